Context: an optimization exercise on an open-source flow, tuned for a short achievable clock period and few clock cycles. The choices shown serve that exercise and are no tape-out recipe. Where RTL was checked, it was by simulation tests only, not by an equivalence proof against the original. Order is by start time. A run may have started before the one above it ended, and the first run may already hold edits. Some runs may be left out. An edit can pass the tests and still lose a function that they never use. No functional check of the RTL was part of run 2. Power and IR drop assume default switching activity.

--- run.sh ---
#!/bin/bash
# synth_recipe.tcl (not shown) runs the flow's synth.tcl, then flattens the netlist and writes it again
# the make line also repeats each setting of config.mk as NAME=value (left out here)
make -C /OpenROAD-flow-scripts/flow DESIGN_CONFIG=/design/flow/config.mk WORK_HOME=/design/flow/orfs CLKGATE_MAP_FILE= SYNTH_SCRIPT=/design/flow/synth_recipe.tcl finish
--- config.mk ---
export PLATFORM = sky130hd
export DESIGN_NAME = cpu
export DESIGN_NICKNAME = cpu
export VERILOG_FILES = /design/flow/design.v
export SDC_FILE = /design/flow/constraint.sdc
export NUM_CORES = 4
export LEC_CHECK = 0
export CAP_MARGIN = 20
export CORE_MARGIN = 2
export CORE_UTILIZATION = 40
export SLEW_MARGIN = 20
--- constraint.sdc ---
create_clock -name core_clock -period 4.4 [get_ports {clk}]
set_input_delay 0.8800 -clock core_clock [delete_from_list [all_inputs] [get_ports {clk}]]
set_output_delay 0.8800 -clock core_clock [all_outputs]
set_load 0.01 [all_outputs]
--- design.v ---
`default_nettype none
package lc3b_types;
	typedef logic [15:0] lc3b_word;
	typedef logic [$clog2(8)-1:0] lc3b_reg;
	typedef logic [2:0] lc3b_nzp;
	typedef logic [128-1:0] lc3b_line;
	typedef logic [15-4:0] lc3b_wb_adr;
	typedef logic [128/8-1:0] lc3b_sel;
	typedef enum logic [3:0] {
		op_br  = 4'b0000,
		op_add = 4'b0001,
		op_and = 4'b0101,
		op_ldr = 4'b0110,
		op_str = 4'b0111,
		op_not = 4'b1001
	} lc3b_opcode;
	typedef struct packed {
		lc3b_opcode opcode;
		lc3b_reg dr;
		lc3b_reg sr1;
		logic imm_flag;
		logic [1:0] unused;
		lc3b_reg sr2;
	} lc3b_instr_reg;
	typedef struct packed {
		lc3b_opcode opcode;
		lc3b_reg dr;
		lc3b_reg sr1;
		logic imm_flag;
		logic [4:0] imm5;
	} lc3b_instr_imm;
	typedef struct packed {
		lc3b_opcode opcode;
		lc3b_reg dr_sr;
		lc3b_reg base;
		logic [5:0] offset6;
	} lc3b_instr_mem;
	typedef struct packed {
		lc3b_opcode opcode;
		lc3b_nzp nzp;
		logic [8:0] offset9;
	} lc3b_instr_br;
	typedef union packed {
		lc3b_instr_reg r;
		lc3b_instr_imm i;
		lc3b_instr_mem m;
		lc3b_instr_br b;
	} lc3b_instr;
endpackage
`default_nettype wire
`default_nettype none
package lc3b_ctrl_types;
	typedef enum logic [1:0] {alu_add, alu_and, alu_not, alu_pass} lc3b_aluop;
	typedef enum logic [1:0] {alumux_reg, alumux_off6, alumux_zero} lc3b_alumux_sel;
	typedef enum logic {sr2mux_reg, sr2mux_imm} lc3b_sr2mux_sel;
	typedef enum logic {wbmux_alu, wbmux_mem} lc3b_wbmux_sel;
	typedef enum logic {mem_idle, mem_access} lc3b_mem_state;
	typedef struct packed {
		lc3b_aluop aluop;
		lc3b_alumux_sel alumux_sel;
		lc3b_sr2mux_sel sr2mux_sel;
		lc3b_wbmux_sel wbmux_sel;
		logic load_cc;
		logic load_regfile;
		logic mem_read;
		logic mem_write;
		logic is_br;
	} lc3b_control_word;
endpackage
`default_nettype wire
`default_nettype none
`timescale 1ns/1ps
module cpu (
	input logic clk,
	input logic reset,
	input logic [127:0] ifetch_rdata,
	output logic [11:0] ifetch_address,
	input logic [127:0] mem_rdata,
	input logic mem_resp,
	output logic mem_read,
	output logic mem_write,
	output logic [127:0] mem_wdata,
	output logic [11:0] mem_address,
	output logic [15:0] mem_sel
);
	logic [15:0] pc;
	logic        d_valid;
	logic [15:0] d_ir;
	logic [15:0] d_pc2;
	logic        e_valid;
	logic        e_and;      
	logic        e_wr;       
	logic        e_ld;
	logic        e_st;
	logic [15:0] e_a;
	logic [15:0] e_b;
	logic [15:0] e_sd;
	logic [2:0]  e_dr;
	logic        m_rd;
	logic        m_wr;
	logic [15:0] m_addr;
	logic [15:0] m_sel;
	logic [15:0] m_sd;
	logic [2:0]  m_dr;
	logic [2:0]  cc;
	logic [15:0] rf [0:7];
	logic [15:0] fword;
	assign ifetch_address = pc[15:4];
	assign fword = ifetch_rdata[pc[3:1]*16 +: 16];
	logic [3:0] op;
	logic is_add, is_and, is_not, is_ldr, is_str, is_br;
	logic [2:0] nzp;
	logic [15:0] ra, rb, rs;
	logic [15:0] imm5, off6, off9;
	logic [15:0] target;
	assign op = d_ir[15:12];
	assign nzp = d_ir[11:9];
	assign is_add = (op == 4'b0001);
	assign is_and = (op == 4'b0101);
	assign is_not = (op == 4'b1001);
	assign is_ldr = (op == 4'b0110);
	assign is_str = (op == 4'b0111);
	assign is_br  = (op == 4'b0000) && (nzp != 3'b000);
	assign ra = rf[d_ir[8:6]];
	assign rb = rf[d_ir[2:0]];
	assign rs = rf[d_ir[11:9]];
	assign imm5 = {{11{d_ir[4]}}, d_ir[4:0]};
	assign off6 = {{9{d_ir[5]}}, d_ir[5:0], 1'b0};
	assign off9 = {{6{d_ir[8]}}, d_ir[8:0], 1'b0};
	assign target = d_pc2 + off9;
	logic [15:0] sum, res;
	logic [2:0] alu_cc;
	assign sum = e_a + e_b;
	assign res = e_and ? (e_a & e_b) : sum;
	assign alu_cc = {res[15], res == 16'h0, !res[15] && res != 16'h0};
	logic [15:0] ld_word;
	logic [2:0] ld_cc;
	logic stall;
	assign mem_read = m_rd;
	assign mem_write = m_wr;
	assign mem_address = m_addr[15:4];
	assign mem_sel = m_sel;
	assign mem_wdata = {8{m_sd}};
	assign ld_word = mem_rdata[m_addr[3:1]*16 +: 16];
	assign ld_cc = {ld_word[15], ld_word == 16'h0, !ld_word[15] && ld_word != 16'h0};
	assign stall = (m_rd || m_wr) && !mem_resp;
	logic flags_wait;
	logic [2:0] flags;
	logic br_wait, br_taken;
	always_comb begin
		flags_wait = 1'b0;
		flags = cc;
		if (e_valid && e_wr) flags = alu_cc;
		else if ((e_valid && e_ld) || m_rd) flags_wait = 1'b1;
	end
	assign br_wait = d_valid && is_br && flags_wait;
	assign br_taken = d_valid && is_br && !flags_wait && ((nzp & flags) != 3'b000);
	always_ff @(posedge clk) begin
		if (reset) begin
			pc <= 16'h0;
			d_valid <= 1'b0;
			e_valid <= 1'b0;
			m_rd <= 1'b0;
			m_wr <= 1'b0;
			cc <= 3'b010;
		end else if (!stall) begin
			if (br_taken) begin
				pc <= target;
				d_valid <= 1'b0;
			end else if (!br_wait) begin
				pc <= pc + 16'd2;
				d_valid <= 1'b1;
			end
			e_valid <= d_valid && !br_wait && (is_add || is_and || is_not || is_ldr || is_str);
			m_rd <= e_valid && e_ld;
			m_wr <= e_valid && e_st;
			if (e_valid && e_wr) cc <= alu_cc;
			else if (m_rd) cc <= ld_cc;
		end
	end
	always_ff @(posedge clk) begin
		if (!stall) begin
			if (!br_wait) begin
				d_ir <= fword;
				d_pc2 <= pc + 16'd2;
			end
			e_and <= is_and || is_not;
			e_wr <= is_add || is_and || is_not;
			e_ld <= is_ldr;
			e_st <= is_str;
			e_a <= is_not ? ~ra : ra;
			e_b <= (is_ldr || is_str) ? off6 : is_not ? 16'hFFFF : d_ir[5] ? imm5 : rb;
			e_sd <= rs;
			e_dr <= d_ir[11:9];
			m_addr <= sum;
			m_sel <= 16'h0003 << {sum[3:1], 1'b0};
			m_sd <= e_sd;
			m_dr <= e_dr;
		end
	end
	always_ff @(posedge clk) begin
		if (reset) begin
			for (int i = 0; i < 8; i++) rf[i] <= 16'h0;
		end else begin
			for (int i = 0; i < 8; i++) begin
				if (e_valid && e_wr && e_dr == 3'(i)) rf[i] <= res;
				else if (m_rd && mem_resp && m_dr == 3'(i)) rf[i] <= ld_word;
			end
		end
	end
endmodule
`default_nettype wire
==> results.rst, run 1 <==
.. list-table::
   :header-rows: 1

   * - Metric
     - Value
   * - Number of buffers inserted for hold repair after clock tree synthesis
     - 0
   * - Synth async-reset ratio
     - 0
   * - Slowest stage cell, crit path
     - or4_1
   * - Critical path origin
     - e_a[0]$_DFFE_PN_
   * - Final antenna-violating net count
     - 0
   * - Number of endpoints with negative hold slack in the final report
     - 0
   * - Largest family of logic cells by synthesized area
     - compound AO/OA/AOI/OAI gates
   * - Top delay family on crit path
     - simple AND/OR/NAND/NOR gates
   * - Placement-stage cell area
     - 22990 sq um
   * - Synth Net Count
     - ~2400
   * - Number of clock sinks
     - 278
   * - Share of synthesized area spent on multiplexers
     - 0.1619
   * - Clock tree from TritonCTS
     - built
   * - Most frequent cells after synthesis
     - 351 x nor2_1, 196 x a21oi_1, 150 x dfxtp_1
   * - Post-synthesis adder-cell area fraction
     - 0.02265
   * - Die area
     - around 49000 sq um
   * - Number of fill cells in the layout
     - about 4200
   * - Wire length of the first global-routing pass
     - around 110000 um
   * - Multi-input gate area
     - 10350 sq um
   * - Final core utilization
     - 0.5170
   * - Number of diodes
     - 0
   * - Clock network power share
     - 0.207
   * - Fmax
     - about 240 MHz
   * - Buffer depth of the longest clock path
     - 3
   * - Cell chain of the critical path
     - ha_1 > fa_2 > xnor2_2 > inv_2 > mux2_4 > or4_1 > or3_1 > nor4_2 > nand4_1 > buf_6 > mux2i_4 > buf_12 > o21ai_1 > a2111oi_2
   * - Core area
     - 46560 sq um
   * - CTS Root Buffer Type
     - clkbuf_16
   * - Die W
     - roughly 220 um
   * - Worst Setup Path Type
     - reg2reg
   * - Net switching fraction of the power
     - 0.4223
   * - Slew margin rel.
     - 0.2214
   * - Count of endpoints failing setup in the final report
     - 0
   * - Yosys top cell area share
     - 0.2035
   * - Max FO, Critical Path
     - 11
   * - CTS buffer count
     - 34
   * - Crit path setup slack, layout
     - 190.1 ps
   * - Count of unique library cells instantiated by Yosys
     - a little under 70
   * - Via count of the first global-routing pass
     - approximately 17000
   * - Fin crit period
     - ~4200 ps
   * - Largest net degree at the start of global routing
     - 100
   * - 1st-iter DRT viols
     - 2060
   * - I/O pin count
     - 429
   * - Data arrival time of the critical path
     - 4650 ps
   * - Part of the Yosys area used for sequential elements
     - 0.3624
   * - Largest cells by area after synthesis
     - edfxtp_1 20%, dfxtp_1 16%, mux4_2 11%, nor2_1 7.0%, buf_4 5.8%
   * - Ys Warns
     - 2
   * - Remaining global-route overflow
     - 0
   * - Fraction of synthesized cell area in xor and xnor cells
     - 0.02450
   * - Source of the worst register-to-register timing path
     - e_a[0]$_DFFE_PN_
   * - Clk_skew
     - 29.93 ps
   * - First-pass DRT Iterations
     - 5
   * - Reg clk slew, reported paths
     - ~60 ps
   * - Req. time, crit path
     - 4840 ps
   * - Overall Power
     - 13.02 mW
   * - Final weighted congestion in routability-driven placement
     - 0.9195
   * - Period Utilization, post-route
     - 0.9568
   * - Combinational share of power
     - 0.516
   * - Most frequent cell after synthesis
     - nor2_1
   * - Class of the most critical hold timing path
     - reg2reg
   * - # port buffers
     - 428
   * - Most used DFF post-synth
     - dfxtp_1
   * - Via density per instance
     - 6.103
   * - Critical path's largest stage delay
     - between 400 and 500 ps
   * - Sequential standard cell area
     - roughly 6800 sq um
   * - Post-Place Cells
     - about 2900
   * - Total detailed-routing wirelength
     - 71600 um
   * - Critical hold path startpoint
     - e_sd[9]$_DFFE_PN_
   * - Pins over their slew limit
     - 0
   * - CP Capture Type
     - register
   * - Static Leakage
     - 8.436 nW
   * - Category of the worst setup path launch point
     - register
   * - Total routing usage reported by global routing
     - 0.2805
   * - Gate Count Post-Synth
     - 2070
   * - Layout Cell Area excl Fill
     - about 24000 sq um
   * - Sequential group share of total power
     - 0.277
   * - H-tree levels
     - 2
   * - Mean instance size in the synthesized netlist
     - 9.127 sq um
   * - Power Internal
     - 7.520 mW
   * - Die H
     - about 220 um
   * - Fraction of layout instances using a drive strength above 1
     - 0.1285
   * - Rows
     - 79
   * - Count of max-cap constraint violations
     - 0
   * - Via Count
     - roughly 18000
   * - Non-filler instance count after layout
     - 2950
   * - Net switching component of the power
     - about 5.5 mW
   * - Layout Nets
     - between 2000 and 3000
   * - Slew at the pin closest to its max-slew limit
     - 1165 ps
   * - Initial antenna violation count
     - 2
   * - Yosys reg bits
     - 278
   * - Buffers & Inverters on Critical Path
     - 3
   * - Library cell occupying the most area in the post-synthesis netlist
     - edfxtp_1
   * - Detailed-route DRC error count
     - 0
   * - Fraction of the mapped netlist area in compound gates
     - 0.2015
   * - Syn Std Cell Area
     - ~19000 sq um
   * - Post-synth EDFFs
     - about 130
   * - Power Dens Cells
     - 540.8 nW/um^2
   * - Signed area change from the synthesized netlist to the final layout
     - 27.41%
   * - IR Drop Worst-Case VDD
     - 0.4177 mV
   * - Average wire per cell in the routed design
     - 24.27 um
   * - Setup slack at placement
     - 38.56 ps
   * - DPL Wire Length
     - 49200 um
   * - Worst-skew pair later-pin latency
     - approximately 560 ps
   * - Outcome
     - finished clean
   * - Initial Utilization
     - 0.4058
   * - Simple logic cell fraction of the synthesized area
     - 0.1313
==> power groups by stage <==
stage                     Clock [mW]  Combinational (mW)  Sequential [mW]
final                           2.70                6.71             3.61
after global routing            2.83                7.03             3.67
after CTS                       2.74                6.59             3.62
after detailed placement           0                6.57             3.67
after global placement             0                6.52             3.65
after floorplan                    0                3.95             3.52
==> metal layers <==
| metal | vias up | global-route usage | part of all wire |
|---|---|---|---|
| met2 | 1216 | 0.4543 | 0.46 |
| met5 | - | 0 | 0.00018 |
| met1 | 8562 | 0.3522 | 0.37 |
| met3 | 200 | 0.06520 | 0.12 |
| met4 | 2 | 0.1370 | 0.049 |
| li1 | 8023 | - | - |
==> layout by cell type, fill, tap and decap left out, types with 10 or more instances in the layout <==
master / count
xor2_1: 10
nand3_1: 35
and3_1: 12
a22oi_1: 10
dfxtp_1: 149
mux2_2: 52
xnor2_1: 41
ha_1: 31
clkbuf_1: 10
nand2_1: 105
o22ai_1: 24
clkdlybuf4s50_1: 427
nor2_1: 347
mux2i_1: 44
buf_4: 76
a211oi_1: 129
clkbuf_16: 36
o21ai_0: 104
o211ai_1: 11
a21o_1: 15
edfxtp_1: 128
inv_1: 35
a221oi_1: 13
nor3_1: 29
mux4_2: 89
a21oi_1: 196
==> path summary, 6_finish.rpt <==
| kind | cells after the start | slack, ps | to |
|---|---|---|---|
| worst max register to register | 14 | 190 | pc[10]$_SDFFE_PP0P_ |
| worst min register to register | 0 | 420 | m_sd[9]$_DFFE_PN_ |
| worst min-delay path | 0 | 420 | m_sd[9]$_DFFE_PN_ |
| worst max-delay path | 14 | 190 | pc[10]$_SDFFE_PP0P_ |
==> state kept, by name, summed over array words and instances, names as in the netlist <==
| name | cells |
|---|---|
| d_valid | 1 |
| m_addr | 15 |
| e_wr | 1 |
| e_sd | 16 |
| e_b | 16 |
| e_st | 1 |
| m_dr | 3 |
| rf | 128 |
| d_ir | 16 |
| pc | 15 |
| cc | 3 |
| e_dr | 3 |
| e_a | 16 |
| d_pc2 | 15 |
| m_sel | 8 |
| e_valid | 1 |
| m_sd | 16 |
| e_and | 1 |
| e_ld | 1 |
| m_wr | 1 |
| m_rd | 1 |
==> cells by family (layout without fill, tap and decap cells) <==
kind of cell    Yosys count  in the layout
simple gates            589            589
mux                     187            187
buf+inv                 335            608
flops                   278            278
compound gates          596            596
fa+ha+maj                33             33
xor+xnor                 52             52
==> through the flow <==
| stage | setup TNS [ps] | hold slack (ps) |
|---|---|---|
| 2_1_floorplan | 0 | 400.3 |
| 3_3_place_gp | 0 | 400.7 |
| 3_5_place_dp | 0 | 404.5 |
| 4_1_cts | 0 | 418.4 |
| 5_1_grt | -9.696 | 424.1 |
| 6_report | 0 | 417.5 |
==> worst reg2reg max path: cells and delay by family (launching register included) <==
| family | cells | cell delay [ps] |
|---|---|---|
| mux | 2 | 540 |
| simple gates | 4 | 1410 |
| flops | 1 | 370 |
| fa+ha+maj | 2 | 660 |
| compound gates | 2 | 470 |
| xor+xnor | 1 | 180 |
| buf+inv | 3 | 470 |
==> layout make-up <==
cell class / count / share of cell area
Clock buffer: 46 / 0.03852
Sequential cell: 278 / 0.2845
Tap cell: 607 / 0.03155
Timing Repair Buffer: 507 / 0.2044
Inverter: 40 / 0.006342
Multi-Input combinational cell: 1457 / 0.4300
Clock inverter: 15 / 0.004626
==> timing repair <==
action	4_1_cts	5_1_grt
setup buffers	0	0
endpoints found under the setup margin	0	12
endpoints found under the hold margin	0	0
resized for setup	0	4
Testbench counts, summed over its fixed seeds: cycles 42,788.
==> inputs of run 2 (changes only) <==
--- a/design.v
+++ b/design.v
@@ -93,14 +93,24 @@
 	logic        e_ld;
 	logic        e_st;
+	logic        e_lcc;      
 	logic [15:0] e_a;
 	logic [15:0] e_b;
 	logic [15:0] e_sd;
 	logic [2:0]  e_dr;
-	logic        m_rd;
-	logic        m_wr;
-	logic [15:0] m_addr;
-	logic [15:0] m_sel;
-	logic [15:0] m_sd;
-	logic [2:0]  m_dr;
+	logic        h_rd;
+	logic        h_wr;
+	logic        h_lcc;
+	logic [15:0] h_addr;
+	logic [15:0] h_sel;
+	logic [15:0] h_sd;
+	logic [2:0]  h_dr;
+	logic        b_rd;
+	logic        b_wr;
+	logic        b_lcc;
+	logic [15:0] b_addr;
+	logic [15:0] b_sel;
+	logic [15:0] b_sd;
+	logic [2:0]  b_dr;
+	logic [7:0]  pend;       
 	logic [2:0]  cc;
 	logic [15:0] rf [0:7];
@@ -109,9 +119,10 @@
 	assign fword = ifetch_rdata[pc[3:1]*16 +: 16];
 	logic [3:0] op;
-	logic is_add, is_and, is_not, is_ldr, is_str, is_br;
+	logic is_add, is_and, is_not, is_ldr, is_str, is_br, is_alu;
 	logic [2:0] nzp;
 	logic [15:0] ra, rb, rs;
 	logic [15:0] imm5, off6, off9;
 	logic [15:0] target;
+	logic use_sr1, use_sr2, use_sr, use_dr, hazard;
 	assign op = d_ir[15:12];
 	assign nzp = d_ir[11:9];
@@ -122,4 +133,5 @@
 	assign is_str = (op == 4'b0111);
 	assign is_br  = (op == 4'b0000) && (nzp != 3'b000);
+	assign is_alu = is_add || is_and || is_not;
 	assign ra = rf[d_ir[8:6]];
 	assign rb = rf[d_ir[2:0]];
@@ -129,4 +141,10 @@
 	assign off9 = {{6{d_ir[8]}}, d_ir[8:0], 1'b0};
 	assign target = d_pc2 + off9;
+	assign use_sr1 = is_alu || is_ldr || is_str;
+	assign use_sr2 = (is_add || is_and) && !d_ir[5];
+	assign use_sr = is_str;
+	assign use_dr = is_alu || is_ldr;
+	assign hazard = d_valid && ((use_sr1 && pend[d_ir[8:6]]) || (use_sr2 && pend[d_ir[2:0]]) ||
+		((use_sr || use_dr) && pend[d_ir[11:9]]));
 	logic [15:0] sum, res;
 	logic [2:0] alu_cc;
@@ -136,24 +154,28 @@
 	logic [15:0] ld_word;
 	logic [2:0] ld_cc;
-	logic stall;
-	assign mem_read = m_rd;
-	assign mem_write = m_wr;
-	assign mem_address = m_addr[15:4];
-	assign mem_sel = m_sel;
-	assign mem_wdata = {8{m_sd}};
-	assign ld_word = mem_rdata[m_addr[3:1]*16 +: 16];
+	logic h_busy, pop, e_mem, e_stall, mem_in, h_take;
+	assign mem_read = h_rd;
+	assign mem_write = h_wr;
+	assign mem_address = h_addr[15:4];
+	assign mem_sel = h_sel;
+	assign mem_wdata = {8{h_sd}};
+	assign ld_word = mem_rdata[h_addr[3:1]*16 +: 16];
 	assign ld_cc = {ld_word[15], ld_word == 16'h0, !ld_word[15] && ld_word != 16'h0};
-	assign stall = (m_rd || m_wr) && !mem_resp;
+	assign h_busy = h_rd || h_wr;
+	assign pop = h_busy && mem_resp;
+	assign e_mem = e_valid && (e_ld || e_st);
+	assign e_stall = e_mem && h_busy && (b_rd || b_wr) && !mem_resp;
+	assign mem_in = e_mem && !e_stall;
+	assign h_take = !h_busy || mem_resp;
 	logic flags_wait;
 	logic [2:0] flags;
-	logic br_wait, br_taken;
-	always_comb begin
-		flags_wait = 1'b0;
-		flags = cc;
-		if (e_valid && e_wr) flags = alu_cc;
-		else if ((e_valid && e_ld) || m_rd) flags_wait = 1'b1;
-	end
+	logic br_wait, br_taken, d_stall, dispatch, alu_disp;
+	assign flags_wait = e_lcc || h_lcc || b_lcc;
+	assign flags = (e_valid && e_wr) ? alu_cc : cc;
 	assign br_wait = d_valid && is_br && flags_wait;
 	assign br_taken = d_valid && is_br && !flags_wait && ((nzp & flags) != 3'b000);
+	assign d_stall = br_wait || hazard;
+	assign dispatch = d_valid && !d_stall && !e_stall && (is_alu || is_ldr || is_str);
+	assign alu_disp = dispatch && is_alu;
 	always_ff @(posedge clk) begin
 		if (reset) begin
@@ -161,30 +183,28 @@
 			d_valid <= 1'b0;
 			e_valid <= 1'b0;
-			m_rd <= 1'b0;
-			m_wr <= 1'b0;
 			cc <= 3'b010;
-		end else if (!stall) begin
+		end else if (!e_stall) begin
 			if (br_taken) begin
 				pc <= target;
 				d_valid <= 1'b0;
-			end else if (!br_wait) begin
+			end else if (!d_stall) begin
 				pc <= pc + 16'd2;
 				d_valid <= 1'b1;
 			end
-			e_valid <= d_valid && !br_wait && (is_add || is_and || is_not || is_ldr || is_str);
-			m_rd <= e_valid && e_ld;
-			m_wr <= e_valid && e_st;
+			e_valid <= dispatch;
 			if (e_valid && e_wr) cc <= alu_cc;
-			else if (m_rd) cc <= ld_cc;
-		end
-	end
-	always_ff @(posedge clk) begin
-		if (!stall) begin
-			if (!br_wait) begin
+			else if (h_rd && h_lcc && mem_resp) cc <= ld_cc;
+		end else begin
+			if (h_rd && h_lcc && mem_resp) cc <= ld_cc;
+		end
+	end
+	always_ff @(posedge clk) begin
+		if (!e_stall) begin
+			if (!d_stall) begin
 				d_ir <= fword;
 				d_pc2 <= pc + 16'd2;
 			end
 			e_and <= is_and || is_not;
-			e_wr <= is_add || is_and || is_not;
+			e_wr <= is_alu;
 			e_ld <= is_ldr;
 			e_st <= is_str;
@@ -193,8 +213,76 @@
 			e_sd <= rs;
 			e_dr <= d_ir[11:9];
-			m_addr <= sum;
-			m_sel <= 16'h0003 << {sum[3:1], 1'b0};
-			m_sd <= e_sd;
-			m_dr <= e_dr;
+		end
+	end
+	always_ff @(posedge clk) begin
+		if (reset) begin
+			e_lcc <= 1'b0;
+		end else if (!e_stall) begin
+			e_lcc <= dispatch && is_ldr;
+		end
+	end
+	always_ff @(posedge clk) begin
+		if (reset) begin
+			h_rd <= 1'b0;
+			h_wr <= 1'b0;
+			h_lcc <= 1'b0;
+			b_rd <= 1'b0;
+			b_wr <= 1'b0;
+			b_lcc <= 1'b0;
+		end else begin
+			if (h_take) begin
+				if (b_rd || b_wr) begin
+					h_rd <= b_rd;
+					h_wr <= b_wr;
+					h_lcc <= b_lcc && !alu_disp;
+					b_rd <= mem_in && e_ld;
+					b_wr <= mem_in && e_st;
+					b_lcc <= mem_in && e_lcc && !alu_disp;
+				end else begin
+					h_rd <= mem_in && e_ld;
+					h_wr <= mem_in && e_st;
+					h_lcc <= mem_in && e_lcc && !alu_disp;
+				end
+			end else begin
+				h_lcc <= h_lcc && !alu_disp;
+				if (mem_in) begin
+					b_rd <= e_ld;
+					b_wr <= e_st;
+					b_lcc <= e_lcc && !alu_disp;
+				end else begin
+					b_lcc <= b_lcc && !alu_disp;
+				end
+			end
+		end
+	end
+	always_ff @(posedge clk) begin
+		if (h_take) begin
+			if (b_rd || b_wr) begin
+				h_addr <= b_addr;
+				h_sel <= b_sel;
+				h_sd <= b_sd;
+				h_dr <= b_dr;
+			end else begin
+				h_addr <= sum;
+				h_sel <= 16'h0003 << {sum[3:1], 1'b0};
+				h_sd <= e_sd;
+				h_dr <= e_dr;
+			end
+		end
+		if (mem_in && (h_take ? (b_rd || b_wr) : 1'b1)) begin
+			b_addr <= sum;
+			b_sel <= 16'h0003 << {sum[3:1], 1'b0};
+			b_sd <= e_sd;
+			b_dr <= e_dr;
+		end
+	end
+	always_ff @(posedge clk) begin
+		if (reset) begin
+			pend <= 8'h0;
+		end else begin
+			for (int i = 0; i < 8; i++) begin
+				if (dispatch && is_ldr && d_ir[11:9] == 3'(i)) pend[i] <= 1'b1;
+				else if (h_rd && mem_resp && h_dr == 3'(i)) pend[i] <= 1'b0;
+			end
 		end
 	end
@@ -205,5 +293,5 @@
 			for (int i = 0; i < 8; i++) begin
 				if (e_valid && e_wr && e_dr == 3'(i)) rf[i] <= res;
-				else if (m_rd && mem_resp && m_dr == 3'(i)) rf[i] <= ld_word;
+				else if (h_rd && mem_resp && h_dr == 3'(i)) rf[i] <= ld_word;
 			end
 		end
--- a/config.mk
+++ b/config.mk
@@ -9,3 +9,4 @@
 export CORE_MARGIN = 2
 export CORE_UTILIZATION = 40
+export SETUP_SLACK_MARGIN = 2.2
 export SLEW_MARGIN = 20
==> results.rst, run 2 <==
.. list-table::
   :header-rows: 1

   * - Metric
     - Value
   * - Req. time, crit path
     - 4860 ps
   * - Yosys top cell area share
     - 0.2342
   * - Critical path's largest stage delay
     - approximately 560 ps
   * - Number of clock sinks
     - 333
   * - Crit path setup slack, layout
     - slightly above 600 ps
   * - Worst-skew pair later-pin latency
     - around 570 ps
   * - Max FO, Critical Path
     - 8
   * - Setup slack at placement
     - 313.2 ps
   * - Number of buffers inserted for hold repair after clock tree synthesis
     - 0
   * - Data arrival time of the critical path
     - 4250 ps
   * - Remaining global-route overflow
     - 0
   * - Most used DFF post-synth
     - edfxtp_1
   * - Depth of the most critical reg-to-reg path
     - 13
   * - Net switching component of the power
     - 9.649 mW
   * - Clk_skew
     - 19.97 ps
   * - Core area
     - around 54000 sq um
   * - Category of the worst setup path launch point
     - register
   * - Initial antenna violation count
     - 7
   * - I/O pin count
     - 429
   * - Outcome
     - finished clean
   * - Slew margin rel.
     - 0.3361
   * - Sequential group share of total power
     - 0.210
   * - Class of the most critical hold timing path
     - reg2reg
   * - Capturing instance or port of the critical path
     - pc[11]$_SDFFE_PP0P_
   * - CTS Root Buffer Type
     - clkbuf_16
   * - Destination of the worst register-to-register timing path
     - pc[11]$_SDFFE_PP0P_
   * - Cell chain of the critical path
     - ha_2 > fa_2 > a211o_1 > a21oi_2 > o311ai_4 > or4_1 > nor4_1 > nand4b_1 > buf_6 > o21a_4 > o21a_4 > or4_4 > o311ai_2
   * - Fin crit period
     - 3784 ps
   * - Via count of the first global-routing pass
     - roughly 20000
   * - Die area
     - about 56000 sq um
   * - Ys Warns
     - 2
   * - Via Count
     - 21520
   * - Most used cell along the critical path
     - o21a_4
   * - Rows
     - 85
   * - Min-Delay Path Depth
     - 0
   * - First-pass DRT Iterations
     - 6
   * - Flip-flop count of the largest register, all copies and words added
     - 128
   * - Gate Count Post-Synth
     - 2392
   * - Post-synth EDFFs
     - 170
   * - Largest cells by area after synthesis
     - edfxtp_1 23%, dfxtp_1 15%, mux4_2 9.6%, nor2_1 5.9%, a21oi_1 5.1%
   * - Signed area change from the synthesized netlist to the final layout
     - 42.56%
   * - Static Leakage
     - 11.90 nW
   * - Mean instance size in the synthesized netlist
     - 9.113 sq um
   * - Clock network power share
     - 0.146
   * - Buffer depth of the longest clock path
     - 3
   * - Unrepaired setup endpoints after global routing
     - true
   * - Number of endpoints with negative hold slack in the final report
     - 0
   * - Clock tree from TritonCTS
     - built
   * - Source of the worst register-to-register timing path
     - e_a[0]$_DFFE_PN_
   * - Combinational share of power
     - 0.644
   * - Most common cell after layout, fill and taps aside
     - nor2_1
   * - Final weighted congestion in routability-driven placement
     - 0.9504
   * - Power Internal
     - 12.30 mW
   * - Register with the highest flop count
     - rf
   * - Total detailed-routing wirelength
     - ~87000 um
   * - Slowest stage cell, crit path
     - or4_1
   * - IR Drop Worst-Case VDD
     - 0.4078 mV
   * - Period Utilization, post-route
     - 0.8600
   * - Slew at the pin closest to its max-slew limit
     - 995.9 ps
   * - Via density per instance
     - 6.073
   * - Final antenna-violating net count
     - 0
   * - Synth Net Count
     - 2684
   * - Worst Setup Path Type
     - reg2reg
   * - Die H
     - about 240 um
   * - Reg clk slew, reported paths
     - 60 ps
   * - Count of endpoints failing setup in the final report
     - 0
   * - Average wire per cell in the routed design
     - 24.61 um
   * - Leading cell types in the layout, fill and taps excluded
     - 316 x nor2_1, 256 x clkdlybuf4s50_1, 222 x nand2_1, 170 x edfxtp_1
   * - Fraction of layout instances using a drive strength above 1
     - 0.3197
   * - CP Capture Type
     - register
   * - Part of the Yosys area used for sequential elements
     - 0.3839
   * - # port buffers
     - 428
   * - Setup TNS
     - 0 ps
   * - Critical path origin
     - e_a[0]$_DFFE_PN_
   * - Largest net degree at the start of global routing
     - 83
   * - Yosys reg bits
     - approximately 330
   * - Power Dens Cells
     - 706.4 nW/um^2
   * - Detailed-route DRC error count
     - 0
   * - Synth async-reset ratio
     - 0
   * - Pins over their slew limit
     - 0
   * - FF-to-FF setup slack
     - 620 ps
   * - Most frequent cells after synthesis
     - 342 x nor2_1, 237 x nand2_1, 221 x a21oi_1
   * - Count of unique library cells instantiated by Yosys
     - 73
   * - Die W
     - 237.4 um
   * - Count of max-cap constraint violations
     - 0
   * - Library cell occupying the most area in the post-synthesis netlist
     - edfxtp_1
   * - 1st-iter DRT viols
     - 2520
   * - H-tree levels
     - 2
   * - Net switching fraction of the power
     - 0.4395
   * - Layout Nets
     - around 3100
   * - CTS buffer count
     - 39
   * - Wire length of the first global-routing pass
     - 126500 um
   * - Most frequent cell after synthesis
     - nor2_1
   * - DPL Wire Length
     - 54810 um
   * - Total routing usage reported by global routing
     - 0.2933
   * - Initial Utilization
     - 0.4051
   * - Syn Std Cell Area
     - 21800 sq um
   * - Fmax
     - 264.3 MHz
## run 2: cell type report
type | count | area [sq um]
Tap cell | 696 | 870.8
Clock inverter | 18 | 172.7
Timing Repair Buffer | 702 | 7106
Fill cell | 4523 | 22740
Multi-Input combinational cell | 1689 | 13230
Sequential cell | 333 | 8387
Antenna cell | 1 | 2.502
Timing Repair inverter | 2 | 27.53
Inverter | 50 | 221.5
Clock buffer | 52 | 1055
## run 2: critical path, delay by kind of cell (launching register included)
kind                       cells  cell delay [ps]
AOI/OAI and AO/OA              6             1190
adders and majority gates      2              610
buffers and inverters          1              170
DFF                            1              370
and+or+nand+nor                4             1330
## run 2: timing repair
item	CTS	global route
endpoints found under the setup margin	528	448
endpoints found under the hold margin	0	0
setup buffers	110	74
pin swaps	49	80
gates resized for setup	784	330
gates cloned	8	8
## run 2: through the flow
| stage | instance area, sq um | power (mW) | util | std cells | hold slack (ps) |
|---|---|---|---|---|---|
| 2_1_floorplan | 22200 | 11.00 | - | 2392 | 424.4 |
| 3_3_place_gp | 26250 | 14.78 | 0.4878 | 3272 | 432.3 |
| 3_5_place_dp | 26250 | 14.89 | 0.4878 | 3272 | 431.2 |
| 4_1_cts | 29310 | 19.86 | 0.5446 | 3460 | 446.0 |
| 5_1_grt | 31070 | 22.71 | 0.5774 | 3542 | 460.8 |
| 6_report | 31080 | 21.95 | 0.5775 | 3543 | 445.8 |
## run 2: worst min path at each step
stage / end / slack (ps) / from
after floorplan: e_dr[0]$_DFFE_PN_ / 420 / d_ir[9]$_DFFE_PP_
after global placement: b_sd[8]$_DFFE_PP_ / 430 / e_sd[8]$_DFFE_PN_
after detailed placement: b_sd[10]$_DFFE_PP_ / 430 / e_sd[10]$_DFFE_PN_
after CTS: b_sd[10]$_DFFE_PP_ / 450 / e_sd[10]$_DFFE_PN_
after global routing: b_sd[10]$_DFFE_PP_ / 460 / e_sd[10]$_DFFE_PN_
final: b_sd[10]$_DFFE_PP_ / 450 / e_sd[10]$_DFFE_PN_
## run 2: routing by layer
metal | up-vias | global-route usage | routed length (um)
met2 | 1263 | 0.4568 | 39120
met1 | 10450 | 0.3899 | 34790
li1 | 9540 | - | -
met4 | 6 | 0.1178 | 3626
met3 | 262 | 0.07548 | 9626
met5 | - | 0 | 37
## run 2: cells by family after synthesis
family | Yosys count | synth area share
adders and majority gates | 33 | 0.01963
and+or+nand+nor | 776 | 0.1546
DFF | 333 | 0.3839
AOI/OAI and AO/OA | 622 | 0.1814
buffers and inverters | 374 | 0.08943
xor gates and xnor gates | 50 | 0.02043
muxes | 204 | 0.1506
## run 2: power by group through the flow
stage          clock network [mW]  logic [mW]  registers, mW
3_3_place_gp                    0        10.0           4.75
2_1_floorplan                   0        6.46           4.54
4_1_cts                      3.24        12.0           4.59
5_1_grt                      3.36        14.7           4.69
6_report                     3.20        14.1           4.62
3_5_place_dp                    0        10.1           4.78
==> inputs of run 3 (changes only) <==
==> design.v (replaced) <==
`default_nettype none
package lc3b_types;
	typedef logic [15:0] lc3b_word;
	typedef logic [$clog2(8)-1:0] lc3b_reg;
	typedef logic [2:0] lc3b_nzp;
	typedef logic [128-1:0] lc3b_line;
	typedef logic [15-4:0] lc3b_wb_adr;
	typedef logic [128/8-1:0] lc3b_sel;
	typedef enum logic [3:0] {
		op_br  = 4'b0000,
		op_add = 4'b0001,
		op_and = 4'b0101,
		op_ldr = 4'b0110,
		op_str = 4'b0111,
		op_not = 4'b1001
	} lc3b_opcode;
	typedef struct packed {
		lc3b_opcode opcode;
		lc3b_reg dr;
		lc3b_reg sr1;
		logic imm_flag;
		logic [1:0] unused;
		lc3b_reg sr2;
	} lc3b_instr_reg;
	typedef struct packed {
		lc3b_opcode opcode;
		lc3b_reg dr;
		lc3b_reg sr1;
		logic imm_flag;
		logic [4:0] imm5;
	} lc3b_instr_imm;
	typedef struct packed {
		lc3b_opcode opcode;
		lc3b_reg dr_sr;
		lc3b_reg base;
		logic [5:0] offset6;
	} lc3b_instr_mem;
	typedef struct packed {
		lc3b_opcode opcode;
		lc3b_nzp nzp;
		logic [8:0] offset9;
	} lc3b_instr_br;
	typedef union packed {
		lc3b_instr_reg r;
		lc3b_instr_imm i;
		lc3b_instr_mem m;
		lc3b_instr_br b;
	} lc3b_instr;
endpackage
`default_nettype wire
`default_nettype none
package lc3b_ctrl_types;
	typedef enum logic [1:0] {alu_add, alu_and, alu_not, alu_pass} lc3b_aluop;
	typedef enum logic [1:0] {alumux_reg, alumux_off6, alumux_zero} lc3b_alumux_sel;
	typedef enum logic {sr2mux_reg, sr2mux_imm} lc3b_sr2mux_sel;
	typedef enum logic {wbmux_alu, wbmux_mem} lc3b_wbmux_sel;
	typedef enum logic {mem_idle, mem_access} lc3b_mem_state;
	typedef struct packed {
		lc3b_aluop aluop;
		lc3b_alumux_sel alumux_sel;
		lc3b_sr2mux_sel sr2mux_sel;
		lc3b_wbmux_sel wbmux_sel;
		logic load_cc;
		logic load_regfile;
		logic mem_read;
		logic mem_write;
		logic is_br;
	} lc3b_control_word;
endpackage
`default_nettype wire
`default_nettype none
`timescale 1ns/1ps
module cpu (
	input logic clk,
	input logic reset,
	input logic [127:0] ifetch_rdata,
	output logic [11:0] ifetch_address,
	input logic [127:0] mem_rdata,
	input logic mem_resp,
	output logic mem_read,
	output logic mem_write,
	output logic [127:0] mem_wdata,
	output logic [11:0] mem_address,
	output logic [15:0] mem_sel
);
	localparam int QD = 3;
	logic [15:0] pc;
	logic        d_valid;
	logic [15:0] d_ir;
	logic        d_alu;      
	logic        d_ldr;
	logic        d_str;
	logic        d_br;       
	logic [7:0]  d_src;      
	logic        e_valid;
	logic        e_and;      
	logic        e_wr;       
	logic        e_ld;
	logic        e_st;
	logic        e_lcc;      
	logic [15:0] e_a;
	logic [15:0] e_b;
	logic [15:0] e_sd;
	logic [2:0]  e_dr;
	logic        w_valid;
	logic [2:0]  w_dr;
	logic [15:0] w_res;
	logic        q_rd  [0:QD-1];
	logic        q_wr  [0:QD-1];
	logic        q_lcc [0:QD-1];    
	logic        q_nw  [0:QD-1];    
	logic [15:0] q_addr[0:QD-1];
	logic [15:0] q_sel [0:QD-1];
	logic [15:0] q_sd  [0:QD-1];
	logic [7:0]  q_dr  [0:QD-1];    
	logic [7:0]  pend;       
	logic [2:0]  cc;
	logic [15:0] rf [0:7];
	function automatic logic [7:0] onehot(input logic [2:0] r);
		onehot = 8'b1 << r;
	endfunction
	function automatic logic [15:0] ks_add(input logic [15:0] a, input logic [15:0] b, input logic cin);
		logic [15:0] g, p, gg, pp, gn, pn;
		g = a & b;
		p = a ^ b;
		gg = g;
		pp = p;
		gg[0] = g[0] | (p[0] & cin);
		for (int d = 1; d < 16; d = d * 2) begin
			gn = gg;
			pn = pp;
			for (int i = d; i < 16; i++) begin
				gn[i] = gg[i] | (pp[i] & gg[i - d]);
				pn[i] = pp[i] & pp[i - d];
			end
			gg = gn;
			pp = pn;
		end
		ks_add = p ^ {gg[14:0], cin};
	endfunction
	logic [15:0] fword;
	logic [7:0] f_src;
	logic f_alu, f_ldr, f_str, f_br;
	logic [7:0]  k_src [0:7];
	logic [3:0]  k_cls [0:7];    
	assign ifetch_address = pc[15:4];
	always_comb begin
		for (int k = 0; k < 8; k++) begin
			logic [15:0] w;
			logic [3:0] o;
			logic add, andi, noti, ldr, str;
			w = ifetch_rdata[k*16 +: 16];
			o = w[15:12];
			add = (o == 4'b0001);
			andi = (o == 4'b0101);
			noti = (o == 4'b1001);
			ldr = (o == 4'b0110);
			str = (o == 4'b0111);
			k_src[k] = ((add || andi || noti || ldr || str) ? onehot(w[8:6]) : 8'h0) |
				((add || andi) && !w[5] ? onehot(w[2:0]) : 8'h0) |
				(str ? onehot(w[11:9]) : 8'h0);
			k_cls[k] = {add || andi || noti, ldr, str, (o == 4'b0000) && (w[11:9] != 3'b000)};
		end
	end
	assign fword = ifetch_rdata[pc[3:1]*16 +: 16];
	assign f_src = k_src[pc[3:1]];
	assign {f_alu, f_ldr, f_str, f_br} = k_cls[pc[3:1]];
	logic [15:0] ld_word;
	logic [2:0] ld_cc;
	logic ld_now, pop, e_mem, e_stall, mem_in;
	assign mem_read = q_rd[0];
	assign mem_write = q_wr[0];
	assign mem_address = q_addr[0][15:4];
	assign mem_sel = q_sel[0];
	assign mem_wdata = {8{q_sd[0]}};
	always_comb begin
		ld_word = 16'h0;
		for (int k = 0; k < 8; k++)
			ld_word = ld_word | (mem_rdata[k*16 +: 16] & {16{q_sel[0][2*k]}});
	end
	assign ld_cc = {ld_word[15], ld_word == 16'h0, !ld_word[15] && ld_word != 16'h0};
	assign pop = (q_rd[0] || q_wr[0]) && mem_resp;
	assign ld_now = q_rd[0] && !q_nw[0] && mem_resp;
	logic [3:0] op;
	logic [2:0] nzp;
	logic fwd1, fwd2, fwds;
	logic [15:0] ra, rb, rs;
	logic [15:0] imm5, off6;
	logic hazard;
	assign op = d_ir[15:12];
	assign nzp = d_ir[11:9];
	assign fwd1 = ld_now && q_dr[0][d_ir[8:6]];
	assign fwd2 = ld_now && q_dr[0][d_ir[2:0]];
	assign fwds = ld_now && q_dr[0][d_ir[11:9]];
	assign ra = fwd1 ? ld_word : rf[d_ir[8:6]];
	assign rb = fwd2 ? ld_word : rf[d_ir[2:0]];
	assign rs = fwds ? ld_word : rf[d_ir[11:9]];
	assign imm5 = {{11{d_ir[4]}}, d_ir[4:0]};
	assign off6 = {{9{d_ir[5]}}, d_ir[5:0], 1'b0};
	logic [15:0] tgt;
	assign tgt = pc + {{6{d_ir[8]}}, d_ir[8:0], 1'b0};
	assign hazard = d_valid && ((d_src & pend & ~(ld_now ? q_dr[0] : 8'h0)) != 8'h0);
	logic [15:0] sum, andv, res;
	assign sum = ks_add(e_a, e_b, 1'b0);
	assign andv = e_a & e_b;
	assign res = e_and ? andv : sum;
	logic [2:0] w_cc, curcc;
	assign w_cc = {w_res[15], w_res == 16'h0, !w_res[15] && w_res != 16'h0};
	assign curcc = w_valid ? w_cc : cc;
	assign e_mem = e_valid && (e_ld || e_st);
	logic [QD-1:0] qv;
	logic q_room;
	always_comb begin
		for (int j = 0; j < QD; j++) qv[j] = q_rd[j] || q_wr[j];
	end
	assign q_room = !qv[QD-2] || (!qv[QD-1] && (!e_mem || pop)) || (pop && !e_mem);
	assign e_stall = 1'b0;
	assign mem_in = e_mem;
	logic any_lcc, flags_wait, e_setcc, pred, br_res, br_taken, br_wait;
	logic d_stall, dispatch, alu_disp, wr_disp;
	logic v_valid, v_pred, v_mis;
	logic [2:0] v_nzp;
	logic [15:0] v_alt;
	always_comb begin
		any_lcc = e_lcc;
		for (int i = 0; i < QD; i++) any_lcc = any_lcc || q_lcc[i];
	end
	assign flags_wait = any_lcc;
	assign e_setcc = e_valid && e_wr;
	assign pred = d_ir[8] || (nzp == 3'b111) || (nzp == 3'b101);
	assign br_wait = d_valid && d_br && flags_wait;
	assign br_res = d_valid && d_br && !flags_wait;
	assign br_taken = br_res && (e_setcc ? pred : ((nzp & curcc) != 3'b000));
	assign v_mis = v_valid && (((v_nzp & curcc) != 3'b000) != v_pred);
	assign d_stall = br_wait || hazard || (d_valid && (d_ldr || d_str) && !q_room);
	assign dispatch = d_valid && !d_stall && !e_stall && !v_mis && (d_alu || d_ldr || d_str);
	assign alu_disp = dispatch && d_alu;
	assign wr_disp = dispatch && (d_alu || d_ldr);
	always_ff @(posedge clk) begin
		if (reset) begin
			pc <= 16'h0;
			d_valid <= 1'b0;
			v_valid <= 1'b0;
			e_valid <= 1'b0;
			w_valid <= 1'b0;
			cc <= 3'b010;
		end else begin
			v_valid <= 1'b0;
			if (v_mis) begin
				pc <= v_alt;
				d_valid <= 1'b0;
			end else if (!e_stall) begin
				v_valid <= br_res && e_setcc;
				if (br_taken) begin
					pc <= tgt;
					d_valid <= 1'b0;
				end else if (!d_stall) begin
					pc <= pc + 16'd2;
					d_valid <= 1'b1;
				end
			end
			if (!e_stall) e_valid <= dispatch;
			w_valid <= e_valid && e_wr;
			if (w_valid) cc <= w_cc;
			else if (q_rd[0] && q_lcc[0] && mem_resp) cc <= ld_cc;
		end
	end
	always_ff @(posedge clk) begin
		v_pred <= pred;
		v_nzp <= nzp;
		v_alt <= pred ? pc : tgt;
		if (!e_stall && !d_stall) begin
			d_ir <= fword;
			d_alu <= f_alu;
			d_ldr <= f_ldr;
			d_str <= f_str;
			d_br <= f_br;
			d_src <= f_src;
		end
		if (!e_stall) begin
			e_and <= (op == 4'b0101) || (op == 4'b1001);
			e_wr <= d_alu;
			e_ld <= d_ldr;
			e_st <= d_str;
			e_a <= (op == 4'b1001) ? ~ra : ra;
			e_b <= (d_ldr || d_str) ? off6 : (op == 4'b1001) ? 16'hFFFF : d_ir[5] ? imm5 : rb;
			e_sd <= rs;
			e_dr <= d_ir[11:9];
		end
		w_dr <= e_dr;
		w_res <= res;
	end
	always_ff @(posedge clk) begin
		if (reset) begin
			e_lcc <= 1'b0;
		end else if (!e_stall) begin
			e_lcc <= dispatch && d_ldr;
		end
	end
	logic sh_v [0:QD];
	logic [7:0] wr_oh;
	assign wr_oh = wr_disp ? onehot(d_ir[11:9]) : 8'h0;
	always_comb begin
		for (int j = 0; j < QD; j++)
			sh_v[j] = pop ? (j + 1 < QD ? (q_rd[j + 1] || q_wr[j + 1]) : 1'b0) : (q_rd[j] || q_wr[j]);
		sh_v[QD] = 1'b0;
	end
	always_ff @(posedge clk) begin
		for (int j = 0; j < QD; j++) begin
			if (reset) begin
				q_rd[j] <= 1'b0;
				q_wr[j] <= 1'b0;
				q_lcc[j] <= 1'b0;
				q_nw[j] <= 1'b0;
			end else if (mem_in && !sh_v[j] && (j == 0 || sh_v[j == 0 ? 0 : j - 1])) begin
				q_rd[j] <= e_ld;
				q_wr[j] <= e_st;
				q_lcc[j] <= e_lcc && !alu_disp;
				q_nw[j] <= (wr_oh & onehot(e_dr)) != 8'h0;
			end else if (pop) begin
				q_rd[j] <= j + 1 < QD ? q_rd[j + 1] : 1'b0;
				q_wr[j] <= j + 1 < QD ? q_wr[j + 1] : 1'b0;
				q_lcc[j] <= j + 1 < QD ? q_lcc[j + 1] && !alu_disp : 1'b0;
				q_nw[j] <= j + 1 < QD ? q_nw[j + 1] || ((wr_oh & q_dr[j + 1 < QD ? j + 1 : j]) != 8'h0) : 1'b0;
			end else begin
				q_lcc[j] <= q_lcc[j] && !alu_disp;
				q_nw[j] <= q_nw[j] || ((wr_oh & q_dr[j]) != 8'h0);
			end
		end
	end
	always_ff @(posedge clk) begin
		for (int j = 0; j < QD; j++) begin
			if (mem_in && !sh_v[j] && (j == 0 || sh_v[j == 0 ? 0 : j - 1])) begin
				q_addr[j] <= sum;
				q_sel[j] <= 16'h0003 << {sum[3:1], 1'b0};
				q_sd[j] <= e_sd;
				q_dr[j] <= onehot(e_dr);
			end else if (pop && j + 1 < QD) begin
				q_addr[j] <= q_addr[j + 1 < QD ? j + 1 : j];
				q_sel[j] <= q_sel[j + 1 < QD ? j + 1 : j];
				q_sd[j] <= q_sd[j + 1 < QD ? j + 1 : j];
				q_dr[j] <= q_dr[j + 1 < QD ? j + 1 : j];
			end
		end
	end
	always_ff @(posedge clk) begin
		if (reset) begin
			pend <= 8'h0;
		end else begin
			for (int i = 0; i < 8; i++) begin
				if (wr_oh[i]) pend[i] <= d_ldr;
				else if (ld_now && q_dr[0][i]) pend[i] <= 1'b0;
			end
		end
	end
	always_ff @(posedge clk) begin
		if (reset) begin
			for (int i = 0; i < 8; i++) rf[i] <= 16'h0;
		end else begin
			for (int i = 0; i < 8; i++) begin
				if (w_valid && w_dr == 3'(i)) rf[i] <= w_res;
				else if (ld_now && q_dr[0][i]) rf[i] <= ld_word;
			end
		end
	end
endmodule
`default_nettype wire
==> results.rst, run 3 <==
.. list-table::
   :header-rows: 1

   * - Metric
     - Value
   * - Outcome
     - finished clean
   * - Syn Std Cell Area
     - between 20000 and 30000 sq um
   * - Synth async-reset ratio
     - 0
   * - Fraction of layout instances using a drive strength above 1
     - 0.3177
   * - Power Dens Cells
     - 423.0 nW/um^2
   * - Most frequent cell after synthesis
     - nor2_1
   * - Class of the most critical hold timing path
     - reg2reg
   * - Via count of the first global-routing pass
     - 28230
   * - Total routing usage reported by global routing
     - 0.3365
   * - First-pass DRT Iterations
     - 6
   * - Overall Power
     - ~17 mW
   * - Most common cell after layout, fill and taps aside
     - nor2_1
   * - DPL Wire Length
     - 82070 um
   * - Via Count
     - 29820
   * - Unrepaired setup endpoints after global routing
     - true
   * - Detailed-route DRC error count
     - 0
   * - Layout Nets
     - approximately 4100
   * - Count of unique library cells instantiated by Yosys
     - 83
   * - Largest registers in the final layout
     - rf x128, q_sd x48, q_addr x36
   * - Clock tree from TritonCTS
     - built
   * - Worst Setup Path Type
     - reg2reg
   * - Reg clk slew, reported paths
     - 60 ps
   * - Clk_skew
     - 26.73 ps
   * - Die W
     - 265.3 um
   * - Die H
     - 265.3 um
   * - Setup slack at placement
     - 407.9 ps
   * - Buffer depth of the longest clock path
     - 3
   * - Register with the highest flop count
     - rf
   * - I/O pin count
     - 429
   * - Number of diodes
     - 0
   * - CTS buffer count
     - 47
   * - Initial antenna violation count
     - 2
   * - Category of the worst setup path launch point
     - register
   * - Number of buffers inserted for hold repair after clock tree synthesis
     - 0
   * - Core area
     - around 67000 sq um
   * - Gate Count Post-Synth
     - ~3300
   * - IR Drop Worst-Case VDD
     - between 0.3 and 0.4 mV
   * - Flip-flop count of the largest register, all copies and words added
     - around 130
   * - Worst-skew pair later-pin latency
     - 610 ps
   * - Total detailed-routing wirelength
     - roughly 130000 um
   * - Remaining global-route overflow
     - 0
   * - Number of clock sinks
     - 421
   * - Fin crit period
     - approximately 2600 ps
   * - Final antenna-violating net count
     - 0
   * - Number of endpoints with negative hold slack in the final report
     - 0
   * - Destination of the worst register-to-register timing path
     - q_nw[1]$_SDFF_PP0_
   * - CTS Root Buffer Type
     - clkbuf_16
   * - Yosys top cell area share
     - 0.1914
   * - Count of endpoints failing setup in the final report
     - 0
   * - Wire length of the first global-routing pass
     - 180300 um
   * - Leading cell types in the layout, fill and taps excluded
     - 382 x nor2_1, 357 x nand2_1, 235 x buf_4, 233 x buf_6, 225 x a21oi_1
   * - H-tree levels
     - 2
   * - Period Utilization, post-route
     - 0.5965
   * - Yosys reg bits
     - 421
   * - Synth Net Count
     - between 3000 and 4000
   * - Library cell occupying the most area in the post-synthesis netlist
     - dfxtp_1
   * - Most used DFF post-synth
     - dfxtp_1
   * - Setup TNS
     - 0 ps
   * - Post-synth EDFFs
     - 160
   * - Pins over their slew limit
     - 0
   * - Most frequent cells after synthesis
     - 414 x nor2_1, 390 x nand2_1, 261 x dfxtp_1
   * - Slew at the pin closest to its max-slew limit
     - 1125 ps
   * - Rows
     - 95
   * - Fmax
     - 381.0 MHz
   * - Slew margin rel.
     - 0.2493
   * - Largest net degree at the start of global routing
     - 120
   * - Depth of the most critical reg-to-reg path
     - 7
   * - Via density per instance
     - 6.317
   * - FF-to-FF setup slack
     - about 1800 ps
   * - End point of the most critical hold path
     - pc[2]$_SDFFE_PP0P_
   * - Most used cell along the critical path
     - nor2_1
   * - Min-Delay Path Depth
     - 2
   * - Source of the worst register-to-register timing path
     - d_ir[9]$_DFFE_PN_
   * - Average wire per cell in the routed design
     - 27.10 um
   * - Number of fill cells in the layout
     - 5738
   * - Die area
     - roughly 70000 sq um
   * - Max FO, Critical Path
     - 33
   * - Critical hold path startpoint
     - v_alt[2]$_DFF_P_
   * - # port buffers
     - 428
   * - Count of max-cap constraint violations
     - 0
   * - Final weighted congestion in routability-driven placement
     - 0.9861
   * - Ys Warns
     - 13
   * - Static Leakage
     - between 15 and 20 nW
   * - Cell chain of the critical path
     - buf_4 > nor2_1 > a221oi_1 > o21ai_0 > a21o_1 > nor2_1 > o41ai_2
   * - Largest cells by area after synthesis
     - dfxtp_1 19%, edfxtp_1 18%, nor2_1 5.7%, nand2_1 5.4%, mux4_2 5.3%
   * - Mean instance size in the synthesized netlist
     - 8.329 sq um
   * - CP Capture Type
     - register
   * - Data arrival time of the critical path
     - 3110 ps
   * - Part of the Yosys area used for sequential elements
     - 0.3673
   * - Critical path's largest stage delay
     - 660 ps
   * - Slowest stage cell, crit path
     - o21ai_0
   * - Signed area change from the synthesized netlist to the final layout
     - 45.21%
   * - Initial Utilization
     - 0.4051
   * - 1st-iter DRT viols
     - 3612
   * - Req. time, crit path
     - 4890 ps
   * - Crit path setup slack, layout
     - around 1800 ps
run 3: worst max path at each step:
stage / startpoint / end / slack (ps) / cells past startpoint
3_5_place_dp: mem_resp / q_nw[1]$_SDFF_PP0_ / 410 / 10
5_1_grt: q_sel[0][3]$_DFFE_PP_ / cc[0]$_SDFFE_PP0P_ / 1710 / 10
2_1_floorplan: mem_resp / d_alu$_DFFE_PN_ / 1320 / 8
4_1_cts: q_sel[0][1]$_DFFE_PP_ / cc[0]$_SDFFE_PP0P_ / 1820 / 10
3_3_place_gp: mem_resp / q_nw[1]$_SDFF_PP0_ / 490 / 10
6_report: d_ir[9]$_DFFE_PN_ / q_nw[1]$_SDFF_PP0_ / 1780 / 7
run 3: per-stage QoR:
step	util	area [sq um]	hold WS [ps]	instances
final	0.5883	39650	430.4	4720
after global routing	0.5883	39650	458.9	4720
after CTS	0.5511	37140	432.7	4614
after detailed placement	0.4703	31700	430.6	4280
after global placement	0.4703	31700	420.8	4280
after floorplan	-	27600	346.2	3278
run 3: per-layer routing:
layer / wire (um) / vias to the layer above / track usage
met5: 23 / - / 0
met4: 6949 / 4 / 0.1437
met3: 14770 / 494 / 0.08489
met2: 57140 / 2047 / 0.5345
met1: 49040 / 14350 / 0.4346
li1: - / 12930 / -
run 3: layout make-up:
class                   instances  area (sq um)  share of cell area
well taps                     873          1092             0.02755
clock inverters                20         294.0            0.007416
flip-flops and latches        421         10110              0.2550
inverters                      72         300.3            0.007574
repair inverters                1         6.256           0.0001578
repair buffers                863          8837              0.2229
clock buffers                  68          1338             0.03374
multi-input cells            2402         17670              0.4457
run 3: repair_timing:
item | CTS | global route
cloned | 11 | 9
gates resized for setup | 1226 | 478
pin swaps | 128 | 137
setup buffers | 235 | 97
setup endpoints to repair | 669 | 509
run 3: critical path, delay by kind of cell (launching register included):
kind | cells | cell delay [ps]
compound gates | 4 | 1280
buf+inv | 1 | 290
flops | 1 | 430
simple gates | 2 | 510
run 3: power by group:
part	internal (mW)	total [mW]	switching [mW]	leakage, nW
registers	4.65	5.25	0.596	3.66
clock network	2.53	4.23	1.70	0.787
logic	3.16	7.29	4.14	10.9
total	10.3	16.8	6.43	15.4
run 3: logic make-up (layout without fill, tap and decap cells):
kind of cell               Yosys count  count (layout)  synth area share
and+or+nand+nor                   1217            1227            0.2058
AOI/OAI and AO/OA                  904             904            0.2120
buffers and inverters              465            1024           0.08336
DFF                                421             421            0.3673
muxes                              171             171           0.09358
xor gates and xnor gates            61              61           0.01957
adders and majority gates           39              39           0.01833
Testbench counts for the RTL of run 3, summed over its fixed seeds: cycles 37,641.
==> inputs of run 4 (changes only) <==
--- a/design.v
+++ b/design.v
@@ -139,31 +139,57 @@
 		ks_add = p ^ {gg[14:0], cin};
 	endfunction
-	logic [15:0] fword;
+	logic [127:0] L;
+	logic [11:0]  L_line;
+	logic         L_v;
+	logic [15:0]  LT [0:7];
+	logic         d_tgt_ok;
+	logic [15:0]  d_tgt;
+	logic bt, pc_in_L, use_L, f_ok;
+	logic nd_valid, d_load;
+	logic [11:0] fa;
+	logic [2:0] ws;
+	logic [15:0] rword, lword, fword;
 	logic [7:0] f_src;
 	logic f_alu, f_ldr, f_str, f_br;
-	logic [7:0]  k_src [0:7];
-	logic [3:0]  k_cls [0:7];    
-	assign ifetch_address = pc[15:4];
-	always_comb begin
-		for (int k = 0; k < 8; k++) begin
-			logic [15:0] w;
-			logic [3:0] o;
-			logic add, andi, noti, ldr, str;
-			w = ifetch_rdata[k*16 +: 16];
-			o = w[15:12];
-			add = (o == 4'b0001);
-			andi = (o == 4'b0101);
-			noti = (o == 4'b1001);
-			ldr = (o == 4'b0110);
-			str = (o == 4'b0111);
-			k_src[k] = ((add || andi || noti || ldr || str) ? onehot(w[8:6]) : 8'h0) |
-				((add || andi) && !w[5] ? onehot(w[2:0]) : 8'h0) |
-				(str ? onehot(w[11:9]) : 8'h0);
-			k_cls[k] = {add || andi || noti, ldr, str, (o == 4'b0000) && (w[11:9] != 3'b000)};
-		end
-	end
-	assign fword = ifetch_rdata[pc[3:1]*16 +: 16];
-	assign f_src = k_src[pc[3:1]];
-	assign {f_alu, f_ldr, f_str, f_br} = k_cls[pc[3:1]];
+	logic [15:0] ft;
+	assign fa = pc[15:4];
+	assign ifetch_address = fa;
+	assign rword = ifetch_rdata[pc[3:1]*16 +: 16];
+	assign lword = L[ft[3:1]*16 +: 16];
+	assign pc_in_L = L_v && (L_line == ft[15:4]);
+	function automatic logic [11:0] predec(input logic [15:0] w);
+		logic [3:0] o;
+		logic add, andi, noti, ldr, str;
+		logic [7:0] src;
+		o = w[15:12];
+		add = (o == 4'b0001);
+		andi = (o == 4'b0101);
+		noti = (o == 4'b1001);
+		ldr = (o == 4'b0110);
+		str = (o == 4'b0111);
+		src = ((add || andi || noti || ldr || str) ? onehot(w[8:6]) : 8'h0) |
+			((add || andi) && !w[5] ? onehot(w[2:0]) : 8'h0) |
+			(str ? onehot(w[11:9]) : 8'h0);
+		predec = {src, add || andi || noti, ldr, str, (o == 4'b0000) && (w[11:9] != 3'b000)};
+	endfunction
+	logic [11:0] pre_l, pre_r;
+	logic [11:0] LP [0:7];    
+	assign pre_l = LP[ft[3:1]];
+	assign pre_r = predec(rword);
+	always_ff @(posedge clk) begin
+		if (reset) begin
+			L_v <= 1'b0;
+		end else if (!bt) begin
+			L_v <= 1'b1;
+		end
+		if (!bt) begin
+			L <= ifetch_rdata;
+			L_line <= pc[15:4];
+			for (int k = 0; k < 8; k++)
+				LP[k] <= predec(ifetch_rdata[k*16 +: 16]);
+			for (int k = 0; k < 8; k++)
+				LT[k] <= {{pc[15:4], 3'(k)} + {{6{ifetch_rdata[k*16+8]}}, ifetch_rdata[k*16 +: 9]} + 15'd1, 1'b0};
+		end
+	end
 	logic [15:0] ld_word;
 	logic [2:0] ld_cc;
@@ -193,11 +219,11 @@
 	assign fwd2 = ld_now && q_dr[0][d_ir[2:0]];
 	assign fwds = ld_now && q_dr[0][d_ir[11:9]];
-	assign ra = fwd1 ? ld_word : rf[d_ir[8:6]];
-	assign rb = fwd2 ? ld_word : rf[d_ir[2:0]];
-	assign rs = fwds ? ld_word : rf[d_ir[11:9]];
+	assign ra = fwd1 ? ld_word : (w_valid && w_dr == d_ir[8:6]) ? w_res : rf[d_ir[8:6]];
+	assign rb = fwd2 ? ld_word : (w_valid && w_dr == d_ir[2:0]) ? w_res : rf[d_ir[2:0]];
+	assign rs = fwds ? ld_word : (w_valid && w_dr == d_ir[11:9]) ? w_res : rf[d_ir[11:9]];
 	assign imm5 = {{11{d_ir[4]}}, d_ir[4:0]};
 	assign off6 = {{9{d_ir[5]}}, d_ir[5:0], 1'b0};
 	logic [15:0] tgt;
-	assign tgt = pc + {{6{d_ir[8]}}, d_ir[8:0], 1'b0};
+	assign tgt = ft + {{6{d_ir[8]}}, d_ir[8:0], 1'b0};
 	assign hazard = d_valid && ((d_src & pend & ~(ld_now ? q_dr[0] : 8'h0)) != 8'h0);
 	logic [15:0] sum, andv, res;
@@ -205,6 +231,8 @@
 	assign andv = e_a & e_b;
 	assign res = e_and ? andv : sum;
+	logic e_z, w_z;
+	assign e_z = e_and ? (andv == 16'h0) : ((e_a ^ e_b) == {e_a[14:0] | e_b[14:0], 1'b0});
 	logic [2:0] w_cc, curcc;
-	assign w_cc = {w_res[15], w_res == 16'h0, !w_res[15] && w_res != 16'h0};
+	assign w_cc = {w_res[15], w_z, !w_res[15] && !w_z};
 	assign curcc = w_valid ? w_cc : cc;
 	assign e_mem = e_valid && (e_ld || e_st);
@@ -222,4 +250,7 @@
 	logic [2:0] v_nzp;
 	logic [15:0] v_alt;
+	logic rd_valid, v_tok;
+	logic [15:0] r_tgt, r_ft, r_dtgt;
+	assign v_alt = v_pred ? r_ft : (v_tok ? r_dtgt : r_tgt);
 	always_comb begin
 		any_lcc = e_lcc;
@@ -233,5 +264,19 @@
 	assign br_taken = br_res && (e_setcc ? pred : ((nzp & curcc) != 3'b000));
 	assign v_mis = v_valid && (((v_nzp & curcc) != 3'b000) != v_pred);
+	assign use_L = pc_in_L && !(bt && br_taken);
+	assign f_ok = use_L || !bt || br_taken;
+	assign fword = use_L ? lword : rword;
+	assign {f_src, f_alu, f_ldr, f_str, f_br} = use_L ? pre_l : pre_r;
 	assign d_stall = br_wait || hazard || (d_valid && (d_ldr || d_str) && !q_room);
+	assign d_load = !e_stall && !d_stall;
+	always_comb begin
+		nd_valid = d_valid;
+		if (v_mis || rd_valid) nd_valid = 1'b0;
+		else if (!e_stall) begin
+			if (br_taken && bt) nd_valid = 1'b1;
+			else if (br_taken) nd_valid = 1'b0;
+			else if (!d_stall) nd_valid = f_ok;
+		end
+	end
 	assign dispatch = d_valid && !d_stall && !e_stall && !v_mis && (d_alu || d_ldr || d_str);
 	assign alu_disp = dispatch && d_alu;
@@ -240,6 +285,9 @@
 		if (reset) begin
 			pc <= 16'h0;
+			ft <= 16'h0;
 			d_valid <= 1'b0;
+			bt <= 1'b0;
 			v_valid <= 1'b0;
+			rd_valid <= 1'b0;
 			e_valid <= 1'b0;
 			w_valid <= 1'b0;
@@ -247,15 +295,23 @@
 		end else begin
 			v_valid <= 1'b0;
+			d_valid <= nd_valid;
+			bt <= nd_valid && (d_load ? (f_br && use_L) : (d_br && d_tgt_ok));
+			rd_valid <= 1'b0;
 			if (v_mis) begin
 				pc <= v_alt;
-				d_valid <= 1'b0;
+				ft <= v_alt;
+			end else if (rd_valid) begin
+				pc <= r_tgt;
+				ft <= r_tgt;
 			end else if (!e_stall) begin
 				v_valid <= br_res && e_setcc;
-				if (br_taken) begin
-					pc <= tgt;
-					d_valid <= 1'b0;
-				end else if (!d_stall) begin
+				if (br_taken && bt) begin
 					pc <= pc + 16'd2;
-					d_valid <= 1'b1;
+					ft <= pc + 16'd2;
+				end else if (br_taken) begin
+					rd_valid <= 1'b1;
+				end else if (!d_stall) begin
+					pc <= !f_ok ? ft : (f_br && use_L) ? LT[ft[3:1]] : ft + 16'd2;
+					if (f_ok) ft <= ft + 16'd2;
 				end
 			end
@@ -269,7 +325,12 @@
 		v_pred <= pred;
 		v_nzp <= nzp;
-		v_alt <= pred ? pc : tgt;
-		if (!e_stall && !d_stall) begin
+		r_ft <= ft;
+		r_tgt <= tgt;
+		r_dtgt <= d_tgt;
+		v_tok <= d_tgt_ok;
+		if (d_load) begin
 			d_ir <= fword;
+			d_tgt <= LT[ft[3:1]];
+			d_tgt_ok <= use_L;
 			d_alu <= f_alu;
 			d_ldr <= f_ldr;
@@ -290,4 +351,5 @@
 		w_dr <= e_dr;
 		w_res <= res;
+		w_z <= e_z;
 	end
 	always_ff @(posedge clk) begin
==> results.rst, run 4 <==
.. list-table::
   :header-rows: 1

   * - Metric
     - Value
   * - Gate Count Post-Synth
     - between 4000 and 5000
   * - Total detailed-routing wirelength
     - 199300 um
   * - # port buffers
     - approximately 430
   * - Slew margin rel.
     - 0.2490
   * - Largest cells by area after synthesis
     - edfxtp_1 33%, dfxtp_1 13%, nor2_1 4.3%, ha_1 4.3%, mux4_2 4.1%
   * - Static Leakage
     - 26.93 nW
   * - Post-synth EDFFs
     - 525
   * - Fmax
     - 371.1 MHz
   * - Yosys reg bits
     - 836
   * - Initial Utilization
     - 0.4024
   * - Power Dens Cells
     - around 630 nW/um^2
   * - Max FO, Critical Path
     - 7
   * - Detailed-route DRC error count
     - 0
   * - Total routing usage reported by global routing
     - 0.2975
   * - Leading cell types in the layout, fill and taps excluded
     - 525 x edfxtp_1, 504 x nor2_1, 438 x buf_4, 436 x nand2_1, 374 x buf_6
   * - Initial antenna violation count
     - 7
   * - Clock tree from TritonCTS
     - built
   * - Number of endpoints with negative hold slack in the final report
     - 0
   * - Count of endpoints failing setup in the final report
     - 0
   * - Buffer depth of the longest clock path
     - 3
   * - Data arrival time of the critical path
     - between 3000 and 4000 ps
   * - Outcome
     - finished clean
   * - Placement-stage cell area
     - 54280 sq um
   * - Mean instance size in the synthesized netlist
     - about 10 sq um
   * - Synth async-reset ratio
     - 0
   * - Remaining global-route overflow
     - 0
   * - Req. time, crit path
     - 4960 ps
   * - CP Capture Type
     - register
   * - Average wire per cell in the routed design
     - 26.69 um
   * - Synth Net Count
     - 5338
   * - Final weighted congestion in routability-driven placement
     - 0.9401
   * - H-tree levels
     - 3
   * - Largest net degree at the start of global routing
     - 154
   * - Most used DFF post-synth
     - edfxtp_1
   * - Most frequent cell after synthesis
     - nor2_1
   * - Unrepaired setup endpoints after global routing
     - true
   * - Slew at the pin closest to its max-slew limit
     - 1127 ps
   * - Worst-skew pair later-pin latency
     - 710 ps
   * - Count of max-cap constraint violations
     - 0
   * - Die H
     - approximately 350 um
   * - Number of fill cells in the layout
     - ~10000
   * - Number of buffers inserted for hold repair after clock tree synthesis
     - 0
   * - Core area
     - 119800 sq um
   * - Period Utilization, post-route
     - 0.6124
   * - Fin crit period
     - 2695 ps
   * - Die area
     - 123300 sq um
   * - Signed area change from the synthesized netlist to the final layout
     - 41.69%
   * - Class of the most critical hold timing path
     - reg2reg
   * - IR Drop Worst-Case VDD
     - 0.4296 mV
   * - Category of the worst setup path launch point
     - register
   * - Layout Cell Area excl Fill
     - 68310 sq um
   * - Fraction of layout instances using a drive strength above 1
     - 0.3360
   * - Pins over their slew limit
     - 0
   * - Rows
     - 127
   * - Count of unique library cells instantiated by Yosys
     - 90
   * - Via Count
     - 45480
   * - Overall Power
     - 42.79 mW
   * - Reg clk slew, reported paths
     - roughly 70 ps
   * - Part of the Yosys area used for sequential elements
     - 0.4562
   * - I/O pin count
     - roughly 430
   * - Most common cell after layout, fill and taps aside
     - edfxtp_1
   * - Via count of the first global-routing pass
     - between 40000 and 50000
   * - Ys Warns
     - 13
   * - CTS Root Buffer Type
     - clkbuf_16
   * - Clk_skew
     - approximately 27 ps
   * - Yosys top cell area share
     - 0.3270
   * - Library cell occupying the most area in the post-synthesis netlist
     - edfxtp_1
   * - Final antenna-violating net count
     - 0
   * - Wire length of the first global-routing pass
     - 275200 um
   * - First-pass DRT Iterations
     - 10
   * - Die W
     - 351.2 um
   * - Via density per instance
     - 6.089
   * - Worst Setup Path Type
     - reg2reg
   * - DPL Wire Length
     - 121900 um
   * - Most frequent cells after synthesis
     - 547 x nor2_1, 525 x edfxtp_1, 451 x nand2_1
   * - CTS buffer count
     - between 90 and 100
   * - Layout Nets
     - 6203
   * - 1st-iter DRT viols
     - about 5600
   * - Number of clock sinks
     - about 840
   * - Syn Std Cell Area
     - slightly below 50000 sq um
   * - Largest registers in the final layout
     - L x128, rf x128, LT x113
==> run 4: changes by cell type in the layout (fill, tap and decap cells not counted), sizes merged, moves of 40 or more <==
cell,change
buf,+389
clkbuf,+45
nand2,+60
nor2,+132
ha,+128
a21oi,+108
inv,+103
nand3,+41
xnor2,+104
edfxtp,+365
o22ai,-40
dfxtp,+50
==> run 4: report_power, final <==
| group | switching, mW | internal, mW |
|---|---|---|
| Sequential | 1.43 | 10.8 |
| Clock | 3.55 | 4.90 |
| Combinational | 12.0 | 10.1 |
| Total | 17.0 | 25.8 |
==> run 4: path summary, 6_finish.rpt <==
kind	startpoint	endpoint	slack (ps)	depth (start not counted)
worst max-delay path	ft[1]$_SDFFE_PP0P_	pc[4]$_SDFFE_PP0P_	1710	10
worst min-delay path	d_tgt[2]$_DFFE_PN_	r_dtgt[2]$_DFF_P_	340	0
worst max register to register	ft[1]$_SDFFE_PP0P_	pc[4]$_SDFFE_PP0P_	1710	10
worst min register to register	d_tgt[2]$_DFFE_PN_	r_dtgt[2]$_DFF_P_	340	0
==> run 4: area by class of cell <==
class | count | area (sq um) | share of cell area
Clock buffer | 126 | 2689 | 0.03936
Tap cell | 1612 | 2017 | 0.02953
Timing Repair inverter | 4 | 60.06 | 0.0008792
Timing Repair Buffer | 1242 | 13020 | 0.1906
Inverter | 168 | 718.2 | 0.01051
Sequential cell | 836 | 22100 | 0.3236
Clock inverter | 49 | 575.6 | 0.008426
Multi-Input combinational cell | 3430 | 27120 | 0.3970
Antenna cell | 2 | 5.005 | 0.00007327
==> run 4: timing repair <==
item / CTS / global route
setup buffers: 422 / 178
pin swaps: 268 / 263
gates cloned: 30 / 18
setup endpoints to repair: 955 / 624
resized for setup: 1640 / 494
==> run 4: logic make-up (layout without fill, tap and decap cells) <==
logic type,after synthesis,after routing,synth area share
adder cells (fa/ha/maj),169,169,0.04443
AO/OA/AOI/OAI,1294,1294,0.1826
XOR/XNOR,197,197,0.03579
buffers and inverters,656,1589,0.06242
AND/OR/NAND/NOR,1521,1532,0.1450
other,0,2,0
multiplexers,238,238,0.07358
flip-flops,836,836,0.4562
==> run 4: metrics by stage <==
stage               hold WS, ps  utilization  TNS (ps)  setup slack (ps)  instances
global route              353.8       0.5701         0              1642       7468
detailed placement        326.9       0.4531         0             449.4       6644
floorplan                 323.3            -   -706750             -2609       4911
global placement          324.3       0.4531         0             463.7       6644
finish                    342.1       0.5701         0              1705       7469
CTS                       343.3       0.5391         0              1783       7271
==> run 4: per-layer routing <==
metal,global-route usage,wire [um],vias up
met2,0.4869,92100,2770
li1,-,-,19880
met1,0.3729,75410,22060
met5,0,260,-
met3,0.04828,17550,758
met4,0.1703,14030,14
==> run 4: worst max-delay path, cell delays in order, from the launching register on <==
cell and delay (ps):
dfxtp_4 450, inv_4 70, ha_4 230, and2_4 210, buf_12 140, a222oi_1 450, a41oi_2 270, mux2_4 340
o22ai_2 140, a21o_1 140, a311oi_1 100
Testbench counts for the RTL of run 4, summed over its fixed seeds: cycles 36,156.
==> inputs of run 5 (changes only) <==
--- a/design.v
+++ b/design.v
@@ -139,5 +139,6 @@
 		ks_add = p ^ {gg[14:0], cin};
 	endfunction
-	logic [127:0] L;
+	logic [15:0]  EW [0:7];
+	logic [15:0]  NFA [0:7];
 	logic [11:0]  L_line;
 	logic         L_v;
@@ -156,5 +157,5 @@
 	assign ifetch_address = fa;
 	assign rword = ifetch_rdata[pc[3:1]*16 +: 16];
-	assign lword = L[ft[3:1]*16 +: 16];
+	assign lword = EW[ft[3:1]];
 	assign pc_in_L = L_v && (L_line == ft[15:4]);
 	function automatic logic [11:0] predec(input logic [15:0] w);
@@ -177,4 +178,16 @@
 	assign pre_l = LP[ft[3:1]];
 	assign pre_r = predec(rword);
+	logic [11:0] kp [0:7];
+	logic [15:0] kt [0:7];
+	logic [2:0]  nx [0:7];
+	always_comb begin
+		for (int k = 0; k < 8; k++) begin
+			kp[k] = predec(ifetch_rdata[k*16 +: 16]);
+			kt[k] = {{pc[15:4], 3'(k)} + {{6{ifetch_rdata[k*16+8]}}, ifetch_rdata[k*16 +: 9]} + 15'd1, 1'b0};
+		end
+		nx[7] = 3'd7;
+		for (int k = 0; k < 7; k++)
+			nx[k] = (kp[k][3:0] == 4'h0) ? 3'(k + 1) : 3'(k);
+	end
 	always_ff @(posedge clk) begin
 		if (reset) begin
@@ -184,10 +197,11 @@
 		end
 		if (!bt) begin
-			L <= ifetch_rdata;
 			L_line <= pc[15:4];
-			for (int k = 0; k < 8; k++)
-				LP[k] <= predec(ifetch_rdata[k*16 +: 16]);
-			for (int k = 0; k < 8; k++)
-				LT[k] <= {{pc[15:4], 3'(k)} + {{6{ifetch_rdata[k*16+8]}}, ifetch_rdata[k*16 +: 9]} + 15'd1, 1'b0};
+			for (int k = 0; k < 8; k++) begin
+				EW[k] <= ifetch_rdata[nx[k]*16 +: 16];
+				LP[k] <= kp[nx[k]];
+				LT[k] <= kt[nx[k]];
+				NFA[k] <= (nx[k] == 3'd7) ? {pc[15:4] + 12'd1, 4'h0} : {pc[15:4], nx[k] + 3'd1, 1'b0};
+			end
 		end
 	end
@@ -226,5 +240,6 @@
 	logic [15:0] tgt;
 	assign tgt = ft + {{6{d_ir[8]}}, d_ir[8:0], 1'b0};
-	assign hazard = d_valid && ((d_src & pend & ~(ld_now ? q_dr[0] : 8'h0)) != 8'h0);
+	assign hazard = d_valid && (((d_src & pend & ~(ld_now ? q_dr[0] : 8'h0)) != 8'h0) ||
+		(e_valid && e_wr && d_src[e_dr]));
 	logic [15:0] sum, andv, res;
 	assign sum = ks_add(e_a, e_b, 1'b0);
@@ -312,6 +327,6 @@
 					rd_valid <= 1'b1;
 				end else if (!d_stall) begin
-					pc <= !f_ok ? ft : (f_br && use_L) ? LT[ft[3:1]] : ft + 16'd2;
-					if (f_ok) ft <= ft + 16'd2;
+					pc <= !f_ok ? ft : use_L ? (f_br ? LT[ft[3:1]] : NFA[ft[3:1]]) : ft + 16'd2;
+					if (f_ok) ft <= use_L ? NFA[ft[3:1]] : ft + 16'd2;
 				end
 			end
==> results.rst, run 5 <==
.. list-table::
   :header-rows: 1

   * - Metric
     - Value
   * - Die area
     - 138900 sq um
   * - Mean instance size in the synthesized netlist
     - 9.214 sq um
   * - Initial antenna violation count
     - 9
   * - Die W
     - roughly 370 um
   * - Power Internal
     - 27.63 mW
   * - Via density per instance
     - 6.263
   * - Share of synthesized area spent on multiplexers
     - 0.08174
   * - H-tree levels
     - 3
   * - # port buffers
     - 428
   * - Largest cells by area after synthesis
     - edfxtp_1 31%, dfxtp_1 11%, nand2_1 5.6%, nor2_1 4.1%, ha_1 3.8%
   * - Clock tree from TritonCTS
     - built
   * - Total routing usage reported by global routing
     - 0.3206
   * - Layout Nets
     - around 7200
   * - Net switching component of the power
     - ~19 mW
   * - Syn Std Cell Area
     - 54360 sq um
   * - Core area
     - about 140000 sq um
   * - Final antenna-violating net count
     - 0
   * - Via count of the first global-routing pass
     - between 50000 and 60000
   * - Synth Net Count
     - ~6300
   * - Part of the Yosys area used for sequential elements
     - 0.4256
   * - Most frequent cells after synthesis
     - 816 x nand2_1, 594 x nor2_1, 563 x edfxtp_1
   * - Die H
     - 372.6 um
   * - IR Drop Worst-Case VDD
     - 0.3644 mV
   * - Slew margin rel.
     - 0.1480
   * - Period Utilization, post-route
     - 0.6359
   * - Rows
     - 135
   * - I/O pin count
     - 429
   * - 1st-iter DRT viols
     - 6949
   * - Worst-skew pair later-pin latency
     - 710 ps
   * - Fraction of synthesized cell area in xor and xnor cells
     - 0.03545
   * - Post-synthesis adder-cell area fraction
     - 0.03987
   * - Total detailed-routing wirelength
     - between 200000 and 250000 um
   * - CP Capture Type
     - register
   * - Post-synth EDFFs
     - about 560
   * - Yosys top cell area share
     - 0.3110
   * - Worst Setup Path Type
     - reg2reg
   * - Number of endpoints with negative hold slack in the final report
     - 0
   * - Yosys reg bits
     - 874
   * - Detailed-route DRC error count
     - 0
   * - Synth async-reset ratio
     - 0
   * - Remaining global-route overflow
     - 0
   * - Setup TNS
     - 0 ps
   * - Leading cell types in the layout, fill and taps excluded
     - 778 x nand2_1, 563 x edfxtp_1, 541 x nor2_1, 469 x buf_4, 381 x buf_6
   * - Via Count
     - 53850
   * - Slew at the pin closest to its max-slew limit
     - 1278 ps
   * - CTS buffer count
     - 99
   * - Ys Warns
     - 18
   * - Number of clock sinks
     - 874
   * - Most frequent cell after synthesis
     - nand2_1
   * - Depth of the most critical reg-to-reg path
     - 10
   * - Sequential group share of total power
     - 0.273
   * - Power Dens Cells
     - 613.0 nW/um^2
   * - Class of the most critical hold timing path
     - reg2reg
   * - Reg clk slew, reported paths
     - roughly 70 ps
   * - Source of the worst register-to-register timing path
     - ft[1]$_SDFFE_PP0P_
   * - Fmax
     - 357.4 MHz
   * - Buffer depth of the longest clock path
     - 3
   * - Critical path origin
     - ft[1]$_SDFFE_PP0P_
   * - Most used DFF post-synth
     - edfxtp_1
   * - Static Leakage
     - 30.26 nW
   * - Unrepaired setup endpoints after global routing
     - true
   * - Destination of the worst register-to-register timing path
     - pc[3]$_SDFFE_PP0P_
   * - Fraction of the mapped netlist area in compound gates
     - 0.1912
   * - Pins over their slew limit
     - 0
   * - Fin crit period
     - 2798 ps
   * - Initial Utilization
     - 0.4023
   * - Wire length of the first global-routing pass
     - 336800 um
   * - Final weighted congestion in routability-driven placement
     - 0.9716
   * - Count of max-cap constraint violations
     - 0
   * - Overall Power
     - 46.96 mW
   * - Fraction of layout instances using a drive strength above 1
     - 0.3330
   * - Average wire per cell in the routed design
     - 28.05 um
   * - FF-to-FF setup slack
     - 1600 ps
   * - Gate Count Post-Synth
     - between 5000 and 6000
   * - Simple logic cell fraction of the synthesized area
     - 0.1627
   * - Most common cell after layout, fill and taps aside
     - nand2_1
   * - CTS Root Buffer Type
     - clkbuf_16
   * - Combinational share of power
     - 0.541
   * - Req. time, crit path
     - 4950 ps
   * - Worst Hold Slack
     - ~340 ps
   * - Count of unique library cells instantiated by Yosys
     - 107
   * - Net switching fraction of the power
     - 0.4116
   * - Largest family of logic cells by synthesized area
     - compound AO/OA/AOI/OAI gates
   * - Data arrival time of the critical path
     - between 3000 and 4000 ps
   * - DPL Wire Length
     - 151200 um
   * - Outcome
     - finished clean
   * - Largest net degree at the start of global routing
     - 191
   * - Capturing instance or port of the critical path
     - pc[3]$_SDFFE_PP0P_
   * - Library cell occupying the most area in the post-synthesis netlist
     - edfxtp_1
   * - Critical hold path startpoint
     - d_tgt[12]$_DFFE_PN_
   * - Signed area change from the synthesized netlist to the final layout
     - 40.94%
   * - Max FO, Critical Path
     - 6
   * - First-pass DRT Iterations
     - 9
   * - Count of endpoints failing setup in the final report
     - 0
   * - Largest registers in the final layout
     - EW x128, rf x128, LT x117
   * - Category of the worst setup path launch point
     - register
   * - Clk_skew
     - 25.66 ps
   * - Clock network power share
     - 0.186
==> run 5: changes by cell type after synthesis, moves of 35 or more <==
| cell | change |
|---|---|
| nand2_1 | +365 |
| a31oi_1 | +48 |
| clkbuf_1 | +59 |
| mux2_2 | +66 |
| edfxtp_1 | +38 |
| o21ai_0 | +156 |
| a21o_1 | +35 |
| nor2_1 | +47 |
==> run 5: area by class of cell <==
class	count	area, sq um
Inverter	170	734.5
Multi-Input combinational cell	4279	33060
Clock buffer	134	2755
Timing Repair Buffer	1299	13940
Tap cell	1781	2228
Clock inverter	51	601.8
Fill cell	11320	58520
Sequential cell	874	23250
Timing Repair inverter	3	30.03
Antenna cell	6	15.01
==> run 5: metrics by stage <==
step / worst slack [ps] / utilization / area, sq um / instances
final: 1602 / 0.5669 / 76610 / 8597
after global routing: 1552 / 0.5669 / 76600 / 8595
after CTS: 1727 / 0.5350 / 72300 / 8398
after detailed placement: 351.2 / 0.4484 / 60600 / 7745
after global placement: 384.2 / 0.4484 / 60600 / 7745
after floorplan: 1547 / - / 55410 / 5899
==> run 5: how the worst min path moves through the flow <==
stage	slack (ps)	end	depth (start not counted)
finish	340	r_dtgt[12]$_DFF_P_	0
global route	350	r_dtgt[5]$_DFF_P_	0
CTS	340	r_dtgt[12]$_DFF_P_	0
detailed placement	330	r_dtgt[8]$_DFF_P_	0
global placement	320	r_dtgt[7]$_DFF_P_	0
floorplan	320	r_dtgt[10]$_DFF_P_	0
==> run 5: logic make-up (layout without fill, tap and decap cells) <==
| kind of cell | count (synthesis) | in the layout |
|---|---|---|
| adder cells (fa/ha/maj) | 171 | 171 |
| flip-flops | 874 | 874 |
| other | 0 | 6 |
| XOR/XNOR | 220 | 220 |
| AND/OR/NAND/NOR | 1985 | 1997 |
| multiplexers | 323 | 323 |
| buffers and inverters | 758 | 1657 |
| AO/OA/AOI/OAI | 1568 | 1568 |
==> run 5: critical path, cell delays in order, from the launching register on <==
cell and delay (ps):
dfxtp_4 400, inv_2 80, ha_4 190, and2_4 210, buf_6 160, a222oi_1 750
a31oi_2 250, mux2i_1 190, o211ai_1 120, a21oi_2 190, a221oi_2 90
==> run 5: power by group through the flow <==
stage	logic [mW]	registers, mW	clock network, mW
CTS	21.7	12.7	8.75
global placement	15.8	13.1	0
detailed placement	16.0	13.2	0
finish	25.4	12.8	8.73
global route	26.4	13.0	9.08
floorplan	11.2	12.0	0
==> run 5: layer usage <==
metal / up-vias / global-route usage / routed length (um)
met1: 25890 / 0.3935 / 86820
met3: 945 / 0.07171 / 25930
li1: 23310 / - / -
met2: 3698 / 0.5138 / 110200
met4: 8 / 0.1950 / 18160
met5: - / 0 / 52
==> run 5: what timing repair did <==
item / 4_1_cts / 5_1_grt
resized for setup: 1877 / 643
endpoints found under the setup margin: 1239 / 731
gates cloned: 34 / 14
setup buffers: 434 / 179
hold buffers: 0 / 0
pin swaps: 279 / 280
Testbench counts for the RTL of run 5, summed over its fixed seeds: cycles 35,439.
==> inputs of run 6 (changes only) <==
--- a/design.v
+++ b/design.v
@@ -139,6 +139,5 @@
 		ks_add = p ^ {gg[14:0], cin};
 	endfunction
-	logic [15:0]  EW [0:7];
-	logic [15:0]  NFA [0:7];
+	logic [127:0] L;
 	logic [11:0]  L_line;
 	logic         L_v;
@@ -157,5 +156,5 @@
 	assign ifetch_address = fa;
 	assign rword = ifetch_rdata[pc[3:1]*16 +: 16];
-	assign lword = EW[ft[3:1]];
+	assign lword = L[ft[3:1]*16 +: 16];
 	assign pc_in_L = L_v && (L_line == ft[15:4]);
 	function automatic logic [11:0] predec(input logic [15:0] w);
@@ -178,16 +177,4 @@
 	assign pre_l = LP[ft[3:1]];
 	assign pre_r = predec(rword);
-	logic [11:0] kp [0:7];
-	logic [15:0] kt [0:7];
-	logic [2:0]  nx [0:7];
-	always_comb begin
-		for (int k = 0; k < 8; k++) begin
-			kp[k] = predec(ifetch_rdata[k*16 +: 16]);
-			kt[k] = {{pc[15:4], 3'(k)} + {{6{ifetch_rdata[k*16+8]}}, ifetch_rdata[k*16 +: 9]} + 15'd1, 1'b0};
-		end
-		nx[7] = 3'd7;
-		for (int k = 0; k < 7; k++)
-			nx[k] = (kp[k][3:0] == 4'h0) ? 3'(k + 1) : 3'(k);
-	end
 	always_ff @(posedge clk) begin
 		if (reset) begin
@@ -197,11 +184,10 @@
 		end
 		if (!bt) begin
+			L <= ifetch_rdata;
 			L_line <= pc[15:4];
-			for (int k = 0; k < 8; k++) begin
-				EW[k] <= ifetch_rdata[nx[k]*16 +: 16];
-				LP[k] <= kp[nx[k]];
-				LT[k] <= kt[nx[k]];
-				NFA[k] <= (nx[k] == 3'd7) ? {pc[15:4] + 12'd1, 4'h0} : {pc[15:4], nx[k] + 3'd1, 1'b0};
-			end
+			for (int k = 0; k < 8; k++)
+				LP[k] <= predec(ifetch_rdata[k*16 +: 16]);
+			for (int k = 0; k < 8; k++)
+				LT[k] <= {{pc[15:4], 3'(k)} + {{6{ifetch_rdata[k*16+8]}}, ifetch_rdata[k*16 +: 9]} + 15'd1, 1'b0};
 		end
 	end
@@ -219,5 +205,11 @@
 			ld_word = ld_word | (mem_rdata[k*16 +: 16] & {16{q_sel[0][2*k]}});
 	end
-	assign ld_cc = {ld_word[15], ld_word == 16'h0, !ld_word[15] && ld_word != 16'h0};
+	logic ld_z;
+	always_comb begin
+		ld_z = 1'b0;
+		for (int k = 0; k < 8; k++)
+			ld_z = ld_z | (q_sel[0][2*k] && mem_rdata[k*16 +: 16] == 16'h0);
+	end
+	assign ld_cc = {ld_word[15], ld_z, !ld_word[15] && !ld_z};
 	assign pop = (q_rd[0] || q_wr[0]) && mem_resp;
 	assign ld_now = q_rd[0] && !q_nw[0] && mem_resp;
@@ -230,16 +222,27 @@
 	assign op = d_ir[15:12];
 	assign nzp = d_ir[11:9];
-	assign fwd1 = ld_now && q_dr[0][d_ir[8:6]];
-	assign fwd2 = ld_now && q_dr[0][d_ir[2:0]];
-	assign fwds = ld_now && q_dr[0][d_ir[11:9]];
-	assign ra = fwd1 ? ld_word : (w_valid && w_dr == d_ir[8:6]) ? w_res : rf[d_ir[8:6]];
-	assign rb = fwd2 ? ld_word : (w_valid && w_dr == d_ir[2:0]) ? w_res : rf[d_ir[2:0]];
-	assign rs = fwds ? ld_word : (w_valid && w_dr == d_ir[11:9]) ? w_res : rf[d_ir[11:9]];
+	logic [7:0] d_s1, d_s2, d_ss, w_droh;
+	logic [15:0] rf1, rf2, rfs;
+	always_comb begin
+		rf1 = 16'h0;
+		rf2 = 16'h0;
+		rfs = 16'h0;
+		for (int i = 0; i < 8; i++) begin
+			rf1 = rf1 | (rf[i] & {16{d_s1[i]}});
+			rf2 = rf2 | (rf[i] & {16{d_s2[i]}});
+			rfs = rfs | (rf[i] & {16{d_ss[i]}});
+		end
+	end
+	assign fwd1 = ld_now && ((q_dr[0] & d_s1) != 8'h0);
+	assign fwd2 = ld_now && ((q_dr[0] & d_s2) != 8'h0);
+	assign fwds = ld_now && ((q_dr[0] & d_ss) != 8'h0);
+	assign ra = fwd1 ? ld_word : (w_valid && (w_droh & d_s1) != 8'h0) ? w_res : rf1;
+	assign rb = fwd2 ? ld_word : (w_valid && (w_droh & d_s2) != 8'h0) ? w_res : rf2;
+	assign rs = fwds ? ld_word : (w_valid && (w_droh & d_ss) != 8'h0) ? w_res : rfs;
 	assign imm5 = {{11{d_ir[4]}}, d_ir[4:0]};
 	assign off6 = {{9{d_ir[5]}}, d_ir[5:0], 1'b0};
 	logic [15:0] tgt;
 	assign tgt = ft + {{6{d_ir[8]}}, d_ir[8:0], 1'b0};
-	assign hazard = d_valid && (((d_src & pend & ~(ld_now ? q_dr[0] : 8'h0)) != 8'h0) ||
-		(e_valid && e_wr && d_src[e_dr]));
+	assign hazard = d_valid && ((d_src & pend & ~(ld_now ? q_dr[0] : 8'h0)) != 8'h0);
 	logic [15:0] sum, andv, res;
 	assign sum = ks_add(e_a, e_b, 1'b0);
@@ -327,6 +330,6 @@
 					rd_valid <= 1'b1;
 				end else if (!d_stall) begin
-					pc <= !f_ok ? ft : use_L ? (f_br ? LT[ft[3:1]] : NFA[ft[3:1]]) : ft + 16'd2;
-					if (f_ok) ft <= use_L ? NFA[ft[3:1]] : ft + 16'd2;
+					pc <= !f_ok ? ft : (f_br && use_L) ? LT[ft[3:1]] : ft + 16'd2;
+					if (f_ok) ft <= ft + 16'd2;
 				end
 			end
@@ -353,4 +356,7 @@
 			d_br <= f_br;
 			d_src <= f_src;
+			d_s1 <= onehot(fword[8:6]);
+			d_s2 <= onehot(fword[2:0]);
+			d_ss <= onehot(fword[11:9]);
 		end
 		if (!e_stall) begin
@@ -365,4 +371,5 @@
 		end
 		w_dr <= e_dr;
+		w_droh <= onehot(e_dr);
 		w_res <= res;
 		w_z <= e_z;
==> results.rst, run 6 <==
.. list-table::
   :header-rows: 1

   * - Metric
     - Value
   * - Worst Setup Path Type
     - reg2reg
   * - Unrepaired setup endpoints after global routing
     - true
   * - Slew margin rel.
     - 0.2916
   * - Most common cell after layout, fill and taps aside
     - edfxtp_1
   * - DPL Wire Length
     - 129500 um
   * - Period Utilization, post-route
     - 0.6780
   * - CP Capture Type
     - register
   * - Final antenna-violating net count
     - 0
   * - Number of endpoints with negative hold slack in the final report
     - 0
   * - CTS buffer count
     - 96
   * - IR Drop Worst-Case VDD
     - 0.5213 mV
   * - Ys Warns
     - 13
   * - Mean instance size in the synthesized netlist
     - approximately 10 sq um
   * - Synth Net Count
     - 5319
   * - Post-synth EDFFs
     - between 500 and 600
   * - Via density per instance
     - 6.312
   * - Via Count
     - 46390
   * - Fraction of layout instances using a drive strength above 1
     - 0.3021
   * - End point of the most critical hold path
     - r_dtgt[10]$_DFF_P_
   * - Slew at the pin closest to its max-slew limit
     - approximately 1100 ps
   * - # port buffers
     - between 400 and 500
   * - Data arrival time of the critical path
     - 3540 ps
   * - Clk_skew
     - 31.98 ps
   * - Die area
     - between 100000 and 150000 sq um
   * - CTS Root Buffer Type
     - clkbuf_16
   * - Most frequent cell after synthesis
     - edfxtp_1
   * - Number of buffers inserted for hold repair after clock tree synthesis
     - 0
   * - Fin crit period
     - between 2000 and 3000 ps
   * - Critical hold path startpoint
     - d_tgt[10]$_DFFE_PN_
   * - Most frequent cells after synthesis
     - 549 x edfxtp_1, 449 x nor2_1, 431 x nand2_1
   * - Most used DFF post-synth
     - edfxtp_1
   * - Largest cells by area after synthesis
     - edfxtp_1 34%, dfxtp_1 13%, ha_1 4.2%, a22oi_1 3.5%, nor2_1 3.4%
   * - Power Dens Cells
     - 596.6 nW/um^2
   * - Count of max-cap constraint violations
     - 0
   * - Critical path origin
     - ft[2]$_SDFFE_PP0P_
   * - Number of clock sinks
     - a little under 900
   * - Source of the worst register-to-register timing path
     - ft[2]$_SDFFE_PP0P_
   * - Depth of the most critical reg-to-reg path
     - 12
   * - Average wire per cell in the routed design
     - 28.75 um
   * - Worst-skew pair later-pin latency
     - 710 ps
   * - Yosys reg bits
     - 868
   * - Crit path setup slack, layout
     - 1417 ps
   * - Part of the Yosys area used for sequential elements
     - 0.4665
   * - Buffer depth of the longest clock path
     - 3
   * - Category of the worst setup path launch point
     - register
   * - Via count of the first global-routing pass
     - 44390
   * - Layout Nets
     - 6066
   * - H-tree levels
     - 3
   * - Outcome
     - finished clean
   * - Fmax
     - approximately 340 MHz
   * - I/O pin count
     - 429
   * - Static Leakage
     - 26.19 nW
   * - Rows
     - 128
   * - Total detailed-routing wirelength
     - between 200000 and 250000 um
   * - Wire length of the first global-routing pass
     - 295500 um
   * - Largest registers in the final layout
     - L x128, rf x128, LT x113
   * - Synth async-reset ratio
     - 0
   * - Initial antenna violation count
     - 13
   * - Reg clk slew, reported paths
     - 60 ps
   * - Max FO, Critical Path
     - 5
   * - Setup slack at placement
     - 431.0 ps
   * - Remaining global-route overflow
     - 0
   * - Library cell occupying the most area in the post-synthesis netlist
     - edfxtp_1
   * - Count of unique library cells instantiated by Yosys
     - between 100 and 150
   * - Gate Count Post-Synth
     - 4892
   * - FF-to-FF setup slack
     - 1420 ps
   * - Die H
     - 354.1 um
   * - Syn Std Cell Area
     - 49030 sq um
   * - Total routing usage reported by global routing
     - 0.3147
   * - Die W
     - about 350 um
   * - Count of endpoints failing setup in the final report
     - 0
   * - Largest net degree at the start of global routing
     - 185
   * - Destination of the worst register-to-register timing path
     - pc[8]$_SDFFE_PP0P_
   * - Class of the most critical hold timing path
     - reg2reg
   * - First-pass DRT Iterations
     - 7
   * - Signed area change from the synthesized netlist to the final layout
     - 37.43%
   * - Core area
     - 121700 sq um
   * - Initial Utilization
     - 0.4028
   * - Setup TNS
     - 0 ps
   * - Clock tree from TritonCTS
     - built
   * - Req. time, crit path
     - 4960 ps
   * - Final weighted congestion in routability-driven placement
     - 0.9816
   * - Pins over their slew limit
     - 0
   * - 1st-iter DRT viols
     - 6337
   * - Detailed-route DRC error count
     - 0
   * - Leading cell types in the layout, fill and taps excluded
     - 549 x edfxtp_1, 430 x nor2_1, 413 x nand2_1, 381 x buf_4, 343 x buf_6
   * - Yosys top cell area share
     - 0.3362
   * - Min-Delay Path Depth
     - 0
==> run 6: cell types whose count changed after synthesis, sizes merged, moves of 53 or more <==
cell    previous run  this run
o21ai            352       189
a22oi            109       226
nand2            817       433
mux2             124        49
a31oi             81        28
a21oi            369       299
nor2             596       453
clkbuf           353       284
==> run 6: layout make-up <==
| cell class | instances | area (sq um) |
|---|---|---|
| fill | 10130 | 54330 |
| multi-input combinational | 3404 | 26690 |
| sequential | 868 | 22990 |
| timing repair buffer | 1108 | 11550 |
| clock buffer | 131 | 2718 |
| tap | 1625 | 2033 |
| clock inverter | 51 | 688.2 |
| inverter | 157 | 663.1 |
| timing repair inverter | 4 | 57.56 |
| antenna | 1 | 2.502 |
==> run 6: how the worst max path moves through the flow <==
stage | cells after the start | slack [ps] | endpoint
floorplan | 11 | 710 | pc[3]$_SDFFE_PP0P_
global placement | 10 | 460 | bt$_SDFF_PP0_
detailed placement | 10 | 430 | bt$_SDFF_PP0_
CTS | 12 | 1560 | pc[7]$_SDFFE_PP0P_
global route | 13 | 1400 | pc[8]$_SDFFE_PP0P_
finish | 12 | 1420 | pc[8]$_SDFFE_PP0P_
==> run 6: metal layers <==
| metal | vias up | wire (um) | global-route usage |
|---|---|---|---|
| li1 | 19890 | - | - |
| met1 | 22300 | 75060 | 0.3743 |
| met2 | 3191 | 97740 | 0.5134 |
| met3 | 989 | 21250 | 0.06689 |
| met4 | 16 | 17100 | 0.2106 |
| met5 | - | 104 | 0 |
==> run 6: timing repair <==
action / 4_1_cts / 5_1_grt
cloned: 31 / 9
setup buffers: 363 / 107
gates resized for setup: 1593 / 403
setup endpoints to repair: 819 / 611
pin swaps: 217 / 168
==> run 6: critical path: stages, from the launching register on <==
cell      delay [ps]
dfxtp_4          380
ha_4             190
ha_4             160
buf_12           130
a222oi_1         640
a31oi_4          300
buf_6            200
buf_6            120
buf_6            120
nand4_1          120
o21ai_2           80
a211oi_2         260
o32ai_2          120
==> run 6: per-stage QoR <==
| stage | power [mW] | utilization | area (sq um) | std cells | hold slack [ps] |
|---|---|---|---|---|---|
| floorplan | 20.61 | - | 49790 | 4892 | 323.3 |
| global placement | 24.91 | 0.4511 | 54910 | 6656 | 324.0 |
| detailed placement | 25.05 | 0.4511 | 54910 | 6656 | 326.9 |
| CTS | 38.05 | 0.5302 | 64530 | 7232 | 339.8 |
| global route | 41.40 | 0.5536 | 67390 | 7348 | 346.1 |
| finish | 40.20 | 0.5536 | 67390 | 7349 | 340.8 |
==> run 6: cell families after synthesis <==
family	after synthesis	synth area share
XOR/XNOR	191	0.03412
multiplexers	187	0.05718
flip-flops	868	0.4665
AND/OR/NAND/NOR	1486	0.1454
buffers and inverters	633	0.06037
AO/OA/AOI/OAI	1359	0.1930
adder cells (fa/ha/maj)	168	0.04348
==> run 6: power by group <==
| part | switching (mW) | leakage [nW] | internal, mW |
|---|---|---|---|
| sequential | 1.53 | 8.48 | 11.2 |
| clock | 3.64 | 1.66 | 5.13 |
| combinational | 10.5 | 16.0 | 8.26 |
Testbench counts for the RTL of run 6, summed over its fixed seeds: cycles 36,156.
==> inputs of run 7 (changes only) <==
--- a/design.v
+++ b/design.v
@@ -143,4 +143,5 @@
 	logic         L_v;
 	logic [15:0]  LT [0:7];
+	logic [15:0]  LT2 [0:7];    
 	logic         d_tgt_ok;
 	logic [15:0]  d_tgt;
@@ -190,4 +191,6 @@
 			for (int k = 0; k < 8; k++)
 				LT[k] <= {{pc[15:4], 3'(k)} + {{6{ifetch_rdata[k*16+8]}}, ifetch_rdata[k*16 +: 9]} + 15'd1, 1'b0};
+			for (int k = 0; k < 8; k++)
+				LT2[k] <= {{pc[15:4], 3'(k)} + {{6{ifetch_rdata[k*16+8]}}, ifetch_rdata[k*16 +: 9]} + 15'd2, 1'b0};
 		end
 	end
@@ -271,4 +274,7 @@
 	logic [15:0] r_tgt, r_ft, r_dtgt;
 	assign v_alt = v_pred ? r_ft : (v_tok ? r_dtgt : r_tgt);
+	logic [15:0] pc2, ft2, v_alt2, r_tgt2;
+	assign v_alt2 = v_alt + 16'd2;
+	assign r_tgt2 = r_tgt + 16'd2;
 	always_comb begin
 		any_lcc = e_lcc;
@@ -304,4 +310,6 @@
 			pc <= 16'h0;
 			ft <= 16'h0;
+			pc2 <= 16'h2;
+			ft2 <= 16'h2;
 			d_valid <= 1'b0;
 			bt <= 1'b0;
@@ -319,17 +327,27 @@
 				pc <= v_alt;
 				ft <= v_alt;
+				pc2 <= v_alt2;
+				ft2 <= v_alt2;
 			end else if (rd_valid) begin
 				pc <= r_tgt;
 				ft <= r_tgt;
+				pc2 <= r_tgt2;
+				ft2 <= r_tgt2;
 			end else if (!e_stall) begin
 				v_valid <= br_res && e_setcc;
 				if (br_taken && bt) begin
-					pc <= pc + 16'd2;
-					ft <= pc + 16'd2;
+					pc <= pc2;
+					ft <= pc2;
+					pc2 <= pc2 + 16'd2;
+					ft2 <= pc2 + 16'd2;
 				end else if (br_taken) begin
 					rd_valid <= 1'b1;
 				end else if (!d_stall) begin
-					pc <= !f_ok ? ft : (f_br && use_L) ? LT[ft[3:1]] : ft + 16'd2;
-					if (f_ok) ft <= ft + 16'd2;
+					pc <= !f_ok ? ft : (f_br && use_L) ? LT[ft[3:1]] : ft2;
+					pc2 <= !f_ok ? ft2 : (f_br && use_L) ? LT2[ft[3:1]] : ft2 + 16'd2;
+					if (f_ok) begin
+						ft <= ft2;
+						ft2 <= ft2 + 16'd2;
+					end
 				end
 			end
==> results.rst, run 7 <==
.. list-table::
   :header-rows: 1

   * - Metric
     - Value
   * - Critical hold path startpoint
     - d_tgt[14]$_DFFE_PN_
   * - Fraction of the mapped netlist area in compound gates
     - 0.1788
   * - Syn Std Cell Area
     - ~60000 sq um
   * - Post-synth EDFFs
     - 666
   * - Most frequent cell after synthesis
     - edfxtp_1
   * - Buffer depth of the longest clock path
     - 3
   * - Detailed-route DRC error count
     - 0
   * - Number of endpoints with negative hold slack in the final report
     - 0
   * - Depth of the most critical reg-to-reg path
     - 11
   * - Synth async-reset ratio
     - 0
   * - Slowest stage cell, crit path
     - dfxtp_4
   * - Placement-stage cell area
     - 66790 sq um
   * - Leading cell types in the layout, fill and taps excluded
     - 666 x edfxtp_1, 538 x buf_4, 498 x nor2_1, 478 x buf_6, 450 x nand2_1
   * - Number of clock sinks
     - 1015
   * - Critical path's largest stage delay
     - 410 ps
   * - Power Dens Cells
     - ~650 nW/um^2
   * - GRT Max-Usage Layer
     - met2
   * - # port buffers
     - 428
   * - Worst Hold Slack
     - 340.4 ps
   * - Pins over their slew limit
     - 0
   * - Signed area change from the synthesized netlist to the final layout
     - 41.84%
   * - Ys Warns
     - 14
   * - Count of max-cap constraint violations
     - 0
   * - Static Leakage
     - 32.75 nW
   * - Share of synthesized area spent on multiplexers
     - 0.05753
   * - Layout Cell Area excl Fill
     - roughly 84000 sq um
   * - Mean instance size in the synthesized netlist
     - 9.901 sq um
   * - Largest cells by area after synthesis
     - edfxtp_1 34%, dfxtp_1 12%, ha_1 4.0%, nor2_1 3.8%, xnor2_1 3.7%
   * - Part of the Yosys area used for sequential elements
     - 0.4534
   * - Fraction of layout instances using a drive strength above 1
     - 0.3422
   * - Setup TNS
     - 0 ps
   * - Most frequent cells after synthesis
     - 666 x edfxtp_1, 597 x nor2_1, 524 x nand2_1
   * - Met1 Usage GRT
     - 0.3967
   * - Initial Utilization
     - 0.4031
   * - Count of endpoints failing setup in the final report
     - 0
   * - Wire length of the first global-routing pass
     - 363600 um
   * - First-pass DRT Iterations
     - 12
   * - H-tree levels
     - 3
   * - Slew at the pin closest to its max-slew limit
     - between 1000 and 1500 ps
   * - Class of the most critical hold timing path
     - reg2reg
   * - Req. time, crit path
     - about 4900 ps
   * - IR Drop Worst-Case VDD
     - 0.4141 mV
   * - Synth Net Count
     - around 6500
   * - Post-synthesis adder-cell area fraction
     - 0.04166
   * - Via Count
     - approximately 56000
   * - Source of the worst register-to-register timing path
     - pc[4]$_SDFFE_PP0P_
   * - Met2 Track Usage GR
     - 0.5256
   * - 1st-iter DRT viols
     - 7062
   * - Fmax
     - 324.8 MHz
   * - End point of the most critical hold path
     - r_dtgt[14]$_DFF_P_
   * - Final antenna-violating net count
     - 0
   * - Worst-skew pair later-pin latency
     - 750 ps
   * - CTS Root Buffer Type
     - clkbuf_16
   * - Clock tree from TritonCTS
     - built
   * - Total routing usage reported by global routing
     - 0.3230
   * - Period Utilization, post-route
     - 0.6997
   * - Data arrival time of the critical path
     - 3570 ps
   * - Fraction of synthesized cell area in xor and xnor cells
     - 0.05945
   * - Cell chain of the critical path
     - buf_12 > buf_12 > ha_4 > or3_4 > or3b_4 > and2_4 > a311oi_4 > xnor2_2 > and3_4 > nand4_1 > xor2_1
   * - Slew margin rel.
     - 0.2834
   * - Most used DFF post-synth
     - edfxtp_1
   * - Via count of the first global-routing pass
     - around 53000
   * - Initial antenna violation count
     - 6
   * - Number of buffers inserted for hold repair after clock tree synthesis
     - 0
   * - Max FO, Critical Path
     - 4
   * - Final weighted congestion in routability-driven placement
     - 0.9597
   * - CTS buffer count
     - 111
   * - Die area
     - approximately 150000 sq um
   * - DPL Wire Length
     - 167200 um
   * - Total detailed-routing wirelength
     - ~260000 um
   * - Remaining global-route overflow
     - 0
   * - Die H
     - roughly 390 um
   * - M3 GR Usage
     - 0.06535
   * - Largest family of logic cells by synthesized area
     - compound AO/OA/AOI/OAI gates
   * - Simple logic cell fraction of the synthesized area
     - 0.1549
   * - Average wire per cell in the routed design
     - 28.65 um
   * - Min-Delay Path Depth
     - 0
   * - Library cell occupying the most area in the post-synthesis netlist
     - edfxtp_1
   * - Unrepaired setup endpoints after global routing
     - true
   * - Most common cell after layout, fill and taps aside
     - edfxtp_1
   * - Die W
     - 389.8 um
   * - Count of unique library cells instantiated by Yosys
     - 93
   * - Category of the worst setup path launch point
     - register
   * - Destination of the worst register-to-register timing path
     - LT2[3][15]$_DFFE_PN_
   * - Most used cell along the critical path
     - buf_12
   * - Yosys top cell area share
     - 0.3360
   * - Yosys reg bits
     - 1015
   * - Layout Nets
     - roughly 7500
   * - Outcome
     - finished clean
   * - Largest registers in the final layout
     - L x128, rf x128, LT x116
   * - Fin crit period
     - 3079 ps
   * - I/O pin count
     - 429
   * - Largest net degree at the start of global routing
     - around 150
   * - FF-to-FF setup slack
     - 1320 ps
   * - Gate Count Post-Synth
     - ~6000
   * - CP Capture Type
     - register
   * - Via density per instance
     - just over 6
   * - Reg clk slew, reported paths
     - 60 ps
   * - Rows
     - roughly 140
   * - Core area
     - 147700 sq um
   * - Worst Setup Path Type
     - reg2reg
   * - Clk_skew
     - around 23 ps
==> run 7: cell types whose count changed after synthesis, sizes merged, moves of 30 or more <==
cell    change
nor2b      +30
xnor2     +119
edfxtp    +117
dfxtp      +30
a21oi      +45
clkbuf     +30
nand2      +91
nand2b     +30
a221oi     +38
nor2      +145
xor2       +94
nor3       +53
==> run 7: per-layer routing <==
| metal | vias up | wire [um] |
|---|---|---|
| met3 | 915 | 24300 |
| met1 | 27290 | 95220 |
| met2 | 3430 | 119700 |
| met4 | 6 | 20240 |
| met5 | - | 41 |
| li1 | 24450 | - |
==> run 7: how the worst max path moves through the flow <==
| stage | endpoint | startpoint | cells after the start |
|---|---|---|---|
| finish | LT2[3][15]$_DFFE_PN_ | pc[4]$_SDFFE_PP0P_ | 11 |
| global route | LT2[2][15]$_DFFE_PN_ | pc[4]$_SDFFE_PP0P_ | 12 |
| CTS | LT[0][15]$_DFFE_PN_ | ifetch_rdata[5] | 10 |
| detailed placement | ft2[11]$_SDFFE_PP0P_ | mem_resp | 11 |
| global placement | ft2[10]$_SDFFE_PP0P_ | mem_resp | 11 |
| floorplan | ft2[3]$_SDFFE_PP0P_ | mem_resp | 11 |
==> run 7: final cells by class <==
class | count | area (sq um)
Fill cell | 12000 | 63240
Multi-Input combinational cell | 4300 | 35320
Sequential cell | 1015 | 27120
Timing Repair Buffer | 1431 | 14940
Clock buffer | 129 | 2915
Tap cell | 1930 | 2415
Clock inverter | 82 | 983.4
Inverter | 170 | 711.9
Timing Repair inverter | 1 | 16.27
Antenna cell | 2 | 5.005
==> run 7: power by group <==
part | total [mW] | switching (mW) | internal [mW]
Sequential | 15.5 | 1.94 | 13.6
Clock | 10.1 | 4.28 | 5.80
Combinational | 29.5 | 16.1 | 13.4
==> run 7: worst max-delay path: cells and delay by family, from the launching register on <==
family	cells	cell delay, ps
AOI/OAI and AO/OA	1	240
DFF	1	410
buffers and inverters	2	290
adders and majority gates	1	150
and+or+nand+nor	5	1360
xor gates and xnor gates	2	360
==> run 7: cell families (layout without fill, tap and decap cells) <==
| logic type | count (synthesis) | after routing |
|---|---|---|
| buffers and inverters | 703 | 1813 |
| AND/OR/NAND/NOR | 1930 | 1936 |
| AO/OA/AOI/OAI | 1535 | 1535 |
| XOR/XNOR | 404 | 404 |
| adder cells (fa/ha/maj) | 196 | 196 |
| flip-flops | 1015 | 1015 |
| multiplexers | 229 | 229 |
| other | 0 | 2 |
==> run 7: stage by stage <==
step / setup WS [ps] / util / total power, mW / std cells
after floorplan: 972.8 / - / 26.43 / 6012
after global placement: 258.8 / 0.4523 / 33.66 / 8137
after detailed placement: 227.8 / 0.4523 / 33.83 / 8137
after CTS: 1394 / 0.5406 / 50.71 / 8859
after global routing: 1232 / 0.5717 / 56.78 / 9058
final: 1321 / 0.5717 / 55.08 / 9060
==> run 7: timing repair <==
action / in CTS / in global routing
gates resized for setup: 1903 / 659
endpoints found under the setup margin: 1079 / 893
setup buffers: 473 / 194
cloned: 38 / 5
pin swaps: 314 / 315
Testbench counts for the RTL of run 7, summed over its fixed seeds: cycles 36,156.
==> inputs of run 8 (changes only) <==
--- a/design.v
+++ b/design.v
@@ -143,5 +143,4 @@
 	logic         L_v;
 	logic [15:0]  LT [0:7];
-	logic [15:0]  LT2 [0:7];    
 	logic         d_tgt_ok;
 	logic [15:0]  d_tgt;
@@ -191,6 +190,4 @@
 			for (int k = 0; k < 8; k++)
 				LT[k] <= {{pc[15:4], 3'(k)} + {{6{ifetch_rdata[k*16+8]}}, ifetch_rdata[k*16 +: 9]} + 15'd1, 1'b0};
-			for (int k = 0; k < 8; k++)
-				LT2[k] <= {{pc[15:4], 3'(k)} + {{6{ifetch_rdata[k*16+8]}}, ifetch_rdata[k*16 +: 9]} + 15'd2, 1'b0};
 		end
 	end
@@ -274,7 +271,4 @@
 	logic [15:0] r_tgt, r_ft, r_dtgt;
 	assign v_alt = v_pred ? r_ft : (v_tok ? r_dtgt : r_tgt);
-	logic [15:0] pc2, ft2, v_alt2, r_tgt2;
-	assign v_alt2 = v_alt + 16'd2;
-	assign r_tgt2 = r_tgt + 16'd2;
 	always_comb begin
 		any_lcc = e_lcc;
@@ -310,6 +304,4 @@
 			pc <= 16'h0;
 			ft <= 16'h0;
-			pc2 <= 16'h2;
-			ft2 <= 16'h2;
 			d_valid <= 1'b0;
 			bt <= 1'b0;
@@ -327,27 +319,17 @@
 				pc <= v_alt;
 				ft <= v_alt;
-				pc2 <= v_alt2;
-				ft2 <= v_alt2;
 			end else if (rd_valid) begin
 				pc <= r_tgt;
 				ft <= r_tgt;
-				pc2 <= r_tgt2;
-				ft2 <= r_tgt2;
 			end else if (!e_stall) begin
 				v_valid <= br_res && e_setcc;
 				if (br_taken && bt) begin
-					pc <= pc2;
-					ft <= pc2;
-					pc2 <= pc2 + 16'd2;
-					ft2 <= pc2 + 16'd2;
+					pc <= pc + 16'd2;
+					ft <= pc + 16'd2;
 				end else if (br_taken) begin
 					rd_valid <= 1'b1;
 				end else if (!d_stall) begin
-					pc <= !f_ok ? ft : (f_br && use_L) ? LT[ft[3:1]] : ft2;
-					pc2 <= !f_ok ? ft2 : (f_br && use_L) ? LT2[ft[3:1]] : ft2 + 16'd2;
-					if (f_ok) begin
-						ft <= ft2;
-						ft2 <= ft2 + 16'd2;
-					end
+					pc <= !f_ok ? ft : (f_br && use_L) ? LT[ft[3:1]] : ft + 16'd2;
+					if (f_ok) ft <= ft + 16'd2;
 				end
 			end
==> flow/run.sh (new file) <==
#!/bin/bash
# Layout flow: the standard synthesis; then the combinational logic is
# re-mapped by ABC for delay (flow/resynth.tcl, flow/abc.script), keeping
# every register as the standard synthesis made it; then the standard
# layout from the floorplan on. Each tool's output goes to its own log here.
set -euo pipefail
HERE=$(pwd)
bash standard.sh synth > synth.log 2>&1
R=$HERE/orfs/results/$FLOW_PLATFORM/cpu/base
cp "$R/1_2_yosys.v" "$HERE/1_2_yosys_standard.v"
YOSYS=$(command -v yosys || echo "$FLOW_HOME/../tools/install/yosys/bin/yosys")
RS_IN="$HERE/1_2_yosys_standard.v" RS_OUT="$R/1_2_yosys.v" RS_TOP="$FLOW_TOP" \
	RS_LIB="$FLOW_HOME/platforms/$FLOW_PLATFORM/lib/sky130_fd_sc_hd__tt_025C_1v80.lib" \
	RS_SCRIPT="$HERE/flow/abc.script" "$YOSYS" -c "$HERE/flow/resynth.tcl" > resynth.log 2>&1
bash standard.sh > layout.log 2>&1
==> flow/abc.script (new file) <==
strash
dch -f
map -D 1000
buffer -p
upsize -D 1000
dnsize -D 1000
==> flow/resynth.tcl (new file) <==
# Re-map the combinational logic of the standard synthesis with ABC for
# delay. Every sequential cell (so every register, with its name and cell
# type) is kept as it is; only the logic between them changes.
# env: RS_IN RS_OUT RS_TOP RS_LIB RS_SCRIPT
yosys -import
set lib $::env(RS_LIB)
read_liberty -ignore_miss_func -ignore_miss_dir $lib
blackbox sky130_fd_sc_hd__*df* sky130_fd_sc_hd__*dl* sky130_fd_sc_hd__*sdf* sky130_fd_sc_hd__conb_1
read_verilog $::env(RS_IN)
hierarchy -top $::env(RS_TOP)
flatten
opt_clean -purge
set dont_use {}
foreach c {sky130_fd_sc_hd__probe_p_8 sky130_fd_sc_hd__probec_p_8 sky130_fd_sc_hd__lpflow_*} { lappend dont_use -dont_use $c }
set f [open abc.constr w]
puts $f "set_driving_cell sky130_fd_sc_hd__buf_1"
puts $f "set_load 5"
close $f
abc -script $::env(RS_SCRIPT) -liberty $lib {*}$dont_use -constr abc.constr
read_liberty -lib -ignore_redef $lib
opt_clean -purge
hilomap -singleton -hicell sky130_fd_sc_hd__conb_1 HI -locell sky130_fd_sc_hd__conb_1 LO
insbuf -buf sky130_fd_sc_hd__buf_4 A X
splitnets
opt_clean -purge
stat -liberty $lib
check -assert -mapped
write_verilog -noattr -nohex -nodec $::env(RS_OUT)
==> standard.sh (new file) <==
#!/bin/bash
# synth_recipe.tcl (not shown) runs the flow's synth.tcl, then flattens the netlist and writes it again
# the make line also repeats each setting of config.mk as NAME=value (left out here)
make -C /OpenROAD-flow-scripts/flow DESIGN_CONFIG=/design/flow/config.mk WORK_HOME=/design/flow/orfs CLKGATE_MAP_FILE= SYNTH_SCRIPT=/design/flow/synth_recipe.tcl "${@:-finish}"
removed: run.sh
==> results.rst, run 8 <==
.. list-table::
   :header-rows: 1

   * - Metric
     - Value
   * - Req. time, crit path
     - approximately 5000 ps
   * - CP Capture Type
     - register
   * - Most used cell along the critical path
     - buf_6
   * - Number of clock sinks
     - 868
   * - Worst-skew pair later-pin latency
     - 730 ps
   * - Worst Setup Path Type
     - reg2reg
   * - Cell chain of the critical path
     - nor3b_4 > o21ai_2 > nand3b_1 > buf_6 > buf_6 > nand3_4 > buf_4 > nor2_4 > nand2_1 > o211ai_1 > o21ai_1 > a32oi_1
   * - 1st-iter DRT viols
     - 7993
   * - Leading cell types in the layout, fill and taps excluded
     - 780 x nand2_1, 638 x nor2_1, 549 x edfxtp_1, 455 x buf_4, 419 x inv_1
   * - Worst Hold Slack
     - 331.0 ps
   * - I/O pin count
     - 429
   * - M3 GR Usage
     - 0.1017
   * - Layout Nets
     - 6946
   * - Initial antenna violation count
     - 7
   * - Reg clk slew, reported paths
     - 60 ps
   * - Via Count
     - around 53000
   * - Static Leakage
     - around 28 nW
   * - Die W
     - 351.7 um
   * - Remaining global-route overflow
     - 0
   * - Detailed-route DRC error count
     - 0
   * - Critical path's largest stage delay
     - 560 ps
   * - Overall Power
     - between 40 and 50 mW
   * - # port buffers
     - 428
   * - Total routing usage reported by global routing
     - 0.3742
   * - GRT Max-Usage Layer
     - met2
   * - FF-to-FF setup slack
     - 1780 ps
   * - Rows
     - 127
   * - Clk_skew
     - 39.80 ps
   * - Count of max-cap constraint violations
     - 0
   * - Final core utilization
     - 0.5752
   * - Fraction of layout instances using a drive strength above 1
     - 0.2946
   * - First-pass DRT Iterations
     - 14
   * - Unrepaired setup endpoints after global routing
     - true
   * - Pins over their slew limit
     - 0
   * - Number of fill cells in the layout
     - 10370
   * - Outcome
     - finished clean
   * - Die H
     - 351.7 um
   * - Final antenna-violating net count
     - 0
   * - Power Dens Cells
     - 603.1 nW/um^2
   * - Slowest stage cell, crit path
     - edfxtp_1
   * - Category of the worst setup path launch point
     - register
   * - Synth Net Count
     - approximately 6000
   * - Clock tree from TritonCTS
     - built
   * - Data arrival time of the critical path
     - 3250 ps
   * - Fmax
     - 381.5 MHz
   * - Via count of the first global-routing pass
     - just under 50000
   * - Wire length of the first global-routing pass
     - 337100 um
   * - Largest registers in the final layout
     - L x128, rf x128, LT x113
   * - Crit path setup slack, layout
     - 1779 ps
   * - Setup slack at placement
     - 434.5 ps
   * - Number of endpoints with negative hold slack in the final report
     - 0
   * - Max FO, Critical Path
     - 4
   * - Average wire per cell in the routed design
     - 29.41 um
   * - Die area
     - 123700 sq um
   * - Slew at the pin closest to its max-slew limit
     - 1353 ps
   * - Met1 Usage GRT
     - 0.4429
   * - Slew margin rel.
     - 0.09824
   * - Gate Count Post-Synth
     - slightly below 6000
   * - Initial Utilization
     - 0.4032
   * - DPL Wire Length
     - 159600 um
   * - Buffer depth of the longest clock path
     - 3
   * - Syn Std Cell Area
     - about 48000 sq um
   * - IR Drop Worst-Case VDD
     - 0.4045 mV
   * - Ys Warns
     - 13
   * - Via density per instance
     - 6.315
   * - Core area
     - 120000 sq um
   * - Period Utilization, post-route
     - 0.5957
   * - Final weighted congestion in routability-driven placement
     - 1.064
   * - Signed area change from the synthesized netlist to the final layout
     - 42.65%
   * - Met2 Track Usage GR
     - 0.5785
   * - Mean instance size in the synthesized netlist
     - 8.362 sq um
   * - Class of the most critical hold timing path
     - reg2reg
   * - Setup TNS
     - 0 ps
   * - Total detailed-routing wirelength
     - 246700 um
   * - Fin crit period
     - 2621 ps
   * - CTS Root Buffer Type
     - clkbuf_16
   * - Count of endpoints failing setup in the final report
     - 0
   * - H-tree levels
     - 3
   * - CTS buffer count
     - 99
   * - Most common cell after layout, fill and taps aside
     - nand2_1
   * - Largest net degree at the start of global routing
     - 180
-- run 8: layout make-up --
type | instances | area [sq um] | area share
multi-input combinational | 3967 | 25650 | 0.3717
sequential | 868 | 22980 | 0.3330
timing repair buffer | 1226 | 12780 | 0.1852
clock buffer | 128 | 2688 | 0.03895
inverter | 520 | 2221 | 0.03218
tap | 1612 | 2017 | 0.02923
clock inverter | 58 | 621.8 | 0.009012
timing repair inverter | 5 | 38.79 | 0.0005621
antenna | 4 | 10.01 | 0.0001451
-- run 8: power by group --
part           total, mW  leakage [nW]  internal [mW]  switching [mW]
clock               8.69          1.62           4.97            3.72
sequential          12.7          8.47           11.1            1.58
combinational       20.2          17.5           7.59            12.6
-- run 8: repair_timing --
action | in CTS | in global routing
setup buffers | 379 | 207
resized for setup | 1547 | 792
hold buffers | 0 | 0
gates cloned | 29 | 13
pin swaps | 152 | 253
endpoints found under the setup margin | 816 | 619
-- run 8: final timing paths --
kind,depth (start not counted),start,endpoint
setup / recovery,12,d_ir[9]$_DFFE_PN_,ft[1]$_SDFFE_PP0P_
hold / removal,0,d_tgt[10]$_DFFE_PN_,r_dtgt[10]$_DFF_P_
setup reg to reg,12,d_ir[9]$_DFFE_PN_,ft[1]$_SDFFE_PP0P_
hold reg to reg,0,d_tgt[10]$_DFFE_PN_,r_dtgt[10]$_DFF_P_
-- run 8: layer usage --
metal / part of all wire / vias up / routed length, um
li1: - / 22470 / -
met4: 0.10 / 12 / 25050
met5: 0.00045 / - / 112
met2: 0.43 / 4073 / 106600
met3: 0.12 / 1352 / 29490
met1: 0.35 / 25060 / 85450
-- run 8: through the flow --
stage,cell area [sq um],instances
2_1_floorplan,48980,5785
3_3_place_gp,54460,7570
3_5_place_dp,54460,7570
4_1_cts,64140,8164
5_1_grt,68990,8384
6_report,69000,8388
-- run 8: critical path: cells and delay by family, from the launching register on --
kind,cells,cell delay [ps]
buf+inv,3,390
simple gates,5,790
compound gates,4,790
flops,1,560
Testbench counts for the RTL of run 8, summed over its fixed seeds: cycles 36,156.
==> inputs of run 9 (changes only) <==
==> design.v: back to that of run 5 <==
==> results.rst, run 9 <==
.. list-table::
   :header-rows: 1

   * - Metric
     - Value
   * - Outcome
     - finished clean
   * - Number of endpoints with negative hold slack in the final report
     - 0
   * - Fin crit period
     - 2594 ps
   * - Die W
     - 371.2 um
   * - DPL Wire Length
     - 192400 um
   * - Worst Hold Slack
     - 323.5 ps
   * - Mean instance size in the synthesized netlist
     - between 7 and 8 sq um
   * - Leading cell types in the layout, fill and taps excluded
     - 1092 x nand2_1, 695 x nor2_1, 604 x buf_4, 563 x edfxtp_1, 455 x o21ai_0
   * - Wire length of the first global-routing pass
     - 394000 um
   * - Buffer depth of the longest clock path
     - 3
   * - Die area
     - 137800 sq um
   * - Unrepaired setup endpoints after global routing
     - true
   * - Req. time, crit path
     - 5060 ps
   * - Source of the worst register-to-register timing path
     - ft[4]$_SDFFE_PP0P_
   * - Clock tree from TritonCTS
     - built
   * - IR Drop Worst-Case VDD
     - 0.3771 mV
   * - Final core utilization
     - 0.5815
   * - Max FO, Critical Path
     - 9
   * - Layout Cell Area excl Fill
     - 77710 sq um
   * - Static Leakage
     - between 30 and 40 nW
   * - Remaining global-route overflow
     - 0
   * - Reg clk slew, reported paths
     - 60 ps
   * - Critical path origin
     - ft[4]$_SDFFE_PP0P_
   * - 1st-iter DRT viols
     - 8812
   * - Critical hold path startpoint
     - d_tgt[1]$_DFFE_PN_
   * - CP Capture Type
     - register
   * - Signed area change from the synthesized netlist to the final layout
     - 44.05%
   * - Count of endpoints failing setup in the final report
     - 0
   * - Initial Utilization
     - 0.4037
   * - Die H
     - 371.2 um
   * - Average wire per cell in the routed design
     - 29.61 um
   * - Detailed-route DRC error count
     - 0
   * - Ys Warns
     - 18
   * - Total detailed-routing wirelength
     - 289900 um
   * - Worst-skew pair later-pin latency
     - 760 ps
   * - Via Count
     - 61840
   * - Final antenna-violating net count
     - 0
   * - First-pass DRT Iterations
     - 12
   * - Slew at the pin closest to its max-slew limit
     - 1032 ps
   * - Period Utilization, post-route
     - 0.5895
   * - Power Dens Cells
     - 644.4 nW/um^2
   * - Category of the worst setup path launch point
     - register
   * - Largest net degree at the start of global routing
     - 138
   * - Gate Count Post-Synth
     - 6946
   * - Class of the most critical hold timing path
     - reg2reg
   * - Pins over their slew limit
     - 0
   * - Largest registers in the final layout
     - EW x128, rf x128, LT x117
   * - Via count of the first global-routing pass
     - around 56000
   * - Data arrival time of the critical path
     - about 3300 ps
   * - Number of fill cells in the layout
     - 11720
   * - CTS buffer count
     - around 100
   * - Layout Nets
     - 8192
   * - CTS Root Buffer Type
     - clkbuf_16
   * - Count of max-cap constraint violations
     - 0
   * - Most common cell after layout, fill and taps aside
     - nand2_1
   * - Fraction of layout instances using a drive strength above 1
     - 0.3093
   * - Total routing usage reported by global routing
     - 0.3911
   * - Placement-stage cell area
     - 60290 sq um
   * - Final weighted congestion in routability-driven placement
     - 1.027
   * - Setup TNS
     - 0 ps
   * - Via density per instance
     - 6.315
   * - Number of clock sinks
     - 874
   * - I/O pin count
     - between 400 and 500
   * - Core area
     - between 100000 and 150000 sq um
   * - Syn Std Cell Area
     - between 50000 and 60000 sq um
   * - Post-Place Cells
     - just under 9000
   * - Fmax
     - 385.5 MHz
   * - Clk_skew
     - 48.45 ps
   * - Non-filler instance count after layout
     - between 9000 and 10000
   * - H-tree levels
     - 3
   * - Worst Setup Path Type
     - reg2reg
   * - # port buffers
     - 428
   * - Initial antenna violation count
     - 15
   * - Rows
     - 134
   * - Slew margin rel.
     - 0.3117
   * - Synth Net Count
     - between 7000 and 8000
==> run 9: cell types whose count changed in the layout (fill, tap and decap cells not counted), sizes merged, moves of 24 or more <==
cell	previous run	this run
a21oi	291	503
a22oi	323	206
a31oi	62	86
buf	958	1154
inv	481	532
nand2	902	1246
nand3	375	320
nor2	769	841
o21ai	304	624
o22ai	65	98
==> run 9: worst paths after layout <==
path / to / slack [ps] / cells past startpoint
setup / recovery: pc[6]$_SDFFE_PP0P_ / 1810 / 10
hold / removal: r_dtgt[1]$_DFF_P_ / 320 / 0
setup reg to reg: pc[6]$_SDFFE_PP0P_ / 1810 / 10
hold reg to reg: r_dtgt[1]$_DFF_P_ / 320 / 0
==> run 9: timing repair <==
action	4_1_cts	5_1_grt
hold buffers	0	0
setup buffers	421	263
pin swaps	198	391
cloned	20	21
endpoints found under the setup margin	1204	837
resized for setup	1928	913
hold endpoints to repair	0	0
==> run 9: layer usage <==
layer,GRT usage,share of wire,vias to the layer above
met4,0.2790,0.097,20
met1,0.4602,0.34,29110
met5,0.003497,0.00046,-
met2,0.6125,0.43,4795
met3,0.1109,0.13,1386
li1,-,-,26520
==> run 9: critical path, cell delays in order (launching register included) <==
cell and delay [ps]:
dfxtp_2 570, inv_1 190, a21oi_1 220, nor3b_2 210, buf_4 230, nand3_4 270, buf_12 250, buf_4 160
o211ai_1 110, o2111ai_1 160, a21oi_1 150
==> run 9: layout make-up <==
class,count,area (sq um),share of cell area
flip-flops and latches,874,23240,0.2991
clock buffers,138,2898,0.03729
clock inverters,52,564.3,0.007262
multi-input cells,4934,31500,0.4054
inverters,588,2507,0.03227
diodes,4,10.01,0.0001288
repair buffers,1431,14760,0.1899
repair inverters,2,12.51,0.0001610
well taps,1768,2212,0.02847
==> run 9: metrics by stage <==
stage                     worst slack (ps)  total power, mW
final                                 1806            50.08
after detailed placement             460.3            30.75
after global placement               470.3            30.68
after CTS                             1975            44.45
after floorplan                       1632            22.47
after global routing                  1759            51.26
==> run 9: where the power goes <==
group          total [mW]  switching, mW  internal, mW
logic                28.1           17.5          10.6
registers            12.9           1.79          11.2
clock network        9.03           3.87          5.16
Testbench counts for the RTL of run 9, summed over its fixed seeds: cycles 35,439.
==> inputs of run 10 (changes only) <==
--- a/design.v
+++ b/design.v
@@ -287,5 +287,6 @@
 	always_comb begin
 		nd_valid = d_valid;
-		if (v_mis || rd_valid) nd_valid = 1'b0;
+		if (v_mis) nd_valid = rec;
+		else if (rd_valid) nd_valid = 1'b0;
 		else if (!e_stall) begin
 			if (br_taken && bt) nd_valid = 1'b1;
@@ -295,4 +296,17 @@
 	end
 	assign dispatch = d_valid && !d_stall && !e_stall && !v_mis && (d_alu || d_ldr || d_str);
+	logic v_bt, a_fok, rec;
+	logic [15:0] a_tw, a_fw, a_t2, a_f2, aw, a2;
+	logic [11:0] a_tpre, a_fpre, apre;
+	logic ld_any;
+	logic [15:0] dw;
+	logic [11:0] dpre;
+	assign rec = v_mis && v_bt && (!v_pred || a_fok);
+	assign aw = v_pred ? a_fw : a_tw;
+	assign apre = v_pred ? a_fpre : a_tpre;
+	assign a2 = v_pred ? a_f2 : a_t2;
+	assign ld_any = d_load || rec;
+	assign dw = rec ? aw : fword;
+	assign dpre = rec ? apre : {f_src, f_alu, f_ldr, f_str, f_br};
 	assign alu_disp = dispatch && d_alu;
 	assign wr_disp = dispatch && (d_alu || d_ldr);
@@ -311,9 +325,9 @@
 			v_valid <= 1'b0;
 			d_valid <= nd_valid;
-			bt <= nd_valid && (d_load ? (f_br && use_L) : (d_br && d_tgt_ok));
+			bt <= nd_valid && (ld_any ? (!rec && f_br && use_L) : (d_br && d_tgt_ok));
 			rd_valid <= 1'b0;
 			if (v_mis) begin
-				pc <= v_alt;
-				ft <= v_alt;
+				pc <= rec ? a2 : v_alt;
+				ft <= rec ? a2 : v_alt;
 			end else if (rd_valid) begin
 				pc <= r_tgt;
@@ -339,4 +353,12 @@
 	always_ff @(posedge clk) begin
 		v_pred <= pred;
+		v_bt <= bt;
+		a_tw <= rword;
+		a_tpre <= pre_r;
+		a_t2 <= pc + 16'd2;
+		a_fw <= lword;
+		a_fpre <= pre_l;
+		a_fok <= pc_in_L;
+		a_f2 <= NFA[ft[3:1]];
 		v_nzp <= nzp;
 		r_ft <= ft;
@@ -344,13 +366,9 @@
 		r_dtgt <= d_tgt;
 		v_tok <= d_tgt_ok;
-		if (d_load) begin
-			d_ir <= fword;
+		if (ld_any) begin
+			d_ir <= dw;
 			d_tgt <= LT[ft[3:1]];
-			d_tgt_ok <= use_L;
-			d_alu <= f_alu;
-			d_ldr <= f_ldr;
-			d_str <= f_str;
-			d_br <= f_br;
-			d_src <= f_src;
+			d_tgt_ok <= use_L && !rec;
+			{d_src, d_alu, d_ldr, d_str, d_br} <= dpre;
 		end
 		if (!e_stall) begin
==> results.rst, run 10 <==
.. list-table::
   :header-rows: 1

   * - Metric
     - Value
   * - Post-Place Cells
     - 9206
   * - Critical path's largest stage delay
     - 890 ps
   * - Power Internal
     - ~30 mW
   * - Final antenna-violating net count
     - 0
   * - IR Drop Worst-Case VDD
     - 0.4273 mV
   * - Number of endpoints with negative hold slack in the final report
     - 0
   * - Clk_skew
     - 23.83 ps
   * - Buffers & Inverters on Critical Path
     - 4
   * - Final weighted congestion in routability-driven placement
     - 1.056
   * - Via Count
     - 64040
   * - Pins over their slew limit
     - 0
   * - Net switching component of the power
     - ~25 mW
   * - 1st-iter DRT viols
     - 9110
   * - Mean instance size in the synthesized netlist
     - 7.903 sq um
   * - Die area
     - 144300 sq um
   * - Wire length of the first global-routing pass
     - 406100 um
   * - Worst-skew pair later-pin latency
     - about 770 ps
   * - Layout Nets
     - ~8400
   * - Static Leakage
     - 32.89 nW
   * - CTS Root Buffer Type
     - clkbuf_16
   * - CP Capture Type
     - register
   * - Leading cell types in the layout, fill and taps excluded
     - 1093 x nand2_1, 668 x nor2_1, 589 x buf_4, 563 x edfxtp_1, 533 x inv_1
   * - Via density per instance
     - 6.335
   * - Setup TNS
     - 0 ps
   * - Detailed-route DRC error count
     - 0
   * - Cell chain of the critical path
     - buf_12 > clkinvlp_4 > buf_4 > bufbuf_16 > o21ai_0 > o221ai_1 > a221oi_2 > a21oi_1
   * - Remaining global-route overflow
     - 0
   * - Final core utilization
     - 0.5825
   * - Average wire per cell in the routed design
     - 29.36 um
   * - Reg clk slew, reported paths
     - 70 ps
   * - Slew at the pin closest to its max-slew limit
     - 1125 ps
   * - Category of the worst setup path launch point
     - register
   * - Fmax
     - 382.3 MHz
   * - Clock network power share
     - 0.181
   * - Die W
     - 379.9 um
   * - Ys Warns
     - 18
   * - Power Dens Cells
     - 680.0 nW/um^2
   * - Net switching fraction of the power
     - 0.4529
   * - I/O pin count
     - 429
   * - First-pass DRT Iterations
     - 7
   * - Data arrival time of the critical path
     - 3300 ps
   * - Rows
     - 137
   * - Slowest stage cell, crit path
     - o221ai_1
   * - Max FO, Critical Path
     - 11
   * - Multi-input gate area
     - 32460 sq um
   * - Sequential standard cell area
     - 25010 sq um
   * - Initial antenna violation count
     - 10
   * - Combinational share of power
     - 0.559
   * - Gate Count Post-Synth
     - about 7000
   * - Req. time, crit path
     - 5090 ps
   * - Syn Std Cell Area
     - between 50000 and 60000 sq um
   * - Class of the most critical hold timing path
     - reg2reg
   * - Number of clock sinks
     - slightly below 1000
   * - Via count of the first global-routing pass
     - 58340
   * - Count of max-cap constraint violations
     - 0
   * - Initial Utilization
     - 0.4040
   * - DPL Wire Length
     - 198000 um
   * - Signed area change from the synthesized netlist to the final layout
     - 44.18%
   * - Top delay family on crit path
     - compound AO/OA/AOI/OAI gates
   * - Core area
     - approximately 140000 sq um
   * - Overall Power
     - roughly 55 mW
   * - Slew margin rel.
     - 0.2500
   * - Die H
     - 379.9 um
   * - Total detailed-routing wirelength
     - about 300000 um
   * - Total routing usage reported by global routing
     - 0.3797
   * - Count of endpoints failing setup in the final report
     - 0
   * - Buffer depth of the longest clock path
     - 3
   * - Fin crit period
     - 2616 ps
   * - Setup slack at placement
     - 646.9 ps
   * - Non-filler instance count after layout
     - roughly 10000
   * - Crit path setup slack, layout
     - 1784 ps
   * - Sequential group share of total power
     - 0.260
   * - Number of fill cells in the layout
     - roughly 12000
   * - Synth Net Count
     - 7410
   * - Fraction of layout instances using a drive strength above 1
     - 0.3040
   * - Largest registers in the final layout
     - EW x128, rf x128, LT x117
   * - # port buffers
     - 428
   * - Outcome
     - finished clean
   * - Period Utilization, post-route
     - 0.5945
   * - Most common cell after layout, fill and taps aside
     - nand2_1
   * - Clock tree from TritonCTS
     - built
   * - Worst Setup Path Type
     - reg2reg
   * - CTS buffer count
     - about 110
   * - H-tree levels
     - 3
   * - Largest net degree at the start of global routing
     - 184
   * - Unrepaired setup endpoints after global routing
     - true
run 10: area by class of cell:
| type | instances | area share |
|---|---|---|
| timing repair buffer | 1414 | 0.1833 |
| multi-input combinational | 4976 | 0.3984 |
| clock inverter | 66 | 0.01004 |
| inverter | 662 | 0.03420 |
| sequential | 962 | 0.3069 |
| clock buffer | 145 | 0.03765 |
| timing repair inverter | 5 | 0.0005989 |
| antenna | 2 | 0.00006142 |
| tap | 1876 | 0.02881 |
run 10: timing repair:
| item | 4_1_cts | 5_1_grt |
|---|---|---|
| gates resized for setup | 1866 | 983 |
| hold buffers | 0 | 0 |
| endpoints found under the setup margin | 983 | 866 |
| pin swaps | 156 | 366 |
| cloned | 29 | 18 |
| setup buffers | 394 | 247 |
run 10: final timing paths:
kind | startpoint | to | slack, ps | cells after the start
max | d_ir[9]$_DFFE_PN_ | e_sd[2]$_DFF_P_ | 1780 | 8
min | d_tgt[12]$_DFFE_PN_ | r_dtgt[12]$_DFF_P_ | 340 | 0
max reg2reg | d_ir[9]$_DFFE_PN_ | e_sd[2]$_DFF_P_ | 1780 | 8
min reg2reg | d_tgt[12]$_DFFE_PN_ | r_dtgt[12]$_DFF_P_ | 340 | 0
run 10: power groups by stage:
stage	Clock, mW	Combinational, mW	Sequential [mW]
floorplan	0	12.3	13.1
global placement	0	19.7	14.5
detailed placement	0	19.8	14.5
CTS	10.0	25.5	14.2
global route	10.4	32.0	14.5
finish	10.0	31.0	14.4
run 10: per-stage QoR:
step,instance area (sq um),hold WS (ps)
4_1_cts,75090,340.1
2_1_floorplan,57160,323.3
3_3_place_gp,63390,325.2
6_report,81480,336.8
3_5_place_dp,63390,329.9
5_1_grt,81480,347.3
run 10: worst reg2reg max path: stages (launching register included):
cell        delay [ps]
edfxtp_1           460
buf_12             190
clkinvlp_4         130
buf_4              140
bufbuf_16          290
o21ai_0            110
o221ai_1           890
a221oi_2           150
a21oi_1            180
run 10: per-layer routing:
layer	vias up	global-route usage	share of wire
met5	-	0	0.00023
met4	12	0.2723	0.099
met3	1450	0.08728	0.12
met2	4988	0.6055	0.44
met1	30270	0.4508	0.34
li1	27310	-	-
Testbench counts for the RTL of run 10, summed over its fixed seeds: cycles 34,924.
==> inputs of run 11 (changes only) <==
--- a/design.v
+++ b/design.v
@@ -213,5 +213,6 @@
 	assign mem_address = q_addr[0][15:4];
 	assign mem_sel = q_sel[0];
-	assign mem_wdata = {8{q_sd[0]}};
+	logic [127:0] h_wd;
+	assign mem_wdata = h_wd;
 	always_comb begin
 		ld_word = 16'h0;
@@ -424,5 +425,12 @@
 		end
 	end
+	logic [15:0] e_sel;
+	assign e_sel = 16'h0003 << {sum[3:1], 1'b0};
 	always_ff @(posedge clk) begin
+		if (mem_in && !sh_v[0]) begin
+			for (int k = 0; k < 8; k++) h_wd[k*16 +: 16] <= e_sd & {16{e_sel[2*k]}};
+		end else if (pop) begin
+			for (int k = 0; k < 8; k++) h_wd[k*16 +: 16] <= q_sd[1] & {16{q_sel[1][2*k]}};
+		end
 		for (int j = 0; j < QD; j++) begin
 			if (mem_in && !sh_v[j] && (j == 0 || sh_v[j == 0 ? 0 : j - 1])) begin
--- a/flow/run.sh
+++ b/flow/run.sh
@@ -10,6 +10,11 @@
 cp "$R/1_2_yosys.v" "$HERE/1_2_yosys_standard.v"
 YOSYS=$(command -v yosys || echo "$FLOW_HOME/../tools/install/yosys/bin/yosys")
-RS_IN="$HERE/1_2_yosys_standard.v" RS_OUT="$R/1_2_yosys.v" RS_TOP="$FLOW_TOP" \
+# if the re-mapping fails, the standard netlist is laid out as it is
+if ! RS_IN="$HERE/1_2_yosys_standard.v" RS_OUT="$HERE/1_2_yosys_remapped.v" RS_TOP="$FLOW_TOP" \
 	RS_LIB="$FLOW_HOME/platforms/$FLOW_PLATFORM/lib/sky130_fd_sc_hd__tt_025C_1v80.lib" \
-	RS_SCRIPT="$HERE/flow/abc.script" "$YOSYS" -c "$HERE/flow/resynth.tcl" > resynth.log 2>&1
+	RS_SCRIPT="$HERE/flow/abc.script" "$YOSYS" -c "$HERE/flow/resynth.tcl" > resynth.log 2>&1; then
+	echo "re-mapping failed; keeping the standard netlist" >> resynth.log
+else
+	cp "$HERE/1_2_yosys_remapped.v" "$R/1_2_yosys.v"
+fi
 bash standard.sh > layout.log 2>&1
==> flow/abc.script (replaced) <==
strash
dch -f
map -D 1000
topo
buffer -p
upsize -D 1000
dnsize -D 1000
==> results.rst, run 11 <==
.. list-table::
   :header-rows: 1

   * - Metric
     - Value
   * - Fmax
     - between 300 and 400 MHz
   * - DPL Wire Length
     - 215400 um
   * - H-tree levels
     - 3
   * - Final weighted congestion in routability-driven placement
     - 1.080
   * - Wire length of the first global-routing pass
     - approximately 440000 um
   * - Total routing usage reported by global routing
     - 0.4019
   * - Category of the worst setup path launch point
     - register
   * - Leading cell types in the layout, fill and taps excluded
     - 1073 x nand2_1, 675 x edfxtp_1, 650 x buf_4, 638 x nor2_1, 528 x inv_1
   * - Largest registers in the final layout
     - EW x128, h_wd x128, rf x128
   * - 1st-iter DRT viols
     - 10070
   * - Sequential standard cell area
     - 28380 sq um
   * - Post-Place Cells
     - 9444
   * - Clk_skew
     - 51.70 ps
   * - Class of the most critical hold timing path
     - reg2reg
   * - Period Utilization, post-route
     - 0.6035
   * - CTS buffer count
     - 120
   * - Die H
     - around 400 um
   * - Power Dens Cells
     - 663.3 nW/um^2
   * - I/O pin count
     - 429
   * - Count of max-cap constraint violations
     - 0
   * - Average wire per cell in the routed design
     - 31.67 um
   * - Max FO, Critical Path
     - 6
   * - Reg clk slew, reported paths
     - about 70 ps
   * - Count of endpoints failing setup in the final report
     - 0
   * - Outcome
     - finished clean
   * - Buffer depth of the longest clock path
     - 3
   * - Core area
     - 147700 sq um
   * - Worst-skew pair later-pin latency
     - 810 ps
   * - Pins over their slew limit
     - 0
   * - Placement-stage cell area
     - 67260 sq um
   * - Ys Warns
     - 18
   * - Number of clock sinks
     - 1074
   * - Req. time, crit path
     - 5090 ps
   * - Fraction of layout instances using a drive strength above 1
     - 0.3161
   * - Fin crit period
     - 2655 ps
   * - Via density per instance
     - approximately 6.5
   * - Static Leakage
     - between 30 and 40 nW
   * - CP Capture Type
     - register
   * - Rows
     - 141
   * - Multi-input gate area
     - 33440 sq um
   * - Signed area change from the synthesized netlist to the final layout
     - 46.24%
   * - First-pass DRT Iterations
     - 8
   * - Initial Utilization
     - 0.4028
   * - Die area
     - 151800 sq um
   * - Initial antenna violation count
     - 20
   * - Unrepaired setup endpoints after global routing
     - true
   * - Detailed-route DRC error count
     - 0
   * - Layout Nets
     - 8677
   * - Setup TNS
     - 0 ps
   * - Largest net degree at the start of global routing
     - 115
   * - Via Count
     - 67810
   * - Number of endpoints with negative hold slack in the final report
     - 0
   * - Most common cell after layout, fill and taps aside
     - nand2_1
   * - Number of fill cells in the layout
     - 12510
   * - Remaining global-route overflow
     - 0
   * - # port buffers
     - 428
   * - Worst Setup Path Type
     - reg2reg
   * - Via count of the first global-routing pass
     - 62540
   * - CTS Root Buffer Type
     - clkbuf_16
   * - IR Drop Worst-Case VDD
     - 0.4327 mV
   * - Clock tree from TritonCTS
     - built
   * - Overall Power
     - between 50 and 60 mW
   * - Crit path setup slack, layout
     - between 1500 and 2000 ps
   * - Setup slack at placement
     - 378.8 ps
   * - Gate Count Post-Synth
     - between 7000 and 8000
   * - Layout Cell Area excl Fill
     - 86980 sq um
   * - Syn Std Cell Area
     - 59480 sq um
   * - Total detailed-routing wirelength
     - 331500 um
   * - Slew at the pin closest to its max-slew limit
     - 1302 ps
   * - Mean instance size in the synthesized netlist
     - 8.267 sq um
   * - Non-filler instance count after layout
     - 10470
   * - Final antenna-violating net count
     - 0
   * - Synth Net Count
     - 7454
   * - Slew margin rel.
     - 0.1251
   * - Data arrival time of the critical path
     - 3350 ps
   * - Die W
     - between 300 and 400 um
-- run 11: cell count changes in the layout (fill, tap and decap cells not counted), moves of 20 or more --
cell / before / now
buf_2: 43 / 127
buf_4: 589 / 650
buf_6: 324 / 242
edfxtp_1: 563 / 675
nand2_1: 1093 / 1073
nand2_2: 76 / 114
nand3_1: 288 / 259
nand3_2: 63 / 96
nand4_1: 174 / 138
nor2_1: 668 / 638
o21ai_0: 417 / 373
o21ai_1: 69 / 89
o22ai_1: 76 / 233
-- run 11: report_power, final --
| part | switching, mW | internal, mW | leakage [nW] | total, mW |
|---|---|---|---|---|
| registers | 1.91 | 13.4 | 10.3 | 15.3 |
| logic | 19.2 | 12.1 | 22.4 | 31.4 |
| clock network | 4.77 | 6.25 | 2.06 | 11.0 |
| total | 25.9 | 31.8 | 34.8 | 57.7 |
-- run 11: repair_timing --
action	CTS	global route
setup buffers	460	257
setup endpoints to repair	1566	1112
pin swaps	238	367
hold buffers	0	0
resized for setup	1971	1012
cloned	41	24
-- run 11: worst max-delay path: stages, from the launching register on --
cell     delay (ps)
dfxtp_4         500
nand2_8         170
nor2_4          250
a22oi_2         140
o21ai_4         140
nand4_1         560
nand2_2         330
nand3_2          90
o21a_1          200
a41oi_2         170
-- run 11: per-stage QoR --
stage	util	hold slack [ps]
6_report	0.5891	342.7
5_1_grt	0.5889	348.9
4_1_cts	0.5442	340.8
3_5_place_dp	0.4555	326.9
3_3_place_gp	0.4555	325.7
2_1_floorplan	-	323.3
-- run 11: metal layers --
metal,global-route usage,wire length [um],up-vias
met1,0.4659,109800,32200
met4,0.3029,35350,18
met2,0.6455,145900,5520
met5,0,122,-
li1,-,-,28320
met3,0.09587,40370,1752
-- run 11: path summary, 6_finish.rpt --
kind / startpoint / end / slack, ps / cells after the start
worst min register to register: d_tgt[1]$_DFFE_PN_ / r_dtgt[1]$_DFF_P_ / 340 / 0
worst min-delay path: d_tgt[1]$_DFFE_PN_ / r_dtgt[1]$_DFF_P_ / 340 / 0
worst max-delay path: ft[2]$_SDFFE_PP0P_ / pc[13]$_SDFFE_PP0P_ / 1740 / 9
worst max register to register: ft[2]$_SDFFE_PP0P_ / pc[13]$_SDFFE_PP0P_ / 1740 / 9
-- run 11: cell type report --
class / count / area share
timing repair buffer: 1496 / 0.1757
inverter: 681 / 0.03494
antenna: 12 / 0.0003452
timing repair inverter: 11 / 0.001136
clock inverter: 68 / 0.01026
sequential: 1074 / 0.3262
multi-input combinational: 5034 / 0.3844
clock buffer: 162 / 0.03913
tap: 1930 / 0.02776
Testbench counts for the RTL of run 11, summed over its fixed seeds: cycles 34,924.
==> inputs of run 12 (changes only) <==
--- a/design.v
+++ b/design.v
@@ -213,6 +213,5 @@
 	assign mem_address = q_addr[0][15:4];
 	assign mem_sel = q_sel[0];
-	logic [127:0] h_wd;
-	assign mem_wdata = h_wd;
+	assign mem_wdata = {8{q_sd[0]}};
 	always_comb begin
 		ld_word = 16'h0;
@@ -425,12 +424,5 @@
 		end
 	end
-	logic [15:0] e_sel;
-	assign e_sel = 16'h0003 << {sum[3:1], 1'b0};
 	always_ff @(posedge clk) begin
-		if (mem_in && !sh_v[0]) begin
-			for (int k = 0; k < 8; k++) h_wd[k*16 +: 16] <= e_sd & {16{e_sel[2*k]}};
-		end else if (pop) begin
-			for (int k = 0; k < 8; k++) h_wd[k*16 +: 16] <= q_sd[1] & {16{q_sel[1][2*k]}};
-		end
 		for (int j = 0; j < QD; j++) begin
 			if (mem_in && !sh_v[j] && (j == 0 || sh_v[j == 0 ? 0 : j - 1])) begin
==> flow/abc.script (replaced) <==
strash
dch -f
map -D 700
topo
buffer -p
upsize -D 700
dnsize -D 700
==> results.rst, run 12 <==
.. list-table::
   :header-rows: 1

   * - Metric
     - Value
   * - Outcome
     - finished clean
   * - Total detailed-routing wirelength
     - 304000 um
   * - Unrepaired setup endpoints after global routing
     - true
   * - Setup slack at placement
     - roughly 640 ps
   * - DPL Wire Length
     - about 200000 um
   * - Class of the most critical hold timing path
     - reg2reg
   * - Die area
     - 144300 sq um
   * - Via Count
     - 63730
   * - Number of fill cells in the layout
     - around 12000
   * - Min-Delay Path Depth
     - 0
   * - Crit path setup slack, layout
     - 1888 ps
   * - Number of endpoints with negative hold slack in the final report
     - 0
   * - Synth Net Count
     - 7410
   * - Syn Std Cell Area
     - 56510 sq um
   * - CP Capture Type
     - register
   * - Most common cell after layout, fill and taps aside
     - nand2_1
   * - Final core utilization
     - 0.5826
   * - I/O pin count
     - 429
   * - Power Dens Cells
     - just under 700 nW/um^2
   * - Total routing usage reported by global routing
     - 0.3882
   * - Final antenna-violating net count
     - 0
   * - Core area
     - between 100000 and 150000 sq um
   * - Fmax
     - 398.0 MHz
   * - Slew margin rel.
     - 0.3082
   * - CTS Root Buffer Type
     - clkbuf_16
   * - Layout Cell Area excl Fill
     - 81480 sq um
   * - Pins over their slew limit
     - 0
   * - Signed area change from the synthesized netlist to the final layout
     - 44.20%
   * - Via count of the first global-routing pass
     - about 59000
   * - Largest registers in the final layout
     - EW x128, rf x128, LT x117
   * - # port buffers
     - 428
   * - Initial Utilization
     - 0.4040
   * - Multi-input gate area
     - 32570 sq um
   * - Count of endpoints failing setup in the final report
     - 0
   * - Clk_skew
     - 27.31 ps
   * - Number of buffers inserted for hold repair after clock tree synthesis
     - 0
   * - Number of clock sinks
     - 962
   * - Req. time, crit path
     - ~5000 ps
   * - Slowest stage cell, crit path
     - nand4_1
   * - Buffer depth of the longest clock path
     - 3
   * - Period Utilization, post-route
     - 0.5710
   * - Largest net degree at the start of global routing
     - 158
   * - Fraction of layout instances using a drive strength above 1
     - 0.3036
   * - Gate Count Post-Synth
     - 7151
   * - Die W
     - 379.9 um
   * - Category of the worst setup path launch point
     - register
   * - Placement-stage cell area
     - between 60000 and 70000 sq um
   * - Detailed-route DRC error count
     - 0
   * - Count of max-cap constraint violations
     - 0
   * - Depth of the most critical reg-to-reg path
     - 13
   * - Max FO, Critical Path
     - 4
   * - Average wire per cell in the routed design
     - 30.16 um
   * - Data arrival time of the critical path
     - approximately 3200 ps
   * - Worst Hold Slack
     - 337.6 ps
   * - Remaining global-route overflow
     - 0
   * - Critical path's largest stage delay
     - 430 ps
   * - Mean instance size in the synthesized netlist
     - 7.902 sq um
   * - IR Drop Worst-Case VDD
     - 0.4064 mV
   * - H-tree levels
     - 3
   * - Static Leakage
     - 32.86 nW
   * - Sequential standard cell area
     - 25000 sq um
   * - Cell chain of the critical path
     - buf_6 > buf_8 > nand2_8 > buf_12 > nor2_4 > inv_2 > buf_12 > o21ai_2 > a221oi_2 > nand4_1 > a21oi_2 > a21oi_2 > buf_4
   * - CTS buffer count
     - 109
   * - Slew at the pin closest to its max-slew limit
     - 1038 ps
   * - Overall Power
     - around 55 mW
   * - Wire length of the first global-routing pass
     - 413500 um
   * - Initial antenna violation count
     - 11
   * - 1st-iter DRT viols
     - 8772
   * - Fin crit period
     - 2512 ps
   * - Via density per instance
     - 6.322
   * - Worst-skew pair later-pin latency
     - 760 ps
   * - Final weighted congestion in routability-driven placement
     - 1.020
   * - Reg clk slew, reported paths
     - 70 ps
   * - Rows
     - 137
   * - Clock tree from TritonCTS
     - built
   * - Layout Nets
     - 8359
   * - Die H
     - 379.9 um
   * - Worst Setup Path Type
     - reg2reg
   * - Ys Warns
     - 18
   * - First-pass DRT Iterations
     - 9
   * - Leading cell types in the layout, fill and taps excluded
     - 1077 x nand2_1, 685 x nor2_1, 563 x edfxtp_1, 543 x buf_4, 539 x inv_1
-- run 12: path summary, 6_finish.rpt --
path	from	to	slack [ps]
setup / recovery	d_ir[9]$_DFFE_PN_	e_sd[3]$_DFF_P_	1890
hold / removal	d_tgt[2]$_DFFE_PN_	r_dtgt[2]$_DFF_P_	340
setup reg to reg	d_ir[9]$_DFFE_PN_	e_sd[3]$_DFF_P_	1890
hold reg to reg	d_tgt[2]$_DFFE_PN_	r_dtgt[2]$_DFF_P_	340
-- run 12: critical path: cells and delay by family (launching register included) --
| kind | cells | cell delay, ps |
|---|---|---|
| AOI/OAI and AO/OA | 4 | 580 |
| buffers and inverters | 6 | 810 |
| and+or+nand+nor | 3 | 540 |
| DFF | 1 | 420 |
-- run 12: power breakdown --
group	internal, mW	switching (mW)
Clock	5.68	4.33
Sequential	12.3	2.00
Combinational	11.9	19.0
Total	29.9	25.3
-- run 12: area by class of cell --
cell class / instances / share of cell area
multi-input cells: 4977 / 0.3997
flip-flops and latches: 962 / 0.3068
repair buffers: 1384 / 0.1819
clock buffers: 135 / 0.03744
inverters: 661 / 0.03433
well taps: 1876 / 0.02881
clock inverters: 73 / 0.01017
repair inverters: 5 / 0.0005681
diodes: 7 / 0.0002150
-- run 12: through the flow --
stage,setup TNS (ps),cells
floorplan,-909770,7151
global placement,0,9216
detailed placement,0,9216
CTS,0,9800
global route,0,10070
finish,0,10080
-- run 12: metal layers --
metal  vias up  track usage  part of all wire
li1      27230            -                 -
met1     30440       0.4699              0.36
met2      4757       0.6205              0.44
met3      1284      0.07692              0.11
met4        12       0.2715             0.090
met5         -            0           0.00027
-- run 12: timing repair --
item | 4_1_cts | 5_1_grt
resized for setup | 1895 | 1034
hold endpoints to repair | 0 | 0
gates cloned | 24 | 27
setup buffers | 352 | 246
endpoints found under the setup margin | 991 | 705
pin swaps | 194 | 368
Testbench counts for the RTL of run 12, summed over its fixed seeds: cycles 34,924.
==> inputs of run 13 (changes only) <==
==> flow/abc.script (replaced) <==
strash
dch -f
map -D 500
topo
buffer -p
upsize -D 500
dnsize -D 500
==> results.rst, run 13 <==
.. list-table::
   :header-rows: 1

   * - Metric
     - Value
   * - Synth Net Count
     - 7410
   * - Overall Power
     - ~55 mW
   * - Die W
     - 379.9 um
   * - Layout Cell Area excl Fill
     - roughly 80000 sq um
   * - Reg clk slew, reported paths
     - 70 ps
   * - Detailed-route DRC error count
     - 0
   * - Worst-skew pair later-pin latency
     - 760 ps
   * - Critical hold path startpoint
     - d_tgt[2]$_DFFE_PN_
   * - Req. time, crit path
     - 5040 ps
   * - Die H
     - 379.9 um
   * - Gate Count Post-Synth
     - 7151
   * - Destination of the worst register-to-register timing path
     - e_sd[3]$_DFF_P_
   * - Syn Std Cell Area
     - 56510 sq um
   * - Final antenna-violating net count
     - 0
   * - Layout Nets
     - 8359
   * - Total detailed-routing wirelength
     - 304000 um
   * - Count of endpoints failing setup in the final report
     - 0
   * - Largest registers in the final layout
     - EW x128, rf x128, LT x117
   * - FF-to-FF setup slack
     - 1890 ps
   * - Depth of the most critical reg-to-reg path
     - 13
   * - Pins over their slew limit
     - 0
   * - CTS Root Buffer Type
     - clkbuf_16
   * - I/O pin count
     - around 430
   * - Fin crit period
     - approximately 2500 ps
   * - Fraction of layout instances using a drive strength above 1
     - 0.3036
   * - Clk_skew
     - 27.31 ps
   * - End point of the most critical hold path
     - r_dtgt[2]$_DFF_P_
   * - Slew margin rel.
     - 0.3082
   * - Total routing usage reported by global routing
     - 0.3882
   * - Slew at the pin closest to its max-slew limit
     - about 1000 ps
   * - Initial antenna violation count
     - 11
   * - Initial Utilization
     - 0.4040
   * - Clock tree from TritonCTS
     - built
   * - Met1 Usage GRT
     - 0.4699
   * - Via density per instance
     - 6.322
   * - Period Utilization, post-route
     - 0.5710
   * - Static Leakage
     - 32.86 nW
   * - Class of the most critical hold timing path
     - reg2reg
   * - Final weighted congestion in routability-driven placement
     - ~1
   * - Min-Delay Path Depth
     - 0
   * - Most common cell after layout, fill and taps aside
     - nand2_1
   * - Average wire per cell in the routed design
     - 30.16 um
   * - Category of the worst setup path launch point
     - register
   * - # port buffers
     - 428
   * - Remaining global-route overflow
     - 0
   * - Source of the worst register-to-register timing path
     - d_ir[9]$_DFFE_PN_
   * - IR Drop Worst-Case VDD
     - between 0.4 and 0.5 mV
   * - Data arrival time of the critical path
     - 3150 ps
   * - DPL Wire Length
     - 204700 um
   * - Rows
     - 137
   * - First-pass DRT Iterations
     - 9
   * - Placement-stage cell area
     - 63400 sq um
   * - Core area
     - approximately 140000 sq um
   * - Via count of the first global-routing pass
     - 58500
   * - Fmax
     - 398.0 MHz
   * - Leading cell types in the layout, fill and taps excluded
     - 1077 x nand2_1, 685 x nor2_1, 563 x edfxtp_1, 543 x buf_4, 539 x inv_1
   * - Mean instance size in the synthesized netlist
     - 7.902 sq um
   * - Number of clock sinks
     - 962
   * - Ys Warns
     - 18
   * - Met2 Track Usage GR
     - 0.6205
   * - Unrepaired setup endpoints after global routing
     - true
   * - Max FO, Critical Path
     - 4
   * - H-tree levels
     - 3
   * - Buffer depth of the longest clock path
     - 3
   * - CP Capture Type
     - register
   * - Wire length of the first global-routing pass
     - 413500 um
   * - 1st-iter DRT viols
     - about 8800
   * - Final core utilization
     - 0.5826
   * - Power Dens Cells
     - 677.4 nW/um^2
   * - Via Count
     - 63730
   * - Signed area change from the synthesized netlist to the final layout
     - 44.20%
   * - Setup TNS
     - 0 ps
   * - Die area
     - 144300 sq um
   * - CTS buffer count
     - 109
   * - Number of endpoints with negative hold slack in the final report
     - 0
   * - Worst Setup Path Type
     - reg2reg
   * - Count of max-cap constraint violations
     - 0
   * - Outcome
     - finished clean
   * - GRT Max-Usage Layer
     - met2
   * - Largest net degree at the start of global routing
     - 158
   * - M3 GR Usage
     - 0.07692
-- run 13: area by class of cell --
type                            count  area, sq um
Sequential cell                   962        25000
Multi-Input combinational cell   4977        32570
Antenna cell                        7        17.52
Fill cell                       12400        58390
Timing Repair Buffer             1384        14830
Inverter                          661         2798
Tap cell                         1876         2347
Clock buffer                      135         3050
Timing Repair inverter              5        46.29
Clock inverter                     73        828.3
-- run 13: routing by layer --
layer,part of all wire,up-vias
li1,-,27230
met1,0.36,30440
met2,0.44,4757
met3,0.11,1284
met4,0.090,12
met5,0.00027,-
-- run 13: worst max-delay path by stage --
stage | startpoint | endpoint | slack [ps] | depth (start not counted)
floorplan | bt$_SDFF_PP0_ | ft[14]$_SDFFE_PP0P_ | -2490 | 6
CTS | d_ir[9]$_DFFE_PN_ | e_sd[8]$_DFF_P_ | 1980 | 11
detailed placement | ifetch_rdata[60] | LT[3][9]$_DFFE_PN_ | 640 | 11
finish | d_ir[9]$_DFFE_PN_ | e_sd[3]$_DFF_P_ | 1890 | 13
global placement | ifetch_rdata[60] | LT[3][8]$_DFFE_PN_ | 660 | 11
global route | pc[1]$_SDFFE_PP0P_ | d_src[1]$_DFFE_PN_ | 1830 | 10
-- run 13: through the flow --
step           hold slack [ps]  instances  setup WS [ps]
2_1_floorplan            323.3       7151          -2491
3_3_place_gp             324.7       9216          657.6
3_5_place_dp             326.9       9216          645.0
4_1_cts                  339.2       9800           1983
5_1_grt                  351.5      10070           1827
6_report                 337.6      10080           1888
-- run 13: power by group --
part           switching (mW)  internal (mW)  total, mW
sequential               2.00           12.3       14.3
clock                    4.33           5.68       10.0
combinational            19.0           11.9       30.9
-- run 13: worst max-delay path: stages (launching register included) --
cell	delay [ps]
edfxtp_1	420
buf_6	160
buf_8	140
nand2_8	70
buf_12	150
nor2_4	40
inv_2	90
buf_12	120
o21ai_2	50
a221oi_2	170
nand4_1	430
a21oi_2	300
a21oi_2	60
buf_4	150
-- run 13: repair_timing --
action                                  in CTS  in global routing
setup buffers                              352                246
endpoints found under the setup margin     991                705
hold buffers                                 0                  0
endpoints found under the hold margin        0                  0
pin swaps                                  194                368
gates cloned                                24                 27
gates resized for setup                   1895               1034

-- separate check: timing with driven ports --
How much do the figures lean on ideal ports? The routed layouts below were timed once more, with nothing changed but the port constraints.
Step 1 (the two cells are an assumption about what drives the block):
set clk [get_ports {clk}]
set_driving_cell -lib_cell sky130_fd_sc_hd__clkbuf_16 $clk
set_driving_cell -lib_cell sky130_fd_sc_hd__buf_2 [delete_from_list [all_inputs] $clk]
Step 2 adds t to the input delays and takes it off the output delays; t is the mean of the earliest and latest rising clock arrival at the registers after step 1. Input paths then give back, and output paths get back, about the clock's delay inside the block.
Three values: no drivers, after step 1, after step 2; two values: the first two.
run | shift t [ns] | setup slack, ns | worst setup path after step 2 | worst data-port slew with drivers (ns)
run 1 | 0.591 | 0.190 / 0.190 / 0.190 | register to register | 0.08
run 2 | 0.627 | 0.616 / 0.616 / 0.616 | register to register | 0.08
run 3 | 0.661 | 1.775 / 1.775 / 1.120 | input to register | 0.13
run 4 | 0.772 | 1.705 / 1.705 / 0.948 | input to register | 0.17
run 5 | 0.782 | 1.602 / 1.602 / 0.911 | input to register | 0.16
run 6 | 0.777 | 1.417 / 1.417 / 1.024 | input to register | 0.21
run 7 | 0.830 | 1.321 / 1.321 / 0.551 | input to register | 0.20
run 8 | 0.790 | 1.779 / 1.779 / 1.171 | input to register | 0.15
run 9 | 0.827 | 1.806 / 1.806 / 1.170 | input to register | 0.16
run 10 | 0.841 | 1.784 / 1.784 / 1.068 | input to register | 0.14
run 11 | 0.877 | 1.745 / 1.745 / 1.008 | input to register | 0.18
run 12 | 0.839 | 1.888 / 1.862 / 1.152 | input to register | 0.19
run 13 | 0.839 | 1.888 / 1.862 / 1.152 | input to register | 0.19
After both steps setup and hold are still met in every run listed. The setup slack of run 7, which loses most, moves by 0.000 ns with the drivers and by -0.770 ns with both steps.
